What follows belongs to an exercise in optimizing a design on an open flow for small area; a production flow would make more cautious choices. RTL that was checked went through simulation tests only; none was proved equivalent to the original. The runs stand in the order in which they began. Some may have run side by side, so a run need not build on the results above it, and the first need not be the original design. Some runs may be left out. An edit can pass the tests and still lose a function that they never use. The RTL of runs 7 and 21 was laid out without a check of its function. Power figures rest on the tool's default switching activity, not on a simulated workload. No driver is modelled on the clock port, so clocking that relies on it looks cheaper here than on a real chip.

==> flow/run.sh <==
#!/bin/bash
# synth_recipe.tcl (not shown) runs the flow's synth.tcl, then flattens the netlist and writes it again
# the make line also repeats each setting of config.mk as NAME=value (left out here)
make -C /OpenROAD-flow-scripts/flow DESIGN_CONFIG=/design/flow/config.mk WORK_HOME=/design/flow/orfs CLKGATE_MAP_FILE= SYNTH_SCRIPT=/design/flow/synth_recipe.tcl finish
==> flow/config.mk <==
export PLATFORM = sky130hd
export DESIGN_NAME = pipeCpu
export DESIGN_NICKNAME = pipeCpu
export VERILOG_FILES = /design/flow/design.v
export SDC_FILE = /design/flow/constraint.sdc
export NUM_CORES = 4
export LEC_CHECK = 0
export CAP_MARGIN = 20
export CORE_MARGIN = 2
export CORE_UTILIZATION = 40
export PLACE_DENSITY = 0.6
export SLEW_MARGIN = 20
==> flow/constraint.sdc <==
create_clock -name core_clock -period 10.0 [get_ports {clk}]
set_input_delay 2.0000 -clock core_clock [delete_from_list [all_inputs] [get_ports {clk}]]
set_output_delay 2.0000 -clock core_clock [all_outputs]
set_load 0.01 [all_outputs]
==> flow/design.v <==
package mipsIsaPkg;
    localparam int WORD_W = 32;
    localparam int REG_W = 5;
    localparam logic [WORD_W-1:0] RESET_PC = '0;
    typedef enum logic [5:0] {
        OP_RTYPE = 6'h00,
        OP_J     = 6'h02,
        OP_BEQ   = 6'h04,
        OP_BNE   = 6'h05,
        OP_ADDIU = 6'h09,
        OP_ORI   = 6'h0d,
        OP_LUI   = 6'h0f,
        OP_LW    = 6'h23,
        OP_SW    = 6'h2b
    } opcodeE;
    typedef enum logic [5:0] {
        FN_ADDU = 6'h21,
        FN_SUBU = 6'h23,
        FN_AND  = 6'h24,
        FN_OR   = 6'h25,
        FN_SLT  = 6'h2a
    } functE;
    typedef struct packed {
        opcodeE           opcode;
        logic [REG_W-1:0] rs;
        logic [REG_W-1:0] rt;
        logic [REG_W-1:0] rd;
        logic [4:0]       shamt;
        functE            funct;
    } instT;
endpackage
package pipeCtrlPkg;
    typedef enum logic [2:0] {
        ALU_ADD,
        ALU_SUB,
        ALU_AND,
        ALU_OR,
        ALU_SLT,
        ALU_LUI
    } aluOpE;
    typedef enum logic [1:0] {
        FWD_NONE,
        FWD_FROM_MEM,
        FWD_FROM_WB
    } fwdSelE;
    typedef struct packed {
        logic              valid;
        logic [31:0] pcPlus4;
        logic [4:0]  rs;
        logic [4:0]  rt;
        logic [31:0] rsData;
        logic [31:0] rtData;
        logic [31:0] imm;
        logic [31:0] jumpTarget;
        aluOpE             aluOp;
        logic              useImm;
        logic              memRead;
        logic              memWrite;
        logic              isBranch;
        logic              branchNe;
        logic              isJump;
        logic [4:0]  writeReg;
        logic              regWrite;
    } decodeT;
    typedef struct packed {
        logic              valid;
        logic [31:0] aluOut;
        logic [31:0] storeData;
        logic [4:0]  writeReg;
        logic              regWrite;
        logic              memRead;
        logic              memWrite;
    } memT;
    typedef struct packed {
        logic              valid;
        logic [31:0] aluOut;
        logic [31:0] loadData;
        logic              memRead;
        logic [4:0]  writeReg;
        logic              regWrite;
    } wbT;
endpackage
`timescale 1ns/1ps
import mipsIsaPkg::*;
module registerFile (
    input  logic                          clk,
    input  logic                          rstN,
    input  logic [mipsIsaPkg::REG_W-1:0]  readReg1,
    input  logic [mipsIsaPkg::REG_W-1:0]  readReg2,
    input  logic [mipsIsaPkg::REG_W-1:0]  writeReg,
    input  logic [mipsIsaPkg::WORD_W-1:0] writeData,
    input  logic                          regWrite,
    output logic [mipsIsaPkg::WORD_W-1:0] readData1,
    output logic [mipsIsaPkg::WORD_W-1:0] readData2
);
    logic [WORD_W-1:0] regs [32];
    always_ff @(posedge clk) begin
        if (regWrite && writeReg != '0) begin
            regs[writeReg] <= writeData;
        end
    end
    function automatic logic [WORD_W-1:0] readPort(logic [REG_W-1:0] idx,
                                                   logic [WORD_W-1:0] stored);
        if (idx == '0) begin
            readPort = '0;
        end else begin
            readPort = (regWrite && writeReg == idx) ? writeData : stored;
        end
    endfunction
    always_comb begin
        readData1 = readPort(readReg1, regs[readReg1]);
    end
    always_comb begin
        readData2 = readPort(readReg2, regs[readReg2]);
    end
endmodule
`timescale 1ns/1ps
import mipsIsaPkg::*;
import pipeCtrlPkg::*;
module instDecode (
    input  logic                          clk,
    input  logic                          rstN,
    input  mipsIsaPkg::instT              inst,
    input  logic [mipsIsaPkg::WORD_W-1:0] pcPlus4,
    input  logic                          stall,
    input  logic                          flush,
    output logic [mipsIsaPkg::REG_W-1:0]  readReg1,
    output logic [mipsIsaPkg::REG_W-1:0]  readReg2,
    input  logic [mipsIsaPkg::WORD_W-1:0] readData1,
    input  logic [mipsIsaPkg::WORD_W-1:0] readData2,
    output logic [mipsIsaPkg::REG_W-1:0]  idRs,
    output logic [mipsIsaPkg::REG_W-1:0]  idRt,
    output logic                          idLoadUse,
    output pipeCtrlPkg::decodeT           decoded
);
    mipsIsaPkg::instT              ifInst;
    logic [WORD_W-1:0] ifPcPlus4;
    logic              ifValid;
    pipeCtrlPkg::decodeT            dec;
    logic              known;
    logic              readsRs;
    logic              readsRt;
    always_ff @(posedge clk or negedge rstN) begin
        if (!rstN) begin
            ifValid   <= 1'b0;
            ifInst    <= '0;
            ifPcPlus4 <= '0;
        end else if (flush) begin
            ifValid <= 1'b0;
        end else if (!stall) begin
            ifValid   <= 1'b1;
            ifInst    <= inst;
            ifPcPlus4 <= pcPlus4;
        end
    end
    assign readReg1 = ifInst.rs;
    assign readReg2 = ifInst.rt;
    always_comb begin
        dec          = '0;
        known        = 1'b1;
        readsRs      = 1'b1;
        readsRt      = 1'b0;
        dec.aluOp    = ALU_ADD;
        dec.writeReg = ifInst.rt;
        dec.imm      = {{(WORD_W-16){ifInst[15]}}, ifInst[15:0]};
        case (ifInst.opcode)
            OP_RTYPE: begin
                readsRt      = 1'b1;
                dec.regWrite = 1'b1;
                dec.writeReg = ifInst.rd;
                case (ifInst.funct)
                    FN_ADDU: dec.aluOp = ALU_ADD;
                    FN_SUBU: dec.aluOp = ALU_SUB;
                    FN_AND:  dec.aluOp = ALU_AND;
                    FN_OR:   dec.aluOp = ALU_OR;
                    FN_SLT:  dec.aluOp = ALU_SLT;
                    default: known = 1'b0;
                endcase
            end
            OP_ADDIU: begin
                dec.useImm   = 1'b1;
                dec.regWrite = 1'b1;
            end
            OP_ORI: begin
                dec.aluOp    = ALU_OR;
                dec.useImm   = 1'b1;
                dec.regWrite = 1'b1;
                dec.imm      = {{(WORD_W-16){1'b0}}, ifInst[15:0]};
            end
            OP_LUI: begin
                readsRs      = 1'b0;
                dec.aluOp    = ALU_LUI;
                dec.useImm   = 1'b1;
                dec.regWrite = 1'b1;
            end
            OP_LW: begin
                dec.useImm   = 1'b1;
                dec.memRead  = 1'b1;
                dec.regWrite = 1'b1;
            end
            OP_SW: begin
                readsRt      = 1'b1;
                dec.useImm   = 1'b1;
                dec.memWrite = 1'b1;
            end
            OP_BEQ, OP_BNE: begin
                readsRt      = 1'b1;
                dec.isBranch = 1'b1;
                dec.branchNe = (ifInst.opcode == OP_BNE);
            end
            OP_J: begin
                readsRs    = 1'b0;
                dec.isJump = 1'b1;
            end
            default: known = 1'b0;
        endcase
        idRs = (ifValid && known && readsRs) ? ifInst.rs : '0;
        idRt = (ifValid && known && readsRt) ? ifInst.rt : '0;
        dec.valid      = ifValid && known;
        dec.regWrite   = dec.regWrite && (dec.writeReg != '0);
        dec.pcPlus4    = ifPcPlus4;
        dec.rs         = idRs;
        dec.rt         = idRt;
        dec.rsData     = readData1;
        dec.rtData     = readData2;
        dec.jumpTarget = {ifPcPlus4[WORD_W-1:28], ifInst[25:0], 2'b00};
        if (!dec.valid) begin
            dec = '0;
        end
    end
    always_ff @(posedge clk or negedge rstN) begin
        if (!rstN) begin
            decoded <= '0;
        end else if (stall || flush) begin
            decoded <= '0;
        end else begin
            decoded <= dec;
        end
    end
    assign idLoadUse = decoded.valid && decoded.memRead;
endmodule
`timescale 1ns/1ps
import mipsIsaPkg::*;
import pipeCtrlPkg::*;
module hazardUnit (
    input  pipeCtrlPkg::decodeT          decoded,
    input  logic [mipsIsaPkg::REG_W-1:0] idRs,
    input  logic [mipsIsaPkg::REG_W-1:0] idRt,
    input  pipeCtrlPkg::memT             memStage,
    input  pipeCtrlPkg::wbT              wbStage,
    output pipeCtrlPkg::fwdSelE          rsSel,
    output pipeCtrlPkg::fwdSelE          rtSel,
    output logic                         stall
);
    logic loadInEx;
    function automatic pipeCtrlPkg::fwdSelE pickSource(logic [REG_W-1:0] src, pipeCtrlPkg::memT m, pipeCtrlPkg::wbT w);
        pipeCtrlPkg::fwdSelE sel;
        sel = FWD_NONE;
        if (src != '0 && w.valid && w.regWrite && w.writeReg == src) begin
            sel = FWD_FROM_WB;
        end
        if (src != '0 && m.valid && m.regWrite && m.writeReg == src) begin
            sel = FWD_FROM_MEM;
        end
        pickSource = sel;
    endfunction
    assign rsSel = pickSource(decoded.rs, memStage, wbStage);
    assign rtSel = pickSource(decoded.rt, memStage, wbStage);
    assign loadInEx = decoded.valid && decoded.memRead && decoded.regWrite;
    assign stall = loadInEx && decoded.writeReg != '0
                   && (decoded.writeReg == idRs || decoded.writeReg == idRt);
endmodule
`timescale 1ns/1ps
import mipsIsaPkg::*;
import pipeCtrlPkg::*;
module execute (
    input  logic                          clk,
    input  logic                          rstN,
    input  pipeCtrlPkg::decodeT           decoded,
    input  pipeCtrlPkg::fwdSelE           rsSel,
    input  pipeCtrlPkg::fwdSelE           rtSel,
    input  logic [mipsIsaPkg::WORD_W-1:0] memFwd,
    input  logic [mipsIsaPkg::WORD_W-1:0] wbFwd,
    output logic                          taken,
    output logic [mipsIsaPkg::WORD_W-1:0] target,
    output pipeCtrlPkg::memT              memStage
);
    logic [WORD_W-1:0] rsVal;
    logic [WORD_W-1:0] rtVal;
    logic [WORD_W-1:0] opB;
    logic [WORD_W-1:0] aluOut;
    logic              equal;
    function automatic logic [WORD_W-1:0] pickOperand(pipeCtrlPkg::fwdSelE sel,
                                                      logic [WORD_W-1:0] regVal,
                                                      logic [WORD_W-1:0] memVal,
                                                      logic [WORD_W-1:0] wbVal);
        case (sel)
            FWD_FROM_MEM: pickOperand = memVal;
            FWD_FROM_WB:  pickOperand = wbVal;
            default:      pickOperand = regVal;
        endcase
    endfunction
    assign rsVal = pickOperand(rsSel, decoded.rsData, memFwd, wbFwd);
    assign rtVal = pickOperand(rtSel, decoded.rtData, memFwd, wbFwd);
    assign opB   = decoded.useImm ? decoded.imm : rtVal;
    always_comb begin
        case (decoded.aluOp)
            ALU_SUB: aluOut = rsVal - opB;
            ALU_AND: aluOut = rsVal & opB;
            ALU_OR:  aluOut = rsVal | opB;
            ALU_SLT: aluOut = {{(WORD_W-1){1'b0}}, $signed(rsVal) < $signed(opB)};
            ALU_LUI: aluOut = {opB[15:0], {(WORD_W-16){1'b0}}};
            default: aluOut = rsVal + opB;
        endcase
    end
    assign equal  = (rsVal == rtVal);
    assign taken  = decoded.valid
                    && (decoded.isJump || (decoded.isBranch && (equal ^ decoded.branchNe)));
    assign target = decoded.isJump ? decoded.jumpTarget
                    : decoded.pcPlus4 + {decoded.imm[WORD_W-3:0], 2'b00};
    always_ff @(posedge clk or negedge rstN) begin
        if (!rstN) begin
            memStage <= '0;
        end else begin
            memStage.valid     <= decoded.valid;
            memStage.aluOut    <= aluOut;
            memStage.storeData <= rtVal;
            memStage.writeReg  <= decoded.writeReg;
            memStage.regWrite  <= decoded.valid && decoded.regWrite;
            memStage.memRead   <= decoded.valid && decoded.memRead;
            memStage.memWrite  <= decoded.valid && decoded.memWrite;
        end
    end
endmodule
`timescale 1ns/1ps
import pipeCtrlPkg::*;
module resultStage (
    input  logic                          clk,
    input  logic                          rstN,
    input  pipeCtrlPkg::memT              memStage,
    input  logic [mipsIsaPkg::WORD_W-1:0] readMemData,
    output logic [mipsIsaPkg::REG_W-1:0]  writeReg,
    output logic [mipsIsaPkg::WORD_W-1:0] writeData,
    output logic                          regWrite
);
    pipeCtrlPkg::wbT wbStage;
    always_ff @(posedge clk or negedge rstN) begin
        if (!rstN) begin
            wbStage <= '0;
        end else begin
            wbStage.valid    <= memStage.valid;
            wbStage.aluOut   <= memStage.aluOut;
            wbStage.loadData <= readMemData;
            wbStage.memRead  <= memStage.memRead;
            wbStage.writeReg <= memStage.writeReg;
            wbStage.regWrite <= memStage.regWrite;
        end
    end
    assign writeData = wbStage.memRead ? wbStage.loadData : wbStage.aluOut;
    assign writeReg  = wbStage.writeReg;
    assign regWrite  = wbStage.valid && wbStage.regWrite;
endmodule
`timescale 1ns/1ps
import mipsIsaPkg::*;
import pipeCtrlPkg::*;
module pipeCpu (
    input  logic                          clk,
    input  logic                          rstN,
    output logic [mipsIsaPkg::WORD_W-1:0] pc,
    input  logic [mipsIsaPkg::WORD_W-1:0] inst,
    output logic [mipsIsaPkg::WORD_W-1:0] dataAddress,
    output logic [mipsIsaPkg::WORD_W-1:0] writeMemData,
    output logic                          memRead,
    output logic                          memWrite,
    input  logic [mipsIsaPkg::WORD_W-1:0] readMemData
);
    logic [WORD_W-1:0] pcPlus4;
    logic [WORD_W-1:0] target;
    logic              taken;
    logic              stall;
    logic [REG_W-1:0]  readReg1;
    logic [REG_W-1:0]  readReg2;
    logic [WORD_W-1:0] readData1;
    logic [WORD_W-1:0] readData2;
    logic [REG_W-1:0]  idRs;
    logic [REG_W-1:0]  idRt;
    logic              idLoadUse;
    pipeCtrlPkg::decodeT            decoded;
    pipeCtrlPkg::fwdSelE            rsSel;
    pipeCtrlPkg::fwdSelE            rtSel;
    pipeCtrlPkg::memT               memStage;
    pipeCtrlPkg::wbT                wbView;
    logic [REG_W-1:0]  wbWriteReg;
    logic [WORD_W-1:0] wbWriteData;
    logic              wbRegWrite;
    assign pcPlus4 = pc + 32'd4;
    always_ff @(posedge clk or negedge rstN) begin
        if (!rstN) begin
            pc <= RESET_PC;
        end else if (taken) begin
            pc <= target;
        end else if (!stall) begin
            pc <= pcPlus4;
        end
    end
    registerFile u_registerFile (
        .clk       (clk),
        .rstN      (rstN),
        .readReg1  (readReg1),
        .readReg2  (readReg2),
        .writeReg  (wbWriteReg),
        .writeData (wbWriteData),
        .regWrite  (wbRegWrite),
        .readData1 (readData1),
        .readData2 (readData2)
    );
    instDecode u_instDecode (
        .clk       (clk),
        .rstN      (rstN),
        .inst      (inst),
        .pcPlus4   (pcPlus4),
        .stall     (stall),
        .flush     (taken),
        .readReg1  (readReg1),
        .readReg2  (readReg2),
        .readData1 (readData1),
        .readData2 (readData2),
        .idRs      (idRs),
        .idRt      (idRt),
        .idLoadUse (idLoadUse),
        .decoded   (decoded)
    );
    assign wbView.valid    = wbRegWrite;
    assign wbView.aluOut   = wbWriteData;
    assign wbView.loadData = wbWriteData;
    assign wbView.memRead  = 1'b0;
    assign wbView.writeReg = wbWriteReg;
    assign wbView.regWrite = wbRegWrite;
    hazardUnit u_hazardUnit (
        .decoded  (decoded),
        .idRs     (idRs),
        .idRt     (idRt),
        .memStage (memStage),
        .wbStage  (wbView),
        .rsSel    (rsSel),
        .rtSel    (rtSel),
        .stall    (stall)
    );
    execute u_execute (
        .clk      (clk),
        .rstN     (rstN),
        .decoded  (decoded),
        .rsSel    (rsSel),
        .rtSel    (rtSel),
        .memFwd   (memStage.aluOut),
        .wbFwd    (wbWriteData),
        .taken    (taken),
        .target   (target),
        .memStage (memStage)
    );
    assign dataAddress  = memStage.aluOut;
    assign writeMemData = memStage.storeData;
    assign memRead      = memStage.memRead;
    assign memWrite     = memStage.memWrite;
    resultStage u_resultStage (
        .clk         (clk),
        .rstN        (rstN),
        .memStage    (memStage),
        .readMemData (readMemData),
        .writeReg    (wbWriteReg),
        .writeData   (wbWriteData),
        .regWrite    (wbRegWrite)
    );
endmodule
==> flow_metrics.tcl, run 1 <==
set metrics [dict create \
    die_area_um2 182000 \
    p_leak_nw 28.3 \
    dp.final_hpwl_mm 135 \
    cts_tree "done" \
    tns_ns 0 \
    path_buf_inv 2 \
    fin_nets 5048 \
    syn-mean-instance-area_um2 14.9 \
    dp_slack_ns 3.10 \
    startpoint_type "register" \
    cts.sinks 1415 \
    yosysSeqAreaShare 0.566 \
    synth_ff_type "edfxtp_1" \
    syn_area_um2 71600 \
    ys_ff_latch 1415 \
    drv_slew 0 \
    path_delay_family "compound AO/OA/AOI/OAI gates" \
    antenna_left 0 \
    worst_pin_slew_ns 1.07 \
    max_stage_delay_ns 0.60 \
    timing.final.crit_share 0.707 \
    cts_max_path_buffers 3 \
    avgViaCountPerCell 6.20 \
    grt_pass1_wl_mm 320 \
    power_density_nw_per_um2 167 \
    dr.pass1.iters 5 \
    min_period_ns 7.07 \
    timing.hold.ws_ns 0.396 \
    crit_required_ns 10.70 \
    grt_pass1_vias 44924 \
    start_util 0.402 \
    final_hold_viol_count 0 \
    routedWlPerCell_um 30.3 \
    ys_types 91 \
    fp.dieW_um 427 \
    synth_top_area_frac 0.429 \
    ioPinCount 164 \
    antenna_found_initial 4 \
    htreeDepth 4 \
    grt_remaining_overflow 0 \
    finalWeightedCongestion 0.919 \
    cts_buffers 152 \
    wl_mm 222 \
    crit_path_cell_trace "xor2_1 > a221oi_4 > and4_2 > buf_4 > mux2i_1 > o21ai_0 > mux2_2 > inv_1 > ha_1 > o21ai_0 > a21oi_1 > o2111ai_1 > nand2_1 > o311ai_0 > nand2_1 > a211oi_1 > a2111oi_1 > o41ai_1 > nor4_1 > o31a_1 > o22a_1" \
    max_cap_viol_count 0 \
    netlist_top_cells_count "edfxtp_1 (1024), mux4_2 (596), dfrtp_1 (391), nand2_1 (321), o21ai_0 (243)" \
    yosysWarnings 6 \
    fin_skew_ns 0.0330 \
    synthTopCellsByArea "edfxtp_1 (43%), mux4_2 (19%), dfrtp_1 (14%), mux2i_1 (2.4%), ha_1 (2.1%)" \
    fin_ws_ns 2.93 \
    stdcell_count 7338 \
    status "no timing/DRC/antenna violations" \
    clk_pin_slew_ns 0.06 \
    dr.first_iter.drc_count 5899 \
    ctsHoldBuffers 0 \
    core_um2 178000 \
    place_inst 7059 \
    end_kind "register" \
    fillers 15531 \
    area_growth_pct 12.2 \
    setup_viol 0 \
    grt_util_all_layers 0.242 \
    portBuffers 163 \
    cts_resized 0 \
    fmax_mhz 141 \
    die_y_um 427 \
    crit_slowest_cell "o311ai_0" \
    relSlewSlack 0.277 \
    synth_top_area_cell "edfxtp_1" \
    clk_latency_ns 0.82 \
    arrival_ns 7.77 \
    route.detailed.drc 0 \
    ys_async_sr_fraction 0.276 \
    vias 45509 \
    yosysMostFrequentCell "edfxtp_1" \
    rsz0062_at_grt "no" \
    layout-drive-gt1-share 0.216 \
    cts_setup_buffers 0 \
    critPathKind "reg2reg" \
    path_max_fanout 33 \
    synth_cells 4815 \
    root_buffer "clkbuf_16" \
    grt_max_degree 139 \
    ir_worst_vdd_mv 0.187 \
    rows 155 \
    synth_edf_count 1024 \
    min_path_type "reg2reg" \
]
==> kinds of logic (layout without fill, tap and decap cells) <==
group,count (synthesis),count (layout),synth area share
DFF,1415,1415,0.566
buffers and inverters,522,657,0.0325
adders and majority gates,123,123,0.0216
muxes,852,852,0.225
other,1,34,0.0000524
AOI/OAI and AO/OA,836,836,0.0756
and+or+nand+nor,911,911,0.0606
xor gates and xnor gates,155,155,0.0191
==> worst register-to-register path: stages (launching register included) <==
cell and delay [ns]:
dfrtp_1 0.58, xor2_1 0.18, a221oi_4 0.29, and4_2 0.27, buf_4 0.47, mux2i_1 0.49, o21ai_0 0.18, mux2_2 0.35
inv_1 0.08, ha_1 0.30, o21ai_0 0.19, a21oi_1 0.11, o2111ai_1 0.34, nand2_1 0.17, o311ai_0 0.60, nand2_1 0.21
a211oi_1 0.60, a2111oi_1 0.32, o41ai_1 0.58, nor4_1 0.15, o31a_1 0.32, o22a_1 0.19
==> placed cells by master (no fill, tap or decap), types with 24 or more instances in the layout <==
cell	count
edfxtp_1	1024
mux4_2	596
dfrtp_1	379
nand2_1	321
o21ai_0	243
a21oi_1	178
mux2i_1	174
clkdlybuf4s50_1	162
nor2_1	154
clkbuf_16	153
ha_1	122
inv_1	113
xnor2_1	96
nor3_1	94
buf_4	92
mux2_2	82
a211oi_1	73
and2_1	72
xor2_1	58
nor2b_1	56
o22ai_1	38
nand3_1	37
clkbuf_1	33
a22oi_1	32
conb_1	32
clkinv_1	30
o221ai_1	30
and3_1	29
a31oi_1	29
nor2_4	29
clkinv_2	28
a221o_1	27
o21a_1	26
a21o_1	24
==> path summary, 6_finish.rpt <==
check                                              startpoint                                  end  slack (ns)  cells past startpoint
setup / recovery           u_resultStage.wbStage[1]$_DFF_PN0_     u_execute.memStage[65]$_DFF_PN0_        2.93                     21
hold reg to reg              u_execute.memStage[72]$_DFF_PN0_  u_resultStage.wbStage[71]$_DFF_PN0_        0.40                      0
max in group asynchronous                                rstN  u_instDecode.decoded[184]$_DFF_PN0_        6.74                      3
min in group asynchronous                                rstN     u_execute.memStage[71]$_DFF_PN0_        1.16                      1
setup reg to reg           u_resultStage.wbStage[1]$_DFF_PN0_     u_execute.memStage[65]$_DFF_PN0_        2.93                     21
hold / removal               u_execute.memStage[72]$_DFF_PN0_  u_resultStage.wbStage[71]$_DFF_PN0_        0.40                      0
==> registers in the layout (all words and copies together), names as in the netlist <==
| name | count |
|---|---|
| u_instDecode.ifValid | 1 |
| u_registerFile.regs | 1024 |
| u_instDecode.ifPcPlus4 | 32 |
| u_resultStage.wbStage | 72 |
| u_instDecode.decoded | 149 |
| u_execute.memStage | 73 |
| u_instDecode.ifInst | 32 |
| pc | 32 |
==> per-layer routing <==
layer  share of wire  vias up  wire (µm)  global-route usage
met5               0        -          0                   0
met4           0.033        0       7330              0.0780
met3           0.088      407      19600              0.0449
met2            0.47     2330     105000               0.385
met1            0.41    23782      90400               0.336
li1                -    18990          -                   -
==> per-stage QoR <==
step | power, W | utilization | cell area [µm²]
after floorplan | 0.00752 | - | 71700
after global placement | 0.00803 | 0.424 | 75600
after detailed placement | 0.00804 | 0.424 | 75600
after CTS | 0.0135 | 0.451 | 80300
after global routing | 0.0138 | 0.451 | 80300
final | 0.0134 | 0.451 | 80400
==> area by class of cell <==
type | instances | area [µm²] | area share
sequential | 1415 | 40600 | 0.505
multi-input combinational | 2909 | 29200 | 0.363
clock buffer | 198 | 4120 | 0.0512
tap | 2355 | 2950 | 0.0367
timing repair buffer | 261 | 2450 | 0.0305
clock inverter | 78 | 647 | 0.00805
inverter | 120 | 454 | 0.00565
antenna | 2 | 5.00 | 0.0000623
==> report_power, final <==
| group | switching [W] | internal (W) | total [W] |
|---|---|---|---|
| Combinational | 0.000788 | 0.000557 | 0.00135 |
| Sequential | 0.000132 | 0.00646 | 0.00659 |
| Clock | 0.00241 | 0.00305 | 0.00546 |
| Total | 0.00333 | 0.0101 | 0.0134 |
==> run 2: changes to the inputs <==
==> flow/design.v (replaced) <==
`timescale 1ns/1ps
module pipeCpu (
    input  logic        clk,
    input  logic        rstN,
    output logic [31:0] pc,
    input  logic [31:0] inst,
    output logic [31:0] dataAddress,
    output logic [31:0] writeMemData,
    output logic        memRead,
    output logic        memWrite,
    input  logic [31:0] readMemData
);
    logic [2:0]  ph;         
    logic        p2;         
    logic [31:2] pcR;
    logic [31:0] aR;         
    logic [31:0] bR;         
    logic        aluC;
    logic        pcC;
    logic        flag;       
    logic [5:0] op;
    logic [5:0] fn;
    logic [4:0] rs;
    logic [4:0] rt;
    logic [4:0] rd;
    assign op = inst[31:26];
    assign fn = inst[5:0];
    assign rs = inst[25:21];
    assign rt = inst[20:16];
    assign rd = inst[15:11];
    logic isR, rAdd, rSub, rAnd, rOr, rSlt;
    logic iAddiu, iOri, iLui, iLw, iSw, iBeq, iBne, iJ, isBr;
    assign isR    = (op == 6'h00);
    assign rAdd   = isR && (fn == 6'h21);
    assign rSub   = isR && (fn == 6'h23);
    assign rAnd   = isR && (fn == 6'h24);
    assign rOr    = isR && (fn == 6'h25);
    assign rSlt   = isR && (fn == 6'h2a);
    assign iAddiu = (op == 6'h09);
    assign iOri   = (op == 6'h0d);
    assign iLui   = (op == 6'h0f);
    assign iLw    = (op == 6'h23);
    assign iSw    = (op == 6'h2b);
    assign iBeq   = (op == 6'h04);
    assign iBne   = (op == 6'h05);
    assign iJ     = (op == 6'h02);
    assign isBr   = iBeq || iBne;
    logic twoPass;
    logic ph0;
    logic ph7;
    logic last;
    assign twoPass = rSlt || iLw || iSw || isBr;
    assign ph0     = (ph == 3'd0);
    assign ph7     = (ph == 3'd7);
    assign last    = ph7 && (p2 || !twoPass);
    logic [31:0] rf [1:31];
    logic [31:0][3:0] bot;
    assign bot[0] = 4'd0;
    genvar g;
    generate
        for (g = 1; g < 32; g++) begin : gBot
            assign bot[g] = rf[g][3:0];
        end
    endgenerate
    logic [3:0] rd1;
    logic [3:0] rd2;
    assign rd1 = bot[rs];
    assign rd2 = bot[rt];
    logic       we;
    logic [4:0] wreg;
    logic [3:0] wdata;
    generate
        for (g = 1; g < 32; g++) begin : gReg
            always_ff @(posedge clk) begin
                rf[g] <= {(we && wreg == g) ? wdata : rf[g][3:0], rf[g][31:4]};
            end
        end
    endgenerate
    logic [3:0] immDig;
    logic [3:0] iDig;
    logic [3:0] aOp;
    logic [3:0] bSrc;
    logic [3:0] bOp;
    logic       sub;
    logic       cin;
    logic [4:0] sum;
    logic [3:0] alu;
    logic       lt;
    always_comb begin
        case (ph[1:0])
            2'd0: immDig = inst[3:0];
            2'd1: immDig = inst[7:4];
            2'd2: immDig = inst[11:8];
            default: immDig = inst[15:12];
        endcase
        if (iLui)      iDig = ph[2] ? immDig : 4'd0;
        else if (iOri) iDig = ph[2] ? 4'd0 : immDig;
        else           iDig = ph[2] ? {4{inst[15]}} : immDig;
    end
    assign aOp  = iLui ? 4'd0 : rd1;
    assign bSrc = isR ? rd2 : iDig;
    assign sub  = rSub || rSlt;
    assign bOp  = sub ? ~bSrc : bSrc;
    assign cin  = ph0 ? sub : aluC;
    assign sum  = {1'b0, aOp} + {1'b0, bOp} + {4'd0, cin};
    assign lt   = (aOp[3] ^ bSrc[3]) ? aOp[3] : sum[3];
    always_comb begin
        if (rAnd)                    alu = aOp & bOp;
        else if (rOr || iOri || iLui) alu = aOp | bOp;
        else                         alu = sum[3:0];
    end
    assign memRead  = iLw && p2 && ph0;
    assign memWrite = iSw && p2 && ph0;
    assign wreg = isR ? rd : rt;
    always_comb begin
        if (!p2) begin
            we    = rAdd || rSub || rAnd || rOr || rSlt || iAddiu || iOri || iLui;
            wdata = rSlt ? 4'd0 : alu;
        end else begin
            we    = iLw || (rSlt && ph0);
            if (ph0) wdata = rSlt ? {3'd0, flag} : readMemData[3:0];
            else     wdata = aR[3:0];
        end
    end
    logic [31:0] xv;
    logic [3:0]  xDig;
    logic [3:0]  pcDig;
    logic [31:0] pcFull;
    logic        taken;
    logic [3:0]  xOp;
    logic [4:0]  pcSum;
    logic [3:0]  bIn;
    logic [31:0] bNext;
    assign xv     = {{4{inst[15]}}, iJ ? inst[25:16] : {10{inst[15]}}, inst[15:0], 2'b00};
    assign xDig   = xv[{ph, 2'b00} +: 4];
    assign pcFull = {pcR, 2'b11};
    assign pcDig  = pcFull[{ph, 2'b00} +: 4];
    assign taken  = iBeq ? flag : !flag;
    assign xOp    = (isBr && p2 && taken) ? xDig : 4'd0;
    assign pcSum  = {1'b0, pcDig} + {1'b0, xOp} + {4'd0, ph0 | pcC};
    always_comb begin
        if (iSw && !p2)       bIn = rd2;
        else if (iJ && !ph7)  bIn = xDig;
        else                  bIn = pcSum[3:0];
    end
    assign bNext = {bIn, bR[31:4]};
    always_ff @(posedge clk or negedge rstN) begin
        if (!rstN) begin
            ph  <= 3'd0;
            p2  <= 1'b0;
            pcR <= '0;
        end else begin
            ph <= ph + 3'd1;
            if (ph7) p2 <= twoPass && !p2;
            if (last) pcR <= bNext[31:2];
        end
    end
    always_ff @(posedge clk) begin
        aluC <= sum[4];
        pcC  <= pcSum[4];
        bR   <= bNext;
        aR   <= {alu, memRead ? readMemData[31:4] : aR[31:4]};
        if (!p2) begin
            if (isBr)     flag <= (ph0 || flag) && (rd1 == rd2);
            else if (ph7) flag <= lt;
        end
    end
    assign pc           = {pcR, 2'b00};
    assign dataAddress  = aR;
    assign writeMemData = bR;
endmodule
==> flow_metrics.tcl, run 2 <==
set metrics [dict create \
    synth_top_area_frac 0.738 \
    reg.largest.list "rf (992), aR (32), bR (32)" \
    synth_xor_area_frac 0.00458 \
    yosysWarnings 2 \
    ys_ff_latch 1093 \
    grt_pass1_vias 14537 \
    grt_pass1_wl_mm 88.6 \
    synth_ff_type "dfxtp_1" \
    synthMuxAreaShare 0.124 \
    dp.final_hpwl_mm 40.0 \
    antenna_found_initial 2 \
    antenna_left 0 \
    cts_resized 0 \
    comb_power_share 0.051 \
    synth_compound_gate_area_share 0.0282 \
    largest_reg_flops 992 \
    crit_required_ns 8.00 \
    finalWeightedCongestion 0.902 \
    syn-mean-instance-area_um2 15.1 \
    startpoint "inst[27]" \
    route.detailed.drc 0 \
    p_int_w 0.00698 \
    power_w 0.00886 \
    synth_edf_count 1 \
    path_max_fanout 29 \
    portBuffers 161 \
    swShare 0.212 \
    ys_async_sr_fraction 0.0311 \
    netlist_top_cells_count "dfxtp_1 (1058), mux2_2 (183), nand2_1 (134), mux4_2 (54), nor2_1 (53)" \
    stdcell_count 3139 \
    root_buffer "clkbuf_16" \
    cts_setup_buffers 0 \
    fmax_mhz 137 \
    synthTopCellsByArea "dfxtp_1 (74%), mux2_2 (7.2%), mux4_2 (4.2%), dfrtp_1 (3.0%), nand2_1 (1.8%)" \
    timing.hold.ws_ns 0.295 \
    synth-simple-area-share 0.0488 \
    rsz0062_at_grt "no" \
    antenna_cells 0 \
    cts.sinks 1093 \
    arrival_ns 5.32 \
    fin_nets 2194 \
    ir_worst_vdd_mv 0.145 \
    cts_tree "done" \
    rows 98 \
    core_um2 71200 \
    tns_ns 0 \
    reg2reg_from "ph[0]$_DFF_PN0_" \
    ys_types 65 \
    wl_met2_mm 25.9 \
    max_cap_viol_count 0 \
    layout-drive-gt1-share 0.200 \
    synth_comb_area_leader "multiplexers" \
    path_delay_family "buffers and inverters" \
    sequentialPowerShare 0.511 \
    wl_mm 58.7 \
    p_leak_nw 14.2 \
    dr.pass1.iters 5 \
    wl_met1_mm 28.0 \
    dr.first_iter.drc_count 807 \
    avgViaCountPerCell 4.56 \
    startpoint_type "primary input" \
    status "no timing/DRC/antenna violations" \
    synthAdderAreaFrac 0.0105 \
    relSlewSlack 0.269 \
    crit_path_cell_trace "clkdlybuf4s50_1 > nand2b_1 > nor3b_1 > nand2_1 > or4_1 > buf_4 > inv_1 > clkdlybuf4s50_1" \
    crit_slowest_cell "clkdlybuf4s50_1" \
    vias 14324 \
    cts_buffers 100 \
    routedWlPerCell_um 18.7 \
    end_kind "primary output" \
    synth_cells 1896 \
    dr_wl_met3_mm 3.42 \
    area_growth_pct 21.1 \
    die_y_um 272 \
    setup_viol 0 \
    timing.final.crit_share 0.732 \
    regMostFlops "rf" \
    p_clk_frac 0.438 \
    yosysSeqAreaShare 0.769 \
    synth_top_area_cell "dfxtp_1" \
    power_density_nw_per_um2 255 \
    fillers 6005 \
    clk_latency_ns 0.66 \
    place_inst 2955 \
    critical_path.most_common_cell "clkdlybuf4s50_1" \
    reg2reg_slack_ns 4.76 \
    grt_remaining_overflow 0 \
    cts_max_path_buffers 3 \
    min_path_type "reg2reg" \
    critPathKind "in2out" \
    min_period_ns 7.32 \
    fp.dieW_um 272 \
    layout_commonest_cell "dfxtp_1" \
    htreeDepth 3 \
    clk_pin_slew_ns 0.06 \
    start_util 0.403 \
    path_buf_inv 4 \
    yosysMostFrequentCell "dfxtp_1" \
    ioPinCount 164 \
    worst_pin_slew_ns 1.09 \
    grt_util_all_layers 0.159 \
    hp-start "rf[12][15]$_DFF_P_" \
    ctsHoldBuffers 0 \
    drv_slew 0 \
    fin_skew_ns 0.0435 \
    die_area_um2 73900 \
    grt_max_degree 37 \
    max_stage_delay_ns 0.70 \
    switchingPower_w 0.00188 \
    final_cell_mix "dfxtp_1 (1058), mux2_2 (183), clkdlybuf4s50_1 (157), nand2_1 (134), clkbuf_16 (105)" \
    syn_area_um2 28700 \
    final_hold_viol_count 0 \
    highest_layer "met5" \
]
## run 2: cell count changes in the layout (fill, tap and decap cells not counted), sizes merged, moves of 131 or more
cell,delta
o21ai,-225
edfxtp,-1023
dfrtp,-357
mux4,-542
a21oi,-158
nor2,-131
mux2i,-153
nand2,-187
dfxtp,+1058
## run 2: power groups by stage
stage / registers, W / clock network (W) / logic, W
CTS: 0.00453 / 0.00398 / 0.000454
global route: 0.00454 / 0.00416 / 0.000483
finish: 0.00453 / 0.00388 / 0.000448
global placement: 0.00462 / 0 / 0.000450
floorplan: 0.00463 / 0 / 0.000193
detailed placement: 0.00463 / 0 / 0.000453
## run 2: worst paths after layout
check | to | cells past startpoint
max | memRead | 8
min | rf[12][11]$_DFF_P_ | 0
max reg2reg | rf[9][29]$_DFF_P_ | 16
min reg2reg | rf[12][11]$_DFF_P_ | 0
max in group asynchronous | pcR[5]$_DFFE_PN0P_ | 2
min in group asynchronous | pcR[2]$_DFFE_PN0P_ | 2
## run 2: final cells by class
cell class,count,area (µm²),area share
Tap cell,950,1190,0.0342
Clock buffer,146,2970,0.0855
Multi-Input combinational cell,711,6230,0.179
Sequential cell,1093,22100,0.634
Timing Repair Buffer,177,1710,0.0492
Clock inverter,38,519,0.0149
Inverter,24,90.1,0.00259
## run 2: metrics by stage
step / area, µm² / util / setup WS, ns
5_1_grt: 34800 / 0.488 / 2.42
3_3_place_gp: 31300 / 0.439 / 2.71
4_1_cts: 34800 / 0.488 / 2.68
3_5_place_dp: 31300 / 0.439 / 2.70
6_report: 34800 / 0.488 / 2.68
2_1_floorplan: 28700 / - / 3.96
## run 2: per-layer routing
layer,vias up,track usage
li1,6841,-
met1,6954,0.220
met2,429,0.244
met3,96,0.0354
met4,4,0.0574
met5,-,0
## run 2: cell families after synthesis
family / Yosys count
DFF: 1093
and+or+nand+nor: 293
muxes: 264
AOI/OAI and AO/OA: 115
buffers and inverters: 93
adders and majority gates: 22
xor gates and xnor gates: 15
other: 1
==> run 3: changes to the inputs <==
--- a/flow/design.v
+++ b/flow/design.v
@@ -148,12 +148,14 @@
         if (!rstN) begin
             ph  <= 3'd0;
             p2  <= 1'b0;
-            pcR <= '0;
         end else begin
             ph <= ph + 3'd1;
             if (ph7) p2 <= twoPass && !p2;
-            if (last) pcR <= bNext[31:2];
         end
+    end
+    always_ff @(posedge clk) begin
+        if (!rstN)     pcR <= '0;
+        else if (last) pcR <= bNext[31:2];
     end
     always_ff @(posedge clk) begin
         aluC <= sum[4];
--- a/flow/config.mk
+++ b/flow/config.mk
@@ -5,6 +5,7 @@
 export SDC_FILE = /design/flow/constraint.sdc
 export NUM_CORES = 4
 export LEC_CHECK = 0
+export ABC_AREA = 1
 export CAP_MARGIN = 20
 export CORE_MARGIN = 2
 export CORE_UTILIZATION = 40
==> flow_metrics.tcl, run 3 <==
set metrics [dict create \
    arrival_ns 4.28 \
    fin_nets 3136 \
    hp-start "rf[4][5]$_DFF_P_" \
    portBuffers 161 \
    antenna_found_initial 1 \
    start_util 0.403 \
    grt_pass1_wl_mm 102 \
    vias 18624 \
    timing.final.crit_share 0.628 \
    dp.final_hpwl_mm 45.6 \
    avgViaCountPerCell 4.54 \
    grt_util_all_layers 0.172 \
    startpoint "inst[26]" \
    fmax_mhz 159 \
    largest_reg_flops 992 \
    synth_top_area_cell "dfxtp_1" \
    fin_skew_ns 0.0329 \
    yosysWarnings 2 \
    crit_required_ns 8.00 \
    final_cell_mix "dfxtp_1 (1088), nand2_1 (868), nand3_1 (226), inv_1 (181), clkdlybuf4s50_1 (159)" \
    layout_commonest_cell "dfxtp_1" \
    critPathKind "in2out" \
    netlist_top_cells_count "dfxtp_1 (1088), nand2_1 (868), nand3_1 (226), inv_1 (182), nor2_1 (101)" \
    fp.dieW_um 277 \
    regMostFlops "rf" \
    ys_async_sr_fraction 0.00366 \
    grt_remaining_overflow 0 \
    area_growth_pct 19.5 \
    ir_worst_vdd_mv 0.148 \
    htreeDepth 3 \
    tns_ns 0 \
    drv_slew 0 \
    power_density_nw_per_um2 245 \
    worst_pin_slew_ns 1.02 \
    synth_ff_type "dfxtp_1" \
    route.detailed.drc 0 \
    synth_cells 2862 \
    syn_area_um2 29900 \
    rsz0062_at_grt "no" \
    syn-mean-instance-area_um2 10.4 \
    ys_ff_latch 1093 \
    cts_tree "done" \
    core_um2 74200 \
    synth_edf_count 1 \
    cts_buffers 97 \
    root_buffer "clkbuf_16" \
    synthTopCellsByArea "dfxtp_1 (73%), nand2_1 (11%), nand3_1 (3.8%), inv_1 (2.3%), o21ai_0 (1.4%)" \
    max_cap_viol_count 0 \
    path_max_fanout 30 \
    end_kind "primary output" \
    clk_pin_slew_ns 0.06 \
    clk_latency_ns 0.67 \
    grt_max_degree 69 \
    ys_types 45 \
    startpoint_type "primary input" \
    antenna_left 0 \
    min_period_ns 6.28 \
    relSlewSlack 0.319 \
    reg.largest.list "rf (992), aR (32), bR (32)" \
    setup_viol 0 \
    rows 100 \
    design_area_um2 35700 \
    cts.sinks 1093 \
    dr.first_iter.drc_count 1548 \
    reg2reg_from "ph[0]$_DFF_PN0_" \
    ctsHoldBuffers 0 \
    p_leak_nw 15.2 \
    cts_resized 0 \
    final_hold_viol_count 0 \
    ioPinCount 164 \
    antenna_cells 0 \
    yosysSeqAreaShare 0.733 \
    die_area_um2 76900 \
    grt_pass1_vias 17477 \
    layout-drive-gt1-share 0.0824 \
    routedWlPerCell_um 16.3 \
    status "no timing/DRC/antenna violations" \
    wl_mm 66.7 \
    min_path_type "reg2reg" \
    dr.pass1.iters 5 \
    die_y_um 277 \
    finalWeightedCongestion 0.921 \
    cts_setup_buffers 0 \
    yosysMostFrequentCell "dfxtp_1" \
    synth_top_area_frac 0.729 \
    place_area_um2 32400 \
    cts_max_path_buffers 3 \
    power_w 0.00875 \
]
==> run 3: worst max-delay path: stages <==
cell             delay [ns]
clkdlybuf4s50_1        0.62
nand2_1                0.12
nor3_1                 0.32
nand3_1                0.18
nor2_2                 0.11
buf_4                  0.31
clkdlybuf4s50_1        0.60
==> run 3: cells by family after synthesis <==
kind of cell	synth area share
other cells	0.000126
fa+ha+maj	0.00980
buf+inv	0.0428
simple gates	0.182
compound gates	0.0304
flops	0.733
xor+xnor	0.00147
==> run 3: power breakdown <==
group / switching, W / internal, W
clock: 0.00158 / 0.00217
combinational: 0.000326 / 0.000194
sequential: 0.0000430 / 0.00444
total: 0.00195 / 0.00680
==> run 3: per-layer routing <==
layer / track usage / vias up / routed length [µm] / part of all wire
met5: 0 / - / 11 / 0.00016
met4: 0.0712 / 2 / 2470 / 0.037
met1: 0.249 / 8546 / 32400 / 0.49
met2: 0.252 / 639 / 27800 / 0.42
met3: 0.0337 / 163 / 4050 / 0.061
li1: - / 9274 / - / -
==> run 3: cell type report <==
type	count	area, µm²
Tap cell	969	1210
Clock buffer	143	2830
Clock inverter	38	480
Fill cell	6763	38500
Inverter	218	821
Timing Repair Buffer	180	1740
Multi-Input combinational cell	1459	6690
Sequential cell	1093	21900
==> run 3: through the flow <==
| step | std cells | hold slack (ns) | util | setup WS (ns) |
|---|---|---|---|---|
| 2_1_floorplan | 2863 | 0.310 | - | 5.05 |
| 3_3_place_gp | 3919 | 0.309 | 0.436 | 3.17 |
| 3_5_place_dp | 3919 | 0.312 | 0.436 | 3.18 |
| 4_1_cts | 4100 | 0.308 | 0.481 | 3.75 |
| 5_1_grt | 4100 | 0.315 | 0.481 | 3.45 |
| 6_report | 4100 | 0.307 | 0.481 | 3.72 |
==> run 3: path summary, 6_finish.rpt <==
path	endpoint	slack, ns	cells after the start
worst max-delay path	memRead	3.72	7
worst min-delay path	rf[4][1]$_DFF_P_	0.31	0
worst max register to register	rf[27][29]$_DFF_P_	5.06	21
worst min register to register	rf[4][1]$_DFF_P_	0.31	0
max in group asynchronous	ph[0]$_DFF_PN0_	8.06	2
min in group asynchronous	p2$_DFFE_PN0P_	1.71	2
==> run 4: changes to the inputs <==
==> flow/flow/run.sh (new file) <==
#!/bin/bash
# Standard ORFS layout, with the port buffers made of the smallest buffer cell.
set -euo pipefail
export BUFFER_PORTS_ARGS="-buffer_cell sky130_fd_sc_hd__buf_1"
bash standard.sh > standard_make.log 2>&1
==> flow/standard.sh (new file) <==
#!/bin/bash
# synth_recipe.tcl (not shown) runs the flow's synth.tcl, then flattens the netlist and writes it again
# the make line also repeats each setting of config.mk as NAME=value (left out here)
make -C /OpenROAD-flow-scripts/flow DESIGN_CONFIG=/design/flow/config.mk WORK_HOME=/design/flow/orfs CLKGATE_MAP_FILE= SYNTH_SCRIPT=/design/flow/synth_recipe.tcl "${@:-finish}"
--- a/flow/config.mk
+++ b/flow/config.mk
@@ -5,9 +5,11 @@
 export SDC_FILE = /design/flow/constraint.sdc
 export NUM_CORES = 4
 export LEC_CHECK = 0
-export ABC_AREA = 1
 export CAP_MARGIN = 20
 export CORE_MARGIN = 2
 export CORE_UTILIZATION = 40
+export CTS_BUF_LIST = sky130_fd_sc_hd__clkbuf_16
+export CTS_CLUSTER_DIAMETER = 100
+export CTS_CLUSTER_SIZE = 30
 export PLACE_DENSITY = 0.6
 export SLEW_MARGIN = 20
removed: flow/run.sh
==> flow_metrics.tcl, run 4 <==
set metrics [dict create \
    cts_resized 0 \
    final_cell_mix "dfxtp_1 (1088), nand2_1 (186), buf_1 (157), mux2_2 (122), mux4_2 (64)" \
    regMostFlops "rf" \
    clk_latency_ns 0.60 \
    status "no timing/DRC/antenna violations" \
    layout_commonest_cell "dfxtp_1" \
    routedWlPerCell_um 18.7 \
    crit_required_ns 8.00 \
    fin_nets 2166 \
    grt_pass1_wl_mm 85.6 \
    fin_ws_ns 3.34 \
    area_growth_pct 9.65 \
    rows 98 \
    arrival_ns 4.66 \
    dp_slack_ns 2.99 \
    synth_edf_count 1 \
    path_max_fanout 29 \
    grt_util_all_layers 0.152 \
    ys_async_sr_fraction 0.00366 \
    root_buffer "clkbuf_16" \
    cts.sinks 1093 \
    dr.pass1.iters 5 \
    tns_ns 0 \
    ys_ff_latch 1093 \
    synth_cells 1926 \
    start_util 0.402 \
    timing.hold.ws_ns 0.316 \
    max_stage_delay_ns 0.75 \
    yosysMostFrequentCell "dfxtp_1" \
    min_period_ns 6.66 \
    cts_tree "done" \
    rsz0062_at_grt "no" \
    p_leak_nw 12.3 \
    timing.final.crit_share 0.666 \
    ir_worst_vdd_mv 0.141 \
    route.detailed.drc 0 \
    power_w 0.00678 \
    dr.first_iter.drc_count 994 \
    power_density_nw_per_um2 216 \
    setup_viol 0 \
    clk_pin_slew_ns 0.12 \
    antenna_found_initial 1 \
    grt_max_degree 39 \
    syn_area_um2 28700 \
    cts_setup_buffers 0 \
    max_cap_viol_count 0 \
    drv_slew 0 \
    fp.dieW_um 272 \
    synth_top_area_cell "dfxtp_1" \
    ioPinCount 164 \
    fmax_mhz 150 \
    vias 13991 \
    wl_mm 56.9 \
    avgViaCountPerCell 4.61 \
    ctsHoldBuffers 0 \
    critical_path.most_common_cell "buf_1" \
    die_area_um2 73800 \
    largest_reg_flops 992 \
    grt_remaining_overflow 0 \
    crit_slowest_cell "or3_2" \
    syn-mean-instance-area_um2 14.9 \
    fin_skew_ns 0.0197 \
    synth_top_area_frac 0.760 \
    core_um2 71200 \
    yosysSeqAreaShare 0.765 \
    dp.final_hpwl_mm 40.1 \
    worst_pin_slew_ns 1.11 \
    critPathKind "in2out" \
    cts_buffers 42 \
    end_kind "primary output" \
    crit_path_cell_trace "buf_1 > nand2b_1 > or3_1 > or3_2 > inv_1 > buf_1" \
    startpoint_type "primary input" \
    synthTopCellsByArea "dfxtp_1 (76%), mux4_2 (5.0%), mux2_2 (4.8%), nand2_1 (2.4%), mux2i_1 (1.0%)" \
    cts_max_path_buffers 3 \
    htreeDepth 2 \
    die_y_um 272 \
    finalWeightedCongestion 0.941 \
    layout-drive-gt1-share 0.142 \
    portBuffers 161 \
    relSlewSlack 0.258 \
    grt_pass1_vias 13866 \
    synth_ff_type "dfxtp_1" \
    reg.largest.list "rf (992), aR (32), bR (32)" \
    antenna_left 0 \
    ys_types 74 \
    final_hold_viol_count 0 \
    yosysWarnings 2 \
    min_path_type "reg2reg" \
    netlist_top_cells_count "dfxtp_1 (1088), nand2_1 (186), mux2_2 (122), mux4_2 (64), clkbuf_1 (42)" \
    antenna_cells 0 \
]
==> run 4: cell types whose count changed in the layout (fill, tap and decap cells not counted), moves of 53 or more <==
cell,previous run,this run
nand2_1,868,186
nand3_1,226,15
clkdlybuf4s50_1,159,0
buf_1,0,157
inv_1,181,25
mux2_2,0,122
nor2_1,100,35
mux4_2,0,64
o21ai_0,85,22
clkbuf_16,98,45
==> run 4: path summary, 6_finish.rpt <==
kind / startpoint / slack (ns) / depth (start not counted) / endpoint
worst max-delay path: inst[27] / 3.34 / 6 / memRead
worst min-delay path: rf[7][15]$_DFF_P_ / 0.32 / 0 / rf[7][11]$_DFF_P_
worst max register to register: ph[1]$_DFF_PN0_ / 4.72 / 15 / rf[15][30]$_DFF_P_
worst min register to register: rf[7][15]$_DFF_P_ / 0.32 / 0 / rf[7][11]$_DFF_P_
max in group asynchronous: rstN / 8.40 / 2 / p2$_DFFE_PN0P_
min in group asynchronous: rstN / 1.37 / 2 / ph[0]$_DFF_PN0_
==> run 4: power breakdown <==
group          switching, W  internal (W)  total (W)
Clock               0.00120      0.000816    0.00201
Sequential        0.0000455       0.00444    0.00449
Combinational      0.000181     0.0000934   0.000274
Total               0.00143       0.00535    0.00678
==> run 4: through the flow <==
| stage | std cells | area, µm² | util |
|---|---|---|---|
| 4_1_cts | 3035 | 31400 | 0.441 |
| 3_3_place_gp | 2985 | 30300 | 0.425 |
| 6_report | 3035 | 31400 | 0.441 |
| 5_1_grt | 3035 | 31400 | 0.441 |
| 3_5_place_dp | 2985 | 30300 | 0.425 |
| 2_1_floorplan | 1927 | 28700 | - |
==> run 4: area by class of cell <==
class | count | area [µm²]
clock inverter | 5 | 32.5
inverter | 24 | 90.1
clock buffer | 45 | 1130
timing repair buffer | 176 | 722
sequential | 1093 | 21900
fill | 6328 | 39800
tap | 950 | 1190
multi-input combinational | 742 | 6350
==> run 4: kinds of logic (layout without fill, tap and decap cells) <==
kind of cell / Yosys count / in the layout / synth area share
xor+xnor: 17 / 17 / 0.00520
mux: 230 / 230 / 0.116
buf+inv: 92 / 250 / 0.0143
compound gates: 143 / 143 / 0.0361
flops: 1093 / 1093 / 0.765
simple gates: 327 / 327 / 0.0524
fa+ha+maj: 23 / 23 / 0.0109
other cells: 1 / 2 / 0.000131
==> run 4: critical path: cells and delay by family <==
kind | cells | cell delay [ns]
AND/OR/NAND/NOR | 3 | 1.33
buffers and inverters | 3 | 1.32
==> run 4: metal layers <==
layer / global-route usage / vias to the layer above / share of wire
met5: 0 / - / 0.00012
met4: 0.0389 / 2 / 0.023
met3: 0.0272 / 74 / 0.052
met2: 0.244 / 410 / 0.45
met1: 0.214 / 6789 / 0.48
li1: - / 6716 / -
==> run 5: changes to the inputs <==
--- a/flow/config.mk
+++ b/flow/config.mk
@@ -8,8 +8,6 @@
 export CAP_MARGIN = 20
 export CORE_MARGIN = 2
 export CORE_UTILIZATION = 40
-export CTS_BUF_LIST = sky130_fd_sc_hd__clkbuf_16
-export CTS_CLUSTER_DIAMETER = 100
-export CTS_CLUSTER_SIZE = 30
+export CTS_BUF_LIST = sky130_fd_sc_hd__clkbuf_4 sky130_fd_sc_hd__clkbuf_8
 export PLACE_DENSITY = 0.6
 export SLEW_MARGIN = 20
==> flow_metrics.tcl, run 5 <==
set metrics [dict create \
    synth_top_area_frac 0.760 \
    antenna_left 0 \
    ir_worst_vdd_mv 0.115 \
    r2r_cells 15 \
    worst_pin_slew_ns 1.11 \
    cts_tree "done" \
    clk_latency_ns 0.79 \
    layout-drive-gt1-share 0.230 \
    status "no timing/DRC/antenna violations" \
    ys_async_sr_fraction 0.00366 \
    rsz0062_at_grt "no" \
    ioPinCount 164 \
    synth_edf_count 1 \
    relSlewSlack 0.257 \
    path_max_fanout 29 \
    synth_top_area_cell "dfxtp_1" \
    vias 14922 \
    root_buffer "clkbuf_8" \
    synthTopCellsByArea "dfxtp_1 (76%), mux4_2 (5.0%), mux2_2 (4.8%), nand2_1 (2.4%), mux2i_1 (1.0%)" \
    final_hold_viol_count 0 \
    cts_resized 0 \
    drv_slew 0 \
    routedWlPerCell_um 18.1 \
    netlist_top_cells_count "dfxtp_1 (1088), nand2_1 (186), mux2_2 (122), mux4_2 (64), clkbuf_1 (42)" \
    holdPathStages 0 \
    dp.final_hpwl_mm 40.1 \
    ys_types 74 \
    timing.final.crit_share 0.666 \
    r2r-end "rf[15][30]$_DFF_P_" \
    whs_endpoint "rf[3][17]$_DFF_P_" \
    synth_cells 1926 \
    grt_max_degree 39 \
    fmax_mhz 150 \
    fin_skew_ns 0.0379 \
    grt_util_all_layers 0.163 \
    yosysSeqAreaShare 0.765 \
    fillers 6183 \
    cts_buffers 161 \
    htreeDepth 4 \
    crit_required_ns 8.00 \
    die_y_um 272 \
    fp.dieW_um 272 \
    power_density_nw_per_um2 253 \
    rows 98 \
    ys_ff_latch 1093 \
    cts_max_path_buffers 3 \
    core_um2 71200 \
    wl_met2_mm 26.6 \
    reg.largest.list "rf (992), aR (32), bR (32)" \
    end_kind "primary output" \
    finalWeightedCongestion 0.941 \
    max_cap_viol_count 0 \
    wl_met1_mm 26.9 \
    power_w 0.00856 \
    start_util 0.402 \
    avgViaCountPerCell 4.56 \
    tns_ns 0 \
    layout_commonest_cell "dfxtp_1" \
    setup_viol 0 \
    yosysMostFrequentCell "dfxtp_1" \
    arrival_ns 4.66 \
    syn_area_um2 28700 \
    critPathKind "in2out" \
    reg2reg_slack_ns 4.78 \
    ctsHoldBuffers 0 \
    synth_ff_type "dfxtp_1" \
    wl_mm 59.2 \
    grt_pass1_wl_mm 90.5 \
    hp-start "rf[3][21]$_DFF_P_" \
    utilization 0.475 \
    antenna_found_initial 1 \
    regMostFlops "rf" \
    die_area_um2 73800 \
    min_period_ns 6.66 \
    grt_remaining_overflow 0 \
    reg2reg_from "ph[1]$_DFF_PN0_" \
    startpoint_type "primary input" \
    route.detailed.drc 0 \
    final_cell_mix "dfxtp_1 (1088), clkbuf_8 (211), nand2_1 (186), buf_1 (157), mux2_2 (122)" \
    area_growth_pct 18.1 \
    p_leak_nw 13.6 \
    largest_reg_flops 992 \
    syn-mean-instance-area_um2 14.9 \
    highest_layer "met5" \
    min_path_type "reg2reg" \
    dr_wl_met3_mm 4.14 \
    fin_nets 2285 \
    cts_setup_buffers 0 \
    dr.first_iter.drc_count 1006 \
    clk_pin_slew_ns 0.06 \
    grt_pass1_vias 15213 \
    cts.sinks 1093 \
    portBuffers 161 \
    yosysWarnings 2 \
    dr.pass1.iters 5 \
]
==> run 5: worst max-delay path, stage by stage <==
cell	delay, ns
buf_1	0.37
nand2b_1	0.14
or3_1	0.44
or3_2	0.75
inv_1	0.72
buf_1	0.22
==> run 5: metrics by stage <==
step	hold slack [ns]	instance area, µm²	std cells	setup slack, ns
finish	0.309	33800	3270	3.34
global route	0.310	33800	3268	3.12
CTS	0.306	33800	3268	3.37
detailed placement	0.312	30300	2985	2.99
global placement	0.309	30300	2985	3.07
floorplan	0.310	28700	1927	3.65
==> run 5: area by class of cell <==
type                            count  area (µm²)  share of cell area
Antenna cell                        2        5.00            0.000148
Clock buffer                      251        3200              0.0947
Clock inverter                     32         365              0.0108
Inverter                           24        90.1             0.00266
Multi-Input combinational cell    742        6350               0.188
Sequential cell                  1093       21900               0.648
Tap cell                          950        1190              0.0351
Timing Repair Buffer              176         722              0.0213
==> run 5: kinds of logic (layout without fill, tap and decap cells) <==
logic type / Yosys count / after routing / synth area share
flops: 1093 / 1093 / 0.765
simple gates: 327 / 327 / 0.0524
mux: 230 / 230 / 0.116
compound gates: 143 / 143 / 0.0361
buf+inv: 92 / 483 / 0.0143
fa+ha+maj: 23 / 23 / 0.0109
xor+xnor: 17 / 17 / 0.00520
other cells: 1 / 4 / 0.000131
==> run 5: power breakdown <==
group / switching, W / internal (W)
logic: 0.000180 / 0.0000934
registers: 0.0000455 / 0.00445
clock network: 0.00160 / 0.00220
==> run 5: how the worst max path moves through the flow <==
stage,from,end,slack (ns),cells past startpoint
6_report,inst[27],memRead,3.34,6
5_1_grt,ph[1]$_DFF_PN0_,memRead,3.12,7
4_1_cts,inst[27],memRead,3.37,6
3_5_place_dp,inst[16],rf[31][31]$_DFF_P_,2.99,16
3_3_place_gp,inst[16],rf[31][31]$_DFF_P_,3.07,16
2_1_floorplan,inst[16],rf[19][31]$_DFF_P_,3.65,16
==> run 5: routing by layer <==
layer  vias up  GRT usage
li1       7066          -
met1      7182      0.215
met2       565      0.252
met3       107     0.0472
met4         2     0.0651
met5         -          0
==> run 6: changes to the inputs <==
--- a/flow/config.mk
+++ b/flow/config.mk
@@ -8,6 +8,8 @@
 export CAP_MARGIN = 20
 export CORE_MARGIN = 2
 export CORE_UTILIZATION = 40
-export CTS_BUF_LIST = sky130_fd_sc_hd__clkbuf_4 sky130_fd_sc_hd__clkbuf_8
+export CTS_BUF_LIST = sky130_fd_sc_hd__clkbuf_8
+export CTS_CLUSTER_DIAMETER = 60
+export CTS_CLUSTER_SIZE = 20
 export PLACE_DENSITY = 0.6
 export SLEW_MARGIN = 20
==> flow_metrics.tcl, run 6 <==
set metrics [dict create \
    syn_area_um2 28700 \
    fin_skew_ns 0.0392 \
    grt_pass1_vias 14110 \
    ys_async_sr_fraction 0.00366 \
    setup_viol 0 \
    fillers 6336 \
    syn-mean-instance-area_um2 14.9 \
    final_cell_mix "dfxtp_1 (1088), nand2_1 (186), buf_1 (157), mux2_2 (122), clkbuf_8 (73)" \
    synthTopCellsByArea "dfxtp_1 (76%), mux4_2 (5.0%), mux2_2 (4.8%), nand2_1 (2.4%), mux2i_1 (1.0%)" \
    final_hold_viol_count 0 \
    timing.final.crit_share 0.664 \
    dr.pass1.iters 7 \
    fin_nets 2194 \
    ctsHoldBuffers 0 \
    netlist_top_cells_count "dfxtp_1 (1088), nand2_1 (186), mux2_2 (122), mux4_2 (64), clkbuf_1 (42)" \
    route.detailed.drc 0 \
    cts_tree "done" \
    relSlewSlack 0.266 \
    min_path_type "reg2reg" \
    tns_ns 0 \
    start_util 0.402 \
    cts_resized 0 \
    synth_ff_type "dfxtp_1" \
    core_um2 71200 \
    layout_commonest_cell "dfxtp_1" \
    startpoint "inst[27]" \
    cts_max_path_buffers 3 \
    dr.first_iter.drc_count 1144 \
    die_y_um 272 \
    grt_max_degree 39 \
    htreeDepth 3 \
    synth_top_area_frac 0.760 \
    seqCellArea_um2 21900 \
    max_cap_viol_count 0 \
    ys_types 74 \
    ioPinCount 164 \
    reg2reg_from "ph[1]$_DFF_PN0_" \
    yosysMostFrequentCell "dfxtp_1" \
    finalWeightedCongestion 0.941 \
    area_growth_pct 9.96 \
    drv_slew 0 \
    reg.largest.list "rf (992), aR (32), bR (32)" \
    r2r-end "rf[15][30]$_DFF_P_" \
    wl_mm 57.5 \
    cts.sinks 1093 \
    antenna_found_initial 3 \
    fmax_mhz 151 \
    synth_top_area_cell "dfxtp_1" \
    grt_pass1_wl_mm 86.8 \
    dp.final_hpwl_mm 40.1 \
    holdPathStages 0 \
    clk_latency_ns 0.71 \
    root_buffer "clkbuf_8" \
    startpoint_type "primary input" \
    fp.dieW_um 272 \
    synth_edf_count 1 \
    ir_worst_vdd_mv 0.0979 \
    regMostFlops "rf" \
    power_density_nw_per_um2 216 \
    routedWlPerCell_um 18.6 \
    clk_pin_slew_ns 0.11 \
    r2r_cells 15 \
    hp-start "rf[24][14]$_DFF_P_" \
    largest_reg_flops 992 \
    grt_remaining_overflow 0 \
    reg2reg_slack_ns 4.77 \
    crit_required_ns 8.00 \
    grt_util_all_layers 0.156 \
    critPathKind "in2out" \
    layout-drive-gt1-share 0.159 \
    cts_setup_buffers 0 \
    min_period_ns 6.64 \
    end_kind "primary output" \
    antenna_left 0 \
    timing.hold.ws_ns 0.303 \
    ys_ff_latch 1093 \
    cts_buffers 70 \
    arrival_ns 4.64 \
    yosysSeqAreaShare 0.765 \
    path_max_fanout 29 \
    rsz0062_at_grt "no" \
    status "no timing/DRC/antenna violations" \
    worst_pin_slew_ns 1.10 \
    whs_endpoint "rf[24][10]$_DFF_P_" \
    die_area_um2 73800 \
    avgViaCountPerCell 4.63 \
    multi_input_area_um2 6350 \
    p_leak_nw 12.3 \
    vias 14278 \
    yosysWarnings 2 \
    synth_cells 1926 \
    rows 98 \
    portBuffers 161 \
]
[run 6: cells by family (layout without fill, tap and decap cells)]
logic type               count (synthesis)  after routing  synth area share
AO/OA/AOI/OAI                          143            143            0.0361
XOR/XNOR                                17             17           0.00520
adder cells (fa/ha/maj)                 23             23            0.0109
buffers and inverters                   92            293            0.0143
flip-flops                            1093           1093             0.765
multiplexers                           230            230             0.116
other                                    1              5          0.000131
AND/OR/NAND/NOR                        327            327            0.0524
[run 6: metal layers]
metal  wire, µm  track usage  up-vias
met5         13            0        -
met4       1680       0.0541        2
met3       3270       0.0300      118
met2      25700        0.245      471
met1      26800        0.215     6902
li1           -            -     6785
[run 6: worst max path at each step]
stage | cells after the start | endpoint | slack [ns]
after floorplan | 16 | rf[19][31]$_DFF_P_ | 3.65
after global placement | 16 | rf[31][31]$_DFF_P_ | 3.07
after detailed placement | 16 | rf[31][31]$_DFF_P_ | 2.99
after CTS | 6 | memRead | 3.37
after global routing | 6 | memRead | 3.12
final | 6 | memRead | 3.36
[run 6: final cells by class]
type,count,area share
Inverter,24,0.00286
Clock inverter,20,0.00751
Clock buffer,73,0.0319
Antenna cell,3,0.000238
Sequential cell,1093,0.695
Tap cell,950,0.0377
Timing Repair Buffer,176,0.0229
Multi-Input combinational cell,742,0.201
[run 6: power by group]
| part | leakage [nW] | internal [W] | switching [W] |
|---|---|---|---|
| sequential | 8.85 | 0.00444 | 0.0000451 |
| clock | 0.644 | 0.000735 | 0.00131 |
| combinational | 2.83 | 0.0000934 | 0.000181 |
| total | 12.3 | 0.00527 | 0.00154 |
[run 6: per-stage QoR]
step | setup slack [ns] | total power (W) | utilization | area, µm² | cells
6_report | 3.36 | 0.00681 | 0.442 | 31500 | 3081
4_1_cts | 3.37 | 0.00689 | 0.442 | 31500 | 3078
3_3_place_gp | 3.07 | 0.00486 | 0.425 | 30300 | 2985
2_1_floorplan | 3.65 | 0.00474 | - | 28700 | 1927
3_5_place_dp | 2.99 | 0.00487 | 0.425 | 30300 | 2985
5_1_grt | 3.12 | 0.00709 | 0.442 | 31500 | 3080
[run 6: critical path, stage by stage]
cell	delay, ns
buf_1	0.34
nand2b_1	0.14
or3_1	0.44
or3_2	0.75
inv_1	0.73
buf_1	0.22
==> run 7: changes to the inputs <==
--- a/flow/design.v
+++ b/flow/design.v
@@ -76,7 +76,6 @@
             end
         end
     endgenerate
-    logic [3:0] immDig;
     logic [3:0] iDig;
     logic [3:0] aOp;
     logic [3:0] bSrc;
@@ -86,16 +85,16 @@
     logic [4:0] sum;
     logic [3:0] alu;
     logic       lt;
+    logic [2:0] dIdx;
+    logic [3:0] instDig;
+    logic [1:0] ePrev;
+    assign dIdx    = {ph[2] && !iLui, ph[1:0]};
+    assign instDig = inst[{dIdx, 2'b00} +: 4];
     always_comb begin
-        case (ph[1:0])
-            2'd0: immDig = inst[3:0];
-            2'd1: immDig = inst[7:4];
-            2'd2: immDig = inst[11:8];
-            default: immDig = inst[15:12];
-        endcase
-        if (iLui)      iDig = ph[2] ? immDig : 4'd0;
-        else if (iOri) iDig = ph[2] ? 4'd0 : immDig;
-        else           iDig = ph[2] ? {4{inst[15]}} : immDig;
+        if (iLui)                iDig = ph[2] ? instDig : 4'd0;
+        else if (iJ || !ph[2])   iDig = instDig;
+        else if (iOri)           iDig = 4'd0;
+        else                     iDig = {4{inst[15]}};
     end
     assign aOp  = iLui ? 4'd0 : rd1;
     assign bSrc = isR ? rd2 : iDig;
@@ -122,7 +121,6 @@
             else     wdata = aR[3:0];
         end
     end
-    logic [31:0] xv;
     logic [3:0]  xDig;
     logic [3:0]  pcDig;
     logic [31:0] pcFull;
@@ -131,8 +129,7 @@
     logic [4:0]  pcSum;
     logic [3:0]  bIn;
     logic [31:0] bNext;
-    assign xv     = {{4{inst[15]}}, iJ ? inst[25:16] : {10{inst[15]}}, inst[15:0], 2'b00};
-    assign xDig   = xv[{ph, 2'b00} +: 4];
+    assign xDig   = {iDig[1:0], ph0 ? 2'b00 : ePrev};
     assign pcFull = {pcR, 2'b11};
     assign pcDig  = pcFull[{ph, 2'b00} +: 4];
     assign taken  = iBeq ? flag : !flag;
@@ -161,6 +158,7 @@
         aluC <= sum[4];
         pcC  <= pcSum[4];
         bR   <= bNext;
+        ePrev <= iDig[3:2];
         aR   <= {alu, memRead ? readMemData[31:4] : aR[31:4]};
         if (!p2) begin
             if (isBr)     flag <= (ph0 || flag) && (rd1 == rd2);
--- a/flow/config.mk
+++ b/flow/config.mk
@@ -8,8 +8,8 @@
 export CAP_MARGIN = 20
 export CORE_MARGIN = 2
 export CORE_UTILIZATION = 40
-export CTS_BUF_LIST = sky130_fd_sc_hd__clkbuf_8
-export CTS_CLUSTER_DIAMETER = 60
-export CTS_CLUSTER_SIZE = 20
+export CTS_BUF_LIST = sky130_fd_sc_hd__clkbuf_16
+export CTS_CLUSTER_DIAMETER = 100
+export CTS_CLUSTER_SIZE = 30
 export PLACE_DENSITY = 0.6
 export SLEW_MARGIN = 20
==> flow_metrics.tcl, run 7 <==
set metrics [dict create \
    status "no timing/DRC/antenna violations" \
    reg2reg_slack_ns 5.42 \
    yosysWarnings 2 \
    startpoint_type "primary input" \
    cts_buffers 43 \
    fin_nets 2177 \
    dr.pass1.iters 5 \
    path_buf_inv 3 \
    timing.final.crit_share 0.639 \
    ir_worst_vdd_mv 0.124 \
    ys_types 65 \
    power_density_nw_per_um2 218 \
    synth_top_area_frac 0.764 \
    final_hold_viol_count 0 \
    grt_pass1_vias 13677 \
    layout_commonest_cell "dfxtp_1" \
    cts_resized 0 \
    start_util 0.406 \
    vias 13938 \
    grt_max_degree 52 \
    route.detailed.drc 0 \
    antenna_left 0 \
    tns_ns 0 \
    ioPinCount 164 \
    power_w 0.00685 \
    grt_remaining_overflow 0 \
    area_growth_pct 10.2 \
    final_cell_mix "dfxtp_1 (1090), nand2_1 (196), buf_1 (157), mux2_2 (136), mux4_2 (61)" \
    crit_end "rf[27][30]$_DFF_P_" \
    netlist_top_cells_count "dfxtp_1 (1090), nand2_1 (196), mux2_2 (136), mux4_2 (61), nor2_1 (49)" \
    rsz0062_at_grt "no" \
    ys_async_sr_fraction 0.00365 \
    cts_setup_buffers 0 \
    die_area_um2 73600 \
    dr.first_iter.drc_count 956 \
    clk_latency_ns 0.62 \
    p_leak_nw 12.4 \
    synth_cells 1937 \
    arrival_ns 6.95 \
    yosysSeqAreaShare 0.768 \
    critPathKind "in2reg" \
    max_cap_viol_count 0 \
    crit_path_cell_trace "buf_2 > buf_4 > mux4_2 > mux4_2 > nor2_1 > nor2_1 > and2_1 > fa_1 > fa_1 > xnor2_1 > a211o_1 > a21oi_1 > o21a_1 > buf_4 > mux2_2" \
    cts_max_path_buffers 3 \
    max_stage_delay_ns 0.56 \
    die_y_um 271 \
    ctsHoldBuffers 0 \
    htreeDepth 2 \
    avgViaCountPerCell 4.58 \
    fin_skew_ns 0.0452 \
    rows 97 \
    path_max_fanout 31 \
    cts.sinks 1095 \
    syn_area_um2 28600 \
    place_area_um2 30200 \
    root_buffer "clkbuf_16" \
    crit_slowest_cell "buf_2" \
    synth_ff_type "dfxtp_1" \
    r2r-end "rf[27][30]$_DFF_P_" \
    regMostFlops "rf" \
    reg2reg_from "ph[0]$_DFF_PN0_" \
    core_um2 70400 \
    synthTopCellsByArea "dfxtp_1 (76%), mux2_2 (5.4%), mux4_2 (4.8%), nand2_1 (2.6%), mux2i_1 (1.6%)" \
    drv_slew 0 \
    dp.final_hpwl_mm 40.2 \
    path_delay_family "buffers and inverters" \
    synth_top_area_cell "dfxtp_1" \
    startpoint "inst[21]" \
    wl_mm 58.0 \
    cp_num_cells 15 \
    finalWeightedCongestion 0.897 \
    ys_ff_latch 1095 \
    fmax_mhz 156 \
    design_area_um2 31500 \
    largest_reg_flops 992 \
    relSlewSlack 0.342 \
    fp.dieW_um 271 \
    min_period_ns 6.39 \
    r2r_cells 14 \
    routedWlPerCell_um 19.1 \
    layout-drive-gt1-share 0.137 \
    antenna_cells 0 \
    grt_pass1_wl_mm 86.1 \
    worst_pin_slew_ns 0.987 \
    cts_tree "done" \
    setup_viol 0 \
    crit_required_ns 10.56 \
    portBuffers 161 \
    clk_pin_slew_ns 0.11 \
    antenna_found_initial 2 \
    timing.hold.ws_ns 0.306 \
    grt_util_all_layers 0.155 \
    reg.largest.list "rf (992), aR (32), bR (32)" \
    hp-start "rf[2][10]$_DFF_P_" \
    end_kind "register" \
    syn-mean-instance-area_um2 14.7 \
    synth_edf_count 1 \
    yosysMostFrequentCell "dfxtp_1" \
    min_path_type "reg2reg" \
]
## run 7: cell types whose count changed after synthesis, sizes merged, moves of 6 or more
cell	change
nand2	+10
nor3	-7
mux2i	+18
nand3	+8
nand2b	-12
o211ai	+6
## run 7: cells by family after synthesis
| family | share of synthesized area |
|---|---|
| compound gates | 0.0318 |
| simple gates | 0.0532 |
| fa+ha+maj | 0.00893 |
| xor+xnor | 0.00491 |
| buf+inv | 0.0137 |
| other cells | 0.000131 |
| mux | 0.119 |
| flops | 0.768 |
## run 7: worst reg2reg max path, stage by stage (launching register included)
cell and delay (ns):
dfrtp_1 0.36, buf_4 0.32, mux4_2 0.61, a21oi_1 0.17, o21ai_0 0.22, mux2i_1 0.35
xor2_1 0.17, fa_1 0.49, fa_1 0.48, xnor2_1 0.14, a211o_1 0.31, a21oi_1 0.13
o21a_1 0.14, buf_4 0.34, mux2_2 0.29
## run 7: how the worst min path moves through the flow
stage	to	slack [ns]	depth (start not counted)
global placement	rf[24][14]$_DFF_P_	0.31	0
CTS	rf[2][6]$_DFF_P_	0.31	0
detailed placement	rf[1][2]$_DFF_P_	0.31	0
floorplan	rf[10][0]$_DFF_P_	0.31	0
global route	rf[2][6]$_DFF_P_	0.31	0
finish	rf[2][6]$_DFF_P_	0.31	0
## run 7: power breakdown
| part | internal, W | switching, W | leakage [nW] |
|---|---|---|---|
| logic | 0.0000983 | 0.000189 | 2.97 |
| registers | 0.00444 | 0.0000427 | 8.86 |
| clock network | 0.000831 | 0.00124 | 0.602 |
## run 7: metrics by stage
stage	util	instances	setup slack (ns)
after floorplan	-	1938	3.83
after CTS	0.447	3039	3.62
after global placement	0.429	2986	2.99
final	0.447	3040	3.61
after global routing	0.447	3040	3.38
after detailed placement	0.430	2987	2.97
## run 7: cell type report
type | instances | area, µm²
Inverter | 24 | 90.1
Sequential cell | 1095 | 22000
Clock buffer | 45 | 1130
Tap cell | 940 | 1180
Clock inverter | 7 | 87.6
Fill cell | 6369 | 38900
Timing Repair Buffer | 182 | 797
Multi-Input combinational cell | 747 | 6260
## run 7: routing by layer
metal  vias up  GRT usage  share of wire
met5         -          0        0.00034
met4         4     0.0471          0.026
met3        90     0.0301          0.064
met2       418      0.236           0.42
met1      6687      0.224           0.49
li1       6739          -              -
==> run 8: changes to the inputs <==
--- a/flow/design.v
+++ b/flow/design.v
@@ -13,8 +13,8 @@
     logic [2:0]  ph;         
     logic        p2;         
     logic [31:2] pcR;
-    logic [31:0] aR;         
-    logic [31:0] bR;         
+    logic [27:0] aR;         
+    logic [27:0] bR;         
     logic        aluC;
     logic        pcC;
     logic        flag;       
@@ -108,17 +108,18 @@
         else if (rOr || iOri || iLui) alu = aOp | bOp;
         else                         alu = sum[3:0];
     end
-    assign memRead  = iLw && p2 && ph0;
-    assign memWrite = iSw && p2 && ph0;
+    assign memRead  = iLw && !p2 && ph7;
+    assign memWrite = iSw && !p2 && ph7;
     assign wreg = isR ? rd : rt;
     always_comb begin
         if (!p2) begin
-            we    = rAdd || rSub || rAnd || rOr || rSlt || iAddiu || iOri || iLui;
-            wdata = rSlt ? 4'd0 : alu;
+            we    = rAdd || rSub || rAnd || rOr || rSlt || iAddiu || iOri || iLui || (iLw && ph7);
+            if (iLw)       wdata = readMemData[31:28];
+            else if (rSlt) wdata = 4'd0;
+            else           wdata = alu;
         end else begin
-            we    = iLw || (rSlt && ph0);
-            if (ph0) wdata = rSlt ? {3'd0, flag} : readMemData[3:0];
-            else     wdata = aR[3:0];
+            we    = (iLw && !ph7) || (rSlt && ph0);
+            wdata = rSlt ? {3'd0, flag} : aR[3:0];
         end
     end
     logic [3:0]  xDig;
@@ -140,7 +141,7 @@
         else if (iJ && !ph7)  bIn = xDig;
         else                  bIn = pcSum[3:0];
     end
-    assign bNext = {bIn, bR[31:4]};
+    assign bNext = {bIn, bR};
     always_ff @(posedge clk or negedge rstN) begin
         if (!rstN) begin
             ph  <= 3'd0;
@@ -157,15 +158,15 @@
     always_ff @(posedge clk) begin
         aluC <= sum[4];
         pcC  <= pcSum[4];
-        bR   <= bNext;
+        bR   <= bNext[31:4];
         ePrev <= iDig[3:2];
-        aR   <= {alu, memRead ? readMemData[31:4] : aR[31:4]};
+        aR   <= memRead ? readMemData[27:0] : {alu, aR[27:4]};
         if (!p2) begin
             if (isBr)     flag <= (ph0 || flag) && (rd1 == rd2);
             else if (ph7) flag <= lt;
         end
     end
     assign pc           = {pcR, 2'b00};
-    assign dataAddress  = aR;
-    assign writeMemData = bR;
+    assign dataAddress  = {alu, aR};
+    assign writeMemData = {rd2, bR};
 endmodule
==> flow_metrics.tcl, run 8 <==
set metrics [dict create \
    p_clk_frac 0.298 \
    grt_pass1_vias 13952 \
    clk_latency_ns 0.62 \
    synthAdderAreaFrac 0.00922 \
    cts_tree "done" \
    portBuffers 161 \
    min_path_type "reg2reg" \
    cts_max_path_buffers 3 \
    timing.final.crit_share 0.845 \
    crit_required_ns 8.00 \
    startpoint_type "primary input" \
    drv_slew 0 \
    grt_util_all_layers 0.156 \
    fmax_mhz 118 \
    max_cap_viol_count 0 \
    comb_power_share 0.051 \
    antenna_found_initial 4 \
    timing.hold.ws_ns 0.320 \
    end_kind "primary output" \
    syn-mean-instance-area_um2 14.9 \
    htreeDepth 2 \
    switchingPower_w 0.00150 \
    layout-drive-gt1-share 0.163 \
    rsz0062_at_grt "no" \
    grt_remaining_overflow 0 \
    reg2reg_slack_ns 5.25 \
    min_period_ns 8.45 \
    whs_endpoint "rf[1][3]$_DFF_P_" \
    root_buffer "clkbuf_16" \
    clk_pin_slew_ns 0.11 \
    reg.largest.list "rf (992), pcR (30)" \
    finalWeightedCongestion 0.935 \
    fin_nets 2166 \
    arrival_ns 6.45 \
    cts.sinks 1087 \
    largest_reg_flops 992 \
    ys_types 90 \
    ys_ff_latch 1087 \
    sequentialPowerShare 0.652 \
    hp-start "rf[1][7]$_DFF_P_" \
    fin_skew_ns 0.0343 \
    grt_pass1_wl_mm 86.8 \
    synth_top_area_frac 0.753 \
    tns_ns 0 \
    synth_comb_area_leader "multiplexers" \
    max_stage_delay_ns 0.76 \
    swShare 0.218 \
    rows 98 \
    synthTopCellsByArea "dfxtp_1 (75%), mux2_2 (5.9%), mux4_2 (3.5%), nand2_1 (2.2%), nor2_4 (0.86%)" \
    ctsHoldBuffers 0 \
    critPathKind "in2out" \
    synth_edf_count 1 \
    regMostFlops "rf" \
    die_area_um2 74100 \
    wl_mm 58.1 \
    ioPinCount 164 \
    yosysSeqAreaShare 0.758 \
    cts_buffers 43 \
    dr.pass1.iters 5 \
    synth_top_area_cell "dfxtp_1" \
    power_w 0.00686 \
    synthMuxAreaShare 0.114 \
    core_um2 71400 \
    yosysWarnings 2 \
    setup_viol 0 \
    r2r_cells 16 \
    status "no timing/DRC/antenna violations" \
    worst_pin_slew_ns 1.05 \
    reg2reg_from "ph[0]$_DFF_PN0_" \
    relSlewSlack 0.298 \
    synth_cells 1929 \
    yosysMostFrequentCell "dfxtp_1" \
    netlist_top_cells_count "dfxtp_1 (1082), nand2_1 (168), mux2_2 (150), a21oi_1 (48), mux4_2 (45)" \
    synth_xor_area_frac 0.00396 \
    ys_async_sr_fraction 0.00368 \
    cts_setup_buffers 0 \
    syn_area_um2 28800 \
    synth_ff_type "dfxtp_1" \
    p_int_w 0.00536 \
    avgViaCountPerCell 4.62 \
    antenna_left 0 \
    final_hold_viol_count 0 \
    ir_worst_vdd_mv 0.140 \
    routedWlPerCell_um 19.1 \
    crit_path_cell_trace "clkbuf_2 > buf_4 > mux2_2 > o221ai_1 > nor2_1 > nor3_1 > xor2_1 > o21a_1 > fa_1 > a21o_1 > a21oi_1 > xor2_1 > o22ai_1 > or2_2 > buf_1" \
    area_growth_pct 9.67 \
    r2r-end "rf[31][31]$_DFF_P_" \
    vias 14069 \
    path_max_fanout 31 \
    synth_compound_gate_area_share 0.0345 \
    holdPathStages 0 \
    crit_slowest_cell "clkbuf_2" \
    die_y_um 272 \
    fp.dieW_um 272 \
    power_density_nw_per_um2 217 \
    synth-simple-area-share 0.0637 \
    cts_resized 0 \
    critical_path.most_common_cell "xor2_1" \
    dp.final_hpwl_mm 41.4 \
    grt_max_degree 38 \
    p_leak_nw 12.3 \
    layout_commonest_cell "dfxtp_1" \
    dr.first_iter.drc_count 924 \
    start_util 0.403 \
    route.detailed.drc 0 \
    final_cell_mix "dfxtp_1 (1082), nand2_1 (168), buf_1 (157), mux2_2 (150), a21oi_1 (48)" \
]
==> run 8: cell types whose count changed after synthesis, sizes merged, moves of 10 or more <==
cell	before	now
nand3	23	13
nor2	49	62
mux2i	47	18
a21oi	24	48
mux2	138	157
nand2	196	169
a21boi	29	0
==> run 8: power groups by stage <==
stage / clock network [W] / registers [W] / logic, W
global placement: 0 / 0.00456 / 0.000351
CTS: 0.00212 / 0.00447 / 0.000355
finish: 0.00204 / 0.00447 / 0.000347
detailed placement: 0 / 0.00457 / 0.000353
global route: 0.00227 / 0.00448 / 0.000382
floorplan: 0 / 0.00457 / 0.000180
==> run 8: kinds of logic after synthesis <==
logic type	after synthesis
flip-flops	1087
AND/OR/NAND/NOR	341
multiplexers	232
AO/OA/AOI/OAI	141
buffers and inverters	95
adder cells (fa/ha/maj)	19
XOR/XNOR	13
other	1
==> run 8: area by class of cell <==
class | instances | area [µm²]
tap | 950 | 1190
multi-input combinational | 748 | 6530
inverter | 27 | 101
timing repair buffer | 175 | 714
fill | 6426 | 39800
clock buffer | 45 | 1130
sequential | 1087 | 21800
clock inverter | 7 | 77.6
antenna | 4 | 10.0
==> run 8: how the worst max path moves through the flow <==
stage,end,slack [ns],cells after the start,from
floorplan,dataAddress[31],2.84,15,inst[16]
global placement,dataAddress[31],1.62,15,inst[16]
detailed placement,dataAddress[31],1.55,15,inst[16]
CTS,dataAddress[31],1.56,15,inst[16]
global route,dataAddress[31],1.22,15,inst[16]
finish,dataAddress[31],1.55,15,inst[16]
==> run 8: critical path, delay by kind of cell <==
family / cells / cell delay [ns]
AOI/OAI and AO/OA: 5 / 0.94
xor gates and xnor gates: 2 / 0.42
adders and majority gates: 1 / 0.42
buffers and inverters: 3 / 1.31
muxes: 1 / 0.36
and+or+nand+nor: 3 / 0.98
==> run 8: through the flow <==
stage / instances / cell area [µm²] / util / setup slack (ns)
floorplan: 1930 / 28800 / - / 2.84
global placement: 2987 / 30300 / 0.425 / 1.62
detailed placement: 2987 / 30300 / 0.425 / 1.55
CTS: 3039 / 31500 / 0.442 / 1.56
global route: 3040 / 31500 / 0.442 / 1.22
finish: 3043 / 31500 / 0.442 / 1.55
==> run 8: metal layers <==
layer  up-vias  GRT usage  routed length, µm
li1       6754          -                  -
met1      6897      0.207              26900
met2       322      0.257              26700
met3        90     0.0257               2680
met4         6     0.0599               1820
met5         -          0                 40
==> run 9: changes to the inputs <==
==> flow/flow/run.sh (replaced) <==
#!/bin/bash
# Own flow: the standard ORFS layout (standard.sh) with two changes.
#  1. Synthesis is the standard flow's own script (synth_recipe.tcl, unchanged), except that
#     ABC maps the logic with the area-oriented script flow/area.abc instead of
#     ORFS's delay-oriented one. The flip-flops are mapped by dfflibmap before
#     ABC runs, so the registers, their names and cells are the standard ones.
#  2. The port buffers that buffer_ports inserts are the smallest buffer cell.
# Each tool's output goes to ORFS's own per-step logs under orfs/logs; make's
# output goes to flow_make.log in this folder.
set -euo pipefail
W=$PWD
{
  printf 'proc abc {args} {\n'
  printf '  set i [lsearch $args -script]\n'
  printf '  if {$i >= 0} { set args [lreplace $args [expr {$i+1}] [expr {$i+1}] %s] }\n' "$W/flow/area.abc"
  printf '  yosys abc {*}$args\n'
  printf '}\n'
  cat synth_recipe.tcl
} > flow_synth.tcl
grep -q 'SYNTH_SCRIPT=' standard.sh
sed "s#SYNTH_SCRIPT=[^ ]*#SYNTH_SCRIPT=$W/flow_synth.tcl#" standard.sh > flow_standard.sh
export BUFFER_PORTS_ARGS="-buffer_cell sky130_fd_sc_hd__buf_1"
bash flow_standard.sh > flow_make.log 2>&1
==> flow/flow/area.abc (new file) <==
&get -n
&st
&dch
&nf -R 1000
&st
&dch
&nf -R 1000
&put
topo
stime -c
dnsize -c
==> flow_metrics.tcl, run 9 <==
set metrics [dict create \
    reg2reg_slack_ns 4.73 \
    cts.sinks 1087 \
    ioPinCount 164 \
    rsz0062_at_grt "no" \
    min_period_ns 8.88 \
    ir_worst_vdd_mv 0.139 \
    cts_resized 0 \
    ys_ff_latch 1087 \
    fin_skew_ns 0.0206 \
    syn_area_um2 27300 \
    regMostFlops "rf" \
    cts_tree "done" \
    dp.final_hpwl_mm 44.7 \
    fmax_mhz 113 \
    start_util 0.405 \
    relSlewSlack 0.250 \
    antenna_left 0 \
    whs_endpoint "rf[16][2]$_DFF_P_" \
    portBuffers 161 \
    yosysWarnings 2 \
    min_path_type "reg2reg" \
    layout_commonest_cell "dfxtp_1" \
    max_stage_delay_ns 0.62 \
    cts_max_path_buffers 3 \
    yosysMostFrequentCell "dfxtp_1" \
    synth_top_area_frac 0.794 \
    setup_viol 0 \
    synth_top_area_cell "dfxtp_1" \
    route.detailed.drc 0 \
    path_max_fanout 25 \
    grt_util_all_layers 0.176 \
    synthTopCellsByArea "dfxtp_1 (79%), nand2_1 (3.9%), o21ai_0 (3.1%), nor2_1 (2.9%), a21oi_1 (2.3%)" \
    crit_required_ns 8.00 \
    final_cell_mix "dfxtp_1 (1082), nand2_1 (280), nor2_1 (211), o21ai_0 (166), buf_1 (156)" \
    reg.largest.list "rf (992), pcR (30)" \
    grt_pass1_wl_mm 92.9 \
    final_hold_viol_count 0 \
    critical_path.most_common_cell "buf_4" \
    holdPathStages 0 \
    dr.first_iter.drc_count 1103 \
    root_buffer "clkbuf_16" \
    routedWlPerCell_um 19.3 \
    dp_slack_ns 1.09 \
    syn-mean-instance-area_um2 12.7 \
    grt_max_degree 35 \
    grt_pass1_vias 14951 \
    synth_edf_count 1 \
    die_y_um 265 \
    ys_types 47 \
    tns_ns 0 \
    status "no timing/DRC/antenna violations" \
    p_leak_nw 11.8 \
    arrival_ns 6.88 \
    finalWeightedCongestion 0.903 \
    clk_pin_slew_ns 0.11 \
    r2r-end "rf[10][29]$_DFF_P_" \
    layout-drive-gt1-share 0.0411 \
    worst_pin_slew_ns 1.12 \
    reg2reg_from "ph[0]$_DFF_PN0_" \
    max_cap_viol_count 0 \
    antenna_found_initial 4 \
    htreeDepth 2 \
    ys_async_sr_fraction 0.00368 \
    wl_mm 63.0 \
    synth_ff_type "dfxtp_1" \
    end_kind "primary output" \
    timing.final.crit_share 0.888 \
    power_density_nw_per_um2 229 \
    grt_remaining_overflow 0 \
    die_area_um2 70300 \
    area_growth_pct 11.5 \
    r2r_cells 17 \
    synth_cells 2143 \
    yosysSeqAreaShare 0.799 \
    hp-start "rf[16][6]$_DFF_P_" \
    avgViaCountPerCell 4.76 \
    critPathKind "in2out" \
    largest_reg_flops 992 \
    fp.dieW_um 265 \
    startpoint_type "primary input" \
    core_um2 67300 \
    crit_path_cell_trace "clkbuf_2 > clkinv_1 > buf_4 > nor2_1 > buf_4 > a22oi_1 > a311oi_1 > a311o_1 > o21ai_0 > buf_4 > o21ai_0 > xnor2_1 > fa_1 > clkinv_1 > fa_1 > mux2_1 > a21oi_1 > buf_1" \
    drv_slew 0 \
    fin_nets 2460 \
    crit_slowest_cell "nor2_1" \
    netlist_top_cells_count "dfxtp_1 (1082), nand2_1 (280), nor2_1 (211), o21ai_0 (167), a21oi_1 (128)" \
    rows 95 \
    fin_ws_ns 1.12 \
    ctsHoldBuffers 0 \
    cts_setup_buffers 0 \
    dr.pass1.iters 7 \
    clk_latency_ns 0.60 \
    vias 15515 \
    cts_buffers 43 \
]
[run 9: changes by cell type in the layout (fill, tap and decap cells not counted), sizes merged, moves of 33 or more]
| cell | before | now |
|---|---|---|
| o21ai | 23 | 167 |
| clkinv | 3 | 36 |
| nor2 | 62 | 211 |
| a21oi | 48 | 128 |
| mux2 | 157 | 2 |
| nand2 | 169 | 280 |
| mux4 | 57 | 12 |
[run 9: layer usage]
metal,up-vias,GRT usage,part of all wire
met3,118,0.0418,0.067
met5,-,0,0.00091
met2,487,0.273,0.43
met4,8,0.0640,0.034
met1,7302,0.240,0.47
li1,7600,-,-
[run 9: logic make-up after synthesis]
group | Yosys count | share of synthesized area
compound gates | 412 | 0.0876
flops | 1087 | 0.799
other cells | 1 | 0.000138
mux | 23 | 0.0140
buf+inv | 36 | 0.00523
fa+ha+maj | 18 | 0.00936
xor+xnor | 10 | 0.00321
simple gates | 556 | 0.0813
[run 9: worst max-delay path, delay by kind of cell]
family                     cells  cell delay, ns
AOI/OAI and AO/OA              6            1.38
xor gates and xnor gates       1            0.18
adders and majority gates      2            0.84
buffers and inverters          7            1.52
muxes                          1            0.31
and+or+nand+nor                1            0.62
[run 9: final cells by class]
cell class,count,area [µm²]
Sequential cell,1087,21800
Clock buffer,45,1130
Inverter,34,128
Fill cell,6179,36900
Clock inverter,9,98.8
Tap cell,873,1090
Timing Repair Buffer,189,821
Antenna cell,1,2.50
Multi-Input combinational cell,1021,5350
[run 9: stage by stage]
stage / instances / instance area, µm² / hold slack, ns / util / power, W
6_report: 3259 / 30400 / 0.322 / 0.452 / 0.00697
5_1_grt: 3258 / 30400 / 0.330 / 0.452 / 0.00724
4_1_cts: 3258 / 30400 / 0.328 / 0.452 / 0.00705
3_5_place_dp: 3204 / 29200 / 0.312 / 0.434 / 0.00500
3_3_place_gp: 3204 / 29200 / 0.310 / 0.434 / 0.00500
2_1_floorplan: 2144 / 27300 / 0.310 / - / 0.00477
[run 9: how the worst max path moves through the flow]
stage	from	endpoint	slack, ns	depth (start not counted)
global placement	inst[16]	dataAddress[29]	1.12	18
detailed placement	inst[16]	dataAddress[29]	1.09	18
global route	inst[16]	dataAddress[29]	0.70	18
finish	inst[16]	dataAddress[29]	1.12	18
floorplan	inst[16]	dataAddress[29]	2.42	13
CTS	inst[16]	dataAddress[29]	1.08	18
[run 9: where the power goes]
part / internal (W) / switching, W
registers: 0.00444 / 0.0000561
logic: 0.000110 / 0.000295
clock network: 0.000853 / 0.00121
==> run 10: changes to the inputs <==
==> flow/flow/area.abc (replaced) <==
&get -n
&st
&dch
&nf -R 1000
&put
topo
stime -c
dnsize -c
==> flow_metrics.tcl, run 10 <==
set metrics [dict create \
    clk_latency_ns 0.60 \
    critPathKind "in2out" \
    timing.final.crit_share 0.841 \
    cts_setup_buffers 0 \
    fin_ws_ns 1.59 \
    largest_reg_flops 992 \
    wl_mm 53.2 \
    synth_top_area_frac 0.791 \
    antenna_left 0 \
    worst_pin_slew_ns 1.06 \
    grt_pass1_vias 13125 \
    clk_pin_slew_ns 0.11 \
    fillers 6013 \
    antenna_found_initial 2 \
    power_w 0.00660 \
    ioPinCount 164 \
    route.detailed.drc 0 \
    syn-mean-instance-area_um2 14.4 \
    start_util 0.406 \
    end_kind "primary output" \
    yosysSeqAreaShare 0.795 \
    layout-drive-gt1-share 0.0733 \
    grt_remaining_overflow 0 \
    layout_commonest_cell "dfxtp_1" \
    cts_buffers 42 \
    portBuffers 161 \
    reg.largest.list "rf (992), pcR (30)" \
    ys_types 45 \
    setup_viol 0 \
    dp_slack_ns 1.45 \
    ctsHoldBuffers 0 \
    dr.pass1.iters 4 \
    startpoint_type "primary input" \
    dr.first_iter.drc_count 885 \
    fp.dieW_um 266 \
    cts_max_path_buffers 3 \
    max_cap_viol_count 0 \
    rsz0062_at_grt "no" \
    grt_max_degree 39 \
    ir_worst_vdd_mv 0.149 \
    fin_nets 2207 \
    path_max_fanout 28 \
    synth_ff_type "dfxtp_1" \
    busiest_layer "met2" \
    tns_ns 0 \
    yosysWarnings 2 \
    crit_slowest_cell "buf_2" \
    crit_required_ns 8.00 \
    fmax_mhz 119 \
    rows 95 \
    place_area_um2 29200 \
    area_growth_pct 10.9 \
    syn_area_um2 27400 \
    root_buffer "clkbuf_16" \
    drv_slew 0 \
    ys_ff_latch 1087 \
    regMostFlops "rf" \
    p_leak_nw 11.7 \
    power_density_nw_per_um2 217 \
    design_area_um2 30400 \
    avgViaCountPerCell 4.58 \
    fin_skew_ns 0.0256 \
    use_met3 0.0245 \
    core_um2 67500 \
    htreeDepth 2 \
    yosysMostFrequentCell "dfxtp_1" \
    finalWeightedCongestion 0.865 \
    multi_input_area_um2 5570 \
    final_cell_mix "dfxtp_1 (1082), nand2_1 (245), o21ai_0 (159), buf_1 (157), nor2_1 (118)" \
    grt_util_all_layers 0.149 \
    die_y_um 266 \
    dp.final_hpwl_mm 38.1 \
    grt_util_met2 0.236 \
    cts_resized 0 \
    min_path_type "reg2reg" \
    final_hold_viol_count 0 \
    met1_usage 0.209 \
    synth_edf_count 1 \
    routedWlPerCell_um 17.7 \
    netlist_top_cells_count "dfxtp_1 (1082), nand2_1 (245), o21ai_0 (160), nor2_1 (118), mux4_2 (86)" \
    cts_tree "done" \
    max_stage_delay_ns 0.69 \
    synth_top_area_cell "dfxtp_1" \
    seqCellArea_um2 21800 \
    status "no timing/DRC/antenna violations" \
    vias 13766 \
    synthTopCellsByArea "dfxtp_1 (79%), mux4_2 (7.1%), nand2_1 (3.4%), o21ai_0 (2.9%), nor2_1 (1.6%)" \
    arrival_ns 6.41 \
    ys_async_sr_fraction 0.00368 \
    die_area_um2 70600 \
    synth_cells 1905 \
    grt_pass1_wl_mm 79.4 \
    crit_path_cell_trace "buf_2 > buf_4 > mux2i_1 > a21oi_1 > mux4_2 > mux2_1 > o21ai_0 > xnor2_1 > fa_1 > clkinv_1 > fa_1 > xnor2_1 > a21oi_1 > nor2_1 > buf_1" \
    relSlewSlack 0.288 \
    cts.sinks 1087 \
    min_period_ns 8.41 \
]
[run 10: cell types whose count changed after synthesis, sizes merged, moves of 8 or more]
cell	before	now
a21oi	128	40
a221oi	8	0
clkinv	34	20
mux4	12	86
nand2	280	245
nor2	211	118
o221ai	33	0
o22ai	16	8
[run 10: path summary, 6_finish.rpt]
| kind | cells after the start | slack [ns] | end | startpoint |
|---|---|---|---|---|
| worst max-delay path | 15 | 1.59 | dataAddress[30] | inst[16] |
| worst min-delay path | 0 | 0.32 | rf[12][9]$_DFF_P_ | rf[12][13]$_DFF_P_ |
| worst max register to register | 20 | 4.69 | rf[22][31]$_DFF_P_ | ph[0]$_DFF_PN0_ |
| worst min register to register | 0 | 0.32 | rf[12][9]$_DFF_P_ | rf[12][13]$_DFF_P_ |
| max in group asynchronous | 2 | 8.38 | ph[2]$_DFF_PN0_ | rstN |
| min in group asynchronous | 2 | 1.37 | ph[1]$_DFF_PN0_ | rstN |
[run 10: area by class of cell]
class	count	area share
well taps	873	0.0360
diodes	1	0.0000824
flip-flops and latches	1087	0.717
clock inverters	7	0.00161
repair buffers	175	0.0235
clock buffers	43	0.0354
inverters	20	0.00247
multi-input cells	797	0.184
[run 10: metal layers]
| layer | routed length [µm] | share of wire |
|---|---|---|
| met5 | 12 | 0.00023 |
| met1 | 25500 | 0.48 |
| met4 | 1500 | 0.028 |
| met2 | 23700 | 0.45 |
| met3 | 2480 | 0.047 |
[run 10: cells by family after synthesis]
kind of cell | synth area share
AOI/OAI and AO/OA | 0.0473
xor gates and xnor gates | 0.00384
adders and majority gates | 0.00932
and+or+nand+nor | 0.0621
DFF | 0.795
muxes | 0.0788
buffers and inverters | 0.00329
other | 0.000137
[run 10: critical path, delay by kind of cell]
kind,cells,cell delay [ns]
simple gates,1,0.34
buf+inv,4,1.35
fa+ha+maj,2,0.76
mux,3,1.13
xor+xnor,2,0.40
compound gates,3,0.41
[run 10: report_power, final]
group	internal (W)	total, W	leakage (nW)	switching (W)
combinational	0.0000651	0.000194	2.39	0.000129
sequential	0.00439	0.00442	8.80	0.0000310
clock	0.000787	0.00198	0.558	0.00119
total	0.00525	0.00660	11.7	0.00135
[run 10: stage by stage]
step           std cells  utilization  hold WS (ns)
2_1_floorplan       1906            -         0.310
3_3_place_gp        2952        0.433         0.310
3_5_place_dp        2952        0.433         0.312
4_1_cts             3002        0.450         0.320
5_1_grt             3002        0.450         0.321
6_report            3003        0.450         0.321
==> run 11: changes to the inputs <==
--- a/flow/flow/run.sh
+++ b/flow/flow/run.sh
@@ -20,4 +20,5 @@
 grep -q 'SYNTH_SCRIPT=' standard.sh
 sed "s#SYNTH_SCRIPT=[^ ]*#SYNTH_SCRIPT=$W/flow_synth.tcl#" standard.sh > flow_standard.sh
 export BUFFER_PORTS_ARGS="-buffer_cell sky130_fd_sc_hd__buf_1"
+export CTS_ARGS="-sink_clustering_enable -repair_clock_nets -sink_clustering_size 30 -sink_clustering_max_diameter 100 -buf_list sky130_fd_sc_hd__clkbuf_16 -dont_use_dummy_load"
 bash flow_standard.sh > flow_make.log 2>&1
==> flow_metrics.tcl, run 11 <==
set metrics [dict create \
    grt_max_degree 39 \
    synth_ff_type "dfxtp_1" \
    startpoint "inst[16]" \
    fp.dieW_um 266 \
    utilization 0.449 \
    fmax_mhz 119 \
    critPathKind "in2out" \
    synth-simple-area-share 0.0621 \
    yosysWarnings 2 \
    die_area_um2 70600 \
    area_growth_pct 10.6 \
    synth_compound_gate_area_share 0.0473 \
    layout_commonest_cell "dfxtp_1" \
    ioPinCount 164 \
    ir_worst_vdd_mv 0.137 \
    vias 13749 \
    reg.largest.list "rf (992), pcR (30)" \
    yosysMostFrequentCell "dfxtp_1" \
    ys_types 45 \
    routedWlPerCell_um 17.7 \
    arrival_ns 6.40 \
    dr.pass1.iters 5 \
    fin_ws_ns 1.60 \
    rows 95 \
    synth_xor_area_frac 0.00384 \
    status "no timing/DRC/antenna violations" \
    ys_ff_latch 1087 \
    synth_cells 1905 \
    synthTopCellsByArea "dfxtp_1 (79%), mux4_2 (7.1%), nand2_1 (3.4%), o21ai_0 (2.9%), nor2_1 (1.6%)" \
    root_buffer "clkbuf_16" \
    antenna_found_initial 2 \
    grt_pass1_vias 13094 \
    dp.final_hpwl_mm 38.1 \
    route.detailed.drc 0 \
    fin_nets 2207 \
    end_kind "primary output" \
    synth_comb_area_leader "multiplexers" \
    htreeDepth 2 \
    dp_slack_ns 1.45 \
    p_leak_nw 11.7 \
    max_cap_viol_count 0 \
    worst_pin_slew_ns 1.06 \
    setup_viol 0 \
    reg2reg_slack_ns 4.72 \
    design_area_um2 30300 \
    syn-mean-instance-area_um2 14.4 \
    hp-start "rf[1][11]$_DFF_P_" \
    grt_pass1_wl_mm 79.2 \
    dr.first_iter.drc_count 889 \
    synth_top_area_cell "dfxtp_1" \
    place_area_um2 29200 \
    drv_slew 0 \
    tns_ns 0 \
    core_um2 67500 \
    ctsHoldBuffers 0 \
    clk_latency_ns 0.60 \
    ys_async_sr_fraction 0.00368 \
    cts_max_path_buffers 3 \
    antenna_left 0 \
    clk_pin_slew_ns 0.11 \
    grt_remaining_overflow 0 \
    fin_skew_ns 0.0379 \
    timing.hold.ws_ns 0.301 \
    grt_util_all_layers 0.149 \
    final_hold_viol_count 0 \
    rsz0062_at_grt "no" \
    cts_buffers 42 \
    final_cell_mix "dfxtp_1 (1082), nand2_1 (245), o21ai_0 (159), buf_1 (157), nor2_1 (118)" \
    regMostFlops "rf" \
    cts_resized 0 \
    path_max_fanout 28 \
    relSlewSlack 0.289 \
    timing.final.crit_share 0.840 \
    start_util 0.406 \
    min_period_ns 8.40 \
    startpoint_type "primary input" \
    min_path_type "reg2reg" \
    cts_setup_buffers 0 \
    die_y_um 266 \
    yosysSeqAreaShare 0.795 \
    syn_area_um2 27400 \
    avgViaCountPerCell 4.59 \
    power_density_nw_per_um2 216 \
    synth_edf_count 1 \
    crit_required_ns 8.00 \
    synthAdderAreaFrac 0.00932 \
    reg2reg_from "ph[0]$_DFF_PN0_" \
    netlist_top_cells_count "dfxtp_1 (1082), nand2_1 (245), o21ai_0 (160), nor2_1 (118), mux4_2 (86)" \
    cts_tree "done" \
    synth_top_area_frac 0.791 \
    finalWeightedCongestion 0.865 \
    largest_reg_flops 992 \
    layout-drive-gt1-share 0.0712 \
    wl_mm 53.1 \
    cts.sinks 1087 \
    portBuffers 161 \
    synthMuxAreaShare 0.0788 \
]
==> run 11: cell counts after synthesis <==
No cell type changed its count.
==> run 11: routing by layer <==
layer / track usage / vias to the layer above / routed length (µm)
met4: 0.0465 / 2 / 1450
li1: - / 6764 / -
met5: 0 / - / 12
met3: 0.0245 / 80 / 2560
met2: 0.237 / 348 / 23700
met1: 0.208 / 6555 / 25300
==> run 11: final cells by class <==
class	count	area (µm²)
inverters	20	75.1
clock buffers	42	1050
diodes	1	2.50
fillers	6014	37200
well taps	873	1090
multi-input cells	797	5570
flip-flops and latches	1087	21800
repair buffers	175	714
==> run 11: path summary, 6_finish.rpt <==
check	end	depth (start not counted)
worst min-delay path	rf[1][7]$_DFF_P_	0
worst max register to register	rf[22][31]$_DFF_P_	20
max in group asynchronous	ph[2]$_DFF_PN0_	2
worst min register to register	rf[1][7]$_DFF_P_	0
min in group asynchronous	ph[1]$_DFF_PN0_	2
worst max-delay path	dataAddress[30]	15
==> run 11: metrics by stage <==
step / power (W) / instances
final: 0.00654 / 2995
after global routing: 0.00679 / 2994
after CTS: 0.00662 / 2994
after detailed placement: 0.00472 / 2952
after global placement: 0.00471 / 2952
after floorplan: 0.00460 / 1906
==> run 11: logic make-up (layout without fill, tap and decap cells) <==
logic type                 count (synthesis)  count (layout)
AOI/OAI and AO/OA                        240             240
xor gates and xnor gates                  12              12
adders and majority gates                 18              18
buffers and inverters                     22             237
DFF                                     1087            1087
muxes                                    107             107
other                                      1               3
and+or+nand+nor                          418             418
==> run 11: where the power goes <==
group	leakage (nW)	switching (W)	internal, W
Combinational	2.39	0.000128	0.0000651
Clock	0.518	0.00116	0.000760
Sequential	8.80	0.0000310	0.00439
Total	11.7	0.00132	0.00522
==> run 11: critical path, stage by stage <==
cell and delay (ns):
buf_2 0.69, buf_4 0.34, mux2i_1 0.21, a21oi_1 0.08
mux4_2 0.52, mux2_1 0.40, o21ai_0 0.25, xnor2_1 0.25
fa_1 0.30, clkinv_1 0.11, fa_1 0.46, xnor2_1 0.15
a21oi_1 0.08, nor2_1 0.32, buf_1 0.21
==> run 12: changes to the inputs <==
==> flow/flow/area.abc (replaced) <==
strash
dch -f
amap
topo
stime -c
dnsize -c
==> flow_metrics.tcl, run 12 <==
set metrics [dict create \
    ctsHoldBuffers 0 \
    layout_commonest_cell "dfxtp_1" \
    r2r-end "rf[29][31]$_DFF_P_" \
    synth_top_area_frac 0.795 \
    path_max_fanout 7 \
    grt_util_all_layers 0.167 \
    setup_viol 0 \
    crit_slowest_cell "nor4_1" \
    reg.largest.list "rf (992), pcR (30)" \
    final_cell_mix "dfxtp_1 (1082), buf_1 (158), o22a_1 (130), clkinv_1 (127), o22ai_1 (108)" \
    clk_latency_ns 0.63 \
    critical_path.most_common_cell "clkinv_1" \
    netlist_top_cells_count "dfxtp_1 (1082), o22a_1 (130), clkinv_1 (128), o22ai_1 (108), nor2_1 (93)" \
    cts_buffers 43 \
    grt_remaining_overflow 0 \
    die_area_um2 70200 \
    grt_pass1_wl_mm 90.0 \
    fmax_mhz 115 \
    synthTopCellsByArea "dfxtp_1 (80%), o22a_1 (4.2%), o22ai_1 (2.5%), o221ai_1 (2.1%), clkinv_1 (1.8%)" \
    grt_max_degree 64 \
    cts.sinks 1087 \
    rows 95 \
    drv_slew 0 \
    max_stage_delay_ns 0.82 \
    min_path_type "reg2reg" \
    fillers 6060 \
    r2r_cells 21 \
    regMostFlops "rf" \
    timing.hold.ws_ns 0.268 \
    fin_skew_ns 0.104 \
    dr.pass1.iters 8 \
    yosysSeqAreaShare 0.800 \
    grt_pass1_vias 14544 \
    crit_required_ns 8.00 \
    finalWeightedCongestion 0.886 \
    max_cap_viol_count 0 \
    rsz0062_at_grt "no" \
    synth_top_area_cell "dfxtp_1" \
    layout-drive-gt1-share 0.0353 \
    status "no timing/DRC/antenna violations" \
    critPathKind "in2out" \
    fin_nets 2237 \
    ioPinCount 164 \
    portBuffers 161 \
    antenna_left 0 \
    crit_path_cell_trace "buf_1 > clkinv_1 > nor4_1 > nand2_1 > clkinv_1 > nor2_1 > o221ai_1 > a21oi_1 > o22ai_1 > clkinv_1 > o22ai_1 > nor2_1 > a21oi_1 > fa_1 > clkinv_1 > fa_1 > a21oi_1 > o21ai_0 > o22ai_1 > buf_1" \
    hp-start "rf[30][25]$_DFF_P_" \
    fp.dieW_um 265 \
    avgViaCountPerCell 5.06 \
    wl_mm 60.3 \
    vias 15316 \
    ys_types 38 \
    fin_ws_ns 1.30 \
    ir_worst_vdd_mv 0.135 \
    cts_resized 0 \
    synth_edf_count 1 \
    synth_ff_type "dfxtp_1" \
    largest_reg_flops 992 \
    p_leak_nw 11.1 \
    dp_slack_ns 1.31 \
    reg2reg_slack_ns 4.23 \
    worst_pin_slew_ns 1.09 \
    dr.first_iter.drc_count 1301 \
    crit_end "dataAddress[30]" \
    timing.final.crit_share 0.870 \
    area_growth_pct 11.0 \
    syn_area_um2 27200 \
    clk_pin_slew_ns 0.10 \
    yosysWarnings 2 \
    startpoint_type "primary input" \
    reg2reg_from "ph[0]$_DFF_PN0_" \
    cts_max_path_buffers 3 \
    core_um2 67300 \
    antenna_found_initial 1 \
    arrival_ns 6.70 \
    root_buffer "clkbuf_16" \
    htreeDepth 2 \
    routedWlPerCell_um 19.9 \
    cts_tree "done" \
    route.detailed.drc 0 \
    relSlewSlack 0.271 \
    cts_setup_buffers 0 \
    yosysMostFrequentCell "dfxtp_1" \
    die_y_um 265 \
    final_hold_viol_count 0 \
    start_util 0.405 \
    end_kind "primary output" \
    startpoint "inst[26]" \
    dp.final_hpwl_mm 42.1 \
    power_density_nw_per_um2 228 \
    min_period_ns 8.70 \
    ys_ff_latch 1087 \
    antenna_cells 0 \
    synth_cells 1924 \
    tns_ns 0 \
    syn-mean-instance-area_um2 14.2 \
    ys_async_sr_fraction 0.00368 \
]
run 12: logic make-up after synthesis:
family	Yosys count	synth area share
other cells	1	0.000138
compound gates	517	0.145
fa+ha+maj	18	0.00937
simple gates	171	0.0275
flops	1087	0.800
buf+inv	130	0.0182
run 12: per-layer routing:
metal,GRT usage,part of all wire,wire length [µm]
met2,0.263,0.44,26800
met3,0.0257,0.053,3220
met1,0.238,0.48,28700
met5,0,0.00022,13
met4,0.0522,0.026,1560
run 12: worst max-delay path: cells and delay by family:
kind            cells  cell delay, ns
compound gates      8            1.49
fa+ha+maj           2            0.71
simple gates        4            1.32
buf+inv             6            1.16
run 12: final cells by class:
type,count,area (µm²),area share
flip-flops and latches,1087,21800,0.721
multi-input cells,708,5000,0.165
well taps,873,1090,0.0361
clock buffers,43,1080,0.0356
repair buffers,185,788,0.0261
inverters,128,480,0.0159
run 12: how the worst min path moves through the flow:
stage                     slack, ns  depth (start not counted)                  to
after CTS                      0.27                          0  rf[31][19]$_DFF_P_
final                          0.27                          0  rf[30][21]$_DFF_P_
after detailed placement       0.31                          0  rf[11][26]$_DFF_P_
after floorplan                0.31                          0   rf[10][0]$_DFF_P_
after global placement         0.31                          0  rf[26][21]$_DFF_P_
after global routing           0.27                          0  rf[31][19]$_DFF_P_
run 12: through the flow:
step	utilization	total power, W	cell area (µm²)	std cells
2_1_floorplan	-	0.00480	27200	1925
3_3_place_gp	0.433	0.00503	29200	2981
3_5_place_dp	0.433	0.00503	29200	2981
4_1_cts	0.449	0.00697	30200	3024
5_1_grt	0.449	0.00716	30200	3024
6_report	0.449	0.00690	30200	3024
run 12: report_power, final:
group          total (W)  internal [W]  switching (W)
registers        0.00451       0.00445      0.0000542
logic           0.000423      0.000136       0.000288
clock network    0.00197      0.000777        0.00119
==> run 13: changes to the inputs <==
--- a/flow/flow/run.sh
+++ b/flow/flow/run.sh
@@ -20,5 +20,5 @@
 grep -q 'SYNTH_SCRIPT=' standard.sh
 sed "s#SYNTH_SCRIPT=[^ ]*#SYNTH_SCRIPT=$W/flow_synth.tcl#" standard.sh > flow_standard.sh
 export BUFFER_PORTS_ARGS="-buffer_cell sky130_fd_sc_hd__buf_1"
-export CTS_ARGS="-sink_clustering_enable -repair_clock_nets -sink_clustering_size 30 -sink_clustering_max_diameter 100 -buf_list sky130_fd_sc_hd__clkbuf_16 -dont_use_dummy_load"
+export CTS_ARGS="-sink_clustering_enable -repair_clock_nets -sink_clustering_size 30 -sink_clustering_max_diameter 100 -buf_list sky130_fd_sc_hd__clkbuf_16 -dont_use_dummy_load -root_buf sky130_fd_sc_hd__clkbuf_8 -tree_buf sky130_fd_sc_hd__clkbuf_8"
 bash flow_standard.sh > flow_make.log 2>&1
==> flow_metrics.tcl, run 13 <==
set metrics [dict create \
    status "no timing/DRC/antenna violations" \
    r2r_cells 21 \
    arrival_ns 6.73 \
    crit_required_ns 8.00 \
    end_kind "primary output" \
    path_delay_family "compound AO/OA/AOI/OAI gates" \
    area_growth_pct 10.8 \
    dr.first_iter.drc_count 1429 \
    multi_input_area_um2 5000 \
    ys_ff_latch 1087 \
    max_stage_delay_ns 0.82 \
    synth_top_area_frac 0.795 \
    power_density_nw_per_um2 227 \
    die_area_um2 70200 \
    wl_mm 60.4 \
    critical_path.most_common_cell "clkinv_1" \
    regMostFlops "rf" \
    netlist_top_cells_count "dfxtp_1 (1082), o22a_1 (130), clkinv_1 (128), o22ai_1 (108), nor2_1 (93)" \
    yosysMostFrequentCell "dfxtp_1" \
    grt_util_all_layers 0.168 \
    reg2reg_from "ph[0]$_DFF_PN0_" \
    ys_async_sr_fraction 0.00368 \
    portBuffers 161 \
    timing.final.crit_share 0.873 \
    cts_buffers 43 \
    setup_viol 0 \
    clk_latency_ns 0.76 \
    ys_types 38 \
    min_path_type "reg2reg" \
    grt_pass1_wl_mm 90.0 \
    rows 95 \
    final_hold_viol_count 0 \
    vias 15379 \
    clk_pin_slew_ns 0.10 \
    antenna_found_initial 2 \
    route.detailed.drc 0 \
    start_util 0.405 \
    grt_remaining_overflow 0 \
    layout-drive-gt1-share 0.0353 \
    crit_path_cell_trace "buf_1 > clkinv_1 > nor4_1 > nand2_1 > clkinv_1 > nor2_1 > o221ai_1 > a21oi_1 > o22ai_1 > clkinv_1 > o22ai_1 > nor2_1 > a21oi_1 > fa_1 > clkinv_1 > fa_1 > a21oi_1 > o21ai_0 > o22ai_1 > buf_1" \
    fp.dieW_um 265 \
    startpoint_type "primary input" \
    fin_skew_ns 0.143 \
    ioPinCount 164 \
    fin_nets 2237 \
    r2r-end "rf[29][31]$_DFF_P_" \
    tns_ns 0 \
    startpoint "inst[26]" \
    final_cell_mix "dfxtp_1 (1082), buf_1 (158), o22a_1 (130), clkinv_1 (127), o22ai_1 (108)" \
    grt_pass1_vias 14537 \
    crit_end "dataAddress[30]" \
    synth_top_area_cell "dfxtp_1" \
    yosysWarnings 2 \
    core_um2 67300 \
    dr.pass1.iters 6 \
    syn-mean-instance-area_um2 14.2 \
    fmax_mhz 115 \
    synth_ff_type "dfxtp_1" \
    crit_slowest_cell "nor4_1" \
    largest_reg_flops 992 \
    routedWlPerCell_um 20.0 \
    grt_max_degree 64 \
    path_buf_inv 6 \
    path_max_fanout 7 \
    avgViaCountPerCell 5.08 \
    htreeDepth 2 \
    cp_num_cells 20 \
    rsz0062_at_grt "no" \
    seqCellArea_um2 21800 \
    finalWeightedCongestion 0.886 \
    syn_area_um2 27200 \
    critPathKind "in2out" \
    root_buffer "clkbuf_8" \
    ir_worst_vdd_mv 0.134 \
    drv_slew 0 \
    ctsHoldBuffers 0 \
    worst_pin_slew_ns 1.04 \
    cts_tree "done" \
    fillers 6067 \
    dp.final_hpwl_mm 42.1 \
    utilization 0.449 \
    antenna_left 0 \
    reg.largest.list "rf (992), pcR (30)" \
    synth_cells 1924 \
    synth_edf_count 1 \
    min_period_ns 8.73 \
    die_y_um 265 \
    layout_commonest_cell "dfxtp_1" \
    cts_setup_buffers 0 \
    synthTopCellsByArea "dfxtp_1 (80%), o22a_1 (4.2%), o22ai_1 (2.5%), o221ai_1 (2.1%), clkinv_1 (1.8%)" \
    p_leak_nw 11.1 \
    max_cap_viol_count 0 \
    reg2reg_slack_ns 4.20 \
    cts_max_path_buffers 3 \
    dp_slack_ns 1.31 \
    fin_ws_ns 1.27 \
    cts_resized 0 \
    relSlewSlack 0.299 \
    cts.sinks 1087 \
    yosysSeqAreaShare 0.800 \
]
## run 13: cell families after synthesis
logic type / after synthesis / synth area share
adders and majority gates: 18 / 0.00937
buffers and inverters: 130 / 0.0182
AOI/OAI and AO/OA: 517 / 0.145
and+or+nand+nor: 171 / 0.0275
DFF: 1087 / 0.800
other: 1 / 0.000138
## run 13: layout make-up
| cell class | count | area share |
|---|---|---|
| antenna | 1 | 0.0000829 |
| inverter | 128 | 0.0159 |
| tap | 873 | 0.0362 |
| clock buffer | 43 | 0.0338 |
| multi-input combinational | 708 | 0.166 |
| timing repair buffer | 185 | 0.0261 |
| sequential | 1087 | 0.722 |
## run 13: through the flow
stage                     hold WS [ns]  cells  power [W]  cell area (µm²)
final                            0.250   3025    0.00684            30200
after floorplan                  0.310   1925    0.00480            27200
after global placement           0.310   2981    0.00503            29200
after global routing             0.249   3025    0.00710            30200
after CTS                        0.236   3024    0.00691            30200
after detailed placement         0.312   2981    0.00503            29200
## run 13: power breakdown
group,total [W],internal (W),leakage [nW],switching [W]
Clock,0.00191,0.000724,0.504,0.00119
Combinational,0.000424,0.000136,1.78,0.000289
Sequential,0.00451,0.00445,8.82,0.0000540
Total,0.00684,0.00531,11.1,0.00153
## run 13: worst min path at each step
stage	startpoint	end	slack, ns	cells after the start
2_1_floorplan	rf[10][4]$_DFF_P_	rf[10][0]$_DFF_P_	0.31	0
3_3_place_gp	rf[26][25]$_DFF_P_	rf[26][21]$_DFF_P_	0.31	0
3_5_place_dp	rf[11][30]$_DFF_P_	rf[11][26]$_DFF_P_	0.31	0
4_1_cts	rf[26][6]$_DFF_P_	rf[26][2]$_DFF_P_	0.24	0
5_1_grt	rf[26][6]$_DFF_P_	rf[26][2]$_DFF_P_	0.25	0
6_report	rf[26][6]$_DFF_P_	rf[26][2]$_DFF_P_	0.25	0
## run 13: layer usage
metal / vias up / global-route usage / part of all wire
li1: 7340 / - / -
met1: 7468 / 0.240 / 0.47
met2: 476 / 0.264 / 0.45
met3: 93 / 0.0276 / 0.057
met4: 2 / 0.0446 / 0.024
met5: - / 0 / 0.00022
==> run 14: changes to the inputs <==
--- a/flow/flow/run.sh
+++ b/flow/flow/run.sh
@@ -20,5 +20,5 @@
 grep -q 'SYNTH_SCRIPT=' standard.sh
 sed "s#SYNTH_SCRIPT=[^ ]*#SYNTH_SCRIPT=$W/flow_synth.tcl#" standard.sh > flow_standard.sh
 export BUFFER_PORTS_ARGS="-buffer_cell sky130_fd_sc_hd__buf_1"
-export CTS_ARGS="-sink_clustering_enable -repair_clock_nets -sink_clustering_size 30 -sink_clustering_max_diameter 100 -buf_list sky130_fd_sc_hd__clkbuf_16 -dont_use_dummy_load -root_buf sky130_fd_sc_hd__clkbuf_8 -tree_buf sky130_fd_sc_hd__clkbuf_8"
+export CTS_ARGS="-sink_clustering_enable -repair_clock_nets -sink_clustering_size 30 -sink_clustering_max_diameter 100 -buf_list sky130_fd_sc_hd__clkbuf_16 -dont_use_dummy_load"
 bash flow_standard.sh > flow_make.log 2>&1
--- a/flow/config.mk
+++ b/flow/config.mk
@@ -5,11 +5,11 @@
 export SDC_FILE = /design/flow/constraint.sdc
 export NUM_CORES = 4
 export LEC_CHECK = 0
-export CAP_MARGIN = 20
+export CAP_MARGIN = 0
 export CORE_MARGIN = 2
 export CORE_UTILIZATION = 40
 export CTS_BUF_LIST = sky130_fd_sc_hd__clkbuf_16
 export CTS_CLUSTER_DIAMETER = 100
 export CTS_CLUSTER_SIZE = 30
 export PLACE_DENSITY = 0.6
-export SLEW_MARGIN = 20
+export SLEW_MARGIN = 0
==> flow_metrics.tcl, run 14 <==
set metrics [dict create \
    synthAdderAreaFrac 0.00937 \
    power_w 0.00690 \
    grt_max_degree 64 \
    cts.sinks 1087 \
    min_period_ns 8.70 \
    cts_setup_buffers 0 \
    htreeDepth 2 \
    fmax_mhz 115 \
    netlist_top_cells_count "dfxtp_1 (1082), o22a_1 (130), clkinv_1 (128), o22ai_1 (108), nor2_1 (93)" \
    synth_xor_area_frac 0 \
    area_growth_pct 11.0 \
    power_density_nw_per_um2 228 \
    arrival_ns 6.70 \
    utilization 0.449 \
    tns_ns 0 \
    cts_buffers 43 \
    synth-simple-area-share 0.0275 \
    ctsHoldBuffers 0 \
    ys_async_sr_fraction 0.00368 \
    max_cap_viol_count 0 \
    relSlewSlack 0.271 \
    synth_ff_type "dfxtp_1" \
    drv_slew 0 \
    regMostFlops "rf" \
    cts_resized 0 \
    route.detailed.drc 0 \
    core_um2 67300 \
    syn-mean-instance-area_um2 14.2 \
    design_area_um2 30200 \
    die_area_um2 70200 \
    path_max_fanout 7 \
    timing.final.crit_share 0.870 \
    layout-drive-gt1-share 0.0353 \
    rsz0062_at_grt "no" \
    critPathKind "in2out" \
    synth_compound_gate_area_share 0.145 \
    root_buffer "clkbuf_16" \
    layout_commonest_cell "dfxtp_1" \
    fillers 6060 \
    syn_area_um2 27200 \
    grt_util_all_layers 0.167 \
    synthTopCellsByArea "dfxtp_1 (80%), o22a_1 (4.2%), o22ai_1 (2.5%), o221ai_1 (2.1%), clkinv_1 (1.8%)" \
    grt_pass1_vias 14544 \
    critical_path.most_common_cell "clkinv_1" \
    reg.largest.list "rf (992), pcR (30)" \
    dr.first_iter.drc_count 1301 \
    cts_max_path_buffers 3 \
    startpoint_type "primary input" \
    start_util 0.405 \
    yosysSeqAreaShare 0.800 \
    finalWeightedCongestion 0.886 \
    yosysWarnings 2 \
    rows 95 \
    min_path_type "reg2reg" \
    avgViaCountPerCell 5.06 \
    crit_slowest_cell "nor4_1" \
    crit_path_cell_trace "buf_1 > clkinv_1 > nor4_1 > nand2_1 > clkinv_1 > nor2_1 > o221ai_1 > a21oi_1 > o22ai_1 > clkinv_1 > o22ai_1 > nor2_1 > a21oi_1 > fa_1 > clkinv_1 > fa_1 > a21oi_1 > o21ai_0 > o22ai_1 > buf_1" \
    synth_edf_count 1 \
    p_leak_nw 11.1 \
    antenna_cells 0 \
    fin_skew_ns 0.104 \
    setup_viol 0 \
    ys_ff_latch 1087 \
    vias 15316 \
    timing.hold.ws_ns 0.268 \
    clk_latency_ns 0.63 \
    status "no timing/DRC/antenna violations" \
    dr.pass1.iters 8 \
    path_buf_inv 6 \
    end_kind "primary output" \
    synth_comb_area_leader "compound AO/OA/AOI/OAI gates" \
    synth_top_area_cell "dfxtp_1" \
    worst_pin_slew_ns 1.09 \
    synth_cells 1924 \
    synthMuxAreaShare 0 \
    grt_remaining_overflow 0 \
    cts_tree "done" \
    final_hold_viol_count 0 \
    routedWlPerCell_um 19.9 \
    fin_nets 2237 \
    largest_reg_flops 992 \
    synth_top_area_frac 0.795 \
    antenna_found_initial 1 \
    wl_mm 60.3 \
    ir_worst_vdd_mv 0.135 \
    place_area_um2 29200 \
    max_stage_delay_ns 0.82 \
    ys_types 38 \
    grt_pass1_wl_mm 90.0 \
    fp.dieW_um 265 \
    final_cell_mix "dfxtp_1 (1082), buf_1 (158), o22a_1 (130), clkinv_1 (127), o22ai_1 (108)" \
    ioPinCount 164 \
    yosysMostFrequentCell "dfxtp_1" \
    path_delay_family "compound AO/OA/AOI/OAI gates" \
    crit_required_ns 8.00 \
    antenna_left 0 \
    die_y_um 265 \
    portBuffers 161 \
    clk_pin_slew_ns 0.10 \
    dp.final_hpwl_mm 42.1 \
]
==> run 14: metal layers <==
layer  up-vias  routed length [µm]  GRT usage
met5         -                  13          0
met4         2                1560     0.0522
met3        90                3220     0.0257
met2       432               26800      0.263
met1      7453               28700      0.238
li1       7339                   -          -
==> run 14: area by class of cell <==
class                           count  area, µm²  share of cell area
Tap cell                          873       1090              0.0361
Sequential cell                  1087      21800               0.721
Timing Repair Buffer              185        788              0.0261
Inverter                          128        480              0.0159
Clock buffer                       43       1080              0.0356
Multi-Input combinational cell    708       5000               0.165
==> run 14: power breakdown <==
| part | leakage [nW] | switching [W] | internal [W] | total, W |
|---|---|---|---|---|
| Clock | 0.530 | 0.00119 | 0.000777 | 0.00197 |
| Combinational | 1.78 | 0.000288 | 0.000136 | 0.000423 |
| Sequential | 8.82 | 0.0000542 | 0.00445 | 0.00451 |
| Total | 11.1 | 0.00153 | 0.00537 | 0.00690 |
==> run 14: logic make-up after synthesis <==
logic type / Yosys count
AO/OA/AOI/OAI: 517
other: 1
buffers and inverters: 130
AND/OR/NAND/NOR: 171
adder cells (fa/ha/maj): 18
flip-flops: 1087
==> run 14: path summary, 6_finish.rpt <==
check / slack (ns) / from / cells after the start / endpoint
worst min register to register: 0.27 / rf[30][25]$_DFF_P_ / 0 / rf[30][21]$_DFF_P_
min in group asynchronous: 1.40 / rstN / 2 / ph[2]$_DFF_PN0_
worst min-delay path: 0.27 / rf[30][25]$_DFF_P_ / 0 / rf[30][21]$_DFF_P_
worst max register to register: 4.23 / ph[0]$_DFF_PN0_ / 21 / rf[29][31]$_DFF_P_
worst max-delay path: 1.30 / inst[26] / 20 / dataAddress[30]
max in group asynchronous: 8.34 / rstN / 2 / ph[0]$_DFF_PN0_
==> run 14: per-stage QoR <==
stage	std cells	setup slack (ns)
after floorplan	1925	1.92
after global placement	2981	1.33
after detailed placement	2981	1.31
after CTS	3024	1.29
after global routing	3024	0.864
final	3024	1.30
==> run 15: changes to the inputs <==
==> flow/flow/run.sh (replaced) <==
#!/bin/bash
set -euo pipefail
W=$PWD
{
  printf 'proc abc {args} {\n'
  printf '  set i [lsearch $args -script]\n'
  printf '  if {$i >= 0} { set args [lreplace $args [expr {$i+1}] [expr {$i+1}] %s] }\n' "$W/flow/area.abc"
  printf '  yosys abc {*}$args\n'
  printf '}\n'
  cat synth_recipe.tcl
} > flow_synth.tcl
grep -q 'SYNTH_SCRIPT=' standard.sh
sed "s#SYNTH_SCRIPT=[^ ]*#SYNTH_SCRIPT=$W/flow_synth.tcl#" standard.sh > flow_standard.sh
export BUFFER_PORTS_ARGS="-buffer_cell sky130_fd_sc_hd__buf_1"
export CTS_ARGS="-sink_clustering_enable -repair_clock_nets -sink_clustering_size 30 -sink_clustering_max_diameter 100 -buf_list sky130_fd_sc_hd__clkbuf_16 -root_buf sky130_fd_sc_hd__clkbuf_8 -tree_buf sky130_fd_sc_hd__clkbuf_8 -dont_use_dummy_load"
bash flow_standard.sh > flow_make.log 2>&1
--- a/flow/config.mk
+++ b/flow/config.mk
@@ -5,11 +5,11 @@
 export SDC_FILE = /design/flow/constraint.sdc
 export NUM_CORES = 4
 export LEC_CHECK = 0
-export CAP_MARGIN = 0
+export CAP_MARGIN = 20
 export CORE_MARGIN = 2
 export CORE_UTILIZATION = 40
 export CTS_BUF_LIST = sky130_fd_sc_hd__clkbuf_16
 export CTS_CLUSTER_DIAMETER = 100
 export CTS_CLUSTER_SIZE = 30
 export PLACE_DENSITY = 0.6
-export SLEW_MARGIN = 0
+export SLEW_MARGIN = 20
==> flow_metrics.tcl, run 15 <==
set metrics [dict create \
    synth_top_area_cell "dfxtp_1" \
    synth_edf_count 1 \
    crit_required_ns 8.00 \
    antenna_found_initial 2 \
    p_leak_nw 11.1 \
    cts_tree "done" \
    cts.sinks 1087 \
    dr.first_iter.drc_count 1429 \
    ir_worst_vdd_mv 0.134 \
    fp.dieW_um 265 \
    holdPathStages 0 \
    layout_commonest_cell "dfxtp_1" \
    clk_latency_ns 0.76 \
    setup_viol 0 \
    p_clk_frac 0.279 \
    grt_remaining_overflow 0 \
    reg2reg_slack_ns 4.20 \
    rows 95 \
    r2r_cells 21 \
    drv_slew 0 \
    largest_reg_flops 992 \
    layout-drive-gt1-share 0.0353 \
    wl_mm 60.4 \
    final_hold_viol_count 0 \
    comb_power_share 0.062 \
    avgViaCountPerCell 5.08 \
    utilization 0.449 \
    dr.pass1.iters 6 \
    tns_ns 0 \
    ctsHoldBuffers 0 \
    power_w 0.00684 \
    cts_buffers 43 \
    yosysSeqAreaShare 0.800 \
    synth_ff_type "dfxtp_1" \
    r2r-end "rf[29][31]$_DFF_P_" \
    vias 15379 \
    reg.largest.list "rf (992), pcR (30)" \
    reg2reg_from "ph[0]$_DFF_PN0_" \
    ys_async_sr_fraction 0.00368 \
    start_util 0.405 \
    fmax_mhz 115 \
    ioPinCount 164 \
    min_path_type "reg2reg" \
    area_growth_pct 10.8 \
    worst_pin_slew_ns 1.04 \
    end_kind "primary output" \
    htreeDepth 2 \
    min_period_ns 8.73 \
    ys_types 38 \
    synthTopCellsByArea "dfxtp_1 (80%), o22a_1 (4.2%), o22ai_1 (2.5%), o221ai_1 (2.1%), clkinv_1 (1.8%)" \
    die_area_um2 70200 \
    path_max_fanout 7 \
    arrival_ns 6.73 \
    syn_area_um2 27200 \
    core_um2 67300 \
    critPathKind "in2out" \
    grt_pass1_vias 14537 \
    status "no timing/DRC/antenna violations" \
    relSlewSlack 0.299 \
    clk_pin_slew_ns 0.10 \
    portBuffers 161 \
    route.detailed.drc 0 \
    cts_resized 0 \
    hp-start "rf[26][6]$_DFF_P_" \
    fin_skew_ns 0.143 \
    max_cap_viol_count 0 \
    timing.final.crit_share 0.873 \
    cts_max_path_buffers 3 \
    final_cell_mix "dfxtp_1 (1082), buf_1 (158), o22a_1 (130), clkinv_1 (127), o22ai_1 (108)" \
    switchingPower_w 0.00153 \
    dp.final_hpwl_mm 42.1 \
    rsz0062_at_grt "no" \
    yosysWarnings 2 \
    synth_top_area_frac 0.795 \
    fin_nets 2237 \
    startpoint_type "primary input" \
    grt_util_all_layers 0.168 \
    grt_max_degree 64 \
    power_density_nw_per_um2 227 \
    sequentialPowerShare 0.659 \
    whs_endpoint "rf[26][2]$_DFF_P_" \
    routedWlPerCell_um 20.0 \
    syn-mean-instance-area_um2 14.2 \
    netlist_top_cells_count "dfxtp_1 (1082), o22a_1 (130), clkinv_1 (128), o22ai_1 (108), nor2_1 (93)" \
    die_y_um 265 \
    p_int_w 0.00531 \
    root_buffer "clkbuf_8" \
    swShare 0.224 \
    grt_pass1_wl_mm 90.0 \
    yosysMostFrequentCell "dfxtp_1" \
    finalWeightedCongestion 0.886 \
    regMostFlops "rf" \
    ys_ff_latch 1087 \
    synth_cells 1924 \
    cts_setup_buffers 0 \
    antenna_left 0 \
]
==> run 15: changes by cell type in the layout (fill, tap and decap cells not counted) <==
cell / before / now
diode_2: 0 / 1
clkbuf_16: 43 / 38
clkbuf_8: 0 / 5
==> run 15: logic make-up (layout without fill, tap and decap cells) <==
logic type / after synthesis / after routing / share of synthesized area
buf+inv: 130 / 356 / 0.0182
compound gates: 517 / 517 / 0.145
other cells: 1 / 3 / 0.000138
fa+ha+maj: 18 / 18 / 0.00937
simple gates: 171 / 171 / 0.0275
flops: 1087 / 1087 / 0.800
==> run 15: stage by stage <==
stage	hold WS, ns	setup slack, ns	std cells	instance area, µm²
after floorplan	0.310	1.92	1925	27200
after global placement	0.310	1.33	2981	29200
after detailed placement	0.312	1.31	2981	29200
after CTS	0.236	1.29	3024	30200
after global routing	0.249	0.864	3025	30200
final	0.250	1.27	3025	30200
==> run 15: worst max-delay path by stage <==
stage                     startpoint               to  slack (ns)  depth (start not counted)
after floorplan             inst[31]  dataAddress[30]        1.92                         12
after global placement      inst[26]  dataAddress[30]        1.33                         20
after detailed placement    inst[26]  dataAddress[30]        1.31                         20
after CTS                   inst[26]  dataAddress[30]        1.29                         20
after global routing        inst[26]  dataAddress[30]        0.86                         20
final                       inst[26]  dataAddress[30]        1.27                         20
==> run 15: critical path, cell delays in order <==
cell,delay (ns)
buf_1,0.21
clkinv_1,0.26
nor4_1,0.82
nand2_1,0.32
clkinv_1,0.23
nor2_1,0.13
o221ai_1,0.10
a21oi_1,0.11
o22ai_1,0.22
clkinv_1,0.18
o22ai_1,0.22
nor2_1,0.06
a21oi_1,0.29
fa_1,0.27
clkinv_1,0.09
fa_1,0.44
a21oi_1,0.14
o21ai_0,0.08
o22ai_1,0.35
buf_1,0.20
==> run 15: final cells by class <==
| class | count | area (µm²) |
|---|---|---|
| Multi-Input combinational cell | 708 | 5000 |
| Inverter | 128 | 480 |
| Clock buffer | 43 | 1020 |
| Timing Repair Buffer | 185 | 788 |
| Fill cell | 6067 | 37100 |
| Sequential cell | 1087 | 21800 |
| Antenna cell | 1 | 2.50 |
| Tap cell | 873 | 1090 |
==> run 15: routing by layer <==
| layer | vias up | track usage | part of all wire |
|---|---|---|---|
| li1 | 7340 | - | - |
| met1 | 7468 | 0.240 | 0.47 |
| met2 | 476 | 0.264 | 0.45 |
| met3 | 93 | 0.0276 | 0.057 |
| met4 | 2 | 0.0446 | 0.024 |
| met5 | - | 0 | 0.00022 |
==> run 15: power groups by stage <==
stage,registers [W],clock network (W),logic [W]
floorplan,0.00461,0,0.000194
global placement,0.00460,0,0.000424
detailed placement,0.00461,0,0.000426
CTS,0.00451,0.00197,0.000428
global route,0.00452,0.00213,0.000452
finish,0.00451,0.00191,0.000424
==> run 16: changes to the inputs <==
==> flow/flow/run.sh (replaced) <==
#!/bin/bash
set -euo pipefail
W=$PWD
{
  printf 'proc abc {args} {\n'
  printf '  set i [lsearch $args -script]\n'
  printf '  if {$i >= 0} { set args [lreplace $args [expr {$i+1}] [expr {$i+1}] %s] }\n' "$W/flow/area.abc"
  printf '  yosys abc {*}$args\n'
  printf '}\n'
  cat synth_recipe.tcl
} > flow_synth.tcl
grep -q 'SYNTH_SCRIPT=' standard.sh
sed "s#SYNTH_SCRIPT=[^ ]*#SYNTH_SCRIPT=$W/flow_synth.tcl#" standard.sh > flow_standard.sh
export BUFFER_PORTS_ARGS="-buffer_cell sky130_fd_sc_hd__buf_1"
export CTS_ARGS="-sink_clustering_enable -repair_clock_nets -sink_clustering_size 34 -sink_clustering_max_diameter 80 -buf_list sky130_fd_sc_hd__clkbuf_16 -root_buf sky130_fd_sc_hd__clkbuf_8 -tree_buf sky130_fd_sc_hd__clkbuf_8 -dont_use_dummy_load"
bash flow_standard.sh > flow_make.log 2>&1
==> flow_metrics.tcl, run 16 <==
set metrics [dict create \
    ir_worst_vdd_mv 0.107 \
    cts_tree "done" \
    max_cap_viol_count 0 \
    rsz0062_at_grt "no" \
    cts_setup_buffers 0 \
    portBuffers 161 \
    tns_ns 0 \
    ioPinCount 164 \
    fin_ws_ns 1.35 \
    die_area_um2 70200 \
    drv_slew 0 \
    ys_types 38 \
    power_density_nw_per_um2 226 \
    syn-mean-instance-area_um2 14.2 \
    cp_num_cells 20 \
    arrival_ns 6.65 \
    grt_pass1_vias 14493 \
    relSlewSlack 0.278 \
    clk_pin_slew_ns 0.11 \
    end_kind "primary output" \
    crit_slowest_cell "nor4_1" \
    utilization 0.448 \
    fin_nets 2236 \
    finalWeightedCongestion 0.886 \
    avgViaCountPerCell 5.07 \
    routedWlPerCell_um 20.0 \
    fmax_mhz 116 \
    startpoint_type "primary input" \
    synth_ff_type "dfxtp_1" \
    clk_latency_ns 0.72 \
    worst_pin_slew_ns 1.07 \
    rows 95 \
    min_period_ns 8.65 \
    r2r_cells 21 \
    netlist_top_cells_count "dfxtp_1 (1082), o22a_1 (130), clkinv_1 (128), o22ai_1 (108), nor2_1 (93)" \
    synthTopCellsByArea "dfxtp_1 (80%), o22a_1 (4.2%), o22ai_1 (2.5%), o221ai_1 (2.1%), clkinv_1 (1.8%)" \
    dp_slack_ns 1.31 \
    regMostFlops "rf" \
    wl_mm 60.4 \
    grt_remaining_overflow 0 \
    dp.final_hpwl_mm 42.1 \
    cts_max_path_buffers 3 \
    layout_commonest_cell "dfxtp_1" \
    critical_path.most_common_cell "clkinv_1" \
    path_delay_family "compound AO/OA/AOI/OAI gates" \
    timing.final.crit_share 0.865 \
    p_leak_nw 11.1 \
    core_um2 67300 \
    status "no timing/DRC/antenna violations" \
    yosysSeqAreaShare 0.800 \
    reg.largest.list "rf (992), pcR (30)" \
    ctsHoldBuffers 0 \
    max_stage_delay_ns 0.79 \
    cts.sinks 1087 \
    cts_resized 0 \
    synth_cells 1924 \
    dr.pass1.iters 6 \
    dr.first_iter.drc_count 1307 \
    synth_top_area_cell "dfxtp_1" \
    syn_area_um2 27200 \
    critPathKind "in2out" \
    grt_pass1_wl_mm 89.9 \
    antenna_found_initial 2 \
    timing.hold.ws_ns 0.250 \
    die_y_um 265 \
    synth_edf_count 1 \
    antenna_left 0 \
    cts_buffers 42 \
    path_max_fanout 7 \
    layout-drive-gt1-share 0.0349 \
    ys_ff_latch 1087 \
    ys_async_sr_fraction 0.00368 \
    path_buf_inv 6 \
    min_path_type "reg2reg" \
    yosysWarnings 2 \
    grt_util_all_layers 0.168 \
    crit_path_cell_trace "buf_1 > clkinv_1 > nor4_1 > nand2_1 > clkinv_1 > nor2_1 > o221ai_1 > a21oi_1 > o22ai_1 > clkinv_1 > o22ai_1 > nor2_1 > a21oi_1 > fa_1 > clkinv_1 > fa_1 > a21oi_1 > o21ai_0 > o22ai_1 > buf_1" \
    vias 15340 \
    area_growth_pct 10.7 \
    yosysMostFrequentCell "dfxtp_1" \
    synth_top_area_frac 0.795 \
    htreeDepth 2 \
    setup_viol 0 \
    start_util 0.405 \
    final_hold_viol_count 0 \
    holdPathStages 0 \
    root_buffer "clkbuf_8" \
    final_cell_mix "dfxtp_1 (1082), buf_1 (158), o22a_1 (130), clkinv_1 (127), o22ai_1 (108)" \
    fp.dieW_um 265 \
    fin_skew_ns 0.0797 \
    route.detailed.drc 0 \
    largest_reg_flops 992 \
    crit_required_ns 8.00 \
    grt_max_degree 64 \
]
## run 16: area by class of cell
cell class	instances	area, µm²
inverters	128	480
diodes	1	2.50
fillers	6066	37100
clock buffers	42	995
well taps	873	1090
multi-input cells	708	5000
flip-flops and latches	1087	21800
repair buffers	185	788
## run 16: metrics by stage
stage / area (µm²) / total power (W) / std cells
6_report: 30100 / 0.00682 / 3024
5_1_grt: 30100 / 0.00707 / 3024
4_1_cts: 30100 / 0.00688 / 3023
3_5_place_dp: 29200 / 0.00503 / 2981
3_3_place_gp: 29200 / 0.00503 / 2981
2_1_floorplan: 27200 / 0.00480 / 1925
## run 16: cells by family (layout without fill, tap and decap cells)
logic type / after synthesis / count (layout) / synth area share
AOI/OAI and AO/OA: 517 / 517 / 0.145
adders and majority gates: 18 / 18 / 0.00937
buffers and inverters: 130 / 355 / 0.0182
DFF: 1087 / 1087 / 0.800
other: 1 / 3 / 0.000138
and+or+nand+nor: 171 / 171 / 0.0275
## run 16: per-layer routing
layer | track usage | part of all wire
met1 | 0.238 | 0.48
met5 | 0 | 0.00022
met4 | 0.0423 | 0.023
met2 | 0.263 | 0.44
met3 | 0.0318 | 0.056
## run 16: final timing paths
path | start | endpoint | slack (ns)
hold / removal | rf[26][21]$_DFF_P_ | rf[26][17]$_DFF_P_ | 0.25
setup / recovery | inst[26] | dataAddress[30] | 1.35
hold reg to reg | rf[26][21]$_DFF_P_ | rf[26][17]$_DFF_P_ | 0.25
min in group asynchronous | rstN | ph[2]$_DFF_PN0_ | 1.31
max in group asynchronous | rstN | ph[0]$_DFF_PN0_ | 8.42
setup reg to reg | ph[0]$_DFF_PN0_ | rf[29][31]$_DFF_P_ | 4.27
## run 16: report_power, final
group          total (W)  switching [W]  internal (W)
clock            0.00189        0.00118      0.000708
sequential       0.00451      0.0000542       0.00445
combinational   0.000425       0.000290      0.000136
==> run 17: changes to the inputs <==
==> flow/flow/run.sh (replaced) <==
#!/bin/bash
set -euo pipefail
W=$PWD
{
  printf 'proc abc {args} {\n'
  printf '  set i [lsearch $args -script]\n'
  printf '  if {$i >= 0} { set args [lreplace $args [expr {$i+1}] [expr {$i+1}] %s] }\n' "$W/flow/area.abc"
  printf '  yosys abc {*}$args\n'
  printf '}\n'
  cat synth_recipe.tcl
} > flow_synth.tcl
grep -q 'SYNTH_SCRIPT=' standard.sh
sed "s#SYNTH_SCRIPT=[^ ]*#SYNTH_SCRIPT=$W/flow_synth.tcl#" standard.sh > flow_standard.sh
export BUFFER_PORTS_ARGS="-buffer_cell sky130_fd_sc_hd__buf_1"
export CTS_ARGS="-sink_clustering_enable -repair_clock_nets -sink_clustering_size 36 -sink_clustering_max_diameter 60 -buf_list sky130_fd_sc_hd__clkbuf_16 -root_buf sky130_fd_sc_hd__clkbuf_8 -tree_buf sky130_fd_sc_hd__clkbuf_8 -dont_use_dummy_load"
bash flow_standard.sh > flow_make.log 2>&1
==> flow_metrics.tcl, run 17 <==
set metrics [dict create \
    route.detailed.drc 0 \
    yosysMostFrequentCell "dfxtp_1" \
    max_cap_viol_count 0 \
    clk_pin_slew_ns 0.12 \
    reg2reg_slack_ns 4.28 \
    antenna_left 0 \
    reg.largest.list "rf (992), pcR (30)" \
    worst_pin_slew_ns 1.06 \
    path_max_fanout 7 \
    fp.dieW_um 265 \
    cts_resized 0 \
    drv_slew 0 \
    dp_slack_ns 1.31 \
    portBuffers 161 \
    wl_mm 60.4 \
    arrival_ns 6.65 \
    cts.sinks 1087 \
    largest_reg_flops 992 \
    synth_edf_count 1 \
    ir_worst_vdd_mv 0.142 \
    synth_ff_type "dfxtp_1" \
    cts_setup_buffers 0 \
    area_growth_pct 11.5 \
    vias 15431 \
    tns_ns 0 \
    stdcell_count 3032 \
    start_util 0.405 \
    synth_cells 1924 \
    critPathKind "in2out" \
    startpoint_type "primary input" \
    timing.final.crit_share 0.865 \
    fmax_mhz 116 \
    antenna_found_initial 1 \
    ys_types 38 \
    final_cell_mix "dfxtp_1 (1082), buf_1 (158), o22a_1 (130), clkinv_1 (127), o22ai_1 (108)" \
    root_buffer "clkbuf_8" \
    r2r-end "rf[29][31]$_DFF_P_" \
    finalWeightedCongestion 0.886 \
    grt_max_degree 64 \
    power_density_nw_per_um2 230 \
    r2r_cells 21 \
    core_um2 67300 \
    reg2reg_from "ph[0]$_DFF_PN0_" \
    end_kind "primary output" \
    fin_ws_ns 1.35 \
    fillers 6048 \
    grt_util_all_layers 0.168 \
    netlist_top_cells_count "dfxtp_1 (1082), o22a_1 (130), clkinv_1 (128), o22ai_1 (108), nor2_1 (93)" \
    layout-drive-gt1-share 0.0389 \
    final_hold_viol_count 0 \
    grt_pass1_wl_mm 90.1 \
    place_inst 2981 \
    synthTopCellsByArea "dfxtp_1 (80%), o22a_1 (4.2%), o22ai_1 (2.5%), o221ai_1 (2.1%), clkinv_1 (1.8%)" \
    p_leak_nw 11.2 \
    regMostFlops "rf" \
    cts_buffers 51 \
    dp.final_hpwl_mm 42.1 \
    ctsHoldBuffers 0 \
    die_y_um 265 \
    startpoint "inst[26]" \
    avgViaCountPerCell 5.09 \
    yosysSeqAreaShare 0.800 \
    layout_commonest_cell "dfxtp_1" \
    min_period_ns 8.65 \
    yosysWarnings 2 \
    seqCellArea_um2 21800 \
    syn_area_um2 27200 \
    multi_input_area_um2 5000 \
    status "no timing/DRC/antenna violations" \
    synth_top_area_cell "dfxtp_1" \
    synth_top_area_frac 0.795 \
    cts_max_path_buffers 3 \
    syn-mean-instance-area_um2 14.2 \
    rows 95 \
    ys_async_sr_fraction 0.00368 \
    htreeDepth 2 \
    relSlewSlack 0.290 \
    min_path_type "reg2reg" \
    ys_ff_latch 1087 \
    clk_latency_ns 0.77 \
    cts_tree "done" \
    fin_nets 2245 \
    setup_viol 0 \
    dr.first_iter.drc_count 1387 \
    rsz0062_at_grt "no" \
    routedWlPerCell_um 19.9 \
    power_w 0.00700 \
    ioPinCount 164 \
    antenna_cells 0 \
    grt_pass1_vias 14607 \
    fin_skew_ns 0.139 \
    grt_remaining_overflow 0 \
    dr.pass1.iters 5 \
    crit_required_ns 8.00 \
    crit_end "dataAddress[30]" \
    die_area_um2 70200 \
]
-- run 17: cell counts after synthesis --
Identical to the previous run, type by type.
-- run 17: power by group --
group | internal (W) | switching (W)
Clock | 0.000854 | 0.00121
Combinational | 0.000136 | 0.000288
Sequential | 0.00445 | 0.0000539
-- run 17: critical path, cell delays in order --
cell and delay (ns):
buf_1 0.21, clkinv_1 0.25, nor4_1 0.77, nand2_1 0.31
clkinv_1 0.22, nor2_1 0.13, o221ai_1 0.10, a21oi_1 0.11
o22ai_1 0.22, clkinv_1 0.17, o22ai_1 0.22, nor2_1 0.06
a21oi_1 0.28, fa_1 0.26, clkinv_1 0.09, fa_1 0.44
a21oi_1 0.14, o21ai_0 0.08, o22ai_1 0.36, buf_1 0.21
-- run 17: worst min-delay path by stage --
stage                     depth (start not counted)          startpoint                  to  slack (ns)
after floorplan                                   0   rf[10][4]$_DFF_P_   rf[10][0]$_DFF_P_        0.31
after global placement                            0  rf[26][25]$_DFF_P_  rf[26][21]$_DFF_P_        0.31
after detailed placement                          0  rf[11][30]$_DFF_P_  rf[11][26]$_DFF_P_        0.31
after CTS                                         0  rf[24][21]$_DFF_P_  rf[24][17]$_DFF_P_        0.24
after global routing                              0  rf[26][25]$_DFF_P_  rf[26][21]$_DFF_P_        0.23
final                                             0  rf[24][21]$_DFF_P_  rf[24][17]$_DFF_P_        0.24
-- run 17: kinds of logic after synthesis --
group / count (synthesis) / share of synthesized area
fa+ha+maj: 18 / 0.00937
buf+inv: 130 / 0.0182
flops: 1087 / 0.800
simple gates: 171 / 0.0275
compound gates: 517 / 0.145
other cells: 1 / 0.000138
-- run 17: through the flow --
| stage | hold WS [ns] | cell area (µm²) | util |
|---|---|---|---|
| 3_3_place_gp | 0.310 | 29200 | 0.433 |
| 3_5_place_dp | 0.312 | 29200 | 0.433 |
| 4_1_cts | 0.241 | 30400 | 0.451 |
| 6_report | 0.239 | 30400 | 0.451 |
| 5_1_grt | 0.235 | 30400 | 0.451 |
| 2_1_floorplan | 0.310 | 27200 | - |
-- run 17: final cells by class --
cell class                      instances  share of cell area
Inverter                              128              0.0158
Timing Repair Buffer                  185              0.0260
Clock buffer                           51              0.0402
Sequential cell                      1087               0.717
Multi-Input combinational cell        708               0.165
Tap cell                              873              0.0360
-- run 17: per-layer routing --
layer / global-route usage / wire length [µm] / vias to the layer above
met4: 0.0417 / 1380 / 2
met5: 0 / 13 / -
met1: 0.238 / 28700 / 7484
met2: 0.263 / 26800 / 474
met3: 0.0320 / 3430 / 102
li1: - / - / 7369
==> run 18: changes to the inputs <==
--- a/flow/design.v
+++ b/flow/design.v
@@ -137,8 +137,8 @@
     assign xOp    = (isBr && p2 && taken) ? xDig : 4'd0;
     assign pcSum  = {1'b0, pcDig} + {1'b0, xOp} + {4'd0, ph0 | pcC};
     always_comb begin
-        if (iSw && !p2)       bIn = rd2;
-        else if (iJ && !ph7)  bIn = xDig;
+        if ((iSw || iLw) && !p2) bIn = alu;
+        else if (iJ && !ph7)     bIn = xDig;
         else                  bIn = pcSum[3:0];
     end
     assign bNext = {bIn, bR};
@@ -160,13 +160,13 @@
         pcC  <= pcSum[4];
         bR   <= bNext[31:4];
         ePrev <= iDig[3:2];
-        aR   <= memRead ? readMemData[27:0] : {alu, aR[27:4]};
+        aR   <= {(iSw && !p2) ? rd2 : 4'd0, aR[27:4]} | (memRead ? readMemData[27:0] : 28'd0);
         if (!p2) begin
             if (isBr)     flag <= (ph0 || flag) && (rd1 == rd2);
             else if (ph7) flag <= lt;
         end
     end
     assign pc           = {pcR, 2'b00};
-    assign dataAddress  = {alu, aR};
-    assign writeMemData = {rd2, bR};
+    assign dataAddress  = {alu, bR};
+    assign writeMemData = {rd2, aR};
 endmodule
==> flow/flow/run.sh (replaced) <==
#!/bin/bash
set -euo pipefail
W=$PWD
{
  printf 'proc abc {args} {\n'
  printf '  set i [lsearch $args -script]\n'
  printf '  if {$i >= 0} { set args [lreplace $args [expr {$i+1}] [expr {$i+1}] %s] }\n' "$W/flow/area.abc"
  printf '  yosys abc {*}$args\n'
  printf '}\n'
  cat synth_recipe.tcl
} > flow_synth.tcl
grep -q 'SYNTH_SCRIPT=' standard.sh
sed "s#SYNTH_SCRIPT=[^ ]*#SYNTH_SCRIPT=$W/flow_synth.tcl#" standard.sh > flow_standard.sh
export BUFFER_PORTS_ARGS="-buffer_cell sky130_fd_sc_hd__buf_1"
export CTS_ARGS="-sink_clustering_enable -repair_clock_nets -sink_clustering_size 30 -sink_clustering_max_diameter 100 -buf_list sky130_fd_sc_hd__clkbuf_16 -root_buf sky130_fd_sc_hd__clkbuf_8 -tree_buf sky130_fd_sc_hd__clkbuf_8 -dont_use_dummy_load"
bash flow_standard.sh > flow_make.log 2>&1
==> flow_metrics.tcl, run 18 <==
set metrics [dict create \
    grt_util_all_layers 0.166 \
    ys_async_sr_fraction 0.00368 \
    ys_types 41 \
    layout_commonest_cell "dfxtp_1" \
    worst_pin_slew_ns 1.02 \
    grt_pass1_wl_mm 89.2 \
    fin_skew_ns 0.0819 \
    path_max_fanout 8 \
    route.detailed.drc 0 \
    htreeDepth 2 \
    finalWeightedCongestion 0.918 \
    cts_resized 0 \
    core_um2 67300 \
    ir_worst_vdd_mv 0.134 \
    critPathKind "in2out" \
    yosysWarnings 2 \
    crit_required_ns 8.00 \
    startpoint_type "primary input" \
    syn_area_um2 27200 \
    netlist_top_cells_count "dfxtp_1 (1082), o22ai_1 (124), clkinv_1 (123), o22a_1 (109), nor2_1 (90)" \
    syn-mean-instance-area_um2 14.2 \
    wl_mm 60.4 \
    p_leak_nw 11.3 \
    cts_tree "done" \
    fp.dieW_um 265 \
    status "no timing/DRC/antenna violations" \
    min_period_ns 8.44 \
    fin_nets 2232 \
    rsz0062_at_grt "no" \
    cts.sinks 1087 \
    power_w 0.00668 \
    ioPinCount 164 \
    largest_reg_flops 992 \
    reg.largest.list "rf (992), pcR (30)" \
    dp_slack_ns 1.61 \
    tns_ns 0 \
    relSlewSlack 0.322 \
    drv_slew 0 \
    fillers 6040 \
    grt_pass1_vias 14640 \
    yosysSeqAreaShare 0.802 \
    end_kind "primary output" \
    die_area_um2 70100 \
    die_y_um 265 \
    max_stage_delay_ns 0.56 \
    timing.hold.ws_ns 0.261 \
    dp.final_hpwl_mm 42.0 \
    antenna_cells 0 \
    clk_latency_ns 0.71 \
    final_cell_mix "dfxtp_1 (1082), buf_1 (159), o22ai_1 (124), clkinv_1 (123), o22a_1 (109)" \
    synth_cells 1916 \
    dr.pass1.iters 8 \
    synth_edf_count 1 \
    ys_ff_latch 1087 \
    synth_top_area_frac 0.797 \
    synth_top_area_cell "dfxtp_1" \
    root_buffer "clkbuf_8" \
    min_path_type "reg2reg" \
    start_util 0.404 \
    dr.first_iter.drc_count 1189 \
    avgViaCountPerCell 5.15 \
    layout-drive-gt1-share 0.0363 \
    fmax_mhz 119 \
    rows 95 \
    ctsHoldBuffers 0 \
    regMostFlops "rf" \
    portBuffers 161 \
    grt_max_degree 63 \
    utilization 0.448 \
    vias 15552 \
    routedWlPerCell_um 20.0 \
    timing.final.crit_share 0.844 \
    final_hold_viol_count 0 \
    setup_viol 0 \
    arrival_ns 6.44 \
    power_density_nw_per_um2 222 \
    area_growth_pct 10.9 \
    yosysMostFrequentCell "dfxtp_1" \
    cts_setup_buffers 0 \
    fin_ws_ns 1.56 \
    clk_pin_slew_ns 0.10 \
    crit_path_cell_trace "buf_1 > or2_0 > nor4_1 > nor2b_1 > nor2_1 > o221ai_1 > a21oi_1 > o22ai_1 > clkinv_1 > o22ai_1 > nor2_1 > a21oi_1 > fa_1 > clkinv_1 > fa_1 > nor2_1 > a21oi_1 > nor2_1 > a21oi_1 > o22ai_1 > clkinv_1 > buf_1" \
    crit_slowest_cell "nor2b_1" \
    grt_remaining_overflow 0 \
    antenna_found_initial 2 \
    synthTopCellsByArea "dfxtp_1 (80%), o22a_1 (3.5%), o22ai_1 (2.9%), o221ai_1 (1.8%), clkinv_1 (1.7%)" \
    max_cap_viol_count 0 \
    synth_ff_type "dfxtp_1" \
    cts_max_path_buffers 3 \
    cts_buffers 43 \
    antenna_left 0 \
]
run 18: cell types whose count changed after synthesis, moves of 5 or more:
cell	before	now
o221ai_1	66	57
a21oi_1	70	63
clkinv_1	128	123
o22a_1	130	109
a21o_1	0	24
o21ai_0	20	25
o22ai_1	108	124
a22o_1	10	17
nand2_1	30	22
run 18: cell families after synthesis:
logic type | count (synthesis) | share of synthesized area
flip-flops | 1087 | 0.802
AND/OR/NAND/NOR | 162 | 0.0265
adder cells (fa/ha/maj) | 18 | 0.00939
AO/OA/AOI/OAI | 523 | 0.145
buffers and inverters | 125 | 0.0175
other | 1 | 0.000138
run 18: final timing paths:
check                                    from                  to  slack [ns]  cells after the start
setup / recovery                     inst[31]     dataAddress[30]        1.56                     22
hold / removal             rf[19][21]$_DFF_P_  rf[19][17]$_DFF_P_        0.26                      0
setup reg to reg              ph[1]$_DFF_PN0_   rf[7][30]$_DFF_P_        4.00                     22
hold reg to reg            rf[19][21]$_DFF_P_  rf[19][17]$_DFF_P_        0.26                      0
max in group asynchronous                rstN      p2$_DFFE_PN0P_        8.41                      2
min in group asynchronous                rstN     ph[1]$_DFF_PN0_        1.31                      2
run 18: layout make-up:
| type | instances | area, µm² | area share |
|---|---|---|---|
| inverters | 123 | 462 | 0.0153 |
| well taps | 873 | 1090 | 0.0362 |
| multi-input cells | 705 | 4950 | 0.164 |
| flip-flops and latches | 1087 | 21800 | 0.723 |
| clock buffers | 43 | 1020 | 0.0338 |
| repair buffers | 188 | 822 | 0.0273 |
run 18: metal layers:
metal	track usage	share of wire	up-vias
li1	-	-	7290
met1	0.232	0.47	7562
met2	0.263	0.44	578
met3	0.0317	0.061	118
met4	0.0502	0.028	4
met5	0	0.00043	-
run 18: critical path, delay by kind of cell:
family	cells	cell delay [ns]
adder cells (fa/ha/maj)	2	0.72
AO/OA/AOI/OAI	8	1.21
buffers and inverters	5	0.67
AND/OR/NAND/NOR	7	1.81
run 18: report_power, final:
part / switching (W) / internal [W]
registers: 0.0000352 / 0.00442
clock network: 0.00117 / 0.000724
logic: 0.000248 / 0.0000905
total: 0.00145 / 0.00523
run 18: metrics by stage:
step,cells,instance area (µm²)
floorplan,1917,27200
global placement,2976,29100
detailed placement,2976,29100
CTS,3019,30100
global route,3019,30100
finish,3019,30100
==> run 19: changes to the inputs <==
--- a/flow/design.v
+++ b/flow/design.v
@@ -64,8 +64,14 @@
     endgenerate
     logic [3:0] rd1;
     logic [3:0] rd2;
-    assign rd1 = bot[rs];
-    assign rd2 = bot[rt];
+    always_comb begin
+        rd1 = 4'd0;
+        rd2 = 4'd0;
+        for (int r = 1; r < 32; r++) begin
+            rd1 = rd1 | (bot[r] & {4{rs == r[4:0]}});
+            rd2 = rd2 | (bot[r] & {4{rt == r[4:0]}});
+        end
+    end
     logic       we;
     logic [4:0] wreg;
     logic [3:0] wdata;
==> flow/flow/area.abc (replaced) <==
&get -n
&st
&dch
&nf -R 1000 -p
&st
&dch
&nf -R 1000 -p
&put
topo
stime -c
dnsize -c
==> flow_metrics.tcl, run 19 <==
set metrics [dict create \
    min_path_type "reg2reg" \
    synthTopCellsByArea "dfxtp_1 (80%), o21ai_0 (2.6%), nand2_1 (2.3%), nor2_1 (2.2%), a22oi_1 (1.6%)" \
    utilization 0.446 \
    area_growth_pct 10.7 \
    largest_reg_flops 992 \
    syn_area_um2 27000 \
    p_leak_nw 11.7 \
    swShare 0.204 \
    synth_cells 1984 \
    grt_pass1_vias 14580 \
    relSlewSlack 0.375 \
    syn-mean-instance-area_um2 13.6 \
    met1_usage 0.278 \
    synth_comb_area_leader "compound AO/OA/AOI/OAI gates" \
    finalWeightedCongestion 0.931 \
    yosysSeqAreaShare 0.806 \
    die_area_um2 69700 \
    synth_xor_area_frac 0.00324 \
    dp.final_hpwl_mm 54.4 \
    clk_pin_slew_ns 0.10 \
    seqCellArea_um2 21800 \
    ir_worst_vdd_mv 0.133 \
    synth_ff_type "dfxtp_1" \
    reg2reg_slack_ns 5.11 \
    crit_slowest_cell "or3_1" \
    reg.largest.list "rf (992), pcR (30)" \
    avgViaCountPerCell 4.90 \
    multi_input_area_um2 5210 \
    routedWlPerCell_um 23.5 \
    p_clk_frac 0.290 \
    status "no timing/DRC/antenna violations" \
    r2r_cells 16 \
    htreeDepth 2 \
    regMostFlops "rf" \
    fmax_mhz 117 \
    switchingPower_w 0.00132 \
    min_period_ns 8.52 \
    cts_buffers 42 \
    grt_remaining_overflow 0 \
    r2r-end "rf[10][30]$_DFF_P_" \
    antenna_left 0 \
    p_int_w 0.00514 \
    whs_endpoint "rf[16][16]$_DFF_P_" \
    antenna_found_initial 1 \
    cts_tree "done" \
    dr.pass1.iters 8 \
    synth-simple-area-share 0.0807 \
    final_hold_viol_count 0 \
    core_um2 67000 \
    holdPathStages 0 \
    cts_resized 0 \
    synth_top_area_frac 0.801 \
    synthMuxAreaShare 0.0130 \
    rows 95 \
    busiest_layer "met2" \
    clk_latency_ns 0.71 \
    cts_setup_buffers 0 \
    max_cap_viol_count 0 \
    cts.sinks 1087 \
    setup_viol 0 \
    tns_ns 0 \
    synth_compound_gate_area_share 0.0849 \
    portBuffers 161 \
    power_density_nw_per_um2 216 \
    synth_edf_count 1 \
    startpoint_type "primary input" \
    route.detailed.drc 0 \
    final_cell_mix "dfxtp_1 (1082), nand2_1 (163), buf_1 (160), nor2_1 (156), o21ai_0 (139)" \
    fin_skew_ns 0.0547 \
    arrival_ns 6.52 \
    yosysMostFrequentCell "dfxtp_1" \
    comb_power_share 0.024 \
    vias 15119 \
    reg2reg_from "rf[23][0]$_DFF_P_" \
    synthAdderAreaFrac 0.00944 \
    drv_slew 0 \
    grt_util_met2 0.333 \
    grt_util_all_layers 0.205 \
    crit_path_cell_trace "buf_1 > buf_4 > or3_1 > nor2_1 > a22o_1 > a221oi_1 > nand4_1 > or3_1 > nor2_1 > a21oi_1 > xor2_1 > fa_1 > clkinv_1 > fa_1 > mux2_1 > a21oi_1 > buf_1" \
    ys_ff_latch 1087 \
    layout_commonest_cell "dfxtp_1" \
    ioPinCount 164 \
    sequentialPowerShare 0.686 \
    hp-start "rf[16][20]$_DFF_P_" \
    netlist_top_cells_count "dfxtp_1 (1082), nand2_1 (163), nor2_1 (157), o21ai_0 (140), a22oi_1 (56)" \
    use_met3 0.0338 \
    path_max_fanout 15 \
    root_buffer "clkbuf_8" \
    yosysWarnings 2 \
    ys_async_sr_fraction 0.00368 \
    grt_max_degree 35 \
    grt_pass1_wl_mm 103 \
    crit_required_ns 8.00 \
    die_y_um 264 \
    layout-drive-gt1-share 0.0376 \
    fin_nets 2296 \
    critPathKind "in2out" \
    ys_types 53 \
    cts_max_path_buffers 3 \
    synth_top_area_cell "dfxtp_1" \
    rsz0062_at_grt "no" \
    fp.dieW_um 264 \
    timing.final.crit_share 0.852 \
    end_kind "primary output" \
    worst_pin_slew_ns 0.931 \
    start_util 0.403 \
    power_w 0.00646 \
    ctsHoldBuffers 0 \
    max_stage_delay_ns 0.50 \
    fillers 6116 \
    wl_mm 72.6 \
    dr.first_iter.drc_count 1324 \
]
-- run 19: routing by layer --
metal / share of wire / routed length [µm]
met2: 0.46 / 33200
met1: 0.46 / 33200
met4: 0.036 / 2580
met3: 0.051 / 3700
met5: 0 / 0
-- run 19: logic make-up (layout without fill, tap and decap cells) --
group	count (synthesis)	after routing
muxes	20	20
adders and majority gates	18	18
and+or+nand+nor	476	476
other	1	4
xor gates and xnor gates	10	10
AOI/OAI and AO/OA	355	355
buffers and inverters	17	242
DFF	1087	1087
-- run 19: final cells by class --
class	count	area share
antenna	2	0.000167
clock buffer	42	0.0332
inverter	15	0.00188
multi-input combinational	881	0.174
sequential	1087	0.728
tap	873	0.0365
timing repair buffer	185	0.0263
-- run 19: through the flow --
step	area [µm²]	worst slack [ns]	instances	hold WS, ns
after floorplan	27000	2.85	1985	0.310
after global placement	28900	1.56	3041	0.309
after detailed placement	28900	1.55	3041	0.312
after CTS	29900	1.55	3083	0.302
after global routing	29900	1.24	3084	0.305
final	29900	1.48	3085	0.295
-- run 19: worst max-delay path by stage --
stage / from / end / slack [ns] / depth (start not counted)
final: inst[20] / dataAddress[29] / 1.48 / 17
after global routing: inst[20] / dataAddress[29] / 1.24 / 17
after CTS: inst[20] / dataAddress[29] / 1.55 / 17
after detailed placement: inst[20] / dataAddress[29] / 1.55 / 17
after global placement: inst[20] / dataAddress[29] / 1.56 / 17
after floorplan: inst[19] / dataAddress[29] / 2.85 / 14
-- run 19: critical path: cells and delay by family --
kind / cells / cell delay [ns]
multiplexers: 1 / 0.30
adder cells (fa/ha/maj): 2 / 0.74
buffers and inverters: 4 / 1.08
AND/OR/NAND/NOR: 5 / 1.11
XOR/XNOR: 1 / 0.29
AO/OA/AOI/OAI: 4 / 0.99
-- run 19: power by group through the flow --
stage | Sequential, W | Combinational [W] | Clock, W
finish | 0.00443 | 0.000153 | 0.00188
global route | 0.00444 | 0.000163 | 0.00209
CTS | 0.00443 | 0.000154 | 0.00194
detailed placement | 0.00453 | 0.000153 | 0
global placement | 0.00453 | 0.000154 | 0
floorplan | 0.00451 | 0.0000609 | 0
==> run 20: changes to the inputs <==
==> flow/flow/area.abc (replaced) <==
&get -n
&st
&dch
&nf -R 1000
&st
&dch
&nf -R 1000
&put
topo
stime -c
dnsize -c
==> flow_metrics.tcl, run 20 <==
set metrics [dict create \
    ioPinCount 164 \
    setup_viol 0 \
    synth_ff_type "dfxtp_1" \
    place_area_um2 28900 \
    crit_path_cell_trace "buf_1 > nor3_1 > a22o_1 > a221oi_1 > nand4_1 > or3_1 > nor2_1 > a21oi_1 > xor2_1 > fa_1 > clkinv_1 > fa_1 > mux2_1 > a21oi_1 > buf_1" \
    avgViaCountPerCell 4.96 \
    power_density_nw_per_um2 217 \
    core_um2 67000 \
    ir_worst_vdd_mv 0.145 \
    synth_cells 1995 \
    layout-drive-gt1-share 0.0343 \
    status "no timing/DRC/antenna violations" \
    syn-mean-instance-area_um2 13.6 \
    ctsHoldBuffers 0 \
    timing.final.crit_share 0.857 \
    crit_slowest_cell "buf_1" \
    reg.largest.list "rf (992), pcR (30)" \
    min_path_type "reg2reg" \
    cts_setup_buffers 0 \
    utilization 0.446 \
    cts_buffers 43 \
    syn_area_um2 27100 \
    synth_edf_count 1 \
    grt_pass1_wl_mm 106 \
    routedWlPerCell_um 24.3 \
    ys_ff_latch 1087 \
    rows 95 \
    finalWeightedCongestion 0.937 \
    root_buffer "clkbuf_8" \
    yosysSeqAreaShare 0.805 \
    vias 15324 \
    clk_latency_ns 0.73 \
    relSlewSlack 0.265 \
    grt_util_all_layers 0.213 \
    wl_mm 75.1 \
    path_max_fanout 28 \
    cts.sinks 1087 \
    ys_async_sr_fraction 0.00368 \
    portBuffers 161 \
    fin_skew_ns 0.0926 \
    crit_required_ns 8.00 \
    rsz0062_at_grt "no" \
    grt_remaining_overflow 0 \
    drv_slew 0 \
    dr.pass1.iters 6 \
    regMostFlops "rf" \
    timing.hold.ws_ns 0.278 \
    cts_tree "done" \
    dr.first_iter.drc_count 1356 \
    layout_commonest_cell "dfxtp_1" \
    end_kind "primary output" \
    max_stage_delay_ns 0.71 \
    route.detailed.drc 0 \
    max_cap_viol_count 0 \
    yosysMostFrequentCell "dfxtp_1" \
    yosysWarnings 2 \
    worst_pin_slew_ns 1.09 \
    clk_pin_slew_ns 0.10 \
    synth_top_area_frac 0.801 \
    startpoint_type "primary input" \
    critPathKind "in2out" \
    die_area_um2 69700 \
    fin_nets 2301 \
    grt_pass1_vias 14633 \
    design_area_um2 29900 \
    fp.dieW_um 264 \
    fmax_mhz 117 \
    htreeDepth 2 \
    die_y_um 264 \
    area_growth_pct 10.6 \
    synth_top_area_cell "dfxtp_1" \
    grt_max_degree 35 \
    cts_resized 0 \
    final_hold_viol_count 0 \
    final_cell_mix "dfxtp_1 (1082), nand2_1 (164), buf_1 (161), nor2_1 (157), o21ai_0 (139)" \
    largest_reg_flops 992 \
    antenna_found_initial 2 \
    p_leak_nw 11.7 \
    netlist_top_cells_count "dfxtp_1 (1082), nand2_1 (164), nor2_1 (157), o21ai_0 (140), a22oi_1 (56)" \
    antenna_left 0 \
    start_util 0.404 \
    min_period_ns 8.57 \
    cts_max_path_buffers 3 \
    tns_ns 0 \
    arrival_ns 6.57 \
    synthTopCellsByArea "dfxtp_1 (80%), o21ai_0 (2.6%), nand2_1 (2.3%), nor2_1 (2.2%), a22oi_1 (1.6%)" \
    ys_types 54 \
    dp.final_hpwl_mm 56.2 \
]
run 20: cell type report:
| cell class | instances | area (µm²) |
|---|---|---|
| multi-input combinational | 888 | 5210 |
| clock buffer | 43 | 1020 |
| sequential | 1087 | 21800 |
| fill | 6143 | 37100 |
| tap | 873 | 1090 |
| inverter | 19 | 71.3 |
| timing repair buffer | 178 | 732 |
| antenna | 3 | 7.51 |
run 20: kinds of logic after synthesis:
kind of cell    count (synthesis)  synth area share
compound gates                358            0.0857
xor+xnor                       10           0.00324
fa+ha+maj                      18           0.00944
buf+inv                        21           0.00319
flops                        1087             0.805
mux                            19            0.0127
other cells                     1          0.000139
simple gates                  481            0.0801
run 20: layer usage:
metal  track usage  routed length (µm)
met2         0.337               33600
met5             0                   0
met4        0.0759                2750
met1         0.296               34700
met3        0.0337                4070
run 20: metrics by stage:
| step | power (W) | setup WS (ns) | std cells |
|---|---|---|---|
| floorplan | 0.00457 | 2.85 | 1996 |
| global placement | 0.00468 | 1.48 | 3045 |
| global route | 0.00671 | 1.08 | 3090 |
| detailed placement | 0.00468 | 1.50 | 3045 |
| finish | 0.00649 | 1.43 | 3091 |
| CTS | 0.00655 | 1.48 | 3088 |
run 20: power by group:
| group | internal [W] | switching (W) |
|---|---|---|
| Clock | 0.000723 | 0.00118 |
| Sequential | 0.00440 | 0.0000359 |
| Combinational | 0.0000386 | 0.000114 |
| Total | 0.00516 | 0.00133 |
run 20: critical path, delay by kind of cell:
| kind | cells | cell delay (ns) |
|---|---|---|
| AOI/OAI and AO/OA | 4 | 0.89 |
| xor gates and xnor gates | 1 | 0.34 |
| adders and majority gates | 2 | 0.76 |
| buffers and inverters | 3 | 1.08 |
| muxes | 1 | 0.30 |
| and+or+nand+nor | 4 | 1.19 |
run 20: path summary, 6_finish.rpt:
kind / start / to / slack, ns / cells after the start
setup reg to reg: ph[1]$_DFF_PN0_ / rf[31][29]$_DFF_P_ / 4.95 / 15
hold reg to reg: rf[17][31]$_DFF_P_ / rf[17][27]$_DFF_P_ / 0.28 / 0
hold / removal: rf[17][31]$_DFF_P_ / rf[17][27]$_DFF_P_ / 0.28 / 0
setup / recovery: inst[20] / dataAddress[29] / 1.43 / 15
max in group asynchronous: rstN / ph[0]$_DFF_PN0_ / 8.44 / 2
min in group asynchronous: rstN / ph[1]$_DFF_PN0_ / 1.29 / 2
==> run 21: changes to the inputs <==
--- a/flow/design.v
+++ b/flow/design.v
@@ -95,7 +95,11 @@
     logic [3:0] instDig;
     logic [1:0] ePrev;
     assign dIdx    = {ph[2] && !iLui, ph[1:0]};
-    assign instDig = inst[{dIdx, 2'b00} +: 4];
+    always_comb begin
+        instDig = 4'd0;
+        for (int k = 0; k < 8; k++)
+            instDig = instDig | (inst[4*k +: 4] & {4{dIdx == k[2:0]}});
+    end
     always_comb begin
         if (iLui)                iDig = ph[2] ? instDig : 4'd0;
         else if (iJ || !ph[2])   iDig = instDig;
@@ -138,7 +142,11 @@
     logic [31:0] bNext;
     assign xDig   = {iDig[1:0], ph0 ? 2'b00 : ePrev};
     assign pcFull = {pcR, 2'b11};
-    assign pcDig  = pcFull[{ph, 2'b00} +: 4];
+    always_comb begin
+        pcDig = 4'd0;
+        for (int k = 0; k < 8; k++)
+            pcDig = pcDig | (pcFull[4*k +: 4] & {4{ph == k[2:0]}});
+    end
     assign taken  = iBeq ? flag : !flag;
     assign xOp    = (isBr && p2 && taken) ? xDig : 4'd0;
     assign pcSum  = {1'b0, pcDig} + {1'b0, xOp} + {4'd0, ph0 | pcC};
==> flow/flow/area.abc (replaced) <==
&get -n
&st
&dch
&nf -R 1000 -p
&st
&dch
&nf -R 1000 -p
&put
topo
stime -c
dnsize -c
==> flow_metrics.tcl, run 21 <==
set metrics [dict create \
    cts_buffers 43 \
    p_leak_nw 11.6 \
    vias 15329 \
    fin_ws_ns 1.47 \
    fin_skew_ns 0.0711 \
    synth_top_area_cell "dfxtp_1" \
    arrival_ns 6.53 \
    syn_area_um2 27000 \
    tns_ns 0 \
    ir_worst_vdd_mv 0.157 \
    layout-drive-gt1-share 0.0365 \
    fillers 6158 \
    dr.pass1.iters 6 \
    worst_pin_slew_ns 1.12 \
    layout_commonest_cell "dfxtp_1" \
    grt_remaining_overflow 0 \
    wl_mm 75.3 \
    ys_async_sr_fraction 0.00368 \
    root_buffer "clkbuf_8" \
    synthTopCellsByArea "dfxtp_1 (80%), nor2_1 (2.9%), a21oi_1 (2.1%), a22oi_1 (1.5%), o21ai_0 (1.4%)" \
    switchingPower_w 0.00131 \
    comb_power_share 0.023 \
    ioPinCount 164 \
    routedWlPerCell_um 24.3 \
    die_area_um2 69600 \
    rows 95 \
    drv_slew 0 \
    max_cap_viol_count 0 \
    start_util 0.403 \
    grt_util_all_layers 0.213 \
    cts_setup_buffers 0 \
    cts.sinks 1087 \
    yosysSeqAreaShare 0.807 \
    yosysWarnings 2 \
    end_kind "primary output" \
    synth_top_area_frac 0.802 \
    finalWeightedCongestion 0.921 \
    sequentialPowerShare 0.682 \
    core_um2 67000 \
    area_growth_pct 11.1 \
    ctsHoldBuffers 0 \
    place_inst 3049 \
    avgViaCountPerCell 4.95 \
    portBuffers 161 \
    dr.first_iter.drc_count 1451 \
    clk_pin_slew_ns 0.10 \
    final_hold_viol_count 0 \
    grt_pass1_wl_mm 107 \
    regMostFlops "rf" \
    max_stage_delay_ns 0.69 \
    seqCellArea_um2 21800 \
    fp.dieW_um 264 \
    min_period_ns 8.53 \
    min_path_type "reg2reg" \
    cts_max_path_buffers 3 \
    power_w 0.00644 \
    fin_nets 2308 \
    crit_required_ns 8.00 \
    startpoint_type "primary input" \
    rsz0062_at_grt "no" \
    synth_ff_type "dfxtp_1" \
    die_y_um 264 \
    htreeDepth 2 \
    swShare 0.203 \
    yosysMostFrequentCell "dfxtp_1" \
    largest_reg_flops 992 \
    final_cell_mix "dfxtp_1 (1082), nor2_1 (207), buf_1 (161), a21oi_1 (112), nand2_1 (80)" \
    p_int_w 0.00513 \
    synth_cells 1984 \
    path_max_fanout 18 \
    dp_slack_ns 1.57 \
    route.detailed.drc 0 \
    cts_resized 0 \
    crit_path_cell_trace "buf_1 > buf_4 > nor3_1 > a222oi_1 > nand4_1 > nand4b_1 > o21ai_0 > xor2_1 > fa_1 > clkinv_1 > fa_1 > xnor2_1 > a21oi_1 > nor2_1 > buf_1" \
    setup_viol 0 \
    grt_max_degree 35 \
    critPathKind "in2out" \
    synth_edf_count 1 \
    dp.final_hpwl_mm 56.8 \
    status "no timing/DRC/antenna violations" \
    multi_input_area_um2 5180 \
    holdPathStages 0 \
    ys_types 50 \
    r2r_cells 19 \
    syn-mean-instance-area_um2 13.6 \
    reg.largest.list "rf (992), pcR (30)" \
    antenna_left 0 \
    fmax_mhz 117 \
    p_clk_frac 0.295 \
    grt_pass1_vias 14825 \
    power_density_nw_per_um2 215 \
    crit_slowest_cell "buf_1" \
    antenna_found_initial 1 \
    timing.final.crit_share 0.853 \
    relSlewSlack 0.244 \
    clk_latency_ns 0.71 \
    cts_tree "done" \
    stdcell_count 3094 \
    netlist_top_cells_count "dfxtp_1 (1082), nor2_1 (207), a21oi_1 (113), nand2_1 (80), o21ai_0 (76)" \
    utilization 0.447 \
    ys_ff_latch 1087 \
]
-- run 21: final cells by class --
type,instances,share of cell area
sequential,1087,0.726
multi-input combinational,880,0.173
tap,873,0.0364
clock buffer,43,0.0340
timing repair buffer,193,0.0283
inverter,16,0.00200
antenna,2,0.000167
-- run 21: per-stage QoR --
step,hold slack (ns),instance area [µm²]
4_1_cts,0.318,30000
6_report,0.313,30000
3_3_place_gp,0.310,28900
5_1_grt,0.325,30000
3_5_place_dp,0.312,29000
2_1_floorplan,0.310,27000
-- run 21: logic make-up after synthesis --
logic type	Yosys count	synth area share
buf+inv	18	0.00278
flops	1087	0.807
fa+ha+maj	21	0.0108
simple gates	467	0.0804
compound gates	367	0.0906
xor+xnor	12	0.00389
mux	11	0.00431
other cells	1	0.000139
-- run 21: worst paths after layout --
check / slack, ns / start / end
max: 1.47 / inst[20] / dataAddress[30]
min: 0.31 / rf[22][26]$_DFF_P_ / rf[22][22]$_DFF_P_
max reg2reg: 4.73 / ph[0]$_DFF_PN0_ / rf[12][30]$_DFF_P_
min reg2reg: 0.31 / rf[22][26]$_DFF_P_ / rf[22][22]$_DFF_P_
max in group asynchronous: 8.43 / rstN / p2$_DFFE_PN0P_
min in group asynchronous: 1.27 / rstN / ph[1]$_DFF_PN0_
-- run 21: per-layer routing --
layer	track usage	wire, µm	up-vias
met1	0.291	34800	7500
li1	-	-	7287
met5	0	0	-
met3	0.0323	3490	103
met2	0.351	34600	439
met4	0.0646	2400	0
-- run 21: power groups by stage --
stage	clock (W)	sequential (W)	combinational, W
finish	0.00190	0.00439	0.000149
global route	0.00212	0.00440	0.000158
CTS	0.00196	0.00439	0.000147
detailed placement	0	0.00449	0.000147
global placement	0	0.00449	0.000147
floorplan	0	0.00448	0.0000574
-- run 21: critical path, delay by kind of cell --
family	cells	cell delay (ns)
xor+xnor	2	0.49
fa+ha+maj	2	0.74
compound gates	3	0.85
simple gates	4	1.11
buf+inv	4	1.31
==> run 22: changes to the inputs <==
--- a/flow/design.v
+++ b/flow/design.v
@@ -95,11 +95,7 @@
     logic [3:0] instDig;
     logic [1:0] ePrev;
     assign dIdx    = {ph[2] && !iLui, ph[1:0]};
-    always_comb begin
-        instDig = 4'd0;
-        for (int k = 0; k < 8; k++)
-            instDig = instDig | (inst[4*k +: 4] & {4{dIdx == k[2:0]}});
-    end
+    assign instDig = inst[{dIdx, 2'b00} +: 4];
     always_comb begin
         if (iLui)                iDig = ph[2] ? instDig : 4'd0;
         else if (iJ || !ph[2])   iDig = instDig;
@@ -142,11 +138,7 @@
     logic [31:0] bNext;
     assign xDig   = {iDig[1:0], ph0 ? 2'b00 : ePrev};
     assign pcFull = {pcR, 2'b11};
-    always_comb begin
-        pcDig = 4'd0;
-        for (int k = 0; k < 8; k++)
-            pcDig = pcDig | (pcFull[4*k +: 4] & {4{ph == k[2:0]}});
-    end
+    assign pcDig  = pcFull[{ph, 2'b00} +: 4];
     assign taken  = iBeq ? flag : !flag;
     assign xOp    = (isBr && p2 && taken) ? xDig : 4'd0;
     assign pcSum  = {1'b0, pcDig} + {1'b0, xOp} + {4'd0, ph0 | pcC};
==> flow/flow/run.sh (replaced) <==
#!/bin/bash
set -euo pipefail
W=$PWD
{
  printf 'proc abc {args} {\n'
  printf '  set i [lsearch $args -script]\n'
  printf '  if {$i >= 0} { set args [lreplace $args [expr {$i+1}] [expr {$i+1}] %s] }\n' "$W/flow/area.abc"
  printf '  yosys abc {*}$args\n'
  printf '}\n'
  cat synth_recipe.tcl
} > flow_synth.tcl
grep -q 'SYNTH_SCRIPT=' standard.sh
sed "s#SYNTH_SCRIPT=[^ ]*#SYNTH_SCRIPT=$W/flow_synth.tcl#" standard.sh > flow_standard.sh
export BUFFER_PORTS_ARGS="-buffer_cell sky130_fd_sc_hd__buf_1"
export CTS_ARGS="-sink_clustering_enable -repair_clock_nets -sink_clustering_size 34 -sink_clustering_max_diameter 80 -buf_list sky130_fd_sc_hd__clkbuf_16 -root_buf sky130_fd_sc_hd__clkbuf_8 -tree_buf sky130_fd_sc_hd__clkbuf_8 -dont_use_dummy_load"
bash flow_standard.sh > flow_make.log 2>&1
==> flow/flow/area.abc (replaced) <==
&get -n
&st
&dch
&nf -R 1000
&st
&dch
&nf -R 1000
&put
topo
stime -c
dnsize -c
==> flow_metrics.tcl, run 22 <==
set metrics [dict create \
    power_density_nw_per_um2 216 \
    route.detailed.drc 0 \
    min_path_type "reg2reg" \
    cts_max_path_buffers 3 \
    rows 95 \
    crit_required_ns 8.00 \
    cts_tree "done" \
    timing.final.crit_share 0.854 \
    synthTopCellsByArea "dfxtp_1 (80%), o21ai_0 (2.6%), nand2_1 (2.3%), nor2_1 (2.2%), a22oi_1 (1.6%)" \
    ys_types 54 \
    syn-mean-instance-area_um2 13.6 \
    grt_pass1_vias 14673 \
    core_um2 67000 \
    worst_pin_slew_ns 1.09 \
    critPathKind "in2out" \
    cts_buffers 42 \
    layout_commonest_cell "dfxtp_1" \
    wl_mm 74.9 \
    startpoint_type "primary input" \
    holdPathStages 0 \
    synth_comb_area_leader "compound AO/OA/AOI/OAI gates" \
    cts.sinks 1087 \
    antenna_left 0 \
    rsz0062_at_grt "no" \
    crit_path_cell_trace "buf_1 > nor3_1 > a22o_1 > a221oi_1 > nand4_1 > or3_1 > nor2_1 > a21oi_1 > xor2_1 > fa_1 > clkinv_1 > fa_1 > mux2_1 > a21oi_1 > buf_1" \
    routedWlPerCell_um 24.2 \
    yosysWarnings 2 \
    ys_async_sr_fraction 0.00368 \
    end_kind "primary output" \
    grt_max_degree 35 \
    max_stage_delay_ns 0.71 \
    cts_setup_buffers 0 \
    htreeDepth 2 \
    setup_viol 0 \
    synth_ff_type "dfxtp_1" \
    grt_pass1_wl_mm 106 \
    synth_edf_count 1 \
    ctsHoldBuffers 0 \
    max_cap_viol_count 0 \
    tns_ns 0 \
    reg2reg_from "ph[1]$_DFF_PN0_" \
    wl_met1_mm 34.9 \
    fillers 6143 \
    antenna_found_initial 3 \
    r2r-end "rf[8][30]$_DFF_P_" \
    p_leak_nw 11.7 \
    crit_slowest_cell "buf_1" \
    largest_reg_flops 992 \
    grt_remaining_overflow 0 \
    synth_xor_area_frac 0.00324 \
    hp-start "rf[16][14]$_DFF_P_" \
    regMostFlops "rf" \
    netlist_top_cells_count "dfxtp_1 (1082), nand2_1 (164), nor2_1 (157), o21ai_0 (140), a22oi_1 (56)" \
    arrival_ns 6.54 \
    fmax_mhz 117 \
    vias 15254 \
    portBuffers 161 \
    fin_ws_ns 1.46 \
    synth_top_area_cell "dfxtp_1" \
    reg.largest.list "rf (992), pcR (30)" \
    highest_layer "met5" \
    whs_endpoint "rf[16][10]$_DFF_P_" \
    ir_worst_vdd_mv 0.165 \
    dr.pass1.iters 7 \
    dp_slack_ns 1.50 \
    min_period_ns 8.54 \
    drv_slew 0 \
    dp.final_hpwl_mm 56.2 \
    area_growth_pct 10.5 \
    layout-drive-gt1-share 0.0339 \
    finalWeightedCongestion 0.937 \
    dr_wl_met3_mm 3.89 \
    synth_cells 1995 \
    relSlewSlack 0.271 \
    final_cell_mix "dfxtp_1 (1082), nand2_1 (164), buf_1 (161), nor2_1 (157), o21ai_0 (139)" \
    path_max_fanout 28 \
    fin_skew_ns 0.130 \
    synthMuxAreaShare 0.0127 \
    die_area_um2 69700 \
    yosysSeqAreaShare 0.805 \
    die_y_um 264 \
    ys_ff_latch 1087 \
    grt_util_all_layers 0.213 \
    clk_pin_slew_ns 0.12 \
    synth-simple-area-share 0.0801 \
    cts_resized 0 \
    status "no timing/DRC/antenna violations" \
    fin_nets 2300 \
    clk_latency_ns 0.74 \
    wl_met2_mm 33.4 \
    ioPinCount 164 \
    start_util 0.404 \
    synthAdderAreaFrac 0.00943 \
    avgViaCountPerCell 4.93 \
    dr.first_iter.drc_count 1377 \
    syn_area_um2 27100 \
    r2r_cells 16 \
    synth_top_area_frac 0.801 \
    final_hold_viol_count 0 \
    root_buffer "clkbuf_8" \
    utilization 0.446 \
    yosysMostFrequentCell "dfxtp_1" \
    reg2reg_slack_ns 5.03 \
    synth_compound_gate_area_share 0.0857 \
    fp.dieW_um 264 \
]
==> run 22: changes by cell type after synthesis, sizes merged, moves of 12 or more <==
cell	change
nor3b	-16
o21ai	+64
mux4	+12
a222oi	-13
nand2	+84
a21oi	-60
and3	+16
nor2	-50
nand3	-15
==> run 22: where the power goes <==
part	internal (W)	switching [W]	leakage (nW)
logic	0.0000386	0.000115	2.43
registers	0.00440	0.0000358	8.79
clock network	0.000707	0.00116	0.492
==> run 22: how the worst max path moves through the flow <==
stage          slack, ns  cells past startpoint               to     start
2_1_floorplan       2.85                     14  dataAddress[29]  inst[18]
4_1_cts             1.48                     15  dataAddress[29]  inst[20]
6_report            1.46                     15  dataAddress[29]  inst[20]
3_3_place_gp        1.48                     15  dataAddress[29]  inst[18]
5_1_grt             1.08                     15  dataAddress[29]  inst[20]
3_5_place_dp        1.50                     15  dataAddress[29]  inst[18]
==> run 22: cell families (layout without fill, tap and decap cells) <==
group / after synthesis / after routing
adders and majority gates: 18 / 18
and+or+nand+nor: 481 / 481
muxes: 19 / 19
buffers and inverters: 21 / 239
other: 1 / 6
DFF: 1087 / 1087
xor gates and xnor gates: 10 / 10
AOI/OAI and AO/OA: 358 / 358
==> run 22: critical path, delay by kind of cell <==
kind,cells,cell delay [ns]
and+or+nand+nor,4,1.18
buffers and inverters,3,1.08
AOI/OAI and AO/OA,4,0.90
adders and majority gates,2,0.75
xor gates and xnor gates,1,0.32
muxes,1,0.30
==> run 22: cell type report <==
type / count / area [µm²] / share of cell area
Timing Repair Buffer: 178 / 732 / 0.0245
Inverter: 19 / 71.3 / 0.00239
Multi-Input combinational cell: 888 / 5210 / 0.174
Clock buffer: 42 / 995 / 0.0333
Antenna cell: 4 / 10.0 / 0.000335
Sequential cell: 1087 / 21800 / 0.729
Tap cell: 873 / 1090 / 0.0365
==> run 22: stage by stage <==
step / std cells / total power (W) / hold WS (ns) / cell area (µm²)
3_5_place_dp: 3045 / 0.00468 / 0.312 / 28900
6_report: 3091 / 0.00646 / 0.256 / 29900
3_3_place_gp: 3045 / 0.00468 / 0.309 / 28900
2_1_floorplan: 1996 / 0.00457 / 0.310 / 27100
5_1_grt: 3090 / 0.00669 / 0.257 / 29900
4_1_cts: 3087 / 0.00653 / 0.256 / 29900
==> run 22: metal layers <==
layer,up-vias,GRT usage
li1,7222,-
met4,2,0.0731
met5,-,0
met2,480,0.336
met3,110,0.0329
met1,7440,0.298
==> run 23: changes to the inputs <==
==> flow/flow/run.sh (replaced) <==
#!/bin/bash
set -euo pipefail
W=$PWD
{
  printf 'proc abc {args} {\n'
  printf '  set i [lsearch $args -script]\n'
  printf '  if {$i >= 0} { set args [lreplace $args [expr {$i+1}] [expr {$i+1}] %s] }\n' "$W/flow/area.abc"
  printf '  yosys abc {*}$args\n'
  printf '}\n'
  cat synth_recipe.tcl
} > flow_synth.tcl
grep -q 'SYNTH_SCRIPT=' standard.sh
sed "s#SYNTH_SCRIPT=[^ ]*#SYNTH_SCRIPT=$W/flow_synth.tcl#" standard.sh > flow_standard.sh
export BUFFER_PORTS_ARGS="-buffer_cell sky130_fd_sc_hd__buf_1"
export CTS_ARGS="-sink_clustering_enable -repair_clock_nets -sink_clustering_size 30 -sink_clustering_max_diameter 100 -buf_list sky130_fd_sc_hd__clkbuf_16 -root_buf sky130_fd_sc_hd__clkbuf_8 -tree_buf sky130_fd_sc_hd__clkbuf_8 -dont_use_dummy_load"
bash flow_standard.sh > flow_make.log 2>&1
--- a/flow/config.mk
+++ b/flow/config.mk
@@ -11,5 +11,6 @@
 export CTS_BUF_LIST = sky130_fd_sc_hd__clkbuf_16
 export CTS_CLUSTER_DIAMETER = 100
 export CTS_CLUSTER_SIZE = 30
+export GPL_TIMING_DRIVEN = 0
 export PLACE_DENSITY = 0.6
 export SLEW_MARGIN = 20
==> flow_metrics.tcl, run 23 <==
set metrics [dict create \
    timing.hold.ws_ns 0.266 \
    yosysSeqAreaShare 0.805 \
    synth_cells 1995 \
    cts.sinks 1087 \
    fin_ws_ns 0.909 \
    reg.largest.list "rf (992), pcR (30)" \
    cts_max_path_buffers 3 \
    status "no timing/DRC/antenna violations" \
    final_cell_mix "dfxtp_1 (1082), nand2_1 (164), buf_1 (159), nor2_1 (156), o21ai_0 (139)" \
    grt_pass1_vias 14544 \
    drv_slew 0 \
    antenna_found_initial 2 \
    crit_required_ns 8.00 \
    die_y_um 264 \
    antenna_left 0 \
    grt_pass1_wl_mm 99.5 \
    max_cap_viol_count 0 \
    ir_worst_vdd_mv 0.120 \
    ioPinCount 164 \
    busiest_layer "met2" \
    dr.pass1.iters 5 \
    start_util 0.404 \
    grt_remaining_overflow 0 \
    die_area_um2 69700 \
    min_path_type "reg2reg" \
    ys_ff_latch 1087 \
    vias 15339 \
    yosysMostFrequentCell "dfxtp_1" \
    routedWlPerCell_um 22.3 \
    fmax_mhz 110 \
    timing.final.crit_share 0.909 \
    layout_commonest_cell "dfxtp_1" \
    grt_max_degree 35 \
    rsz0062_at_grt "no" \
    ys_types 54 \
    synthTopCellsByArea "dfxtp_1 (80%), o21ai_0 (2.6%), nand2_1 (2.3%), nor2_1 (2.2%), a22oi_1 (1.6%)" \
    cts_buffers 43 \
    core_um2 67000 \
    power_density_nw_per_um2 215 \
    cts_setup_buffers 0 \
    final_hold_viol_count 0 \
    arrival_ns 7.09 \
    layout-drive-gt1-share 0.0483 \
    fin_nets 2323 \
    clk_latency_ns 0.73 \
    yosysWarnings 2 \
    startpoint_type "primary input" \
    finalWeightedCongestion 0.941 \
    stdcell_count 3111 \
    ys_async_sr_fraction 0.00368 \
    htreeDepth 2 \
    min_period_ns 9.09 \
    rows 95 \
    route.detailed.drc 0 \
    clk_pin_slew_ns 0.10 \
    synth_ff_type "dfxtp_1" \
    end_kind "primary output" \
    fp.dieW_um 264 \
    grt_util_met2 0.308 \
    use_met3 0.0316 \
    syn-mean-instance-area_um2 13.6 \
    regMostFlops "rf" \
    fin_skew_ns 0.0779 \
    dp.final_hpwl_mm 52.6 \
    cts_resized 0 \
    grt_util_all_layers 0.196 \
    path_max_fanout 13 \
    largest_reg_flops 992 \
    wl_mm 69.4 \
    synth_edf_count 1 \
    root_buffer "clkbuf_8" \
    p_leak_nw 11.8 \
    setup_viol 0 \
    critPathKind "in2out" \
    met1_usage 0.272 \
    cts_tree "done" \
    synth_top_area_cell "dfxtp_1" \
    place_inst 3067 \
    area_growth_pct 11.3 \
    relSlewSlack 0.218 \
    dr.first_iter.drc_count 1236 \
    netlist_top_cells_count "dfxtp_1 (1082), nand2_1 (164), nor2_1 (157), o21ai_0 (140), a22oi_1 (56)" \
    synth_top_area_frac 0.801 \
    ctsHoldBuffers 0 \
    dp_slack_ns 0.861 \
    portBuffers 161 \
    worst_pin_slew_ns 1.16 \
    avgViaCountPerCell 4.93 \
    syn_area_um2 27100 \
]
[run 23: cells by family after synthesis]
kind of cell / after synthesis / share of synthesized area
flops: 1087 / 0.805
simple gates: 481 / 0.0801
compound gates: 358 / 0.0857
buf+inv: 21 / 0.00319
mux: 19 / 0.0127
fa+ha+maj: 18 / 0.00944
xor+xnor: 10 / 0.00324
other cells: 1 / 0.000139
[run 23: per-stage QoR]
stage | setup TNS [ns] | total power [W] | cell area, µm² | utilization
global route | 0 | 0.00672 | 30100 | 0.449
detailed placement | 0 | 0.00469 | 29100 | 0.434
floorplan | 0 | 0.00457 | 27100 | -
global placement | -301.84 | 0.00467 | 28800 | 0.429
finish | 0 | 0.00648 | 30100 | 0.449
CTS | 0 | 0.00656 | 30100 | 0.449
[run 23: layer usage]
metal	share of wire	up-vias
met5	0.00019	-
met4	0.039	2
met3	0.051	145
met2	0.45	506
met1	0.46	7422
li1	-	7264
[run 23: where the power goes]
| group | total (W) | switching, W | leakage, nW | internal, W |
|---|---|---|---|---|
| Clock | 0.00189 | 0.00117 | 0.504 | 0.000724 |
| Sequential | 0.00443 | 0.0000315 | 8.79 | 0.00440 |
| Combinational | 0.000164 | 0.000115 | 2.53 | 0.0000497 |
[run 23: cell type report]
cell class              count  area [µm²]
diodes                      1        2.50
plain buffers               2        15.0
clock buffers              43        1020
fillers                  6100       36900
inverters                  19        71.3
multi-input cells         888        5250
flip-flops and latches   1087       21800
well taps                 873        1090
repair buffers            198         875
[run 23: worst paths after layout]
kind,startpoint,endpoint,slack [ns],cells past startpoint
setup / recovery,inst[18],dataAddress[29],0.91,15
hold / removal,rf[5][21]$_DFF_P_,rf[5][17]$_DFF_P_,0.27,0
setup reg to reg,rf[4][0]$_DFF_P_,rf[21][31]$_DFF_P_,4.35,21
hold reg to reg,rf[5][21]$_DFF_P_,rf[5][17]$_DFF_P_,0.27,0
max in group asynchronous,rstN,ph[0]$_DFF_PN0_,8.28,1
min in group asynchronous,rstN,p2$_DFFE_PN0P_,1.31,1
[run 23: worst max-delay path, stage by stage]
cell      delay, ns
buf_1          0.56
nand2b_1       0.29
nor3_1         0.87
a221oi_1       0.36
nand4_1        0.22
or3_1          0.41
nor2_1         0.08
a21oi_1        0.16
xor2_1         0.36
fa_1           0.28
clkinv_1       0.10
fa_1           0.46
mux2_1         0.29
a21oi_1        0.35
buf_1          0.27
==> run 24: changes to the inputs <==
==> flow/flow/run.sh (replaced) <==
#!/bin/bash
# Own flow: the standard ORFS layout (standard.sh) with three changes.
#  1. Synthesis is the standard flow's own script (synth_recipe.tcl, unchanged), except that
#     ABC maps the logic with the area-oriented script flow/area.abc instead of
#     ORFS's delay-oriented one. The flip-flops are mapped by dfflibmap before
#     ABC runs, so the registers, their names and cells are the standard ones.
#  2. The port buffers that buffer_ports inserts are the smallest buffer cell.
#  3. Clock tree: clkbuf_16 leaf buffers for clusters of up to 34 flip-flops
#     within 80 um, clkbuf_8 for the root and the levels above the leaves,
#     and no dummy loads.
# Each tool's output goes to ORFS's own per-step logs under orfs/logs; make's
# output goes to flow_make.log in this folder.
set -euo pipefail
W=$PWD
{
  printf 'proc abc {args} {\n'
  printf '  set i [lsearch $args -script]\n'
  printf '  if {$i >= 0} { set args [lreplace $args [expr {$i+1}] [expr {$i+1}] %s] }\n' "$W/flow/area.abc"
  printf '  yosys abc {*}$args\n'
  printf '}\n'
  cat synth_recipe.tcl
} > flow_synth.tcl
grep -q 'SYNTH_SCRIPT=' standard.sh
sed "s#SYNTH_SCRIPT=[^ ]*#SYNTH_SCRIPT=$W/flow_synth.tcl#" standard.sh > flow_standard.sh
export BUFFER_PORTS_ARGS="-buffer_cell sky130_fd_sc_hd__buf_1"
export CTS_ARGS="-sink_clustering_enable -repair_clock_nets -sink_clustering_size 34 -sink_clustering_max_diameter 80 -buf_list sky130_fd_sc_hd__clkbuf_16 -root_buf sky130_fd_sc_hd__clkbuf_8 -tree_buf sky130_fd_sc_hd__clkbuf_8 -dont_use_dummy_load"
bash flow_standard.sh > flow_make.log 2>&1
--- a/flow/config.mk
+++ b/flow/config.mk
@@ -11,6 +11,5 @@
 export CTS_BUF_LIST = sky130_fd_sc_hd__clkbuf_16
 export CTS_CLUSTER_DIAMETER = 100
 export CTS_CLUSTER_SIZE = 30
-export GPL_TIMING_DRIVEN = 0
 export PLACE_DENSITY = 0.6
 export SLEW_MARGIN = 20
==> flow_metrics.tcl, run 24 <==
set metrics [dict create \
    fillers 6143 \
    worst_pin_slew_ns 1.09 \
    p_clk_frac 0.290 \
    max_stage_delay_ns 0.71 \
    synthAdderAreaFrac 0.00943 \
    dp_slack_ns 1.50 \
    layout_commonest_cell "dfxtp_1" \
    arrival_ns 6.54 \
    die_y_um 264 \
    crit_slowest_cell "buf_1" \
    grt_remaining_overflow 0 \
    synth_cells 1995 \
    synth_compound_gate_area_share 0.0857 \
    finalWeightedCongestion 0.937 \
    crit_required_ns 8.00 \
    synthMuxAreaShare 0.0127 \
    fin_ws_ns 1.46 \
    path_max_fanout 28 \
    p_int_w 0.00514 \
    grt_pass1_wl_mm 106 \
    path_buf_inv 3 \
    die_area_um2 69700 \
    synth_ff_type "dfxtp_1" \
    setup_viol 0 \
    htreeDepth 2 \
    synth-simple-area-share 0.0801 \
    final_cell_mix "dfxtp_1 (1082), nand2_1 (164), buf_1 (161), nor2_1 (157), o21ai_0 (139)" \
    dr_wl_met3_mm 3.89 \
    power_density_nw_per_um2 216 \
    root_buffer "clkbuf_8" \
    antenna_left 0 \
    startpoint_type "primary input" \
    clk_pin_slew_ns 0.12 \
    ys_ff_latch 1087 \
    avgViaCountPerCell 4.93 \
    syn_area_um2 27100 \
    critPathKind "in2out" \
    synth_xor_area_frac 0.00324 \
    fp.dieW_um 264 \
    start_util 0.404 \
    area_growth_pct 10.5 \
    cts_setup_buffers 0 \
    highest_layer "met5" \
    yosysSeqAreaShare 0.805 \
    antenna_found_initial 3 \
    sequentialPowerShare 0.687 \
    ir_worst_vdd_mv 0.165 \
    portBuffers 161 \
    netlist_top_cells_count "dfxtp_1 (1082), nand2_1 (164), nor2_1 (157), o21ai_0 (140), a22oi_1 (56)" \
    yosysWarnings 2 \
    grt_util_all_layers 0.213 \
    ioPinCount 164 \
    routedWlPerCell_um 24.2 \
    stdcell_count 3091 \
    wl_mm 74.9 \
    status "no timing/DRC/antenna violations" \
    relSlewSlack 0.271 \
    dr.pass1.iters 7 \
    ctsHoldBuffers 0 \
    switchingPower_w 0.00131 \
    route.detailed.drc 0 \
    grt_pass1_vias 14673 \
    fin_skew_ns 0.130 \
    power_w 0.00646 \
    syn-mean-instance-area_um2 13.6 \
    cts_resized 0 \
    place_inst 3045 \
    grt_max_degree 35 \
    ys_types 54 \
    synth_comb_area_leader "compound AO/OA/AOI/OAI gates" \
    ys_async_sr_fraction 0.00368 \
    largest_reg_flops 992 \
    tns_ns 0 \
    wl_met1_mm 34.9 \
    synth_top_area_frac 0.801 \
    fin_nets 2300 \
    synth_top_area_cell "dfxtp_1" \
    drv_slew 0 \
    cts.sinks 1087 \
    rsz0062_at_grt "no" \
    cts_tree "done" \
    synthTopCellsByArea "dfxtp_1 (80%), o21ai_0 (2.6%), nand2_1 (2.3%), nor2_1 (2.2%), a22oi_1 (1.6%)" \
    min_period_ns 8.54 \
    cts_buffers 42 \
    layout-drive-gt1-share 0.0339 \
    min_path_type "reg2reg" \
    rows 95 \
    cts_max_path_buffers 3 \
    final_hold_viol_count 0 \
    swShare 0.203 \
    wl_met2_mm 33.4 \
    timing.final.crit_share 0.854 \
    vias 15254 \
    max_cap_viol_count 0 \
    p_leak_nw 11.7 \
    end_kind "primary output" \
    reg.largest.list "rf (992), pcR (30)" \
    crit_path_cell_trace "buf_1 > nor3_1 > a22o_1 > a221oi_1 > nand4_1 > or3_1 > nor2_1 > a21oi_1 > xor2_1 > fa_1 > clkinv_1 > fa_1 > mux2_1 > a21oi_1 > buf_1" \
    core_um2 67000 \
    comb_power_share 0.024 \
    regMostFlops "rf" \
    synth_edf_count 1 \
    dp.final_hpwl_mm 56.2 \
    fmax_mhz 117 \
    path_delay_family "simple AND/OR/NAND/NOR gates" \
    dr.first_iter.drc_count 1377 \
    clk_latency_ns 0.74 \
    yosysMostFrequentCell "dfxtp_1" \
]
run 24: cell counts after synthesis:
Identical to the previous run, type by type.
run 24: worst paths after layout:
path	start	endpoint	slack, ns	depth (start not counted)
worst max-delay path	inst[20]	dataAddress[29]	1.46	15
worst min-delay path	rf[16][14]$_DFF_P_	rf[16][10]$_DFF_P_	0.26	0
worst max register to register	ph[1]$_DFF_PN0_	rf[8][30]$_DFF_P_	5.03	16
worst min register to register	rf[16][14]$_DFF_P_	rf[16][10]$_DFF_P_	0.26	0
max in group asynchronous	rstN	ph[2]$_DFF_PN0_	8.41	2
min in group asynchronous	rstN	ph[0]$_DFF_PN0_	1.34	2
run 24: through the flow:
| stage | utilization | instance area [µm²] | hold WS, ns |
|---|---|---|---|
| 3_3_place_gp | 0.431 | 28900 | 0.309 |
| 6_report | 0.446 | 29900 | 0.256 |
| 2_1_floorplan | - | 27100 | 0.310 |
| 3_5_place_dp | 0.431 | 28900 | 0.312 |
| 5_1_grt | 0.446 | 29900 | 0.257 |
| 4_1_cts | 0.446 | 29900 | 0.256 |
run 24: cell type report:
type	instances	area, µm²	area share
Antenna cell	4	10.0	0.000335
Inverter	19	71.3	0.00239
Multi-Input combinational cell	888	5210	0.174
Clock buffer	42	995	0.0333
Sequential cell	1087	21800	0.729
Tap cell	873	1090	0.0365
Timing Repair Buffer	178	732	0.0245
run 24: logic make-up after synthesis:
logic type | Yosys count
and+or+nand+nor | 481
other | 1
muxes | 19
adders and majority gates | 18
xor gates and xnor gates | 10
DFF | 1087
AOI/OAI and AO/OA | 358
buffers and inverters | 21
run 24: power by group through the flow:
stage          registers [W]  logic [W]  clock network, W
5_1_grt              0.00444   0.000164           0.00208
3_5_place_dp         0.00453   0.000152                 0
2_1_floorplan        0.00451  0.0000602                 0
3_3_place_gp         0.00453   0.000153                 0
4_1_cts              0.00443   0.000153           0.00194
6_report             0.00443   0.000153           0.00187
run 24: layer usage:
metal | global-route usage | vias to the layer above
met3 | 0.0329 | 110
met5 | 0 | -
met2 | 0.336 | 480
met4 | 0.0731 | 2
li1 | - | 7222
met1 | 0.298 | 7440
==> run 25: changes to the inputs <==
--- a/flow/flow/run.sh
+++ b/flow/flow/run.sh
@@ -23,5 +23,5 @@
 grep -q 'SYNTH_SCRIPT=' standard.sh
 sed "s#SYNTH_SCRIPT=[^ ]*#SYNTH_SCRIPT=$W/flow_synth.tcl#" standard.sh > flow_standard.sh
 export BUFFER_PORTS_ARGS="-buffer_cell sky130_fd_sc_hd__buf_1"
-export CTS_ARGS="-sink_clustering_enable -repair_clock_nets -sink_clustering_size 34 -sink_clustering_max_diameter 80 -buf_list sky130_fd_sc_hd__clkbuf_16 -root_buf sky130_fd_sc_hd__clkbuf_8 -tree_buf sky130_fd_sc_hd__clkbuf_8 -dont_use_dummy_load"
+export CTS_ARGS="-sink_clustering_enable -repair_clock_nets -sink_clustering_size 34 -sink_clustering_max_diameter 120 -buf_list sky130_fd_sc_hd__clkbuf_16 -root_buf sky130_fd_sc_hd__clkbuf_8 -tree_buf sky130_fd_sc_hd__clkbuf_8 -dont_use_dummy_load"
 bash flow_standard.sh > flow_make.log 2>&1
==> flow_metrics.tcl, run 25 <==
set metrics [dict create \
    core_um2 67000 \
    rows 95 \
    clk_pin_slew_ns 0.12 \
    cts_max_path_buffers 3 \
    syn-mean-instance-area_um2 13.6 \
    arrival_ns 6.59 \
    grt_pass1_vias 14650 \
    layout-drive-gt1-share 0.0321 \
    routedWlPerCell_um 24.2 \
    path_max_fanout 13 \
    critPathKind "in2out" \
    ctsHoldBuffers 0 \
    yosysSeqAreaShare 0.805 \
    place_inst 3045 \
    regMostFlops "rf" \
    final_cell_mix "dfxtp_1 (1082), nand2_1 (164), buf_1 (161), nor2_1 (157), o21ai_0 (139)" \
    cts_setup_buffers 0 \
    die_area_um2 69700 \
    cts_tree "done" \
    htreeDepth 2 \
    relSlewSlack 0.255 \
    grt_util_all_layers 0.212 \
    largest_reg_flops 992 \
    ys_async_sr_fraction 0.00368 \
    rsz0062_at_grt "no" \
    multi_input_area_um2 5210 \
    stdcell_count 3085 \
    fp.dieW_um 264 \
    synthTopCellsByArea "dfxtp_1 (80%), o21ai_0 (2.6%), nand2_1 (2.3%), nor2_1 (2.2%), a22oi_1 (1.6%)" \
    cts.sinks 1087 \
    ioPinCount 164 \
    fin_ws_ns 1.41 \
    grt_max_degree 35 \
    ys_types 54 \
    avgViaCountPerCell 4.94 \
    start_util 0.404 \
    status "no timing/DRC/antenna violations" \
    dr.pass1.iters 8 \
    yosysMostFrequentCell "dfxtp_1" \
    min_period_ns 8.59 \
    drv_slew 0 \
    timing.final.crit_share 0.859 \
    dp.final_hpwl_mm 56.2 \
    grt_pass1_wl_mm 106 \
    synth_top_area_frac 0.801 \
    layout_commonest_cell "dfxtp_1" \
    area_growth_pct 10.1 \
    die_y_um 264 \
    clk_latency_ns 0.72 \
    min_path_type "reg2reg" \
    dp_slack_ns 1.50 \
    startpoint_type "primary input" \
    wl_mm 74.7 \
    netlist_top_cells_count "dfxtp_1 (1082), nand2_1 (164), nor2_1 (157), o21ai_0 (140), a22oi_1 (56)" \
    max_cap_viol_count 0 \
    finalWeightedCongestion 0.937 \
    synth_edf_count 1 \
    crit_required_ns 8.00 \
    fillers 6144 \
    antenna_found_initial 3 \
    dr.first_iter.drc_count 1404 \
    synth_top_area_cell "dfxtp_1" \
    ir_worst_vdd_mv 0.165 \
    syn_area_um2 27100 \
    vias 15253 \
    seqCellArea_um2 21800 \
    synth_cells 1995 \
    synth_ff_type "dfxtp_1" \
    reg.largest.list "rf (992), pcR (30)" \
    route.detailed.drc 0 \
    grt_remaining_overflow 0 \
    antenna_left 0 \
    tns_ns 0 \
    yosysWarnings 2 \
    p_leak_nw 11.7 \
    setup_viol 0 \
    fin_skew_ns 0.103 \
    fmax_mhz 116 \
    ys_ff_latch 1087 \
    place_area_um2 28900 \
    end_kind "primary output" \
    power_density_nw_per_um2 214 \
    fin_nets 2296 \
    worst_pin_slew_ns 1.11 \
    portBuffers 161 \
    design_area_um2 29800 \
    root_buffer "clkbuf_8" \
    cts_resized 0 \
    cts_buffers 38 \
    final_hold_viol_count 0 \
]
==> run 25: changes by cell type in the layout (fill, tap and decap cells not counted), sizes merged <==
cell / change
clkbuf: -4
diode: -2
==> run 25: kinds of logic after synthesis <==
family,share of synthesized area
AOI/OAI and AO/OA,0.0857
and+or+nand+nor,0.0801
muxes,0.0127
other,0.000139
buffers and inverters,0.00319
xor gates and xnor gates,0.00324
DFF,0.805
adders and majority gates,0.00944
==> run 25: layer usage <==
metal	GRT usage	share of wire	wire, µm	vias to the layer above
li1	-	-	-	7213
met1	0.296	0.47	35000	7462
met2	0.335	0.45	33500	464
met3	0.0337	0.051	3810	112
met4	0.0706	0.033	2470	2
met5	0	0.00011	8	-
==> run 25: power by group <==
| part | leakage (nW) | total (W) | switching (W) | internal (W) |
|---|---|---|---|---|
| clock | 0.443 | 0.00179 | 0.00115 | 0.000641 |
| combinational | 2.43 | 0.000153 | 0.000115 | 0.0000386 |
| sequential | 8.79 | 0.00443 | 0.0000358 | 0.00440 |
==> run 25: layout make-up <==
class | count | area share
clock buffer | 38 | 0.0300
multi-input combinational | 888 | 0.175
tap | 873 | 0.0367
inverter | 19 | 0.00239
sequential | 1087 | 0.731
timing repair buffer | 178 | 0.0246
antenna | 2 | 0.000168
==> run 25: path summary, 6_finish.rpt <==
| check | startpoint | slack, ns | cells past startpoint | end |
|---|---|---|---|---|
| setup / recovery | inst[18] | 1.41 | 15 | dataAddress[29] |
| hold / removal | rf[16][14]$_DFF_P_ | 0.28 | 0 | rf[16][10]$_DFF_P_ |
| setup reg to reg | ph[1]$_DFF_PN0_ | 5.01 | 15 | rf[31][29]$_DFF_P_ |
| hold reg to reg | rf[16][14]$_DFF_P_ | 0.28 | 0 | rf[16][10]$_DFF_P_ |
| max in group asynchronous | rstN | 8.42 | 2 | ph[2]$_DFF_PN0_ |
| min in group asynchronous | rstN | 1.33 | 2 | ph[0]$_DFF_PN0_ |
==> run 25: through the flow <==
step | power [W] | utilization | hold slack, ns
final | 0.00638 | 0.444 | 0.279
after global routing | 0.00660 | 0.444 | 0.278
after CTS | 0.00645 | 0.444 | 0.278
after detailed placement | 0.00468 | 0.431 | 0.312
after global placement | 0.00468 | 0.431 | 0.309
after floorplan | 0.00457 | - | 0.310
==> run 25: critical path, cell delays in order <==
cell      delay [ns]
buf_1           0.44
nand2b_1        0.25
nor3_1          0.94
a221oi_1        0.24
nand4_1         0.24
or3_1           0.24
nor2_1          0.06
a21oi_1         0.16
xor2_1          0.34
fa_1            0.29
clkinv_1        0.10
fa_1            0.46
mux2_1          0.30
a21oi_1         0.26
buf_1           0.27
==> run 26: changes to the inputs <==
--- a/flow/flow/run.sh
+++ b/flow/flow/run.sh
@@ -23,5 +23,5 @@
 grep -q 'SYNTH_SCRIPT=' standard.sh
 sed "s#SYNTH_SCRIPT=[^ ]*#SYNTH_SCRIPT=$W/flow_synth.tcl#" standard.sh > flow_standard.sh
 export BUFFER_PORTS_ARGS="-buffer_cell sky130_fd_sc_hd__buf_1"
-export CTS_ARGS="-sink_clustering_enable -repair_clock_nets -sink_clustering_size 34 -sink_clustering_max_diameter 120 -buf_list sky130_fd_sc_hd__clkbuf_16 -root_buf sky130_fd_sc_hd__clkbuf_8 -tree_buf sky130_fd_sc_hd__clkbuf_8 -dont_use_dummy_load"
+export CTS_ARGS="-sink_clustering_enable -repair_clock_nets -sink_clustering_size 34 -sink_clustering_max_diameter 80 -buf_list sky130_fd_sc_hd__clkbuf_16 -root_buf sky130_fd_sc_hd__clkbuf_8 -tree_buf sky130_fd_sc_hd__clkbuf_8 -dont_use_dummy_load"
 bash flow_standard.sh > flow_make.log 2>&1
--- a/flow/config.mk
+++ b/flow/config.mk
@@ -7,9 +7,9 @@
 export LEC_CHECK = 0
 export CAP_MARGIN = 20
 export CORE_MARGIN = 2
-export CORE_UTILIZATION = 40
+export CORE_UTILIZATION = 55
 export CTS_BUF_LIST = sky130_fd_sc_hd__clkbuf_16
 export CTS_CLUSTER_DIAMETER = 100
 export CTS_CLUSTER_SIZE = 30
-export PLACE_DENSITY = 0.6
+export PLACE_DENSITY = 0.7
 export SLEW_MARGIN = 20
==> flow_metrics.tcl, run 26 <==
set metrics [dict create \
    power_density_nw_per_um2 217 \
    avgViaCountPerCell 5.41 \
    synth_edf_count 1 \
    min_period_ns 8.45 \
    utilization 0.607 \
    grt_remaining_overflow 0 \
    grt_max_degree 35 \
    setup_viol 0 \
    route.detailed.drc 0 \
    cts_tree "done" \
    largest_reg_flops 992 \
    comb_power_share 0.023 \
    fin_skew_ns 0.0762 \
    drv_slew 0 \
    layout_commonest_cell "dfxtp_1" \
    synth_top_area_cell "dfxtp_1" \
    status "no timing/DRC/antenna violations" \
    syn-mean-instance-area_um2 13.6 \
    relSlewSlack 0.293 \
    core_um2 48700 \
    worst_pin_slew_ns 1.05 \
    rsz0062_at_grt "no" \
    crit_slowest_cell "nor3_1" \
    grt_pass1_wl_mm 101 \
    end_kind "primary output" \
    tns_ns 0 \
    finalWeightedCongestion 0.951 \
    synthTopCellsByArea "dfxtp_1 (80%), o21ai_0 (2.6%), nand2_1 (2.3%), nor2_1 (2.2%), a22oi_1 (1.6%)" \
    antenna_left 0 \
    clk_latency_ns 0.70 \
    max_cap_viol_count 0 \
    synth_ff_type "dfxtp_1" \
    fp.dieW_um 226 \
    swShare 0.202 \
    ys_types 54 \
    antenna_cells 0 \
    timing.final.crit_share 0.845 \
    cts_buffers 40 \
    yosysSeqAreaShare 0.805 \
    max_stage_delay_ns 0.89 \
    synth_cells 1995 \
    fin_nets 2297 \
    dp.final_hpwl_mm 52.0 \
    syn_area_um2 27100 \
    grt_pass1_vias 14945 \
    p_clk_frac 0.285 \
    die_area_um2 51000 \
    die_y_um 226 \
    dr.first_iter.drc_count 1436 \
    critPathKind "in2out" \
    ir_worst_vdd_mv 0.237 \
    crit_required_ns 8.00 \
    htreeDepth 2 \
    startpoint_type "primary input" \
    layout-drive-gt1-share 0.0330 \
    cts_max_path_buffers 3 \
    grt_util_all_layers 0.279 \
    area_growth_pct 9.31 \
    yosysWarnings 2 \
    p_int_w 0.00511 \
    ioPinCount 164 \
    cts_setup_buffers 0 \
    arrival_ns 6.45 \
    portBuffers 161 \
    yosysMostFrequentCell "dfxtp_1" \
    dr.pass1.iters 8 \
    ctsHoldBuffers 0 \
    path_max_fanout 13 \
    synth_top_area_frac 0.801 \
    sequentialPowerShare 0.692 \
    netlist_top_cells_count "dfxtp_1 (1082), nand2_1 (164), nor2_1 (157), o21ai_0 (140), a22oi_1 (56)" \
    wl_mm 71.3 \
    clk_pin_slew_ns 0.03 \
    routedWlPerCell_um 24.8 \
    p_leak_nw 11.7 \
    timing.hold.ws_ns 0.321 \
    ys_ff_latch 1087 \
    rows 81 \
    start_util 0.555 \
    crit_path_cell_trace "buf_1 > nand2b_1 > nor3_1 > a221oi_1 > nand4_1 > or3_1 > nor2_1 > a21oi_1 > xor2_1 > fa_1 > clkinv_1 > fa_1 > mux2_1 > a21oi_1 > buf_1" \
    regMostFlops "rf" \
    ys_async_sr_fraction 0.00368 \
    final_cell_mix "dfxtp_1 (1082), nand2_1 (164), buf_1 (160), nor2_1 (157), o21ai_0 (139)" \
    cts_resized 0 \
    cts.sinks 1087 \
    min_path_type "reg2reg" \
    antenna_found_initial 0 \
    vias 15557 \
    root_buffer "clkbuf_8" \
    final_hold_viol_count 0 \
    switchingPower_w 0.00130 \
    fmax_mhz 118 \
    reg.largest.list "rf (992), pcR (30)" \
]
-- run 26: cell counts after synthesis --
No cell type changed its count.
-- run 26: cells by family (layout without fill, tap and decap cells) --
family,Yosys count,count (layout),share of synthesized area
AO/OA/AOI/OAI,358,358,0.0857
adder cells (fa/ha/maj),18,18,0.00944
buffers and inverters,21,236,0.00319
flip-flops,1087,1087,0.805
multiplexers,19,19,0.0127
AND/OR/NAND/NOR,481,481,0.0801
other,1,2,0.000139
XOR/XNOR,10,10,0.00324
-- run 26: per-layer routing --
metal / up-vias / global-route usage / share of wire
met4: 0 / 0.0944 / 0.033
met2: 537 / 0.448 / 0.46
met1: 7697 / 0.385 / 0.45
li1: 7210 / - / -
met5: - / 0 / 0
met3: 113 / 0.0458 / 0.060
-- run 26: path summary, 6_finish.rpt --
path / startpoint / to / slack (ns) / cells past startpoint
min: rf[12][5]$_DFF_P_ / rf[12][1]$_DFF_P_ / 0.32 / 0
min reg2reg: rf[12][5]$_DFF_P_ / rf[12][1]$_DFF_P_ / 0.32 / 0
max reg2reg: ph[0]$_DFF_PN0_ / rf[3][30]$_DFF_P_ / 5.09 / 16
max: inst[18] / dataAddress[29] / 1.55 / 15
max in group asynchronous: rstN / ph[0]$_DFF_PN0_ / 8.27 / 1
min in group asynchronous: rstN / ph[1]$_DFF_PN0_ / 1.34 / 1
-- run 26: cell type report --
| cell class | count | area, µm² |
|---|---|---|
| tap | 664 | 831 |
| clock buffer | 40 | 945 |
| inverter | 19 | 71.3 |
| fill | 3644 | 19200 |
| timing repair buffer | 177 | 726 |
| sequential | 1087 | 21800 |
| multi-input combinational | 888 | 5210 |
-- run 26: stage by stage --
| stage | std cells | area (µm²) | power (W) | setup WS (ns) |
|---|---|---|---|---|
| detailed placement | 2835 | 28600 | 0.00468 | 1.57 |
| floorplan | 1996 | 27100 | 0.00457 | 2.85 |
| global placement | 2835 | 28600 | 0.00467 | 1.54 |
| global route | 2875 | 29600 | 0.00660 | 1.20 |
| finish | 2875 | 29600 | 0.00641 | 1.55 |
| CTS | 2875 | 29600 | 0.00644 | 1.53 |
-- run 26: worst max-delay path: cells and delay by family --
family	cells	cell delay, ns
fa+ha+maj	2	0.74
simple gates	5	1.61
mux	1	0.30
compound gates	3	0.68
buf+inv	3	0.80
xor+xnor	1	0.31
-- run 26: power groups by stage --
stage | clock network (W) | logic [W] | registers, W
3_5_place_dp | 0 | 0.000146 | 0.00453
5_1_grt | 0.00200 | 0.000158 | 0.00444
6_report | 0.00182 | 0.000149 | 0.00443
4_1_cts | 0.00186 | 0.000147 | 0.00443
3_3_place_gp | 0 | 0.000146 | 0.00453
2_1_floorplan | 0 | 0.0000602 | 0.00451
==> run 27: changes to the inputs <==
--- a/flow/flow/run.sh
+++ b/flow/flow/run.sh
@@ -23,5 +23,5 @@
 grep -q 'SYNTH_SCRIPT=' standard.sh
 sed "s#SYNTH_SCRIPT=[^ ]*#SYNTH_SCRIPT=$W/flow_synth.tcl#" standard.sh > flow_standard.sh
 export BUFFER_PORTS_ARGS="-buffer_cell sky130_fd_sc_hd__buf_1"
-export CTS_ARGS="-sink_clustering_enable -repair_clock_nets -sink_clustering_size 34 -sink_clustering_max_diameter 80 -buf_list sky130_fd_sc_hd__clkbuf_16 -root_buf sky130_fd_sc_hd__clkbuf_8 -tree_buf sky130_fd_sc_hd__clkbuf_8 -dont_use_dummy_load"
+export CTS_ARGS="-sink_clustering_enable -repair_clock_nets -sink_clustering_size 34 -sink_clustering_max_diameter 120 -buf_list sky130_fd_sc_hd__clkbuf_16 -root_buf sky130_fd_sc_hd__clkbuf_8 -tree_buf sky130_fd_sc_hd__clkbuf_8 -dont_use_dummy_load"
 bash flow_standard.sh > flow_make.log 2>&1
--- a/flow/config.mk
+++ b/flow/config.mk
@@ -7,9 +7,9 @@
 export LEC_CHECK = 0
 export CAP_MARGIN = 20
 export CORE_MARGIN = 2
-export CORE_UTILIZATION = 55
+export CORE_UTILIZATION = 60
 export CTS_BUF_LIST = sky130_fd_sc_hd__clkbuf_16
 export CTS_CLUSTER_DIAMETER = 100
 export CTS_CLUSTER_SIZE = 30
-export PLACE_DENSITY = 0.7
+export PLACE_DENSITY = 0.75
 export SLEW_MARGIN = 20
==> flow_metrics.tcl, run 27 <==
set metrics [dict create \
    critPathKind "in2out" \
    die_area_um2 46800 \
    dp.final_hpwl_mm 55.7 \
    grt_remaining_overflow 0 \
    portBuffers 161 \
    finalWeightedCongestion 1.04 \
    grt_util_all_layers 0.324 \
    fmax_mhz 118 \
    die_y_um 216 \
    ys_types 54 \
    startpoint_type "primary input" \
    max_cap_viol_count 0 \
    yosysWarnings 2 \
    ioPinCount 164 \
    syn-mean-instance-area_um2 13.6 \
    timing.final.crit_share 0.846 \
    route.detailed.drc 0 \
    arrival_ns 6.46 \
    timing.hold.ws_ns 0.277 \
    reg2reg_from "ph[0]$_DFF_PN0_" \
    layout_commonest_cell "dfxtp_1" \
    reg.largest.list "rf (992), pcR (30)" \
    syn_area_um2 27100 \
    r2r_cells 16 \
    grt_pass1_wl_mm 109 \
    vias 16058 \
    p_leak_nw 11.7 \
    path_buf_inv 3 \
    cts_max_path_buffers 3 \
    ys_async_sr_fraction 0.00368 \
    avgViaCountPerCell 5.72 \
    cts_setup_buffers 0 \
    status "no timing/DRC/antenna violations" \
    clk_pin_slew_ns 0.12 \
    path_max_fanout 28 \
    final_hold_viol_count 0 \
    setup_viol 0 \
    r2r-end "rf[10][30]$_DFF_P_" \
    min_path_type "reg2reg" \
    min_period_ns 8.46 \
    htreeDepth 2 \
    multi_input_area_um2 5210 \
    grt_pass1_vias 16172 \
    clk_latency_ns 0.70 \
    synth_edf_count 1 \
    synthTopCellsByArea "dfxtp_1 (80%), o21ai_0 (2.6%), nand2_1 (2.3%), nor2_1 (2.2%), a22oi_1 (1.6%)" \
    antenna_found_initial 2 \
    ys_ff_latch 1087 \
    fp.dieW_um 216 \
    ir_worst_vdd_mv 0.233 \
    cts_tree "done" \
    crit_required_ns 8.00 \
    worst_pin_slew_ns 1.25 \
    synth_top_area_cell "dfxtp_1" \
    crit_end "dataAddress[29]" \
    cts_resized 0 \
    stdcell_count 2805 \
    synth_cells 1995 \
    root_buffer "clkbuf_8" \
    rows 77 \
    yosysMostFrequentCell "dfxtp_1" \
    tns_ns 0 \
    path_delay_family "simple AND/OR/NAND/NOR gates" \
    routedWlPerCell_um 26.9 \
    grt_max_degree 35 \
    layout-drive-gt1-share 0.0339 \
    fin_skew_ns 0.0738 \
    antenna_left 0 \
    cts_buffers 37 \
    final_cell_mix "dfxtp_1 (1082), nand2_1 (164), buf_1 (159), nor2_1 (157), o21ai_0 (139)" \
    cts.sinks 1087 \
    reg2reg_slack_ns 5.08 \
    drv_slew 0 \
    fin_nets 2298 \
    ctsHoldBuffers 0 \
    yosysSeqAreaShare 0.805 \
    dr.first_iter.drc_count 1696 \
    fillers 2952 \
    largest_reg_flops 992 \
    synth_top_area_frac 0.801 \
    regMostFlops "rf" \
    relSlewSlack 0.159 \
    start_util 0.610 \
    crit_path_cell_trace "buf_1 > nor4_1 > a22oi_1 > nand4_1 > or3_1 > nor2_1 > a21oi_1 > xor2_1 > fa_1 > clkinv_1 > fa_1 > mux2_1 > a21oi_1 > buf_1" \
    end_kind "primary output" \
    rsz0062_at_grt "no" \
    power_density_nw_per_um2 216 \
    dr.pass1.iters 8 \
    power_w 0.00637 \
    area_growth_pct 8.82 \
    utilization 0.664 \
    core_um2 44300 \
    cp_num_cells 14 \
    wl_mm 75.6 \
    seqCellArea_um2 21800 \
    startpoint "inst[20]" \
    synth_ff_type "dfxtp_1" \
    max_stage_delay_ns 1.15 \
    place_inst 2767 \
    netlist_top_cells_count "dfxtp_1 (1082), nand2_1 (164), nor2_1 (157), o21ai_0 (140), a22oi_1 (56)" \
    crit_slowest_cell "nor4_1" \
]
==> run 27: cell count changes in the layout (fill, tap and decap cells not counted) <==
cell,delta
and2_0,-1
and2_1,+1
buf_1,-1
buf_4,+4
clkbuf_16,-3
clkbuf_2,+1
diode_2,+1
==> run 27: kinds of logic (layout without fill, tap and decap cells) <==
family,after synthesis,after routing,share of synthesized area
AO/OA/AOI/OAI,358,358,0.0857
multiplexers,19,19,0.0127
flip-flops,1087,1087,0.805
other,1,3,0.000139
XOR/XNOR,10,10,0.00324
adder cells (fa/ha/maj),18,18,0.00944
buffers and inverters,21,237,0.00319
AND/OR/NAND/NOR,481,481,0.0801
==> run 27: layout make-up <==
class,count,area share
tap,592,0.0252
clock buffer,37,0.0295
multi-input combinational,888,0.177
sequential,1087,0.740
inverter,19,0.00242
antenna,1,0.0000850
timing repair buffer,181,0.0257
==> run 27: power breakdown <==
part	internal, W	switching, W
Clock	0.000626	0.00116
Combinational	0.0000390	0.000111
Sequential	0.00440	0.0000392
==> run 27: worst min path at each step <==
| stage | end | slack [ns] | depth (start not counted) | startpoint |
|---|---|---|---|---|
| after floorplan | rf[10][0]$_DFF_P_ | 0.31 | 0 | rf[10][4]$_DFF_P_ |
| after global placement | rf[6][20]$_DFF_P_ | 0.31 | 0 | rf[6][24]$_DFF_P_ |
| after detailed placement | rf[13][11]$_DFF_P_ | 0.31 | 0 | rf[13][15]$_DFF_P_ |
| after CTS | rf[28][7]$_DFF_P_ | 0.29 | 0 | rf[28][11]$_DFF_P_ |
| after global routing | rf[28][7]$_DFF_P_ | 0.30 | 0 | rf[28][11]$_DFF_P_ |
| final | rf[28][7]$_DFF_P_ | 0.28 | 0 | rf[28][11]$_DFF_P_ |
==> run 27: metal layers <==
metal / routed length, µm / track usage
met2: 35900 / 0.530
met1: 31100 / 0.429
met4: 3560 / 0.140
met5: 13 / 0
met3: 5100 / 0.0538
==> run 27: per-stage QoR <==
step | area, µm² | setup slack [ns]
2_1_floorplan | 27100 | 2.85
3_3_place_gp | 28600 | 1.64
3_5_place_dp | 28600 | 1.63
4_1_cts | 29400 | 1.60
5_1_grt | 29400 | 1.13
6_report | 29400 | 1.54
==> run 28: changes to the inputs <==
--- a/flow/config.mk
+++ b/flow/config.mk
@@ -7,9 +7,9 @@
 export LEC_CHECK = 0
 export CAP_MARGIN = 20
 export CORE_MARGIN = 2
-export CORE_UTILIZATION = 60
+export CORE_UTILIZATION = 55
 export CTS_BUF_LIST = sky130_fd_sc_hd__clkbuf_16
 export CTS_CLUSTER_DIAMETER = 100
 export CTS_CLUSTER_SIZE = 30
-export PLACE_DENSITY = 0.75
+export PLACE_DENSITY = 0.7
 export SLEW_MARGIN = 20
==> flow_metrics.tcl, run 28 <==
set metrics [dict create \
    grt_pass1_wl_mm 101 \
    cts_tree "done" \
    p_leak_nw 11.6 \
    portBuffers 161 \
    fin_skew_ns 0.0358 \
    cts.sinks 1087 \
    rsz0062_at_grt "no" \
    route.detailed.drc 0 \
    r2r_cells 16 \
    fmax_mhz 117 \
    grt_max_degree 35 \
    power_density_nw_per_um2 215 \
    end_kind "primary output" \
    finalWeightedCongestion 0.951 \
    cts_buffers 37 \
    cts_resized 0 \
    critPathKind "in2out" \
    min_period_ns 8.55 \
    ys_types 54 \
    area_growth_pct 9.04 \
    tns_ns 0 \
    rows 81 \
    place_inst 2835 \
    avgViaCountPerCell 5.40 \
    core_um2 48700 \
    drv_slew 0 \
    crit_required_ns 8.00 \
    max_cap_viol_count 0 \
    path_max_fanout 13 \
    layout_commonest_cell "dfxtp_1" \
    cts_setup_buffers 0 \
    routedWlPerCell_um 24.9 \
    crit_slowest_cell "nor3_1" \
    crit_path_cell_trace "buf_1 > nand2b_1 > nor3_1 > a221oi_1 > nand4_1 > or3_1 > nor2_1 > a21oi_1 > xor2_1 > fa_1 > clkinv_1 > fa_1 > mux2_1 > a21oi_1 > buf_1" \
    reg2reg_slack_ns 5.03 \
    worst_pin_slew_ns 1.16 \
    synth_top_area_cell "dfxtp_1" \
    die_y_um 226 \
    htreeDepth 2 \
    startpoint "inst[18]" \
    grt_pass1_vias 14875 \
    synth_edf_count 1 \
    setup_viol 0 \
    clk_latency_ns 0.69 \
    grt_util_all_layers 0.279 \
    reg.largest.list "rf (992), pcR (30)" \
    cts_max_path_buffers 3 \
    min_path_type "reg2reg" \
    utilization 0.605 \
    fp.dieW_um 226 \
    max_stage_delay_ns 0.97 \
    root_buffer "clkbuf_8" \
    ir_worst_vdd_mv 0.214 \
    status "no timing/DRC/antenna violations" \
    ys_ff_latch 1087 \
    relSlewSlack 0.223 \
    synthTopCellsByArea "dfxtp_1 (80%), o21ai_0 (2.6%), nand2_1 (2.3%), nor2_1 (2.2%), a22oi_1 (1.6%)" \
    antenna_left 0 \
    stdcell_count 2873 \
    die_area_um2 51000 \
    dr.first_iter.drc_count 1538 \
    synth_top_area_frac 0.801 \
    r2r-end "rf[15][30]$_DFF_P_" \
    design_area_um2 29500 \
    wl_mm 71.6 \
    netlist_top_cells_count "dfxtp_1 (1082), nand2_1 (164), nor2_1 (157), o21ai_0 (140), a22oi_1 (56)" \
    yosysWarnings 2 \
    vias 15526 \
    largest_reg_flops 992 \
    antenna_found_initial 0 \
    grt_remaining_overflow 0 \
    crit_end "dataAddress[29]" \
    syn_area_um2 27100 \
    layout-drive-gt1-share 0.0317 \
    place_area_um2 28600 \
    regMostFlops "rf" \
    clk_pin_slew_ns 0.12 \
    reg2reg_from "ph[0]$_DFF_PN0_" \
    ioPinCount 164 \
    startpoint_type "primary input" \
    arrival_ns 6.55 \
    yosysMostFrequentCell "dfxtp_1" \
    dp.final_hpwl_mm 52.0 \
    synth_ff_type "dfxtp_1" \
    power_w 0.00635 \
    fin_nets 2294 \
    fillers 3661 \
    start_util 0.555 \
    synth_cells 1995 \
    timing.final.crit_share 0.855 \
    yosysSeqAreaShare 0.805 \
    dr.pass1.iters 7 \
    ctsHoldBuffers 0 \
    ys_async_sr_fraction 0.00368 \
    syn-mean-instance-area_um2 13.6 \
    final_hold_viol_count 0 \
    final_cell_mix "dfxtp_1 (1082), nand2_1 (164), buf_1 (160), nor2_1 (157), o21ai_0 (139)" \
]
==> run 28: cell counts after synthesis <==
Identical to the previous run, type by type.
==> run 28: through the flow <==
step                hold WS [ns]  setup WS, ns
global placement           0.310          1.54
detailed placement         0.312          1.57
finish                     0.324          1.45
CTS                        0.328          1.53
global route               0.331          1.20
floorplan                  0.310          2.85
==> run 28: final cells by class <==
class	count	area (µm²)	area share
inverter	19	71.3	0.00242
tap	664	831	0.0282
clock buffer	37	870	0.0295
multi-input combinational	888	5210	0.177
timing repair buffer	177	726	0.0246
antenna	1	2.50	0.0000848
sequential	1087	21800	0.739
==> run 28: power breakdown <==
part / leakage, nW / total (W) / internal, W / switching (W)
Clock: 0.430 / 0.00176 / 0.000625 / 0.00114
Combinational: 2.42 / 0.000149 / 0.0000386 / 0.000111
Sequential: 8.79 / 0.00443 / 0.00440 / 0.0000370
Total: 11.6 / 0.00635 / 0.00506 / 0.00129
==> run 28: kinds of logic after synthesis <==
logic type | synth area share
compound gates | 0.0857
xor+xnor | 0.00324
simple gates | 0.0801
other cells | 0.000139
mux | 0.0127
flops | 0.805
fa+ha+maj | 0.00944
buf+inv | 0.00319
==> run 28: worst min-delay path by stage <==
stage                  startpoint                  to  cells after the start
3_5_place_dp    rf[9][28]$_DFF_P_   rf[9][24]$_DFF_P_                      0
6_report         rf[2][7]$_DFF_P_    rf[2][3]$_DFF_P_                      0
3_3_place_gp   rf[20][21]$_DFF_P_  rf[20][17]$_DFF_P_                      0
2_1_floorplan   rf[10][4]$_DFF_P_   rf[10][0]$_DFF_P_                      0
5_1_grt          rf[2][7]$_DFF_P_    rf[2][3]$_DFF_P_                      0
4_1_cts         rf[28][9]$_DFF_P_   rf[28][5]$_DFF_P_                      0
==> run 28: metal layers <==
layer,up-vias,share of wire,GRT usage
met5,-,0,0
met4,0,0.033,0.0957
met3,114,0.061,0.0462
met2,567,0.46,0.452
met1,7642,0.44,0.381
li1,7203,-,-
==> run 28: worst max-delay path, delay by kind of cell <==
| family | cells | cell delay, ns |
|---|---|---|
| xor gates and xnor gates | 1 | 0.31 |
| adders and majority gates | 2 | 0.74 |
| buffers and inverters | 3 | 0.80 |
| and+or+nand+nor | 5 | 1.70 |
| AOI/OAI and AO/OA | 3 | 0.70 |
| muxes | 1 | 0.30 |
==> run 29: changes to the inputs <==
--- a/flow/flow/run.sh
+++ b/flow/flow/run.sh
@@ -6,7 +6,7 @@
 #     ABC runs, so the registers, their names and cells are the standard ones.
 #  2. The port buffers that buffer_ports inserts are the smallest buffer cell.
 #  3. Clock tree: clkbuf_16 leaf buffers for clusters of up to 34 flip-flops
-#     within 80 um, clkbuf_8 for the root and the levels above the leaves,
+#     within 120 um, clkbuf_8 for the root and the levels above the leaves,
 #     and no dummy loads.
 # Each tool's output goes to ORFS's own per-step logs under orfs/logs; make's
 # output goes to flow_make.log in this folder.
--- a/flow/config.mk
+++ b/flow/config.mk
@@ -7,9 +7,9 @@
 export LEC_CHECK = 0
 export CAP_MARGIN = 20
 export CORE_MARGIN = 2
-export CORE_UTILIZATION = 55
+export CORE_UTILIZATION = 40
 export CTS_BUF_LIST = sky130_fd_sc_hd__clkbuf_16
 export CTS_CLUSTER_DIAMETER = 100
 export CTS_CLUSTER_SIZE = 30
-export PLACE_DENSITY = 0.7
+export PLACE_DENSITY = 0.6
 export SLEW_MARGIN = 20
==> flow_metrics.tcl, run 29 <==
set metrics [dict create \
    cts_tree "done" \
    grt_pass1_wl_mm 106 \
    htreeDepth 2 \
    vias 15253 \
    tns_ns 0 \
    crit_path_cell_trace "buf_1 > nand2b_1 > nor3_1 > a221oi_1 > nand4_1 > or3_1 > nor2_1 > a21oi_1 > xor2_1 > fa_1 > clkinv_1 > fa_1 > mux2_1 > a21oi_1 > buf_1" \
    min_path_type "reg2reg" \
    synth_edf_count 1 \
    fin_nets 2296 \
    ys_async_sr_fraction 0.00368 \
    grt_remaining_overflow 0 \
    wl_mm 74.7 \
    fin_skew_ns 0.103 \
    fillers 6144 \
    layout-drive-gt1-share 0.0321 \
    start_util 0.404 \
    crit_required_ns 8.00 \
    avgViaCountPerCell 4.94 \
    setup_viol 0 \
    fp.dieW_um 264 \
    drv_slew 0 \
    final_hold_viol_count 0 \
    utilization 0.444 \
    arrival_ns 6.59 \
    yosysWarnings 2 \
    core_um2 67000 \
    final_cell_mix "dfxtp_1 (1082), nand2_1 (164), buf_1 (161), nor2_1 (157), o21ai_0 (139)" \
    clk_pin_slew_ns 0.12 \
    yosysSeqAreaShare 0.805 \
    status "no timing/DRC/antenna violations" \
    antenna_left 0 \
    portBuffers 161 \
    dr.first_iter.drc_count 1404 \
    root_buffer "clkbuf_8" \
    clk_latency_ns 0.72 \
    holdPathStages 0 \
    p_leak_nw 11.7 \
    cts_buffers 38 \
    seqCellArea_um2 21800 \
    route.detailed.drc 0 \
    whs_endpoint "rf[16][10]$_DFF_P_" \
    synth_top_area_frac 0.801 \
    r2r_cells 15 \
    yosysMostFrequentCell "dfxtp_1" \
    layout_commonest_cell "dfxtp_1" \
    ctsHoldBuffers 0 \
    regMostFlops "rf" \
    cts_resized 0 \
    ioPinCount 164 \
    hp-start "rf[16][14]$_DFF_P_" \
    largest_reg_flops 992 \
    worst_pin_slew_ns 1.11 \
    rsz0062_at_grt "no" \
    grt_max_degree 35 \
    synth_cells 1995 \
    finalWeightedCongestion 0.937 \
    syn_area_um2 27100 \
    reg2reg_from "ph[1]$_DFF_PN0_" \
    fmax_mhz 116 \
    ys_types 54 \
    die_area_um2 69700 \
    relSlewSlack 0.255 \
    netlist_top_cells_count "dfxtp_1 (1082), nand2_1 (164), nor2_1 (157), o21ai_0 (140), a22oi_1 (56)" \
    multi_input_area_um2 5210 \
    syn-mean-instance-area_um2 13.6 \
    max_stage_delay_ns 0.94 \
    dp.final_hpwl_mm 56.2 \
    place_inst 3045 \
    crit_slowest_cell "nor3_1" \
    stdcell_count 3085 \
    ys_ff_latch 1087 \
    cts_setup_buffers 0 \
    ir_worst_vdd_mv 0.165 \
    cts_max_path_buffers 3 \
    power_density_nw_per_um2 214 \
    path_max_fanout 13 \
    critPathKind "in2out" \
    cts.sinks 1087 \
    antenna_found_initial 3 \
    reg2reg_slack_ns 5.01 \
    end_kind "primary output" \
    reg.largest.list "rf (992), pcR (30)" \
    dr.pass1.iters 8 \
    synth_top_area_cell "dfxtp_1" \
    grt_util_all_layers 0.212 \
    max_cap_viol_count 0 \
    min_period_ns 8.59 \
    timing.final.crit_share 0.859 \
    die_y_um 264 \
    area_growth_pct 10.1 \
    synthTopCellsByArea "dfxtp_1 (80%), o21ai_0 (2.6%), nand2_1 (2.3%), nor2_1 (2.2%), a22oi_1 (1.6%)" \
    r2r-end "rf[31][29]$_DFF_P_" \
    synth_ff_type "dfxtp_1" \
    grt_pass1_vias 14650 \
    rows 95 \
    startpoint_type "primary input" \
    routedWlPerCell_um 24.2 \
]
-- run 29: cell counts after synthesis --
No cell type changed its count.
-- run 29: per-layer routing --
| metal | global-route usage | wire length, µm |
|---|---|---|
| met4 | 0.0706 | 2470 |
| met3 | 0.0337 | 3810 |
| met5 | 0 | 8 |
| met1 | 0.296 | 35000 |
| met2 | 0.335 | 33500 |
-- run 29: critical path: cells and delay by family --
kind            cells  cell delay (ns)
compound gates      3             0.66
mux                 1             0.30
buf+inv             3             0.81
xor+xnor            1             0.34
fa+ha+maj           2             0.75
simple gates        5             1.73
-- run 29: kinds of logic (layout without fill, tap and decap cells) --
family,Yosys count,count (layout),synth area share
DFF,1087,1087,0.805
muxes,19,19,0.0127
adders and majority gates,18,18,0.00944
other,1,4,0.000139
buffers and inverters,21,235,0.00319
AOI/OAI and AO/OA,358,358,0.0857
xor gates and xnor gates,10,10,0.00324
and+or+nand+nor,481,481,0.0801
-- run 29: worst max-delay path by stage --
| stage | cells after the start | start | end |
|---|---|---|---|
| floorplan | 14 | inst[18] | dataAddress[29] |
| global placement | 15 | inst[18] | dataAddress[29] |
| detailed placement | 15 | inst[18] | dataAddress[29] |
| CTS | 15 | inst[20] | dataAddress[29] |
| global route | 15 | inst[20] | dataAddress[29] |
| finish | 15 | inst[18] | dataAddress[29] |
-- run 29: layout make-up --
type	count	share of cell area
clock buffer	38	0.0300
multi-input combinational	888	0.175
tap	873	0.0367
sequential	1087	0.731
antenna	2	0.000168
timing repair buffer	178	0.0246
inverter	19	0.00239
-- run 29: power by group --
part           internal, W  switching, W
combinational    0.0000386      0.000115
clock             0.000641       0.00115
sequential         0.00440     0.0000358
-- run 29: per-stage QoR --
step                instance area, µm²  hold WS (ns)  setup WS, ns  total power (W)
floorplan                        27100         0.310          2.85          0.00457
global placement                 28900         0.309          1.48          0.00468
detailed placement               28900         0.312          1.50          0.00468
CTS                              29800         0.278          1.48          0.00645
global route                     29800         0.278          1.07          0.00660
finish                           29800         0.279          1.41          0.00638
==> run 30: changes to the inputs <==
==> flow/flow/area.abc (replaced) <==
&get -n
&st
&syn2
&dch
&nf -R 1000
&st
&dch
&nf -R 1000
&put
topo
stime -c
dnsize -c
==> flow_metrics.tcl, run 30 <==
set metrics [dict create \
    status "no timing/DRC/antenna violations" \
    power_w 0.00638 \
    min_path_type "reg2reg" \
    clk_latency_ns 0.71 \
    ys_ff_latch 1087 \
    regMostFlops "rf" \
    root_buffer "clkbuf_8" \
    grt_pass1_wl_mm 105 \
    dr.first_iter.drc_count 1342 \
    grt_pass1_vias 14743 \
    netlist_top_cells_count "dfxtp_1 (1082), nand2_1 (190), o21ai_0 (163), nor2_1 (156), a22oi_1 (52)" \
    r2r-end "rf[14][30]$_DFF_P_" \
    die_area_um2 69600 \
    fin_ws_ns 1.26 \
    die_y_um 264 \
    place_area_um2 28900 \
    fin_skew_ns 0.0741 \
    yosysMostFrequentCell "dfxtp_1" \
    fp.dieW_um 264 \
    final_cell_mix "dfxtp_1 (1082), nand2_1 (190), o21ai_0 (162), buf_1 (161), nor2_1 (155)" \
    path_max_fanout 19 \
    cts_setup_buffers 0 \
    arrival_ns 6.74 \
    synth_top_area_cell "dfxtp_1" \
    avgViaCountPerCell 4.93 \
    layout-drive-gt1-share 0.0360 \
    fin_nets 2306 \
    holdPathStages 0 \
    synth_cells 2000 \
    ctsHoldBuffers 0 \
    dp.final_hpwl_mm 55.3 \
    dp_slack_ns 1.40 \
    rsz0062_at_grt "no" \
    grt_util_all_layers 0.209 \
    startpoint "inst[16]" \
    ys_async_sr_fraction 0.00368 \
    synth_ff_type "dfxtp_1" \
    timing.final.crit_share 0.874 \
    reg2reg_slack_ns 4.42 \
    setup_viol 0 \
    area_growth_pct 10.5 \
    syn_area_um2 27000 \
    grt_remaining_overflow 0 \
    fmax_mhz 114 \
    min_period_ns 8.74 \
    crit_required_ns 8.00 \
    core_um2 67000 \
    synth_edf_count 1 \
    routedWlPerCell_um 23.8 \
    antenna_left 0 \
    wl_mm 73.7 \
    stdcell_count 3096 \
    worst_pin_slew_ns 1.11 \
    power_density_nw_per_um2 214 \
    p_leak_nw 11.5 \
    layout_commonest_cell "dfxtp_1" \
    start_util 0.403 \
    synth_top_area_frac 0.802 \
    hp-start "rf[8][19]$_DFF_P_" \
    htreeDepth 2 \
    largest_reg_flops 992 \
    fillers 6071 \
    reg2reg_from "rf[23][0]$_DFF_P_" \
    startpoint_type "primary input" \
    relSlewSlack 0.262 \
    ir_worst_vdd_mv 0.143 \
    final_hold_viol_count 0 \
    drv_slew 0 \
    antenna_found_initial 4 \
    tns_ns 0 \
    max_cap_viol_count 0 \
    cts_tree "done" \
    yosysSeqAreaShare 0.807 \
    syn-mean-instance-area_um2 13.5 \
    cts_max_path_buffers 3 \
    place_inst 3054 \
    ys_types 48 \
    design_area_um2 29900 \
    cts.sinks 1087 \
    route.detailed.drc 0 \
    vias 15271 \
    reg.largest.list "rf (992), pcR (30)" \
    yosysWarnings 2 \
    cts_buffers 39 \
    synthTopCellsByArea "dfxtp_1 (80%), o21ai_0 (3.0%), nand2_1 (2.6%), nor2_1 (2.2%), a22oi_1 (1.4%)" \
    ioPinCount 164 \
    dr.pass1.iters 5 \
    grt_max_degree 35 \
    end_kind "primary output" \
    r2r_cells 17 \
    cts_resized 0 \
    portBuffers 161 \
    clk_pin_slew_ns 0.12 \
    finalWeightedCongestion 0.925 \
    whs_endpoint "rf[8][15]$_DFF_P_" \
    rows 95 \
    critPathKind "in2out" \
]
## run 30: power by group
part           internal, W  switching [W]  total (W)
clock network     0.000659        0.00117    0.00183
logic            0.0000374       0.000111   0.000148
registers          0.00438      0.0000254    0.00440
total              0.00507        0.00130    0.00638
## run 30: worst max path at each step
stage,end,slack [ns]
4_1_cts,dataAddress[29],1.38
3_3_place_gp,dataAddress[29],1.43
5_1_grt,dataAddress[29],1.04
6_report,dataAddress[29],1.26
2_1_floorplan,dataAddress[29],2.99
3_5_place_dp,dataAddress[29],1.40
## run 30: cell families (layout without fill, tap and decap cells)
kind of cell,count (synthesis),in the layout,synth area share
other,1,5,0.000139
AND/OR/NAND/NOR,462,462,0.0744
XOR/XNOR,11,11,0.00357
AO/OA/AOI/OAI,379,379,0.0898
multiplexers,21,21,0.0124
flip-flops,1087,1087,0.807
adder cells (fa/ha/maj),19,19,0.00982
buffers and inverters,20,239,0.00306
## run 30: critical path, stage by stage
cell and delay, ns:
buf_1 0.74, nand2_1 0.26, nor4b_1 0.94, a22o_1 0.25
a21oi_1 0.06, nand4_1 0.13, or3_1 0.24, mux2i_1 0.14
xor2_1 0.33, fa_1 0.28, clkinv_1 0.11, fa_1 0.49
clkinv_1 0.06, nor2_1 0.04, a211oi_1 0.23, a21o_1 0.20
buf_1 0.22
## run 30: area by class of cell
type	count	area, µm²	area share
tap	873	1090	0.0366
antenna	3	7.51	0.000251
multi-input combinational	894	5210	0.175
timing repair buffer	182	762	0.0255
inverter	18	67.6	0.00226
sequential	1087	21800	0.730
clock buffer	39	920	0.0308
## run 30: metrics by stage
step / hold WS [ns] / util
global route: 0.268 / 0.445
detailed placement: 0.312 / 0.431
finish: 0.260 / 0.445
CTS: 0.270 / 0.445
global placement: 0.309 / 0.431
floorplan: 0.310 / -
## run 30: metal layers
metal | track usage | wire length, µm | vias to the layer above
met3 | 0.0356 | 4430 | 115
met4 | 0.0619 | 2160 | 4
met2 | 0.342 | 33600 | 532
met5 | 0 | 29 | -
met1 | 0.286 | 33500 | 7404
li1 | - | - | 7216

==> what the ideal ports hide <==
The results above use ideal ports. As a check the final layouts listed here were re-extracted and re-timed, cells and wires unchanged. Step 1 (the two cells are an assumption about what drives the block):
set clk [get_ports {clk}]
set_driving_cell -lib_cell sky130_fd_sc_hd__clkbuf_16 $clk
set_driving_cell -lib_cell sky130_fd_sc_hd__buf_2 [delete_from_list [all_inputs] $clk]
Step 2 adds t to the input delays and takes it off the output delays; t is the mean of the earliest and latest rising clock arrival at the registers after step 1. Input paths then give back, and output paths get back, about the clock's delay inside the block. a / b / c = ideal / step 1 / step 2; a / b = the first two.
run | t, ns | setup slack, ns | worst setup path at the end | slew at the worst register clock pin (ns)
run 1 | 0.877 | 2.925 / 2.925 / 2.925 | register to register | 0.07 / 0.07
run 2 | 0.701 | 2.680 / 2.640 / 2.640 | input to output | 0.06 / 0.06
run 3 | 0.718 | 3.720 / 3.666 / 3.035 | input to register | 0.07 / 0.07
run 4 | 0.646 | 3.342 / 3.309 / 3.029 | input to register | 0.12 / 0.12
run 5 | 0.828 | 3.341 / 3.308 / 3.012 | input to register | 0.07 / 0.07
run 6 | 0.744 | 3.361 / 3.328 / 3.028 | input to register | 0.12 / 0.12
run 7 | 0.656 | 3.607 / 3.607 / 2.951 | input to register | 0.11 / 0.11
run 8 | 0.663 | 1.547 / 1.442 / 1.442 | input to output | 0.11 / 0.11
run 9 | 0.657 | 1.121 / 1.041 / 1.041 | input to output | 0.11 / 0.11
run 10 | 0.649 | 1.585 / 1.483 / 1.483 | input to output | 0.11 / 0.11
run 11 | 0.640 | 1.596 / 1.493 / 1.493 | input to output | 0.11 / 0.11
run 12 | 0.631 | 1.297 / 1.256 / 1.256 | input to output | 0.11 / 0.11
run 13 | 0.744 | 1.273 / 1.232 / 1.232 | input to output | 0.11 / 0.11
run 14 | 0.631 | 1.297 / 1.256 / 1.256 | input to output | 0.11 / 0.11
run 15 | 0.744 | 1.273 / 1.232 / 1.232 | input to output | 0.11 / 0.11
run 16 | 0.739 | 1.347 / 1.308 / 1.308 | input to output | 0.12 / 0.12
run 17 | 0.760 | 1.348 / 1.307 / 1.307 | input to output | 0.12 / 0.12
run 18 | 0.726 | 1.562 / 1.513 / 1.513 | input to output | 0.11 / 0.11
run 19 | 0.748 | 1.477 / 1.434 / 1.434 | input to output | 0.11 / 0.11
run 20 | 0.742 | 1.430 / 1.363 / 1.363 | input to output | 0.11 / 0.11
run 21 | 0.732 | 1.472 / 1.441 / 1.441 | input to output | 0.11 / 0.11
run 22 | 0.739 | 1.462 / 1.399 / 1.399 | input to output | 0.12 / 0.12
run 23 | 0.742 | 0.909 / 0.823 / 0.823 | input to output | 0.11 / 0.11
run 24 | 0.739 | 1.462 / 1.399 / 1.399 | input to output | 0.12 / 0.12
run 25 | 0.719 | 1.411 / 1.367 / 1.367 | input to output | 0.12 / 0.12
run 26 | 0.720 | 1.551 / 1.527 / 1.527 | input to output | 0.12 / 0.12
run 27 | 0.723 | 1.538 / 1.495 / 1.495 | input to output | 0.12 / 0.12
run 28 | 0.726 | 1.449 / 1.424 / 1.424 | input to output | 0.12 / 0.12
run 29 | 0.719 | 1.411 / 1.367 / 1.367 | input to output | 0.12 / 0.12
run 30 | 0.738 | 1.258 / 1.139 / 1.139 | input to output | 0.12 / 0.12
After both steps every run listed still meets setup and hold. For run 3, which loses most, drivers alone change the setup slack by -0.054 ns; drivers and shift together by -0.685 ns.
